This design comes from an exercise in tuning for small area, a short achievable clock period and few clock cycles per item on the open sky130 flow, not from production work.
At most, simulation tests tie the RTL to the original design; equivalence was not proved.
The runs stand in the order in which they began. Some may have run side by side, so a run need not build on the results above it, and the first need not be the original design.
The series may have gaps, and a smaller design here may also do less where the tests do not look.
The RTL of runs 1 to 6 and 10 was laid out without a check of its function.

### flow/design.v
package stac_pkg;
	localparam int DEFAULT_TABLE_DEPTH = 16;
	localparam int COEF_W = 16;
	localparam int EXP_W = 8;
	typedef enum logic [1:0] {
		OP_INSERT = 2'd0,
		OP_DUMP   = 2'd1,
		OP_CLEAR  = 2'd2
	} op_t;
	typedef enum logic [1:0] {
		ST_OK    = 2'd0,
		ST_FULL  = 2'd1,
		ST_SAT   = 2'd2,
		ST_EMPTY = 2'd3
	} status_t;
	function automatic logic exp_gt(input logic [EXP_W-1:0] a, input logic [EXP_W-1:0] b);
		logic [EXP_W-1:0] g, e;
		g = a & ~b;
		e = ~(a ^ b);
		for (int d = 1; d < EXP_W; d = d * 2) begin
			for (int i = EXP_W - 1; i >= 0; i--) begin
				if ((i % (2 * d)) == (2 * d - 1)) begin
					g[i] = g[i] | (e[i] & g[i-d]);
					e[i] = e[i] & e[i-d];
				end
			end
		end
		exp_gt = g[EXP_W-1];
	endfunction
	function automatic logic [COEF_W:0] coef_add(input logic [COEF_W-1:0] a, input logic [COEF_W-1:0] b);
		logic [COEF_W-1:0] g, p, x;
		logic [COEF_W:0]   c;
		g = a & b;
		p = a ^ b;
		x = p;
		for (int d = 1; d < COEF_W; d = d * 2) begin
			for (int i = COEF_W - 1; i >= d; i--) begin
				g[i] = g[i] | (p[i] & g[i-d]);
				p[i] = p[i] & p[i-d];
			end
		end
		c = {g, 1'b0};
		coef_add = {c[COEF_W] ^ c[COEF_W-1], x ^ c[COEF_W-1:0]};
	endfunction
endpackage
module stac_cell #(
	parameter int IDX_W = 4
) (
	input  logic                                clk,
	input  logic                                valid,
	input  logic        [stac_pkg::EXP_W-1:0]   in_exp,
	input  logic        [IDX_W-1:0]             next_rank,
	input  logic                                write_new,
	input  logic                                write_coef,
	input  logic                                bump,
	input  logic                                new_top,
	input  logic        [stac_pkg::EXP_W-1:0]   wr_exp,
	input  logic signed [stac_pkg::COEF_W-1:0]  wr_coef,
	input  logic        [IDX_W-1:0]             wr_rank,
	output logic        [stac_pkg::EXP_W-1:0]   term_exp,
	output logic signed [stac_pkg::COEF_W-1:0]  term_coef,
	output logic                                in_gt,
	output logic                                in_eq,
	output logic                                next_hit,
	output logic                                top_d
);
	logic        [stac_pkg::EXP_W-1:0]  exp_q;
	logic signed [stac_pkg::COEF_W-1:0] coef_q;
	logic        [IDX_W-1:0]            rank_q;
	assign in_gt = stac_pkg::exp_gt(exp_q, in_exp);
	assign in_eq = exp_q == in_exp;
	assign next_hit = valid && (rank_q == next_rank);
	assign top_d = write_new ? new_top : ((rank_q == '0) && !bump);
	always_ff @(posedge clk) begin
		if (write_new) begin
			exp_q <= wr_exp;
		end
		if (write_new || write_coef) begin
			coef_q <= wr_coef;
		end
		if (write_new) begin
			rank_q <= wr_rank;
		end else if (bump) begin
			rank_q <= rank_q + 1'b1;
		end
	end
	assign term_exp  = exp_q;
	assign term_coef = coef_q;
endmodule
module sorted_term_accumulator_unit #(
	parameter int TABLE_DEPTH = stac_pkg::DEFAULT_TABLE_DEPTH
) (
	input  logic                                clk,
	input  logic                                arst_n,
	input  logic                                in_valid,
	output logic                                in_stall,
	input  logic        [1:0]                   opcode,
	input  logic signed [stac_pkg::COEF_W-1:0]  coefficient,
	input  logic        [stac_pkg::EXP_W-1:0]   exponent,
	output logic                                out_valid,
	input  logic                                out_stall,
	output logic signed [stac_pkg::COEF_W-1:0]  term_coefficient,
	output logic        [stac_pkg::EXP_W-1:0]   term_exponent,
	output logic        [1:0]                   status,
	output logic                                last
);
	localparam int CNT_W = $clog2(TABLE_DEPTH + 1);
	localparam int IDX_W = $clog2(TABLE_DEPTH);
	localparam int CW = stac_pkg::COEF_W;
	localparam int EW = stac_pkg::EXP_W;
	logic                   item_v_q;
	logic [1:0]             item_op_q;
	logic signed [CW-1:0]   item_c_q;
	logic [EW-1:0]          item_e_q;
	logic [TABLE_DEPTH-1:0] item_gt_q;    
	logic [TABLE_DEPTH-1:0] item_sel_q;   
	logic                   item_eq_q;    
	logic [TABLE_DEPTH-1:0] valid_q;      
	logic [CNT_W-1:0]       count_q;
	logic [IDX_W-1:0]       k_q;
	logic                   out_valid_q;
	logic signed [CW-1:0]   res_coef_q;
	logic [EW-1:0]          res_exp_q;
	stac_pkg::status_t      res_status_q;
	logic                   res_last_q;
	logic out_free, exec, done, accept, dump_step;
	logic is_ins, is_dump, is_clear, nz, empty, full, last_term;
	logic ins_new, ins_merge, new_top;
	logic [TABLE_DEPTH-1:0] valid_d, fill_v, bump_v, top_v, hit_v;
	logic [TABLE_DEPTH-1:0] in_gt_v, in_eq_v, nxt_gt_v, nxt_eq_v, sel_d;
	logic                   run_gt, run_eq;
	logic [EW-1:0]          cexp  [TABLE_DEPTH];
	logic signed [CW-1:0]   ccoef [TABLE_DEPTH];
	logic [IDX_W-1:0]       new_rank, k_next;
	logic signed [CW-1:0]   rd_coef;
	logic [EW-1:0]          rd_exp;
	logic [CW:0]            sum;
	logic                   ovf;
	logic signed [CW-1:0]   merged, wr_coef;
	stac_pkg::status_t      res_status;
	assign out_free  = !out_valid_q || !out_stall;
	assign exec      = item_v_q && out_free;
	assign is_ins    = item_op_q == stac_pkg::OP_INSERT;
	assign is_dump   = item_op_q == stac_pkg::OP_DUMP;
	assign is_clear  = item_op_q == stac_pkg::OP_CLEAR;
	assign nz        = item_c_q != '0;
	assign empty     = !valid_q[0];
	assign full      = valid_q[TABLE_DEPTH-1];
	assign last_term = CNT_W'(k_q) == count_q - 1'b1;
	assign done      = exec && (!is_dump || empty || last_term);
	assign dump_step = exec && is_dump && !empty && !last_term;
	assign in_stall  = item_v_q && !done;
	assign accept    = in_valid && !in_stall;
	assign ins_merge = exec && is_ins && nz && item_eq_q;
	assign ins_new   = exec && is_ins && nz && !item_eq_q && !full;
	function automatic logic [IDX_W-1:0] count_ones(input logic [TABLE_DEPTH-1:0] v);
		logic [IDX_W-1:0] s [2*TABLE_DEPTH];
		for (int i = 0; i < TABLE_DEPTH; i++)
			s[TABLE_DEPTH+i] = IDX_W'(v[i]);
		for (int i = TABLE_DEPTH - 1; i >= 1; i--)
			s[i] = s[2*i] + s[2*i+1];
		count_ones = s[1];
	endfunction
	assign new_rank = count_ones(item_gt_q);
	assign new_top  = item_gt_q == '0;
	assign k_next   = k_q + 1'b1;
	always_comb begin
		valid_d = valid_q;
		if (exec && is_clear)
			valid_d = '0;
		else if (ins_new)
			valid_d = {valid_q[TABLE_DEPTH-2:0], 1'b1};
	end
	for (genvar g = 0; g < TABLE_DEPTH; g++) begin : g_cell
		if (g == 0) begin : g_first
			assign fill_v[g] = !valid_q[g];
		end else begin : g_rest
			assign fill_v[g] = !valid_q[g] && valid_q[g-1];
		end
		assign bump_v[g] = ins_new && valid_q[g] && !item_gt_q[g];
		stac_cell #(.IDX_W(IDX_W)) u_cell (
			.clk        (clk),
			.valid      (valid_q[g]),
			.in_exp     (exponent),
			.next_rank  (k_next),
			.write_new  (ins_new && fill_v[g]),
			.write_coef (ins_merge && item_sel_q[g]),
			.bump       (bump_v[g]),
			.new_top    (new_top),
			.wr_exp     (item_e_q),
			.wr_coef    (wr_coef),
			.wr_rank    (new_rank),
			.term_exp   (cexp[g]),
			.term_coef  (ccoef[g]),
			.in_gt      (in_gt_v[g]),
			.in_eq      (in_eq_v[g]),
			.next_hit   (hit_v[g]),
			.top_d      (top_v[g])
		);
	end
	assign run_gt   = stac_pkg::exp_gt(item_e_q, exponent);
	assign run_eq   = item_e_q == exponent;
	assign nxt_gt_v = ((in_gt_v & ~fill_v) | ({TABLE_DEPTH{run_gt}} & fill_v)) & valid_d;
	assign nxt_eq_v = ((in_eq_v & ~fill_v) | ({TABLE_DEPTH{run_eq}} & fill_v)) & valid_d;
	always_comb begin
		if (!accept)
			sel_d = hit_v;
		else if (opcode == stac_pkg::OP_DUMP)
			sel_d = top_v & valid_d;
		else
			sel_d = nxt_eq_v;
	end
	always_comb begin
		rd_coef = '0;
		rd_exp  = '0;
		for (int i = 0; i < TABLE_DEPTH; i++) begin
			rd_coef = rd_coef | (ccoef[i] & {CW{item_sel_q[i]}});
			rd_exp  = rd_exp  | (cexp[i]  & {EW{item_sel_q[i]}});
		end
	end
	assign sum     = stac_pkg::coef_add(rd_coef, item_c_q);
	assign ovf     = sum[CW];
	assign merged  = ovf ? {rd_coef[CW-1], {(CW-1){~rd_coef[CW-1]}}} : sum[CW-1:0];
	assign wr_coef = item_eq_q ? merged : item_c_q;
	always_comb begin
		res_status = stac_pkg::ST_OK;
		if (is_ins) begin
			if (!nz)
				res_status = stac_pkg::ST_OK;
			else if (item_eq_q)
				res_status = ovf ? stac_pkg::ST_SAT : stac_pkg::ST_OK;
			else if (full)
				res_status = stac_pkg::ST_FULL;
		end else if (is_dump && empty) begin
			res_status = stac_pkg::ST_EMPTY;
		end
	end
	always_ff @(posedge clk or negedge arst_n) begin
		if (!arst_n) begin
			item_v_q    <= 1'b0;
			valid_q     <= '0;
			count_q     <= '0;
			k_q         <= '0;
			out_valid_q <= 1'b0;
		end else begin
			if (accept)
				item_v_q <= 1'b1;
			else if (done)
				item_v_q <= 1'b0;
			valid_q <= valid_d;
			if (ins_new)
				count_q <= count_q + 1'b1;
			else if (exec && is_clear)
				count_q <= '0;
			if (exec)
				k_q <= done ? '0 : k_next;
			if (exec)
				out_valid_q <= 1'b1;
			else if (!out_stall)
				out_valid_q <= 1'b0;
		end
	end
	always_ff @(posedge clk) begin
		if (accept) begin
			item_op_q <= opcode;
			item_c_q  <= coefficient;
			item_e_q  <= exponent;
			item_gt_q <= nxt_gt_v;
			item_eq_q <= |nxt_eq_v;
		end
		if (accept || dump_step)
			item_sel_q <= sel_d;
		if (exec) begin
			res_coef_q   <= (is_dump && !empty) ? rd_coef : '0;
			res_exp_q    <= (is_dump && !empty) ? rd_exp : '0;
			res_status_q <= res_status;
			res_last_q   <= !is_dump || empty || last_term;
		end
	end
	assign out_valid        = out_valid_q;
	assign term_coefficient = res_coef_q;
	assign term_exponent    = res_exp_q;
	assign status           = res_status_q;
	assign last             = res_last_q;
endmodule
### flow/config.mk
export PLATFORM = sky130hd
export DESIGN_NAME = sorted_term_accumulator_unit
export DESIGN_NICKNAME = sorted_term_accumulator_unit
export VERILOG_FILES = /design/flow/design.v
export SDC_FILE = /design/flow/constraint.sdc
export NUM_CORES = 4
export LEC_CHECK = 0
export CAP_MARGIN = 20
export CORE_MARGIN = 2
export CORE_UTILIZATION = 40
export SLEW_MARGIN = 20
### flow/constraint.sdc
create_clock -name core_clock -period 6.0 [get_ports {clk}]
set_input_delay 1.2000 -clock core_clock [delete_from_list [all_inputs] [get_ports {clk}]]
set_output_delay 1.2000 -clock core_clock [all_outputs]
set_load 0.01 [all_outputs]
### flow/run.sh
#!/bin/bash
# synth_recipe.tcl (not shown) runs the flow's synth.tcl, then flattens the netlist and writes it again
# the make line also repeats each setting of config.mk as NAME=value (left out here)
make -C /OpenROAD-flow-scripts/flow DESIGN_CONFIG=/design/flow/config.mk WORK_HOME=/design/flow/orfs CLKGATE_MAP_FILE= SYNTH_SCRIPT=/design/flow/synth_recipe.tcl finish
==> results of run 1 <==
metal layers:
metal	up-vias	share of wire, %
met5	-	0.025
met4	4	3.8
met3	201	9.8
met2	1028	44
met1	9871	42
li1	8816	-
area by class of cell:
type / count / area (µm²)
multi-input cells: 1482 / 10780
fillers: 6390 / 37960
inverters: 105 / 396.6
repair buffers: 121 / 1061
clock inverters: 36 / 405.4
clock buffers: 71 / 1539
flip-flops and latches: 561 / 16710
well taps: 940 / 1176
path summary, 6_finish.rpt:
| check | endpoint | depth (start not counted) | startpoint | slack, ps |
|---|---|---|---|---|
| worst max-delay path | g_cell[1].u_cell.coef_q[7]$_DFFE_PP_ | 13 | item_sel_q[13]$_DFFE_PP_ | 710 |
| worst min-delay path | out_valid_q$_DFFE_PN0P_ | 1 | item_v_q$_DFFE_PN0P_ | 560 |
| worst max register to register | g_cell[1].u_cell.coef_q[7]$_DFFE_PP_ | 13 | item_sel_q[13]$_DFFE_PP_ | 710 |
| worst min register to register | out_valid_q$_DFFE_PN0P_ | 1 | item_v_q$_DFFE_PN0P_ | 560 |
| max in group asynchronous | count_q[0]$_DFFE_PN0P_ | 2 | arst_n | 4690 |
| min in group asynchronous | valid_q[3]$_DFF_PN0_ | 2 | arst_n | 970 |
kinds of logic after synthesis:
group           share of synthesized area, %
mux                                   0.7971
xor+xnor                               3.658
simple gates                           9.933
flops                                  59.15
buf+inv                                2.874
fa+ha+maj                              9.362
compound gates                         14.23
synth_stat cells (all sizes together) (50+ instances only):
cell type and number:
a21o 50, a21oi 92, a221oi 54, a22o 58, a22oi 94, clkbuf 75
edfxtp 534, ha 193, inv 104, nand2 162, nand3 68, nor2 99
o21ai 119, xnor2 61, xor2 57
metrics by stage:
| step | setup slack, ps | hold WS, ps |
|---|---|---|
| final | 709.6 | 563.2 |
| after global routing | 498.3 | 586.5 |
| after CTS | 861.3 | 569.3 |
| after detailed placement | 883.5 | 547.4 |
| after global placement | 1023 | 544.2 |
| after floorplan | 1929 | 504.9 |
worst register-to-register path: cells and delay by family (launching register included):
kind                     cells  cell delay (ps)
AO/OA/AOI/OAI                7             2270
adder cells (fa/ha/maj)      1              370
AND/OR/NAND/NOR              4             1120
buffers and inverters        1              390
flip-flops                   1              840
state kept, by name (all words and copies together) (netlist names):
name                  cells
g_cell.u_cell.coef_q    256
g_cell.u_cell.exp_q     128
g_cell.u_cell.rank_q     64
item_c_q                 16
item_gt_q                16
item_sel_q               16
res_coef_q               16
valid_q                  16
item_e_q                  8
res_exp_q                 8
count_q                   5
k_q                       4
item_op_q                 2
res_status_q              2
item_eq_q                 1
item_v_q                  1
out_valid_q               1
res_last_q                1
==> results.sh, run 1 <==
export IMPL_outcome="no timing/DRC/antenna violations"
export IMPL_syn_inst=2250
export IMPL_path_max_fanout=18
export IMPL_avgSynthCellArea_um2=12.56
export IMPL_viasPerCell=6.007
export IMPL_slowest_delay_ps=840
export IMPL_critPathCaptureType="flop"
export IMPL_synthArstFlopShare_pct=4.813
export IMPL_grt_pass1_vias=19422
export IMPL_wire_per_inst_um=26.99
export IMPL_drc_errors=0
export IMPL_grtUsageMet2_pct=37.00
export IMPL_period_share_pct=88.17
export IMPL_cts_buffers=57
export IMPL_ant_nets=0
export IMPL_finalClockSkew_ps=51.44
export IMPL_seq_area_frac_synth_pct=59.15
export IMPL_worst_slew_pin_slew_ps=1142
export IMPL_fmax_ghz=0.1890
export IMPL_routed_wl_mm=89.48
export IMPL_worstSkewPairLatency_ps=650
export IMPL_drive_gt1_share_pct=7.702
export IMPL_synth_distinct_cells=77
export IMPL_grt_util_met3_pct=4.632
export IMPL_fin_nets=2562
export IMPL_final_util_pct=45.79
export IMPL_setup_tns_ps=0
export IMPL_synth_edf_count=534
export IMPL_busiest_layer="met2"
export IMPL_dominantRegCellSynth="edfxtp_1"
export IMPL_io_buffers=58
export IMPL_critical_path_top_delay_family="compound AO/OA/AOI/OAI gates"
export IMPL_final_common_cell="edfxtp_1"
export IMPL_die_y_um=269.8
export IMPL_crit_slowest_cell="edfxtp_1"
export IMPL_arrival_ps=5650
export IMPL_rsz0062_at_grt="false"
export IMPL_first_pass_iters=6
export IMPL_startpoint_type="flop"
export IMPL_die_w_um=269.8
export IMPL_met1_usage_pct=34.30
export IMPL_area_delta_synth_final_pct=13.49
export IMPL_syn_num_nets=2484
export IMPL_clock_path_buffers=3
export IMPL_num_rows=97
export IMPL_clkSinkCount=561
export IMPL_min_path_type="flop to flop"
export IMPL_required_ps=6360
export IMPL_cts_tree="built"
export IMPL_dp_hpwl_mm=62.36
export IMPL_place_congestion=0.9738
export IMPL_antenna_cells=0
export IMPL_yosysWarnings=6
export IMPL_post_cts_setup_buffers=0
export IMPL_vias=19920
export IMPL_setup_violations=0
export IMPL_core_area_um2=70030
export IMPL_netlist_area_um2=28250
export IMPL_netlist_area_leader_share_pct=56.76
export IMPL_io_pins=59
export IMPL_grt_usage_pct=24.20
export IMPL_finalMaxSlewViolations=0
export IMPL_root_buffer="clkbuf_16"
export IMPL_drt_iter0_drc=2644
export IMPL_finalNonFillerCells=3316
export IMPL_maxCapViolations=0
export IMPL_cts_resized=0
export IMPL_grt_first_pass_wirelength_mm=131.3
export IMPL_start_util_pct=40.35
export IMPL_critPathBufInv=1
export IMPL_antenna_found_initial=4
export IMPL_ys_seq_elements=561
export IMPL_grt_overflow_total=0
export IMPL_clk_pin_slew_ps=60
export IMPL_final_cell_mix="534 x edfxtp_1, 192 x ha_1, 159 x nand2_1"
export IMPL_grt_max_degree=44
export IMPL_post_place_cells=3208
export IMPL_yosys_top_cells_area="edfxtp_1 57%, ha_1 8.5%, a22oi_1 2.5%"
export IMPL_htreeDepth=2
export IMPL_dieArea_um2=72780
export IMPL_yosys_area_top_type="edfxtp_1"
export IMPL_holdBufCountCts=0
export IMPL_slew_headroom_pct=23.84
export IMPL_place_area_um2=30100
export IMPL_hold_viol=0
export IMPL_stdcell_area_um2=32060
export IMPL_critPathKind="flop to flop"
export IMPL_min_period_ps=5290
export IMPL_crit_chain="buf_4 > a22o_1 > a221oi_1 > and3_1 > nand4_1 > ha_1 > a21oi_1 > o211ai_1 > nand3b_1 > or4b_1 > a21o_1 > a211oi_1 > a221o_1"
Power of run 1 is not shown: the default activity estimate is doubtful for this run.
==> run 2: changes to the inputs <==
==> flow/design.v (replaced) <==
package stac_pkg;
	localparam int DEFAULT_TABLE_DEPTH = 16;
	localparam int COEF_W = 16;
	localparam int EXP_W = 8;
	typedef enum logic [1:0] {
		OP_INSERT = 2'd0,
		OP_DUMP   = 2'd1,
		OP_CLEAR  = 2'd2
	} op_t;
	typedef enum logic [1:0] {
		ST_OK    = 2'd0,
		ST_FULL  = 2'd1,
		ST_SAT   = 2'd2,
		ST_EMPTY = 2'd3
	} status_t;
	function automatic logic exp_gt(input logic [EXP_W-1:0] a, input logic [EXP_W-1:0] b);
		logic [EXP_W-1:0] g, e;
		g = a & ~b;
		e = ~(a ^ b);
		for (int d = 1; d < EXP_W; d = d * 2) begin
			for (int i = EXP_W - 1; i >= 0; i--) begin
				if ((i % (2 * d)) == (2 * d - 1)) begin
					g[i] = g[i] | (e[i] & g[i-d]);
					e[i] = e[i] & e[i-d];
				end
			end
		end
		exp_gt = g[EXP_W-1];
	endfunction
	function automatic logic [COEF_W:0] coef_add(input logic [COEF_W-1:0] a, input logic [COEF_W-1:0] b);
		logic [COEF_W-1:0] g, p, x;
		logic [COEF_W:0]   c;
		g = a & b;
		p = a ^ b;
		x = p;
		for (int d = 1; d < COEF_W; d = d * 2) begin
			for (int i = COEF_W - 1; i >= d; i--) begin
				g[i] = g[i] | (p[i] & g[i-d]);
				p[i] = p[i] & p[i-d];
			end
		end
		c = {g, 1'b0};
		coef_add = {c[COEF_W] ^ c[COEF_W-1], x ^ c[COEF_W-1:0]};
	endfunction
endpackage
module stac_cell (
	input  logic                                clk,
	input  logic        [stac_pkg::EXP_W-1:0]   in_exp,
	input  logic                                take_left,
	input  logic                                take_new,
	input  logic                                write_coef,
	input  logic        [stac_pkg::EXP_W-1:0]   left_exp,
	input  logic signed [stac_pkg::COEF_W-1:0]  left_coef,
	input  logic        [stac_pkg::EXP_W-1:0]   wr_exp,
	input  logic signed [stac_pkg::COEF_W-1:0]  wr_coef,
	output logic        [stac_pkg::EXP_W-1:0]   term_exp,
	output logic signed [stac_pkg::COEF_W-1:0]  term_coef,
	output logic                                in_gt,
	output logic                                in_eq
);
	logic        [stac_pkg::EXP_W-1:0]  exp_q;
	logic signed [stac_pkg::COEF_W-1:0] coef_q;
	assign in_gt = stac_pkg::exp_gt(exp_q, in_exp);
	assign in_eq = exp_q == in_exp;
	always_ff @(posedge clk) begin
		if (take_left || take_new) begin
			exp_q <= take_left ? left_exp : wr_exp;
		end
		if (take_left || take_new || write_coef) begin
			coef_q <= take_left ? left_coef : wr_coef;
		end
	end
	assign term_exp  = exp_q;
	assign term_coef = coef_q;
endmodule
module sorted_term_accumulator_unit #(
	parameter int TABLE_DEPTH = stac_pkg::DEFAULT_TABLE_DEPTH
) (
	input  logic                                clk,
	input  logic                                arst_n,
	input  logic                                in_valid,
	output logic                                in_stall,
	input  logic        [1:0]                   opcode,
	input  logic signed [stac_pkg::COEF_W-1:0]  coefficient,
	input  logic        [stac_pkg::EXP_W-1:0]   exponent,
	output logic                                out_valid,
	input  logic                                out_stall,
	output logic signed [stac_pkg::COEF_W-1:0]  term_coefficient,
	output logic        [stac_pkg::EXP_W-1:0]   term_exponent,
	output logic        [1:0]                   status,
	output logic                                last
);
	localparam int N  = TABLE_DEPTH;
	localparam int CW = stac_pkg::COEF_W;
	localparam int EW = stac_pkg::EXP_W;
	logic                 item_v_q;
	logic [1:0]           item_op_q;
	logic signed [CW-1:0] item_c_q;
	logic [EW-1:0]        item_e_q;
	logic [N-1:0]         item_gt_q;    
	logic [N-1:0]         item_sel_q;   
	logic                 item_eq_q;    
	logic [N-1:0]         valid_q;      
	logic                 out_valid_q;
	logic signed [CW-1:0] res_coef_q;
	logic [EW-1:0]        res_exp_q;
	stac_pkg::status_t    res_status_q;
	logic                 res_last_q;
	logic out_free, exec, done, accept, dump_step;
	logic is_ins, is_dump, is_clear, nz, empty, full, last_term;
	logic place, ins_new, ins_merge;
	logic [N-1:0]         valid_d, lt_v, left_v, new_v, sel_next;
	logic [N-1:0]         in_gt_v, in_eq_v, nxt_gt_v, nxt_eq_v, sel_d;
	logic                 run_gt, run_eq;
	logic [EW-1:0]        cexp  [N];
	logic signed [CW-1:0] ccoef [N];
	logic signed [CW-1:0] rd_coef;
	logic [EW-1:0]        rd_exp;
	logic [CW:0]          sum;
	logic                 ovf;
	logic signed [CW-1:0] merged, wr_coef;
	stac_pkg::status_t    res_status;
	assign out_free  = !out_valid_q || !out_stall;
	assign exec      = item_v_q && out_free;
	assign is_ins    = item_op_q == stac_pkg::OP_INSERT;
	assign is_dump   = item_op_q == stac_pkg::OP_DUMP;
	assign is_clear  = item_op_q == stac_pkg::OP_CLEAR;
	assign nz        = item_c_q != '0;
	assign empty     = !valid_q[0];
	assign full      = valid_q[N-1];
	assign sel_next  = {item_sel_q[N-2:0], 1'b0};
	assign last_term = (sel_next & valid_q) == '0;
	assign done      = exec && (!is_dump || empty || last_term);
	assign dump_step = exec && is_dump && !empty && !last_term;
	assign in_stall  = item_v_q && !done;
	assign accept    = in_valid && !in_stall;
	assign place     = item_v_q && is_ins && nz && !item_eq_q && !full;
	assign ins_new   = place && out_free;
	assign ins_merge = exec && is_ins && nz && item_eq_q;
	assign lt_v = valid_q & ~item_gt_q;
	assign left_v = {lt_v[N-2:0], 1'b0};
	assign new_v  = ~item_gt_q & {item_gt_q[N-2:0], 1'b1};
	always_comb begin
		valid_d = valid_q;
		if (exec && is_clear)
			valid_d = '0;
		else if (ins_new)
			valid_d = {valid_q[N-2:0], 1'b1};
	end
	for (genvar g = 0; g < N; g++) begin : g_cell
		logic [EW-1:0]        l_exp;
		logic signed [CW-1:0] l_coef;
		if (g == 0) begin : g_first
			assign l_exp  = item_e_q;
			assign l_coef = wr_coef;
		end else begin : g_rest
			assign l_exp  = cexp[g-1];
			assign l_coef = ccoef[g-1];
		end
		stac_cell u_cell (
			.clk        (clk),
			.in_exp     (exponent),
			.take_left  (ins_new && left_v[g]),
			.take_new   (ins_new && new_v[g]),
			.write_coef (ins_merge && item_sel_q[g]),
			.left_exp   (l_exp),
			.left_coef  (l_coef),
			.wr_exp     (item_e_q),
			.wr_coef    (wr_coef),
			.term_exp   (cexp[g]),
			.term_coef  (ccoef[g]),
			.in_gt      (in_gt_v[g]),
			.in_eq      (in_eq_v[g])
		);
	end
	assign run_gt = stac_pkg::exp_gt(item_e_q, exponent);
	assign run_eq = item_e_q == exponent;
	always_comb begin
		for (int i = 0; i < N; i++) begin
			if (i > 0 && place && left_v[i]) begin
				nxt_gt_v[i] = in_gt_v[(i > 0) ? i - 1 : 0];
				nxt_eq_v[i] = in_eq_v[(i > 0) ? i - 1 : 0];
			end else if (place && new_v[i]) begin
				nxt_gt_v[i] = run_gt;
				nxt_eq_v[i] = run_eq;
			end else begin
				nxt_gt_v[i] = in_gt_v[i];
				nxt_eq_v[i] = in_eq_v[i];
			end
		end
		nxt_gt_v = nxt_gt_v & valid_d;
		nxt_eq_v = nxt_eq_v & valid_d;
	end
	always_comb begin
		if (!accept)
			sel_d = sel_next;
		else if (opcode == stac_pkg::OP_DUMP)
			sel_d = N'(1);
		else
			sel_d = nxt_eq_v;
	end
	always_comb begin
		rd_coef = '0;
		rd_exp  = '0;
		for (int i = 0; i < N; i++) begin
			rd_coef = rd_coef | (ccoef[i] & {CW{item_sel_q[i]}});
			rd_exp  = rd_exp  | (cexp[i]  & {EW{item_sel_q[i]}});
		end
	end
	assign sum     = stac_pkg::coef_add(rd_coef, item_c_q);
	assign ovf     = sum[CW];
	assign merged  = ovf ? {rd_coef[CW-1], {(CW-1){~rd_coef[CW-1]}}} : sum[CW-1:0];
	assign wr_coef = item_eq_q ? merged : item_c_q;
	always_comb begin
		res_status = stac_pkg::ST_OK;
		if (is_ins) begin
			if (!nz)
				res_status = stac_pkg::ST_OK;
			else if (item_eq_q)
				res_status = ovf ? stac_pkg::ST_SAT : stac_pkg::ST_OK;
			else if (full)
				res_status = stac_pkg::ST_FULL;
		end else if (is_dump && empty) begin
			res_status = stac_pkg::ST_EMPTY;
		end
	end
	always_ff @(posedge clk or negedge arst_n) begin
		if (!arst_n) begin
			item_v_q    <= 1'b0;
			valid_q     <= '0;
			out_valid_q <= 1'b0;
		end else begin
			if (accept)
				item_v_q <= 1'b1;
			else if (done)
				item_v_q <= 1'b0;
			valid_q <= valid_d;
			if (exec)
				out_valid_q <= 1'b1;
			else if (!out_stall)
				out_valid_q <= 1'b0;
		end
	end
	always_ff @(posedge clk) begin
		if (accept) begin
			item_op_q <= opcode;
			item_c_q  <= coefficient;
			item_e_q  <= exponent;
			item_gt_q <= nxt_gt_v;
			item_eq_q <= |nxt_eq_v;
		end
		if (accept || dump_step)
			item_sel_q <= sel_d;
		if (exec) begin
			res_coef_q   <= (is_dump && !empty) ? rd_coef : '0;
			res_exp_q    <= (is_dump && !empty) ? rd_exp : '0;
			res_status_q <= res_status;
			res_last_q   <= !is_dump || empty || last_term;
		end
	end
	assign out_valid        = out_valid_q;
	assign term_coefficient = res_coef_q;
	assign term_exponent    = res_exp_q;
	assign status           = res_status_q;
	assign last             = res_last_q;
endmodule
==> run 2 against run 1 <==
Against the previous run: clock skew increased by 1.2 ps; sequential share of layout area decreased by 6.1 points; critical path depth increased by 1; setup slack got worse by 330 ps; fmax decreased by 5.8%; via count increased by 24%; critical path type unchanged; non-clock buffer count increased by 63; wire length increased by 30%; hold slack got worse by 46 ps; count of clock-buffer cells in the layout decreased by 2.
==> results.sh, run 2 <==
export IMPL_startpoint_type="flop"
export IMPL_yosys_top_cells_area="edfxtp_1 51%, nand2_1 9.6%, ha_1 6.8%"
export IMPL_cts_tree="built"
export IMPL_place_congestion=1.011
export IMPL_finalClockSkew_ps=52.63
export IMPL_cts_resized=0
export IMPL_path_max_fanout=16
export IMPL_drt_iter0_drc=4295
export IMPL_required_ps=6320
export IMPL_min_path_type="primary input to async pin"
export IMPL_seq_area_frac_synth_pct=52.29
export IMPL_syn_inst=2730
export IMPL_arrival_ps=5940
export IMPL_critPathKind="flop to flop"
export IMPL_ys_seq_elements=488
export IMPL_dp_hpwl_mm=79.67
export IMPL_avgSynthCellArea_um2=10.20
export IMPL_worst_slew_pin_slew_ps=1078
export IMPL_die_y_um=267.9
export IMPL_post_cts_setup_buffers=0
export IMPL_final_util_pct=46.02
export IMPL_area_delta_synth_final_pct=13.53
export IMPL_period_share_pct=93.60
export IMPL_top_register="g_cell.u_cell.coef_q"
export IMPL_synth_distinct_cells=71
export IMPL_setup_tns_ps=0
export IMPL_cts_buffers=56
export IMPL_synthArstFlopShare_pct=3.689
export IMPL_syn_num_nets=2913
export IMPL_first_pass_iters=12
export IMPL_grt_first_pass_wirelength_mm=164.3
export IMPL_wire_per_inst_um=31.08
export IMPL_fmax_ghz=0.1781
export IMPL_multi_input_area_um2=12450
export IMPL_seqCellArea_um2=14560
export IMPL_setup_violations=0
export IMPL_htreeDepth=2
export IMPL_hold_viol=0
export IMPL_drc_errors=0
export IMPL_final_cell_mix="708 x nand2_1, 470 x edfxtp_1, 167 x o211ai_1"
export IMPL_fillCellCount=6445
export IMPL_clkSinkCount=488
export IMPL_min_period_ps=5616
export IMPL_rsz0062_at_grt="false"
export IMPL_vias=24746
export IMPL_io_buffers=58
export IMPL_drive_gt1_share_pct=9.097
export IMPL_die_w_um=267.9
export IMPL_routed_wl_mm=116.1
export IMPL_clock_path_buffers=3
export IMPL_grt_overflow_total=0
export IMPL_worstSkewPairLatency_ps=660
export IMPL_dieArea_um2=71760
export IMPL_ant_nets=0
export IMPL_root_buffer="clkbuf_16"
export IMPL_largest_reg_flops=256
export IMPL_grt_pass1_vias=23315
export IMPL_finalMaxSlewViolations=0
export IMPL_final_common_cell="nand2_1"
export IMPL_outcome="no timing/DRC/antenna violations"
export IMPL_antenna_found_initial=2
export IMPL_core_area_um2=68710
export IMPL_grt_max_degree=44
export IMPL_clk_pin_slew_ps=60
export IMPL_netlist_area_leader_share_pct=50.67
export IMPL_netlist_area_um2=27850
export IMPL_grt_usage_pct=31.84
export IMPL_start_util_pct=40.54
export IMPL_synth_edf_count=470
export IMPL_yosys_area_top_type="edfxtp_1"
export IMPL_yosysWarnings=4
export IMPL_largestRegisters="g_cell.u_cell.coef_q (256), g_cell.u_cell.exp_q (128)"
export IMPL_dominantRegCellSynth="edfxtp_1"
export IMPL_yosysMostFrequentCell="nand2_1"
export IMPL_num_rows=96
export IMPL_critPathCaptureType="flop"
export IMPL_viasPerCell=6.625
export IMPL_fin_nets=2943
export IMPL_synth_common_cells="710 x nand2_1, 470 x edfxtp_1, 167 x o211ai_1"
export IMPL_slew_headroom_pct=27.95
export IMPL_maxCapViolations=0
export IMPL_holdBufCountCts=0
export IMPL_io_pins=59
run 2: cell types whose count changed after synthesis, sizes merged, moves of 35 or more:
cell    delta
xnor2     -52
xor2      -55
o211ai   +154
inv       -80
nand2    +548
clkbuf    +75
o21ai     -68
nand3     -42
buf       +35
ha        -41
edfxtp    -64
run 2: metrics by stage:
step / cells / area [µm²] / setup slack (ps) / hold WS [ps]
after floorplan: 2730 / 27850 / 1665 / 492.5
after global placement: 3633 / 29810 / 528.8 / 550.7
after detailed placement: 3633 / 29820 / 652.5 / 562.7
after CTS: 3734 / 31620 / 583.4 / 552.4
after global routing: 3734 / 31620 / 223.8 / 548.5
final: 3735 / 31620 / 383.7 / 517.0
run 2: area by class of cell:
class,count,share of cell area [%]
Antenna cell,1,0.007914
Tap cell,931,3.684
Multi-Input combinational cell,2006,39.38
Timing Repair Buffer,184,4.891
Clock inverter,32,1.041
Sequential cell,488,46.06
Inverter,24,0.2849
Clock buffer,69,4.653
run 2: logic make-up after synthesis:
logic type | Yosys count | share of synthesized area [%]
buf+inv | 236 | 3.441
xor+xnor | 11 | 0.3459
simple gates | 1057 | 16.42
mux | 16 | 0.5930
compound gates | 768 | 19.98
flops | 488 | 52.29
fa+ha+maj | 154 | 6.936
run 2: worst max-delay path, cell delays in order, from the launching register on:
cell and delay (ps):
edfxtp_1 790, a22o_1 380, a221oi_1 260, nand4_1 350, ha_1 490, and2_1 230
o21ai_0 110, o21ai_1 320, a221o_1 430, a21boi_0 430, nor3_2 240, buf_4 210
buf_4 200, a21oi_2 620, o211ai_1 200
run 2: path summary, 6_finish.rpt:
path                                                    endpoint  slack [ps]                                   from  cells after the start
min in group core_clock    g_cell[12].u_cell.coef_q[3]$_DFFE_PP_         550  g_cell[11].u_cell.coef_q[3]$_DFFE_PP_                      2
min                                         item_v_q$_DFFE_PN0P_         520                                 arst_n                      1
max in group asynchronous                  valid_q[12]$_DFF_PN0_        5120                                 arst_n                      1
max reg2reg                g_cell[14].u_cell.coef_q[8]$_DFFE_PP_         380                item_sel_q[7]$_DFFE_PP_                     14
min reg2reg                g_cell[12].u_cell.coef_q[3]$_DFFE_PP_         550  g_cell[11].u_cell.coef_q[3]$_DFFE_PP_                      2
max                        g_cell[14].u_cell.coef_q[8]$_DFFE_PP_         380                item_sel_q[7]$_DFFE_PP_                     14
run 2: per-layer routing:
| metal | wire length (µm) | part of all wire (%) | GRT usage [%] | vias up |
|---|---|---|---|---|
| met5 | 13 | 0.011 | 0 | - |
| met4 | 9305 | 8.0 | 21.44 | 2 |
| met3 | 15520 | 13 | 7.202 | 460 |
| met2 | 49270 | 42 | 47.30 | 2086 |
| met1 | 41970 | 36 | 41.57 | 11776 |
| li1 | - | - | - | 10422 |
Power of run 2 is not shown: the default activity estimate is doubtful for this run.
==> run 3: changes to the inputs <==
==> flow/design.v (replaced) <==
package stac_pkg;
	localparam int DEFAULT_TABLE_DEPTH = 16;
	localparam int COEF_W = 16;
	localparam int EXP_W = 8;
	typedef enum logic [1:0] {
		OP_INSERT = 2'd0,
		OP_DUMP   = 2'd1,
		OP_CLEAR  = 2'd2
	} op_t;
	typedef enum logic [1:0] {
		ST_OK    = 2'd0,
		ST_FULL  = 2'd1,
		ST_SAT   = 2'd2,
		ST_EMPTY = 2'd3
	} status_t;
	function automatic logic exp_gt(input logic [EXP_W-1:0] a, input logic [EXP_W-1:0] b);
		logic [EXP_W-1:0] g, e;
		g = a & ~b;
		e = ~(a ^ b);
		for (int d = 1; d < EXP_W; d = d * 2) begin
			for (int i = EXP_W - 1; i >= 0; i--) begin
				if ((i % (2 * d)) == (2 * d - 1)) begin
					g[i] = g[i] | (e[i] & g[i-d]);
					e[i] = e[i] & e[i-d];
				end
			end
		end
		exp_gt = g[EXP_W-1];
	endfunction
	function automatic logic [COEF_W:0] coef_add(input logic [COEF_W-1:0] a, input logic [COEF_W-1:0] b);
		logic [COEF_W-1:0] g, p, x;
		logic [COEF_W:0]   c;
		g = a & b;
		p = a ^ b;
		x = p;
		for (int d = 1; d < COEF_W; d = d * 2) begin
			for (int i = COEF_W - 1; i >= d; i--) begin
				g[i] = g[i] | (p[i] & g[i-d]);
				p[i] = p[i] & p[i-d];
			end
		end
		c = {g, 1'b0};
		coef_add = {c[COEF_W] ^ c[COEF_W-1], x ^ c[COEF_W-1:0]};
	endfunction
endpackage
module stac_cell #(
	parameter int IDX_W = 4
) (
	input  logic                                clk,
	input  logic                                valid,
	input  logic        [stac_pkg::EXP_W-1:0]   in_exp,
	input  logic        [IDX_W-1:0]             next_rank,
	input  logic                                write_new,
	input  logic                                write_coef,
	input  logic                                bump,
	input  logic        [stac_pkg::EXP_W-1:0]   wr_exp,
	input  logic signed [stac_pkg::COEF_W-1:0]  wr_coef,
	input  logic        [IDX_W-1:0]             wr_rank,
	output logic        [stac_pkg::EXP_W-1:0]   term_exp,
	output logic signed [stac_pkg::COEF_W-1:0]  term_coef,
	output logic                                in_gt,
	output logic                                in_eq,
	output logic                                next_hit,
	output logic                                rank_zero
);
	logic        [stac_pkg::EXP_W-1:0]  exp_q;
	logic signed [stac_pkg::COEF_W-1:0] coef_q;
	logic        [IDX_W-1:0]            rank_q;
	assign in_gt = stac_pkg::exp_gt(exp_q, in_exp);
	assign in_eq = exp_q == in_exp;
	assign next_hit = valid && (rank_q == next_rank);
	assign rank_zero = rank_q == '0;
	always_ff @(posedge clk) begin
		if (write_new) begin
			exp_q <= wr_exp;
		end
		if (write_coef) begin
			coef_q <= wr_coef;
		end
		if (write_new) begin
			rank_q <= wr_rank;
		end else if (bump) begin
			rank_q <= rank_q + 1'b1;
		end
	end
	assign term_exp  = exp_q;
	assign term_coef = coef_q;
endmodule
module sorted_term_accumulator_unit #(
	parameter int TABLE_DEPTH = stac_pkg::DEFAULT_TABLE_DEPTH
) (
	input  logic                                clk,
	input  logic                                arst_n,
	input  logic                                in_valid,
	output logic                                in_stall,
	input  logic        [1:0]                   opcode,
	input  logic signed [stac_pkg::COEF_W-1:0]  coefficient,
	input  logic        [stac_pkg::EXP_W-1:0]   exponent,
	output logic                                out_valid,
	input  logic                                out_stall,
	output logic signed [stac_pkg::COEF_W-1:0]  term_coefficient,
	output logic        [stac_pkg::EXP_W-1:0]   term_exponent,
	output logic        [1:0]                   status,
	output logic                                last
);
	localparam int N     = TABLE_DEPTH;
	localparam int CNT_W = $clog2(N + 1);
	localparam int IDX_W = $clog2(N);
	localparam int CW    = stac_pkg::COEF_W;
	localparam int EW    = stac_pkg::EXP_W;
	logic                 item_v_q;
	logic [1:0]           item_op_q;
	logic signed [CW-1:0] item_c_q;
	logic [EW-1:0]        item_e_q;
	logic [N-1:0]         item_gt_q;    
	logic [N-1:0]         item_sel_q;   
	logic                 item_eq_q;    
	logic [N-1:0]         valid_q;      
	logic [CNT_W-1:0]     count_q;
	logic [IDX_W-1:0]     k_q;
	logic                 m_v_q;
	logic                 m_write_q;    
	logic                 m_merge_q;    
	logic                 m_term_q;     
	logic [N-1:0]         m_sel_q;
	logic signed [CW-1:0] m_rd_q;
	logic signed [CW-1:0] m_c_q;
	logic [EW-1:0]        m_exp_q;
	stac_pkg::status_t    m_status_q;
	logic                 m_last_q;
	logic                 out_valid_q;
	logic signed [CW-1:0] res_coef_q;
	logic [EW-1:0]        res_exp_q;
	stac_pkg::status_t    res_status_q;
	logic                 res_last_q;
	logic adv, exec, done, accept, dump_step;
	logic is_ins, is_dump, is_clear, nz, empty, full, last_term, item_last;
	logic ins_new, ins_merge, new_top, fwd, place, wipe;
	logic [N-1:0]         valid_d, valid_w, fill_v, bump_v, top_v, hit_v, zero_v;
	logic [N-1:0]         in_gt_v, in_eq_v, nxt_gt_v, nxt_eq_v, sel_d;
	logic                 run_gt, run_eq;
	logic [EW-1:0]        cexp  [N];
	logic signed [CW-1:0] ccoef [N];
	logic [IDX_W-1:0]     new_rank, k_next;
	logic signed [CW-1:0] rd_coef;
	logic [EW-1:0]        rd_exp;
	logic [CW:0]          sum;
	logic                 ovf;
	logic signed [CW-1:0] merged, wr_coef;
	stac_pkg::status_t    item_status;
	assign adv       = !(out_valid_q && out_stall);
	assign exec      = item_v_q && adv;
	assign is_ins    = item_op_q == stac_pkg::OP_INSERT;
	assign is_dump   = item_op_q == stac_pkg::OP_DUMP;
	assign is_clear  = item_op_q == stac_pkg::OP_CLEAR;
	assign nz        = item_c_q != '0;
	assign empty     = !valid_q[0];
	assign full      = valid_q[N-1];
	assign last_term = CNT_W'(k_q) == count_q - 1'b1;
	assign item_last = !is_dump || empty || last_term;
	assign done      = exec && item_last;
	assign dump_step = exec && !item_last;
	assign in_stall  = (item_v_q && out_valid_q && out_stall) || (item_v_q && !item_last);
	assign accept    = in_valid && !in_stall;
	assign place     = item_v_q && is_ins && nz && !item_eq_q && !full;
	assign wipe      = item_v_q && is_clear;
	assign ins_merge = exec && is_ins && nz && item_eq_q;
	assign ins_new   = place && adv;
	function automatic logic [1:0] fa(input logic a, input logic b, input logic c);
		fa = {(a & b) | (a & c) | (b & c), a ^ b ^ c};
	endfunction
	function automatic logic [IDX_W-1:0] count_ones(input logic [N-1:0] v);
		logic [1:0] f1, f2, f3, f4, f5, f6, f7, f9, f10, f11, f13;
		logic [1:0] h8, h12, h14;
		f1  = fa(v[0], v[1], v[2]);
		f2  = fa(v[3], v[4], v[5]);
		f3  = fa(v[6], v[7], v[8]);
		f4  = fa(v[9], v[10], v[11]);
		f5  = fa(v[12], v[13], v[14]);
		f6  = fa(f1[0], f2[0], f3[0]);
		f7  = fa(f4[0], f5[0], v[15]);
		h8  = {f6[0] & f7[0], f6[0] ^ f7[0]};
		f9  = fa(f1[1], f2[1], f3[1]);
		f10 = fa(f4[1], f5[1], f6[1]);
		f11 = fa(f9[0], f10[0], f7[1]);
		h12 = {f11[0] & h8[1], f11[0] ^ h8[1]};
		f13 = fa(f9[1], f10[1], f11[1]);
		h14 = {f13[0] & h12[1], f13[0] ^ h12[1]};
		count_ones = {f13[1] ^ h14[1], h14[0], h12[0], h8[0]};
	endfunction
	assign new_rank = count_ones(item_gt_q);
	assign new_top  = item_gt_q == '0;
	assign k_next   = k_q + 1'b1;
	always_comb begin
		valid_w = valid_q;
		if (wipe)
			valid_w = '0;
		else if (place)
			valid_w = {valid_q[N-2:0], 1'b1};
	end
	assign valid_d = adv ? valid_w : valid_q;
	for (genvar g = 0; g < N; g++) begin : g_cell
		if (g == 0) begin : g_first
			assign fill_v[g] = !valid_q[g];
		end else begin : g_rest
			assign fill_v[g] = !valid_q[g] && valid_q[g-1];
		end
		assign bump_v[g] = ins_new && valid_q[g] && !item_gt_q[g];
		stac_cell #(.IDX_W(IDX_W)) u_cell (
			.clk        (clk),
			.valid      (valid_q[g]),
			.in_exp     (exponent),
			.next_rank  (k_next),
			.write_new  (ins_new && fill_v[g]),
			.write_coef (m_v_q && adv && m_write_q && m_sel_q[g]),
			.bump       (bump_v[g]),
			.wr_exp     (item_e_q),
			.wr_coef    (wr_coef),
			.wr_rank    (new_rank),
			.term_exp   (cexp[g]),
			.term_coef  (ccoef[g]),
			.in_gt      (in_gt_v[g]),
			.in_eq      (in_eq_v[g]),
			.next_hit   (hit_v[g]),
			.rank_zero  (zero_v[g])
		);
		assign top_v[g] = (place && fill_v[g]) ? new_top
		                : (zero_v[g] && !(place && valid_q[g] && !item_gt_q[g]));
	end
	assign run_gt   = stac_pkg::exp_gt(item_e_q, exponent);
	assign run_eq   = item_e_q == exponent;
	assign nxt_gt_v = ((in_gt_v & ~fill_v) | ({N{run_gt}} & fill_v)) & valid_w;
	assign nxt_eq_v = ((in_eq_v & ~fill_v) | ({N{run_eq}} & fill_v)) & valid_w;
	always_comb begin
		if (item_v_q && !item_last)
			sel_d = hit_v;
		else if (opcode == stac_pkg::OP_DUMP)
			sel_d = top_v & valid_w;
		else
			sel_d = nxt_eq_v;
	end
	always_comb begin
		rd_coef = '0;
		rd_exp  = '0;
		for (int i = 0; i < N; i++) begin
			rd_coef = rd_coef | (ccoef[i] & {CW{item_sel_q[i]}});
			rd_exp  = rd_exp  | (cexp[i]  & {EW{item_sel_q[i]}});
		end
	end
	assign fwd = m_v_q && m_write_q && ((m_sel_q & item_sel_q) != '0);
	always_comb begin
		item_status = stac_pkg::ST_OK;
		if (is_ins && nz && !item_eq_q && full)
			item_status = stac_pkg::ST_FULL;
		else if (is_dump && empty)
			item_status = stac_pkg::ST_EMPTY;
	end
	assign sum    = stac_pkg::coef_add(m_rd_q, m_c_q);
	assign ovf    = sum[CW];
	assign merged = ovf ? {m_rd_q[CW-1], {(CW-1){~m_rd_q[CW-1]}}} : sum[CW-1:0];
	assign wr_coef = m_merge_q ? merged : m_c_q;
	always_ff @(posedge clk or negedge arst_n) begin
		if (!arst_n) begin
			item_v_q    <= 1'b0;
			valid_q     <= '0;
			count_q     <= '0;
			k_q         <= '0;
			m_v_q       <= 1'b0;
			out_valid_q <= 1'b0;
		end else begin
			if (accept)
				item_v_q <= 1'b1;
			else if (done)
				item_v_q <= 1'b0;
			valid_q <= valid_d;
			if (ins_new)
				count_q <= count_q + 1'b1;
			else if (exec && is_clear)
				count_q <= '0;
			if (exec)
				k_q <= item_last ? '0 : k_next;
			if (adv)
				m_v_q <= item_v_q;
			if (adv)
				out_valid_q <= m_v_q;
		end
	end
	always_ff @(posedge clk) begin
		if (accept) begin
			item_op_q <= opcode;
			item_c_q  <= coefficient;
			item_e_q  <= exponent;
			item_gt_q <= nxt_gt_v;
			item_eq_q <= |nxt_eq_v;
		end
		if (accept || dump_step)
			item_sel_q <= sel_d;
		if (exec) begin
			m_write_q  <= ins_merge || ins_new;
			m_merge_q  <= is_ins && nz && item_eq_q;
			m_term_q   <= is_dump && !empty;
			m_sel_q    <= item_eq_q ? item_sel_q : fill_v;
			m_rd_q     <= fwd ? wr_coef : rd_coef;
			m_c_q      <= item_c_q;
			m_exp_q    <= rd_exp;
			m_status_q <= item_status;
			m_last_q   <= item_last;
		end
		if (adv && m_v_q) begin
			res_coef_q   <= m_term_q ? m_rd_q : '0;
			res_exp_q    <= m_term_q ? m_exp_q : '0;
			res_status_q <= (m_merge_q && ovf) ? stac_pkg::ST_SAT : m_status_q;
			res_last_q   <= m_last_q;
		end
	end
	assign out_valid        = out_valid_q;
	assign term_coefficient = res_coef_q;
	assign term_exponent    = res_exp_q;
	assign status           = res_status_q;
	assign last             = res_last_q;
endmodule
--- a/flow/config.mk
+++ b/flow/config.mk
@@ -10,2 +10,3 @@
 export CORE_UTILIZATION = 40
+export SETUP_SLACK_MARGIN = 3.0
 export SLEW_MARGIN = 20
==> run 3 against run 2 <==
Against the previous run: critical endpoint is now g_cell[12].u_cell.rank_q[3]$_DFFE_PP_; global-route usage down 6.4 points; non-clock buffer count up 55; highest routed layer unchanged; hold slack worse by 91 ps; fmax up 50%; critical path depth down 3; synthesized cell count down 10%; sequential cell count up 136; sequential share of layout area up 2.9 points; first-iteration DRC count down 41%; register-to-register slack better by 1900 ps.
==> results.sh, run 3 <==
export IMPL_top_register="g_cell.u_cell.coef_q"
export IMPL_final_common_cell="edfxtp_1"
export IMPL_clock_path_buffers=3
export IMPL_synthArstFlopShare_pct=4.487
export IMPL_fmax_ghz=0.2671
export IMPL_drive_gt1_share_pct=20.33
export IMPL_ff2ff_path_depth=11
export IMPL_finalMaxSlewViolations=0
export IMPL_synth_common_cells="596 x edfxtp_1, 193 x ha_1, 167 x nand2_1"
export IMPL_fin_nets=2876
export IMPL_outcome="no timing/DRC/antenna violations"
export IMPL_clk_pin_slew_ps=60
export IMPL_slowest_delay_ps=570
export IMPL_yosys_area_top_type="edfxtp_1"
export IMPL_fillCellCount=6680
export IMPL_min_path_cells=0
export IMPL_io_buffers=58
export IMPL_ys_seq_elements=624
export IMPL_slew_headroom_pct=26.87
export IMPL_antenna_found_initial=2
export IMPL_cts_buffers=71
export IMPL_dominantRegCellSynth="edfxtp_1"
export IMPL_vias=22619
export IMPL_synth_distinct_cells=77
export IMPL_cp_num_cells=11
export IMPL_num_rows=102
export IMPL_yosys_top_cells_area="edfxtp_1 58%, ha_1 7.8%, a21oi_1 2.3%"
export IMPL_critPathCaptureType="flop"
export IMPL_startpoint_type="flop"
export IMPL_maxCapViolations=0
export IMPL_first_pass_iters=6
export IMPL_largest_reg_flops=256
export IMPL_netlist_area_um2=30960
export IMPL_final_cell_mix="596 x edfxtp_1, 154 x nand2_1, 154 x ha_1"
export IMPL_critical_path_top_delay_family="adder cells"
export IMPL_hold_viol=0
export IMPL_finalClockSkew_ps=23.53
export IMPL_grt_usage_pct=25.43
export IMPL_die_w_um=282.2
export IMPL_dp_hpwl_mm=64.65
export IMPL_worstSkewPairLatency_ps=630
export IMPL_wire_per_inst_um=27.32
export IMPL_syn_inst=2451
export IMPL_htreeDepth=3
export IMPL_setup_violations=0
export IMPL_avgSynthCellArea_um2=12.63
export IMPL_antenna_cells=0
export IMPL_io_pins=59
export IMPL_yosysWarnings=4
export IMPL_path_max_fanout=8
export IMPL_root_buffer="clkbuf_16"
export IMPL_viasPerCell=6.056
export IMPL_cts_tree="built"
export IMPL_crit_slowest_cell="fa_1"
export IMPL_crit_chain="fa_1 > inv_2 > fa_2 > fa_1 > fa_2 > inv_2 > fa_1 > ha_4 > xnor2_4 > buf_6 > o21ai_0"
export IMPL_arrival_ps=4100
export IMPL_routed_wl_mm=102.0
export IMPL_netlist_area_leader_share_pct=57.80
export IMPL_largestRegisters="g_cell.u_cell.coef_q (256), g_cell.u_cell.exp_q (128), g_cell.u_cell.rank_q (64)"
export IMPL_period_share_pct=62.39
export IMPL_critPathKind="flop to flop"
export IMPL_grt_max_degree=46
export IMPL_synth_edf_count=596
export IMPL_min_path_type="flop to flop"
export IMPL_start_util_pct=40.17
export IMPL_setup_tns_ps=0
export IMPL_seq_area_frac_synth_pct=60.07
export IMPL_grt_pass1_vias=22608
export IMPL_required_ps=6350
export IMPL_min_period_ps=3744
export IMPL_drt_iter0_drc=2521
export IMPL_drc_errors=0
export IMPL_core_area_um2=77080
export IMPL_critPathBufInv=3
export IMPL_worst_slew_pin_slew_ps=1097
export IMPL_syn_num_nets=2686
export IMPL_dieArea_um2=79650
export IMPL_grt_first_pass_wirelength_mm=147.8
export IMPL_crit_path_frequent_cell="fa_1"
export IMPL_rsz0062_at_grt="true"
export IMPL_grt_overflow_total=0
export IMPL_ant_nets=0
export IMPL_place_congestion=0.9551
export IMPL_yosysMostFrequentCell="edfxtp_1"
export IMPL_area_delta_synth_final_pct=22.79
export IMPL_die_y_um=282.2
export IMPL_clkSinkCount=624
run 3: final timing paths:
path	startpoint	endpoint	slack, ps
worst max-delay path	item_gt_q[1]$_DFFE_PP_	g_cell[12].u_cell.rank_q[3]$_DFFE_PP_	2260
worst min-delay path	m_last_q$_DFFE_PP_	res_last_q$_DFFE_PP_	430
worst max register to register	item_gt_q[1]$_DFFE_PP_	g_cell[12].u_cell.rank_q[3]$_DFFE_PP_	2260
worst min register to register	m_last_q$_DFFE_PP_	res_last_q$_DFFE_PP_	430
max in group asynchronous	arst_n	count_q[0]$_DFFE_PN0P_	4620
min in group asynchronous	arst_n	valid_q[11]$_DFFE_PN0N_	990
run 3: stage by stage:
step	utilization [%]	instances	area (µm²)	hold slack, ps	setup slack (ps)
finish	49.32	3735	38020	425.9	2256
global route	49.32	3735	38020	442.7	2131
CTS	48.00	3695	37000	427.2	2295
detailed placement	42.95	3476	33110	413.2	1350
global placement	42.91	3475	33080	413.1	1347
floorplan	-	2451	31340	400.3	2409
run 3: metal layers:
metal,up-vias,global-route usage (%),routed length [µm],part of all wire (%)
li1,9891,-,-,-
met5,-,0,11,0.011
met3,250,4.353,8004,7.8
met1,11335,33.02,40210,39
met4,2,9.782,4285,4.2
met2,1141,42.55,49520,49
run 3: what timing repair did:
action,in CTS,in global routing
gates resized for setup,199,126
pin swaps,57,51
endpoints found under the setup margin,673,407
hold buffers,0,0
cloned,3,1
setup buffers,89,39
run 3: cell families (layout without fill, tap and decap cells):
kind of cell    after synthesis  in the layout  synth area share (%)
compound gates              677            677                 15.06
flops                       624            624                 60.07
simple gates                580            581                 9.274
buf+inv                     223            466                 2.792
fa+ha+maj                   205            205                 8.575
xor+xnor                    115            115                 3.253
mux                          27             27                0.9779
run 3: final cells by class:
type                            count  area [µm²]  share of cell area [%]
Timing Repair Buffer              239        2460                   6.470
Multi-Input combinational cell   1605       13060                   34.34
Clock inverter                     38       267.8                  0.7043
Sequential cell                   624       18600                   48.92
Clock buffer                       89        1906                   5.012
Tap cell                         1040        1301                   3.423
Inverter                          100       427.9                   1.126
Power of run 3 is not shown: the default activity estimate is doubtful for this run.
==> run 4: changes to the inputs <==
==> flow/design.v (replaced) <==
package stac_pkg;
	localparam int DEFAULT_TABLE_DEPTH = 16;
	localparam int COEF_W = 16;
	localparam int EXP_W = 8;
	typedef enum logic [1:0] {
		OP_INSERT = 2'd0,
		OP_DUMP   = 2'd1,
		OP_CLEAR  = 2'd2
	} op_t;
	typedef enum logic [1:0] {
		ST_OK    = 2'd0,
		ST_FULL  = 2'd1,
		ST_SAT   = 2'd2,
		ST_EMPTY = 2'd3
	} status_t;
	function automatic logic exp_gt(input logic [EXP_W-1:0] a, input logic [EXP_W-1:0] b);
		logic [EXP_W-1:0] g, e;
		g = a & ~b;
		e = ~(a ^ b);
		for (int d = 1; d < EXP_W; d = d * 2) begin
			for (int i = EXP_W - 1; i >= 0; i--) begin
				if ((i % (2 * d)) == (2 * d - 1)) begin
					g[i] = g[i] | (e[i] & g[i-d]);
					e[i] = e[i] & e[i-d];
				end
			end
		end
		exp_gt = g[EXP_W-1];
	endfunction
	function automatic logic [COEF_W:0] coef_add(input logic [COEF_W-1:0] a, input logic [COEF_W-1:0] b);
		logic [COEF_W-1:0] g, p, x;
		logic [COEF_W:0]   c;
		g = a & b;
		p = a ^ b;
		x = p;
		for (int d = 1; d < COEF_W; d = d * 2) begin
			for (int i = COEF_W - 1; i >= d; i--) begin
				g[i] = g[i] | (p[i] & g[i-d]);
				p[i] = p[i] & p[i-d];
			end
		end
		c = {g, 1'b0};
		coef_add = {c[COEF_W] ^ c[COEF_W-1], x ^ c[COEF_W-1:0]};
	endfunction
endpackage
module stac_cell (
	input  logic                                clk,
	input  logic        [stac_pkg::EXP_W-1:0]   in_exp,
	input  logic                                take_left,
	input  logic                                take_new,
	input  logic                                write_coef,
	input  logic        [stac_pkg::EXP_W-1:0]   left_exp,
	input  logic signed [stac_pkg::COEF_W-1:0]  left_coef,
	input  logic        [stac_pkg::EXP_W-1:0]   wr_exp,
	input  logic signed [stac_pkg::COEF_W-1:0]  wr_coef,
	output logic        [stac_pkg::EXP_W-1:0]   term_exp,
	output logic signed [stac_pkg::COEF_W-1:0]  term_coef,
	output logic                                in_gt,
	output logic                                in_eq
);
	logic        [stac_pkg::EXP_W-1:0]  exp_q;
	logic signed [stac_pkg::COEF_W-1:0] coef_q;
	assign in_gt = stac_pkg::exp_gt(exp_q, in_exp);
	assign in_eq = exp_q == in_exp;
	always_ff @(posedge clk) begin
		if (take_left || take_new) begin
			exp_q <= take_left ? left_exp : wr_exp;
		end
		if (take_left || write_coef) begin
			coef_q <= write_coef ? wr_coef : left_coef;
		end
	end
	assign term_exp  = exp_q;
	assign term_coef = coef_q;
endmodule
module sorted_term_accumulator_unit #(
	parameter int TABLE_DEPTH = stac_pkg::DEFAULT_TABLE_DEPTH
) (
	input  logic                                clk,
	input  logic                                arst_n,
	input  logic                                in_valid,
	output logic                                in_stall,
	input  logic        [1:0]                   opcode,
	input  logic signed [stac_pkg::COEF_W-1:0]  coefficient,
	input  logic        [stac_pkg::EXP_W-1:0]   exponent,
	output logic                                out_valid,
	input  logic                                out_stall,
	output logic signed [stac_pkg::COEF_W-1:0]  term_coefficient,
	output logic        [stac_pkg::EXP_W-1:0]   term_exponent,
	output logic        [1:0]                   status,
	output logic                                last
);
	localparam int N  = TABLE_DEPTH;
	localparam int CW = stac_pkg::COEF_W;
	localparam int EW = stac_pkg::EXP_W;
	logic                 item_v_q;
	logic [1:0]           item_op_q;
	logic signed [CW-1:0] item_c_q;
	logic [EW-1:0]        item_e_q;
	logic [N-1:0]         item_gt_q;    
	logic [N-1:0]         item_sel_q;   
	logic                 item_eq_q;    
	logic [N-1:0]         valid_q;      
	logic                 m_v_q;
	logic                 m_write_q;    
	logic                 m_term_q;     
	logic [N-1:0]         m_sel_q;
	logic signed [CW-1:0] m_sum_q;
	logic                 m_ovf_q;      
	logic                 m_neg_q;
	logic [EW-1:0]        m_exp_q;
	stac_pkg::status_t    m_status_q;
	logic                 m_last_q;
	logic adv, exec, done, accept, dump_step;
	logic is_ins, is_dump, is_clear, nz, empty, full, last_term, item_last;
	logic place, wipe, ins_new, ins_merge, m_wr, fwd;
	logic [N-1:0]         valid_w, valid_d, lt_v, left_v, new_v, tgt_v, sel_next;
	logic [N-1:0]         in_gt_v, in_eq_v, nxt_gt_v, nxt_eq_v, sel_d;
	logic                 run_gt, run_eq;
	logic [EW-1:0]        cexp  [N];
	logic signed [CW-1:0] ccoef [N];
	logic signed [CW-1:0] rd_coef;
	logic [EW-1:0]        rd_exp;
	logic [CW:0]          sum;
	logic                 ovf;
	logic signed [CW-1:0] opa, opb, wr_coef;
	stac_pkg::status_t    item_status;
	assign adv       = !(m_v_q && out_stall);
	assign exec      = item_v_q && adv;
	assign is_ins    = item_op_q == stac_pkg::OP_INSERT;
	assign is_dump   = item_op_q == stac_pkg::OP_DUMP;
	assign is_clear  = item_op_q == stac_pkg::OP_CLEAR;
	assign nz        = item_c_q != '0;
	assign empty     = !valid_q[0];
	assign full      = valid_q[N-1];
	assign sel_next  = {item_sel_q[N-2:0], 1'b0};
	assign last_term = (sel_next & valid_q) == '0;
	assign item_last = !is_dump || empty || last_term;
	assign done      = exec && item_last;
	assign dump_step = exec && !item_last;
	assign in_stall  = (item_v_q && m_v_q && out_stall) || (item_v_q && !item_last);
	assign accept    = in_valid && !in_stall;
	assign place     = item_v_q && is_ins && nz && !item_eq_q && !full;
	assign wipe      = item_v_q && is_clear;
	assign ins_new   = place && adv;
	assign ins_merge = exec && is_ins && nz && item_eq_q;
	assign lt_v   = valid_q & ~item_gt_q;
	assign left_v = {lt_v[N-2:0], 1'b0};
	assign new_v  = ~item_gt_q & {item_gt_q[N-2:0], 1'b1};
	always_comb begin
		valid_w = valid_q;
		if (wipe)
			valid_w = '0;
		else if (place)
			valid_w = {valid_q[N-2:0], 1'b1};
	end
	assign valid_d = adv ? valid_w : valid_q;
	assign m_wr = m_v_q && adv && m_write_q;
	always_comb begin
		for (int i = 0; i < N; i++) begin
			if (ins_new && left_v[i])
				tgt_v[i] = m_sel_q[(i > 0) ? i - 1 : 0];
			else if (ins_new && new_v[i])
				tgt_v[i] = 1'b0;
			else
				tgt_v[i] = m_sel_q[i];
		end
	end
	for (genvar g = 0; g < N; g++) begin : g_cell
		logic [EW-1:0]        l_exp;
		logic signed [CW-1:0] l_coef;
		if (g == 0) begin : g_first
			assign l_exp  = item_e_q;
			assign l_coef = wr_coef;
		end else begin : g_rest
			assign l_exp  = cexp[g-1];
			assign l_coef = ccoef[g-1];
		end
		stac_cell u_cell (
			.clk        (clk),
			.in_exp     (exponent),
			.take_left  (ins_new && left_v[g]),
			.take_new   (ins_new && new_v[g]),
			.write_coef (m_wr && tgt_v[g]),
			.left_exp   (l_exp),
			.left_coef  (l_coef),
			.wr_exp     (item_e_q),
			.wr_coef    (wr_coef),
			.term_exp   (cexp[g]),
			.term_coef  (ccoef[g]),
			.in_gt      (in_gt_v[g]),
			.in_eq      (in_eq_v[g])
		);
	end
	assign run_gt = stac_pkg::exp_gt(item_e_q, exponent);
	assign run_eq = item_e_q == exponent;
	always_comb begin
		for (int i = 0; i < N; i++) begin
			if (i > 0 && place && left_v[i]) begin
				nxt_gt_v[i] = in_gt_v[(i > 0) ? i - 1 : 0];
				nxt_eq_v[i] = in_eq_v[(i > 0) ? i - 1 : 0];
			end else if (place && new_v[i]) begin
				nxt_gt_v[i] = run_gt;
				nxt_eq_v[i] = run_eq;
			end else begin
				nxt_gt_v[i] = in_gt_v[i];
				nxt_eq_v[i] = in_eq_v[i];
			end
		end
		nxt_gt_v = nxt_gt_v & valid_w;
		nxt_eq_v = nxt_eq_v & valid_w;
	end
	always_comb begin
		if (item_v_q && !item_last)
			sel_d = sel_next;
		else if (opcode == stac_pkg::OP_DUMP)
			sel_d = N'(1);
		else
			sel_d = nxt_eq_v;
	end
	always_comb begin
		rd_coef = '0;
		rd_exp  = '0;
		for (int i = 0; i < N; i++) begin
			rd_coef = rd_coef | (ccoef[i] & {CW{item_sel_q[i]}});
			rd_exp  = rd_exp  | (cexp[i]  & {EW{item_sel_q[i]}});
		end
	end
	assign fwd = m_v_q && m_write_q && ((m_sel_q & item_sel_q) != '0);
	assign opa = fwd ? wr_coef : rd_coef;
	assign opb = is_ins ? item_c_q : '0;
	assign sum = stac_pkg::coef_add(opa, opb);
	assign ovf = sum[CW];
	always_comb begin
		item_status = stac_pkg::ST_OK;
		if (is_ins && nz && !item_eq_q && full)
			item_status = stac_pkg::ST_FULL;
		else if (is_dump && empty)
			item_status = stac_pkg::ST_EMPTY;
	end
	assign wr_coef = m_ovf_q ? {m_neg_q, {(CW-1){~m_neg_q}}} : m_sum_q;
	always_ff @(posedge clk or negedge arst_n) begin
		if (!arst_n) begin
			item_v_q <= 1'b0;
			valid_q  <= '0;
			m_v_q    <= 1'b0;
		end else begin
			if (accept)
				item_v_q <= 1'b1;
			else if (done)
				item_v_q <= 1'b0;
			valid_q <= valid_d;
			if (adv)
				m_v_q <= item_v_q;
		end
	end
	always_ff @(posedge clk) begin
		if (accept) begin
			item_op_q <= opcode;
			item_c_q  <= coefficient;
			item_e_q  <= exponent;
			item_gt_q <= nxt_gt_v;
			item_eq_q <= |nxt_eq_v;
		end
		if (accept || dump_step)
			item_sel_q <= sel_d;
		if (exec) begin
			m_write_q  <= ins_merge || ins_new;
			m_term_q   <= is_dump && !empty;
			m_sel_q    <= item_eq_q ? item_sel_q : new_v;
			m_sum_q    <= sum[CW-1:0];
			m_ovf_q    <= ovf;
			m_neg_q    <= item_c_q[CW-1];
			m_exp_q    <= rd_exp;
			m_status_q <= item_status;
			m_last_q   <= item_last;
		end
	end
	assign out_valid        = m_v_q;
	assign term_coefficient = m_term_q ? m_sum_q : '0;
	assign term_exponent    = m_term_q ? m_exp_q : '0;
	assign status           = m_ovf_q ? stac_pkg::ST_SAT : m_status_q;
	assign last             = m_last_q;
endmodule
==> run 4 against run 3 <==
Against the previous run: via count increased by 12%; critical endpoint is now m_ovf_q$_DFFE_PP_; highest routed layer unchanged; clock skew grew 32 ps; hold slack gained 100 ps; design area is 5.0% lower.
==> results.sh, run 4 <==
export IMPL_grt_max_degree=35
export IMPL_place_ws_ps=1240
export IMPL_min_path_type="flop to flop"
export IMPL_rr_startpoint="m_sel_q[0]$_DFFE_PP_"
export IMPL_viasPerCell=6.656
export IMPL_io_pins=59
export IMPL_maxCapViolations=0
export IMPL_critPathCaptureType="flop"
export IMPL_first_pass_iters=8
export IMPL_yosys_area_top_type="edfxtp_1"
export IMPL_synthArstFlopShare_pct=3.543
export IMPL_netlist_area_um2=28420
export IMPL_dieArea_um2=73200
export IMPL_synthSimpleGateAreaFrac_pct=11.77
export IMPL_slew_headroom_pct=26.66
export IMPL_path_max_fanout=4
export IMPL_core_area_um2=70150
export IMPL_synth_distinct_cells=78
export IMPL_grt_overflow_total=0
export IMPL_routed_wl_mm=120.3
export IMPL_grt_pass1_vias=23707
export IMPL_min_from="g_cell[12].u_cell.coef_q[9]$_DFFE_PP_"
export IMPL_rsz0062_at_grt="true"
export IMPL_start_util_pct=40.51
export IMPL_largest_reg_flops=256
export IMPL_top_register="g_cell.u_cell.coef_q"
export IMPL_grt_first_pass_wirelength_mm=164.8
export IMPL_required_ps=6380
export IMPL_wire_per_inst_um=31.68
export IMPL_hold_viol=0
export IMPL_finalClockSkew_ps=55.73
export IMPL_synthAdderAreaFrac_pct=6.762
export IMPL_vias=25274
export IMPL_drt_iter0_drc=3567
export IMPL_ff2ff_path_depth=18
export IMPL_dominantRegCellSynth="edfxtp_1"
export IMPL_seq_area_frac_synth_pct=53.36
export IMPL_htreeDepth=2
export IMPL_arrival_ps=4330
export IMPL_area_delta_synth_final_pct=27.09
export IMPL_period_share_pct=65.72
export IMPL_largestRegisters="g_cell.u_cell.coef_q (256), g_cell.u_cell.exp_q (128)"
export IMPL_ys_seq_elements=508
export IMPL_io_buffers=58
export IMPL_outcome="no timing/DRC/antenna violations"
export IMPL_cts_tree="built"
export IMPL_clk_pin_slew_ps=60
export IMPL_avgSynthCellArea_um2=11.05
export IMPL_root_buffer="clkbuf_16"
export IMPL_synth_comb_area_leader="compound AO/OA/AOI/OAI gates"
export IMPL_die_w_um=270.6
export IMPL_hold_slack_ps=527.1
export IMPL_startpoint_type="flop"
export IMPL_fin_ws_ps=2057
export IMPL_synth_xor_area_share_pct=0.4006
export IMPL_yosys_top_cells_area="edfxtp_1 52%, ha_1 6.7%, mux2_2 5.1%"
export IMPL_min_path_cells=2
export IMPL_synth_edf_count=490
export IMPL_syn_num_nets=2754
export IMPL_ant_nets=0
export IMPL_drc_errors=0
export IMPL_place_congestion=1.004
export IMPL_yosysWarnings=4
export IMPL_final_common_cell="edfxtp_1"
export IMPL_critPathKind="flop to flop"
export IMPL_cts_buffers=55
export IMPL_setup_violations=0
export IMPL_cp_startpoint="m_sel_q[0]$_DFFE_PP_"
export IMPL_netlist_area_leader_share_pct=51.77
export IMPL_setup_tns_ps=0
export IMPL_num_rows=97
export IMPL_final_cell_mix="490 x edfxtp_1, 289 x nand2_1, 213 x o21ai_0"
export IMPL_clkSinkCount=508
export IMPL_worst_slew_pin_slew_ps=1100
export IMPL_grt_usage_pct=30.77
export IMPL_antenna_found_initial=4
export IMPL_min_period_ps=3943
export IMPL_syn_inst=2571
export IMPL_dp_hpwl_mm=72.12
export IMPL_fmax_ghz=0.2536
export IMPL_synth_compound_area_share_pct=19.17
export IMPL_fin_nets=2999
export IMPL_finalMaxSlewViolations=0
export IMPL_worstSkewPairLatency_ps=670
export IMPL_synthMuxAreaShare_pct=5.380
export IMPL_drive_gt1_share_pct=27.40
export IMPL_yosysMostFrequentCell="edfxtp_1"
export IMPL_clock_path_buffers=3
export IMPL_synth_common_cells="490 x edfxtp_1, 300 x nand2_1, 262 x o21ai_0"
export IMPL_die_y_um=270.6
-- run 4: changes by cell type after synthesis, moves of 13 or more --
cell / previous run / this run
ha_1: 193 / 152
o21ai_0: 114 / 262
nand2b_1: 15 / 33
mux2_2: 26 / 129
clkbuf_1: 101 / 135
nand2_1: 167 / 300
xnor2_1: 76 / 10
inv_1: 99 / 44
a22oi_1: 84 / 99
edfxtp_1: 596 / 490
a31oi_1: 30 / 9
xor2_1: 39 / 3
nand3_1: 53 / 40
a22o_1: 60 / 76
-- run 4: area by class of cell --
cell class              count  area (µm²)
repair buffers            362        3747
clock inverters            29       214.0
multi-input cells        1845       14190
clock buffers              66        1418
flip-flops and latches    508       15170
fillers                  6103       34030
well taps                 940        1176
inverters                  44       195.2
diodes                      3       7.507
-- run 4: logic make-up after synthesis --
group | Yosys count
AOI/OAI and AO/OA | 834
buffers and inverters | 223
xor gates and xnor gates | 13
muxes | 136
adders and majority gates | 153
and+or+nand+nor | 704
DFF | 508
-- run 4: critical path: stages, from the launching register on --
cell and delay (ps):
edfxtp_1 450, a22o_1 290, a221oi_2 180, and3_4 240, a31oi_4 110, buf_6 140
buf_6 100, buf_12 120, buf_16 130, a21oi_4 300, ha_4 280, a211oi_2 280
o21ai_2 90, nand2_1 80, o21ai_2 80, o41ai_4 370, o21ai_1 160, a21oi_1 190
xnor2_1 90
-- run 4: per-layer routing --
metal	wire length, µm	vias to the layer above	share of wire (%)	GRT usage [%]
met4	6886	4	5.7	13.07
met2	50660	1985	42	45.50
met3	17930	490	15	10.60
met1	44760	12337	37	40.99
li1	-	10458	-	-
met5	53	-	0.044	0
-- run 4: path summary, 6_finish.rpt --
check / endpoint / slack (ps)
max reg2reg: m_ovf_q$_DFFE_PP_ / 2060
max: m_ovf_q$_DFFE_PP_ / 2060
min in group asynchronous: valid_q[1]$_DFFE_PN0N_ / 1030
max in group asynchronous: valid_q[3]$_DFFE_PN0N_ / 4430
min reg2reg: g_cell[13].u_cell.coef_q[9]$_DFFE_PP_ / 530
min: g_cell[13].u_cell.coef_q[9]$_DFFE_PP_ / 530
-- run 4: what timing repair did --
item / in CTS / in global routing
resized for setup: 208 / 232
cloned: 8 / 10
pin swaps: 70 / 106
endpoints found under the setup margin: 726 / 404
hold buffers: 0 / 0
setup buffers: 149 / 59
-- run 4: stage by stage --
stage	std cells	instance area, µm²	util [%]
global placement	3473	30590	43.60
CTS	3725	34370	48.99
detailed placement	3473	30590	43.61
global route	3794	36110	51.48
floorplan	2571	28930	-
finish	3797	36120	51.49
Power of run 4 is not shown: the default activity estimate is doubtful for this run.
==> run 5: changes to the inputs <==
--- a/flow/config.mk
+++ b/flow/config.mk
@@ -10,2 +10,4 @@
 export CORE_UTILIZATION = 40
+export CTS_BUF_LIST = sky130_fd_sc_hd__clkbuf_8
+export CTS_CLUSTER_SIZE = 30
 export SETUP_SLACK_MARGIN = 3.0
==> run 5 against run 4 <==
Against the previous run: still clean on timing, DRC and antenna; utilization is 1.3 points lower; fmax about the same; critical path depth unchanged; hold slack better by 12 ps; setup slack gained 2.7 ps; sequential share of layout area rose by 1.1 points; area after synthesis is the same; wire length shrank 1.1%; global-route usage up 0.21 points; register-to-register slack about the same; largest cell class unchanged.
==> results.sh, run 5 <==
export IMPL_die_w_um=270.6
export IMPL_place_ws_ps=1240
export IMPL_hold_viol=0
export IMPL_critPathKind="flop to flop"
export IMPL_syn_inst=2571
export IMPL_min_period_ps=3941
export IMPL_seq_area_frac_synth_pct=53.36
export IMPL_antenna_found_initial=7
export IMPL_synth_distinct_cells=78
export IMPL_netlist_area_leader_share_pct=51.77
export IMPL_place_congestion=1.004
export IMPL_synthArstFlopShare_pct=3.543
export IMPL_die_y_um=270.6
export IMPL_io_buffers=58
export IMPL_required_ps=6420
export IMPL_grt_pass1_vias=24064
export IMPL_grt_overflow_total=0
export IMPL_yosysWarnings=4
export IMPL_clock_path_buffers=3
export IMPL_critPathCaptureType="flop"
export IMPL_arrival_ps=4360
export IMPL_htreeDepth=3
export IMPL_final_cell_mix="490 x edfxtp_1, 283 x nand2_1, 207 x o21ai_0"
export IMPL_synth_edf_count=490
export IMPL_finalMaxSlewViolations=0
export IMPL_top_register="g_cell.u_cell.coef_q"
export IMPL_io_pins=59
export IMPL_clk_pin_slew_ps=60
export IMPL_drt_iter0_drc=3702
export IMPL_vias=25140
export IMPL_area_delta_synth_final_pct=23.91
export IMPL_ant_nets=0
export IMPL_start_util_pct=40.51
export IMPL_cts_buffers=85
export IMPL_largestRegisters="g_cell.u_cell.coef_q (256), g_cell.u_cell.exp_q (128)"
export IMPL_finalClockSkew_ps=57.70
export IMPL_maxCapViolations=0
export IMPL_setup_tns_ps=0
export IMPL_fin_nets=3005
export IMPL_grt_usage_pct=30.98
export IMPL_yosysMostFrequentCell="edfxtp_1"
export IMPL_first_pass_iters=8
export IMPL_cts_tree="built"
export IMPL_grt_max_degree=35
export IMPL_clkSinkCount=508
export IMPL_dp_hpwl_mm=72.12
export IMPL_min_path_type="flop to flop"
export IMPL_worstSkewPairLatency_ps=730
export IMPL_yosys_area_top_type="edfxtp_1"
export IMPL_wire_per_inst_um=31.07
export IMPL_setup_violations=0
export IMPL_netlist_area_um2=28420
export IMPL_finalNonFillerCells=3827
export IMPL_final_common_cell="edfxtp_1"
export IMPL_drive_gt1_share_pct=25.80
export IMPL_synth_common_cells="490 x edfxtp_1, 300 x nand2_1, 262 x o21ai_0"
export IMPL_multi_input_area_um2=13760
export IMPL_yosys_top_cells_area="edfxtp_1 52%, ha_1 6.7%, mux2_2 5.1%"
export IMPL_fillCellCount=6250
export IMPL_num_rows=97
export IMPL_outcome="no timing/DRC/antenna violations"
export IMPL_path_max_fanout=4
export IMPL_fin_ws_ps=2059
export IMPL_period_share_pct=65.68
export IMPL_core_area_um2=70150
export IMPL_dieArea_um2=73200
export IMPL_syn_num_nets=2754
export IMPL_drc_errors=0
export IMPL_fmax_ghz=0.2538
export IMPL_startpoint_type="flop"
export IMPL_root_buffer="clkbuf_8"
export IMPL_worst_slew_pin_slew_ps=1121
export IMPL_seqCellArea_um2=15170
export IMPL_slew_headroom_pct=25.24
export IMPL_ys_seq_elements=508
export IMPL_grt_first_pass_wirelength_mm=165.6
export IMPL_avgSynthCellArea_um2=11.05
export IMPL_holdBufCountCts=0
export IMPL_dominantRegCellSynth="edfxtp_1"
export IMPL_post_place_cells=3473
export IMPL_rsz0062_at_grt="true"
export IMPL_routed_wl_mm=118.9
export IMPL_viasPerCell=6.569
export IMPL_hold_slack_ps=539.0
export IMPL_largest_reg_flops=256
==> run 5: changes by cell type in the layout (fill, tap and decap cells not counted), moves of 15 or more <==
| cell | change |
|---|---|
| clkbuf_8 | +86 |
| clkbuf_16 | -58 |
| inv_1 | +31 |
| buf_6 | -19 |
| ha_1 | +16 |
| ha_4 | -15 |
==> run 5: kinds of logic (layout without fill, tap and decap cells) <==
group           count (synthesis)  count (layout)  synth area share [%]
compound gates                834             834                 19.17
xor+xnor                       13              13                0.4006
simple gates                  704             709                 11.77
flops                         508             508                 53.36
buf+inv                       223             531                 3.152
mux                           136             136                 5.380
other cells                     0               3                     0
fa+ha+maj                     153             153                 6.762
==> run 5: final timing paths <==
path / startpoint / endpoint / slack (ps) / depth (start not counted)
max reg2reg: item_sel_q[5]$_DFFE_PP_ / m_ovf_q$_DFFE_PP_ / 2060 / 18
min reg2reg: g_cell[12].u_cell.coef_q[9]$_DFFE_PP_ / g_cell[13].u_cell.coef_q[9]$_DFFE_PP_ / 540 / 2
min in group asynchronous: arst_n / valid_q[9]$_DFFE_PN0N_ / 950 / 1
min: g_cell[12].u_cell.coef_q[9]$_DFFE_PP_ / g_cell[13].u_cell.coef_q[9]$_DFFE_PP_ / 540 / 2
max: item_sel_q[5]$_DFFE_PP_ / m_ovf_q$_DFFE_PP_ / 2060 / 18
max in group asynchronous: arst_n / valid_q[15]$_DFFE_PN0N_ / 4460 / 1
==> run 5: what timing repair did <==
action,in CTS,in global routing
resized for setup,226,143
setup buffers,144,43
hold endpoints to repair,0,0
gates cloned,8,6
pin swaps,60,52
setup endpoints to repair,721,463
==> run 5: through the flow <==
step / instance area (µm²) / utilization [%]
CTS: 34280 / 48.87
finish: 35220 / 50.20
global route: 35210 / 50.19
floorplan: 28930 / -
global placement: 30590 / 43.60
detailed placement: 30590 / 43.61
==> run 5: per-layer routing <==
metal	GRT usage (%)	part of all wire (%)	vias to the layer above	wire length, µm
li1	-	-	10487	-
met1	40.76	37	12295	44500
met2	45.48	42	1887	49940
met3	10.70	15	465	17740
met4	15.09	5.6	6	6711
met5	0	0.031	-	37
==> run 5: worst max-delay path, cell delays in order, from the launching register on <==
cell and delay [ps]:
edfxtp_1 460, buf_4 180, a221oi_2 260, and3_4 240, a31oi_4 100, buf_12 180, buf_12 130, nor3_4 180
a21oi_4 70, ha_4 170, fa_2 400, a211oi_2 260, o21ai_1 130, nand2_1 100, o21ai_2 80, o41ai_4 290
o21ai_1 140, a21oi_1 190, xnor2_1 80
==> run 5: cell type report <==
class	count	share of cell area [%]
flip-flops and latches	508	43.07
multi-input cells	1845	39.07
repair buffers	338	9.629
clock buffers	87	3.400
well taps	940	3.340
clock inverters	62	0.9131
inverters	44	0.5543
diodes	3	0.02132
Power of run 5 is not shown: the default activity estimate is doubtful for this run.
==> run 6: changes to the inputs <==
--- a/flow/design.v
+++ b/flow/design.v
@@ -44,2 +44,18 @@
 	endfunction
+	function automatic logic [9:0] byte_add(input logic [7:0] a, input logic [7:0] b, input logic ci);
+		logic [7:0] g, p, x;
+		logic [8:0] c;
+		g = a & b;
+		p = a ^ b;
+		x = p;
+		g[0] = g[0] | (p[0] & ci);
+		for (int d = 1; d < 8; d = d * 2) begin
+			for (int i = 7; i >= d; i--) begin
+				g[i] = g[i] | (p[i] & g[i-d]);
+				p[i] = p[i] & p[i-d];
+			end
+		end
+		c = {g, ci};
+		byte_add = {c[8] ^ c[7], c[8], x ^ c[7:0]};
+	endfunction
 endpackage
@@ -95,2 +111,6 @@
 	localparam int EW = stac_pkg::EXP_W;
+	logic                 s_v_q;
+	logic [1:0]           s_op_q;
+	logic signed [CW-1:0] s_c_q;
+	logic [EW-1:0]        s_e_q;
 	logic                 item_v_q;
@@ -99,3 +119,2 @@
 	logic [EW-1:0]        item_e_q;
-	logic [N-1:0]         item_gt_q;    
 	logic [N-1:0]         item_sel_q;   
@@ -103,2 +122,3 @@
 	logic [N-1:0]         valid_q;      
+	logic                 hold_q;       
 	logic                 m_v_q;
@@ -107,5 +127,7 @@
 	logic [N-1:0]         m_sel_q;
-	logic signed [CW-1:0] m_sum_q;
-	logic                 m_ovf_q;      
-	logic                 m_neg_q;
+	logic [7:0]           m_lo_q;       
+	logic                 m_ci_q;       
+	logic [8:0]           m_hi0_q;      
+	logic [8:0]           m_hi1_q;      
+	logic                 m_neg_q;      
 	logic [EW-1:0]        m_exp_q;
@@ -113,6 +135,9 @@
 	logic                 m_last_q;
-	logic adv, exec, done, accept, dump_step;
-	logic is_ins, is_dump, is_clear, nz, empty, full, last_term, item_last;
+	logic adv, exec, done, accept, dump_step, hold_d, a_free, load;
+	logic [1:0]           src_op;
+	logic signed [CW-1:0] src_c;
+	logic [EW-1:0]        src_e;
+	logic is_ins, is_dump, is_clear, nz, empty, full;
 	logic place, wipe, ins_new, ins_merge, m_wr, fwd;
-	logic [N-1:0]         valid_w, valid_d, lt_v, left_v, new_v, tgt_v, sel_next;
+	logic [N-1:0]         valid_w, valid_d, ge_v, lt_v, left_v, new_v, tgt_v, sel_next;
 	logic [N-1:0]         in_gt_v, in_eq_v, nxt_gt_v, nxt_eq_v, sel_d;
@@ -123,3 +148,3 @@
 	logic [EW-1:0]        rd_exp;
-	logic [CW:0]          sum;
+	logic [9:0]           lo, hi0, hi1;
 	logic                 ovf;
@@ -136,8 +161,21 @@
 	assign sel_next  = {item_sel_q[N-2:0], 1'b0};
-	assign last_term = (sel_next & valid_q) == '0;
-	assign item_last = !is_dump || empty || last_term;
-	assign done      = exec && item_last;
-	assign dump_step = exec && !item_last;
-	assign in_stall  = (item_v_q && m_v_q && out_stall) || (item_v_q && !item_last);
-	assign accept    = in_valid && !in_stall;
+	assign done      = exec && !hold_q;
+	assign dump_step = exec && hold_q;
+	assign in_stall  = s_v_q;
+	assign accept    = in_valid && !s_v_q;
+	assign a_free    = !item_v_q || done;
+	assign load      = a_free && (s_v_q || accept);
+	assign src_op    = s_v_q ? s_op_q : opcode;
+	assign src_c     = s_v_q ? s_c_q : coefficient;
+	assign src_e     = s_v_q ? s_e_q : exponent;
+	always_comb begin
+		if (dump_step)
+			hold_d = (({sel_next[N-2:0], 1'b0}) & valid_q) != '0;
+		else if (load)
+			hold_d = (src_op == stac_pkg::OP_DUMP) && valid_w[1];
+		else if (exec)
+			hold_d = 1'b0;
+		else
+			hold_d = hold_q;
+	end
 	assign place     = item_v_q && is_ins && nz && !item_eq_q && !full;
@@ -146,5 +184,10 @@
 	assign ins_merge = exec && is_ins && nz && item_eq_q;
-	assign lt_v   = valid_q & ~item_gt_q;
+	always_comb begin
+		ge_v = item_sel_q;
+		for (int d = 1; d < N; d = d * 2)
+			ge_v = ge_v | (ge_v << d);
+	end
+	assign lt_v   = valid_q & ge_v;
 	assign left_v = {lt_v[N-2:0], 1'b0};
-	assign new_v  = ~item_gt_q & {item_gt_q[N-2:0], 1'b1};
+	assign new_v  = item_sel_q;
 	always_comb begin
@@ -180,3 +223,3 @@
 			.clk        (clk),
-			.in_exp     (exponent),
+			.in_exp     (src_e),
 			.take_left  (ins_new && left_v[g]),
@@ -194,4 +237,4 @@
 	end
-	assign run_gt = stac_pkg::exp_gt(item_e_q, exponent);
-	assign run_eq = item_e_q == exponent;
+	assign run_gt = stac_pkg::exp_gt(item_e_q, src_e);
+	assign run_eq = item_e_q == src_e;
 	always_comb begin
@@ -213,8 +256,8 @@
 	always_comb begin
-		if (item_v_q && !item_last)
+		if (hold_q)
 			sel_d = sel_next;
-		else if (opcode == stac_pkg::OP_DUMP)
+		else if (src_op == stac_pkg::OP_DUMP)
 			sel_d = N'(1);
 		else
-			sel_d = nxt_eq_v;
+			sel_d = ~nxt_gt_v & {nxt_gt_v[N-2:0], 1'b1};
 	end
@@ -229,6 +272,2 @@
 	assign fwd = m_v_q && m_write_q && ((m_sel_q & item_sel_q) != '0);
-	assign opa = fwd ? wr_coef : rd_coef;
-	assign opb = is_ins ? item_c_q : '0;
-	assign sum = stac_pkg::coef_add(opa, opb);
-	assign ovf = sum[CW];
 	always_comb begin
@@ -240,6 +279,15 @@
 	end
-	assign wr_coef = m_ovf_q ? {m_neg_q, {(CW-1){~m_neg_q}}} : m_sum_q;
+	assign opa = (is_ins && !item_eq_q) ? '0 : (fwd ? wr_coef : rd_coef);
+	assign opb = is_ins ? item_c_q : '0;
+	assign lo  = stac_pkg::byte_add(opa[7:0], opb[7:0], 1'b0);
+	assign hi0 = stac_pkg::byte_add(opa[15:8], opb[15:8], 1'b0);
+	assign hi1 = stac_pkg::byte_add(opa[15:8], opb[15:8], 1'b1);
+	assign ovf     = m_ci_q ? m_hi1_q[8] : m_hi0_q[8];
+	assign wr_coef = ovf ? {m_neg_q, {(CW-1){~m_neg_q}}}
+	               : {(m_ci_q ? m_hi1_q[7:0] : m_hi0_q[7:0]), m_lo_q};
 	always_ff @(posedge clk or negedge arst_n) begin
 		if (!arst_n) begin
+			s_v_q    <= 1'b0;
 			item_v_q <= 1'b0;
+			hold_q   <= 1'b0;
 			valid_q  <= '0;
@@ -247,3 +295,7 @@
 		end else begin
-			if (accept)
+			if (accept && !a_free)
+				s_v_q <= 1'b1;
+			else if (a_free)
+				s_v_q <= 1'b0;
+			if (load)
 				item_v_q <= 1'b1;
@@ -252,2 +304,3 @@
 			valid_q <= valid_d;
+			hold_q  <= hold_d;
 			if (adv)
@@ -257,10 +310,14 @@
 	always_ff @(posedge clk) begin
-		if (accept) begin
-			item_op_q <= opcode;
-			item_c_q  <= coefficient;
-			item_e_q  <= exponent;
-			item_gt_q <= nxt_gt_v;
+		if (accept && !a_free) begin
+			s_op_q <= opcode;
+			s_c_q  <= coefficient;
+			s_e_q  <= exponent;
+		end
+		if (load) begin
+			item_op_q <= src_op;
+			item_c_q  <= src_c;
+			item_e_q  <= src_e;
 			item_eq_q <= |nxt_eq_v;
 		end
-		if (accept || dump_step)
+		if (load || dump_step)
 			item_sel_q <= sel_d;
@@ -269,5 +326,7 @@
 			m_term_q   <= is_dump && !empty;
-			m_sel_q    <= item_eq_q ? item_sel_q : new_v;
-			m_sum_q    <= sum[CW-1:0];
-			m_ovf_q    <= ovf;
+			m_sel_q    <= item_sel_q;
+			m_lo_q     <= lo[7:0];
+			m_ci_q     <= lo[8];
+			m_hi0_q    <= {hi0[9], hi0[7:0]};
+			m_hi1_q    <= {hi1[9], hi1[7:0]};
 			m_neg_q    <= item_c_q[CW-1];
@@ -275,3 +334,3 @@
 			m_status_q <= item_status;
-			m_last_q   <= item_last;
+			m_last_q   <= !hold_q;
 		end
@@ -279,5 +338,5 @@
 	assign out_valid        = m_v_q;
-	assign term_coefficient = m_term_q ? m_sum_q : '0;
+	assign term_coefficient = m_term_q ? {m_hi0_q[7:0], m_lo_q} : '0;
 	assign term_exponent    = m_term_q ? m_exp_q : '0;
-	assign status           = m_ovf_q ? stac_pkg::ST_SAT : m_status_q;
+	assign status           = ovf ? stac_pkg::ST_SAT : m_status_q;
 	assign last             = m_last_q;
==> run 6 against run 5 <==
Against the previous run: hold slack lost 71 ps; final cell count shrank 1.9%; via count shrank 2.3%; largest cell class unchanged; first-iteration DRC count grew 0.32%; still clean on timing, DRC and antenna; count of clock-buffer cells in the layout grew 6; fmax grew 5.2%.
==> results.sh, run 6 <==
export IMPL_first_pass_iters=7
export IMPL_clock_path_buffers=3
export IMPL_setup_tns_ps=0
export IMPL_core_area_um2=73210
export IMPL_critPathCaptureType="flop"
export IMPL_die_w_um=276.2
export IMPL_die_y_um=276.2
export IMPL_fillCellCount=6109
export IMPL_slew_headroom_pct=21.65
export IMPL_path_max_fanout=5
export IMPL_rr_startpoint="m_sel_q[7]$_DFFE_PP_"
export IMPL_r2r_end="m_ci_q$_DFFE_PP_"
export IMPL_yosys_area_top_type="edfxtp_1"
export IMPL_wire_per_inst_um=30.76
export IMPL_fin_nets=2907
export IMPL_dieArea_um2=76270
export IMPL_min_period_ps=3748
export IMPL_synth_common_cells="510 x edfxtp_1, 310 x mux2_2, 153 x ha_1"
export IMPL_netlist_area_leader_share_pct=51.68
export IMPL_grt_first_pass_wirelength_mm=160.5
export IMPL_final_cell_mix="510 x edfxtp_1, 203 x mux2_2, 193 x buf_4"
export IMPL_largest_reg_flops=256
export IMPL_area_delta_synth_final_pct=29.50
export IMPL_avgSynthCellArea_um2=12.43
export IMPL_clkSinkCount=530
export IMPL_finalMaxSlewViolations=0
export IMPL_finalClockSkew_ps=62.39
export IMPL_syn_inst=2384
export IMPL_critPathKind="flop to flop"
export IMPL_viasPerCell=6.540
export IMPL_root_buffer="clkbuf_8"
export IMPL_start_util_pct=40.48
export IMPL_reg2reg_setup_slack_ps=2250
export IMPL_arrival_ps=4250
export IMPL_final_common_cell="edfxtp_1"
export IMPL_seq_area_frac_synth_pct=53.37
export IMPL_io_pins=59
export IMPL_io_buffers=58
export IMPL_drt_iter0_drc=3714
export IMPL_grt_usage_pct=28.50
export IMPL_num_rows=99
export IMPL_worst_slew_pin_slew_ps=1175
export IMPL_top_register="g_cell.u_cell.coef_q"
export IMPL_grt_max_degree=45
export IMPL_ys_seq_elements=530
export IMPL_required_ps=6500
export IMPL_cts_buffers=92
export IMPL_yosysMostFrequentCell="edfxtp_1"
export IMPL_synthArstFlopShare_pct=3.774
export IMPL_dominantRegCellSynth="edfxtp_1"
export IMPL_fmax_ghz=0.2668
export IMPL_synth_edf_count=510
export IMPL_drive_gt1_share_pct=38.68
export IMPL_rsz0062_at_grt="true"
export IMPL_startpoint_type="flop"
export IMPL_maxCapViolations=0
export IMPL_yosysWarnings=4
export IMPL_setup_violations=0
export IMPL_seqCellArea_um2=15820
export IMPL_ff2ff_path_depth=15
export IMPL_antenna_found_initial=4
export IMPL_yosys_top_cells_area="edfxtp_1 52%, mux2_2 12%, ha_1 6.5%"
export IMPL_cp_startpoint="m_sel_q[7]$_DFFE_PP_"
export IMPL_largestRegisters="g_cell.u_cell.coef_q (256), g_cell.u_cell.exp_q (128)"
export IMPL_outcome="no timing/DRC/antenna violations"
export IMPL_cp_endpoint="m_ci_q$_DFFE_PP_"
export IMPL_netlist_area_um2=29630
export IMPL_syn_num_nets=2570
export IMPL_min_path_type="primary input to async pin"
export IMPL_grt_pass1_vias=23768
export IMPL_place_congestion=0.9418
export IMPL_multi_input_area_um2=15330
export IMPL_clk_pin_slew_ps=60
export IMPL_routed_wl_mm=115.5
export IMPL_hold_viol=0
export IMPL_drc_errors=0
export IMPL_grt_overflow_total=0
export IMPL_dp_hpwl_mm=70.93
export IMPL_period_share_pct=62.46
export IMPL_htreeDepth=3
export IMPL_worstSkewPairLatency_ps=750
export IMPL_cts_tree="built"
export IMPL_synth_distinct_cells=80
export IMPL_ant_nets=0
export IMPL_vias=24564
-- run 6: area by class of cell --
class	instances	share of cell area, %
diodes	2	0.01304
inverters	40	0.3978
multi-input cells	1669	39.95
clock buffers	93	3.336
clock inverters	75	1.060
flip-flops and latches	530	41.23
well taps	959	3.127
repair buffers	388	10.89
-- run 6: worst min path at each step --
stage,end,slack [ps],depth (start not counted),from
floorplan,m_sel_q[15]$_DFFE_PP_,430,0,item_sel_q[15]$_DFFE_PP_
global placement,m_neg_q$_DFFE_PP_,510,0,item_c_q[15]$_DFFE_PP_
detailed placement,m_neg_q$_DFFE_PP_,510,0,item_c_q[15]$_DFFE_PP_
CTS,valid_q[1]$_DFFE_PN0N_,530,2,valid_q[1]$_DFFE_PN0N_
global route,valid_q[11]$_DFFE_PN0N_,490,1,arst_n
finish,valid_q[11]$_DFFE_PN0N_,470,1,arst_n
-- run 6: cells by family after synthesis --
kind of cell / synth area share [%]
AND/OR/NAND/NOR: 9.471
AO/OA/AOI/OAI: 14.09
buffers and inverters: 2.597
multiplexers: 13.22
XOR/XNOR: 0.5911
adder cells (fa/ha/maj): 6.663
flip-flops: 53.37
-- run 6: what timing repair did --
action                                 4_1_cts  5_1_grt
cloned                                       7        9
hold buffers                                 0        0
pin swaps                                  106       74
setup endpoints to repair                  722      398
endpoints found under the hold margin        0        0
setup buffers                              179       76
gates resized for setup                    371      285
-- run 6: layer usage --
metal / vias to the layer above / track usage (%) / part of all wire (%)
met1: 12286 / 38.34 / 39
met4: 6 / 10.83 / 4.1
li1: 10116 / - / -
met3: 356 / 8.002 / 13
met2: 1800 / 43.72 / 44
met5: - / 0 / 0.033
-- run 6: worst max-delay path: stages (launching register included) --
cell      delay, ps
edfxtp_1        490
a22o_1          290
a221oi_1        210
nand4_1         290
nand3_4         270
buf_12          150
buf_12          130
nor2_1           40
a211oi_1        650
ha_1            410
inv_1            80
o21bai_1         80
a21oi_2         170
nor2b_1          60
o21ai_1         130
nand2b_1         70
-- run 6: through the flow --
step | std cells | hold slack, ps | util, % | worst slack (ps) | area, µm²
finish | 3756 | 467.6 | 52.42 | 2252 | 38370
global route | 3755 | 485.4 | 52.42 | 2181 | 38370
CTS | 3669 | 527.4 | 49.87 | 2426 | 36510
detailed placement | 3315 | 513.3 | 43.61 | 1241 | 31930
global placement | 3315 | 508.6 | 43.61 | 1276 | 31930
floorplan | 2384 | 425.5 | - | 2235 | 30470
Power of run 6 is not shown: the default activity estimate is doubtful for this run.
==> run 7: changes to the inputs <==
--- a/flow/design.v
+++ b/flow/design.v
@@ -44,18 +44,2 @@
 	endfunction
-	function automatic logic [9:0] byte_add(input logic [7:0] a, input logic [7:0] b, input logic ci);
-		logic [7:0] g, p, x;
-		logic [8:0] c;
-		g = a & b;
-		p = a ^ b;
-		x = p;
-		g[0] = g[0] | (p[0] & ci);
-		for (int d = 1; d < 8; d = d * 2) begin
-			for (int i = 7; i >= d; i--) begin
-				g[i] = g[i] | (p[i] & g[i-d]);
-				p[i] = p[i] & p[i-d];
-			end
-		end
-		c = {g, ci};
-		byte_add = {c[8] ^ c[7], c[8], x ^ c[7:0]};
-	endfunction
 endpackage
@@ -111,6 +95,2 @@
 	localparam int EW = stac_pkg::EXP_W;
-	logic                 s_v_q;
-	logic [1:0]           s_op_q;
-	logic signed [CW-1:0] s_c_q;
-	logic [EW-1:0]        s_e_q;
 	logic                 item_v_q;
@@ -127,7 +107,4 @@
 	logic [N-1:0]         m_sel_q;
-	logic [7:0]           m_lo_q;       
-	logic                 m_ci_q;       
-	logic [8:0]           m_hi0_q;      
-	logic [8:0]           m_hi1_q;      
-	logic                 m_neg_q;      
+	logic signed [CW-1:0] m_rd_q;       
+	logic signed [CW-1:0] m_c_q;        
 	logic [EW-1:0]        m_exp_q;
@@ -135,6 +112,8 @@
 	logic                 m_last_q;
-	logic adv, exec, done, accept, dump_step, hold_d, a_free, load;
-	logic [1:0]           src_op;
-	logic signed [CW-1:0] src_c;
-	logic [EW-1:0]        src_e;
+	logic                 out_valid_q;
+	logic signed [CW-1:0] res_coef_q;
+	logic [EW-1:0]        res_exp_q;
+	stac_pkg::status_t    res_status_q;
+	logic                 res_last_q;
+	logic adv, exec, done, accept, dump_step, hold_d;
 	logic is_ins, is_dump, is_clear, nz, empty, full;
@@ -148,7 +127,7 @@
 	logic [EW-1:0]        rd_exp;
-	logic [9:0]           lo, hi0, hi1;
+	logic [CW:0]          sum;
 	logic                 ovf;
-	logic signed [CW-1:0] opa, opb, wr_coef;
+	logic signed [CW-1:0] wr_coef;
 	stac_pkg::status_t    item_status;
-	assign adv       = !(m_v_q && out_stall);
+	assign adv       = !(out_valid_q && out_stall);
 	assign exec      = item_v_q && adv;
@@ -163,9 +142,4 @@
 	assign dump_step = exec && hold_q;
-	assign in_stall  = s_v_q;
-	assign accept    = in_valid && !s_v_q;
-	assign a_free    = !item_v_q || done;
-	assign load      = a_free && (s_v_q || accept);
-	assign src_op    = s_v_q ? s_op_q : opcode;
-	assign src_c     = s_v_q ? s_c_q : coefficient;
-	assign src_e     = s_v_q ? s_e_q : exponent;
+	assign in_stall  = hold_q || (item_v_q && out_valid_q && out_stall);
+	assign accept    = in_valid && !in_stall;
 	always_comb begin
@@ -173,4 +147,4 @@
 			hold_d = (({sel_next[N-2:0], 1'b0}) & valid_q) != '0;
-		else if (load)
-			hold_d = (src_op == stac_pkg::OP_DUMP) && valid_w[1];
+		else if (accept)
+			hold_d = (opcode == stac_pkg::OP_DUMP) && valid_w[1];
 		else if (exec)
@@ -223,3 +197,3 @@
 			.clk        (clk),
-			.in_exp     (src_e),
+			.in_exp     (exponent),
 			.take_left  (ins_new && left_v[g]),
@@ -237,4 +211,4 @@
 	end
-	assign run_gt = stac_pkg::exp_gt(item_e_q, src_e);
-	assign run_eq = item_e_q == src_e;
+	assign run_gt = stac_pkg::exp_gt(item_e_q, exponent);
+	assign run_eq = item_e_q == exponent;
 	always_comb begin
@@ -258,3 +232,3 @@
 			sel_d = sel_next;
-		else if (src_op == stac_pkg::OP_DUMP)
+		else if (opcode == stac_pkg::OP_DUMP)
 			sel_d = N'(1);
@@ -279,13 +253,7 @@
 	end
-	assign opa = (is_ins && !item_eq_q) ? '0 : (fwd ? wr_coef : rd_coef);
-	assign opb = is_ins ? item_c_q : '0;
-	assign lo  = stac_pkg::byte_add(opa[7:0], opb[7:0], 1'b0);
-	assign hi0 = stac_pkg::byte_add(opa[15:8], opb[15:8], 1'b0);
-	assign hi1 = stac_pkg::byte_add(opa[15:8], opb[15:8], 1'b1);
-	assign ovf     = m_ci_q ? m_hi1_q[8] : m_hi0_q[8];
-	assign wr_coef = ovf ? {m_neg_q, {(CW-1){~m_neg_q}}}
-	               : {(m_ci_q ? m_hi1_q[7:0] : m_hi0_q[7:0]), m_lo_q};
+	assign sum     = stac_pkg::coef_add(m_rd_q, m_c_q);
+	assign ovf     = sum[CW];
+	assign wr_coef = ovf ? {m_c_q[CW-1], {(CW-1){~m_c_q[CW-1]}}} : sum[CW-1:0];
 	always_ff @(posedge clk or negedge arst_n) begin
 		if (!arst_n) begin
-			s_v_q    <= 1'b0;
 			item_v_q <= 1'b0;
@@ -294,8 +262,5 @@
 			m_v_q    <= 1'b0;
+			out_valid_q <= 1'b0;
 		end else begin
-			if (accept && !a_free)
-				s_v_q <= 1'b1;
-			else if (a_free)
-				s_v_q <= 1'b0;
-			if (load)
+			if (accept)
 				item_v_q <= 1'b1;
@@ -307,2 +272,4 @@
 				m_v_q <= item_v_q;
+			if (adv)
+				out_valid_q <= m_v_q;
 		end
@@ -310,14 +277,9 @@
 	always_ff @(posedge clk) begin
-		if (accept && !a_free) begin
-			s_op_q <= opcode;
-			s_c_q  <= coefficient;
-			s_e_q  <= exponent;
-		end
-		if (load) begin
-			item_op_q <= src_op;
-			item_c_q  <= src_c;
-			item_e_q  <= src_e;
+		if (accept) begin
+			item_op_q <= opcode;
+			item_c_q  <= coefficient;
+			item_e_q  <= exponent;
 			item_eq_q <= |nxt_eq_v;
 		end
-		if (load || dump_step)
+		if (accept || dump_step)
 			item_sel_q <= sel_d;
@@ -327,7 +289,4 @@
 			m_sel_q    <= item_sel_q;
-			m_lo_q     <= lo[7:0];
-			m_ci_q     <= lo[8];
-			m_hi0_q    <= {hi0[9], hi0[7:0]};
-			m_hi1_q    <= {hi1[9], hi1[7:0]};
-			m_neg_q    <= item_c_q[CW-1];
+			m_rd_q     <= (is_ins && !item_eq_q) ? '0 : (fwd ? wr_coef : rd_coef);
+			m_c_q      <= is_ins ? item_c_q : '0;
 			m_exp_q    <= rd_exp;
@@ -336,8 +295,14 @@
 		end
+		if (adv && m_v_q) begin
+			res_coef_q   <= m_term_q ? m_rd_q : '0;
+			res_exp_q    <= m_term_q ? m_exp_q : '0;
+			res_status_q <= ovf ? stac_pkg::ST_SAT : m_status_q;
+			res_last_q   <= m_last_q;
+		end
 	end
-	assign out_valid        = m_v_q;
-	assign term_coefficient = m_term_q ? {m_hi0_q[7:0], m_lo_q} : '0;
-	assign term_exponent    = m_term_q ? m_exp_q : '0;
-	assign status           = ovf ? stac_pkg::ST_SAT : m_status_q;
-	assign last             = m_last_q;
+	assign out_valid        = out_valid_q;
+	assign term_coefficient = res_coef_q;
+	assign term_exponent    = res_exp_q;
+	assign status           = res_status_q;
+	assign last             = res_last_q;
 endmodule
--- a/flow/config.mk
+++ b/flow/config.mk
@@ -14 +14,2 @@
 export SLEW_MARGIN = 20
+export TNS_END_PERCENT = 10
==> run 7 against run 6 <==
Against the previous run: wire length shrank 9.1%; largest cell class unchanged; still clean on timing, DRC and antenna; setup slack gained 290 ps; area after synthesis shrank 2.3%; utilization shrank 3.9 points; critical endpoint is now m_rd_q[12]$_SDFFCE_PP0P_; critical path type unchanged; first-iteration DRC count shrank 23%; register-to-register slack gained 290 ps; die area shrank 2.3%.
==> results.sh, run 7 <==
export IMPL_outcome="no timing/DRC/antenna violations"
export IMPL_rsz0062_at_grt="true"
export IMPL_crit_path_frequent_cell="buf_4"
export IMPL_core_area_um2=71610
export IMPL_synthMuxAreaShare_pct=5.508
export IMPL_synth_comb_area_leader="compound AO/OA/AOI/OAI gates"
export IMPL_die_y_um=273.0
export IMPL_synthArstFlopShare_pct=3.738
export IMPL_setup_violations=0
export IMPL_viasPerCell=6.327
export IMPL_min_period_ps=3460
export IMPL_io_buffers=58
export IMPL_critPathKind="flop to flop"
export IMPL_final_cell_mix="515 x edfxtp_1, 301 x nand2_1, 204 x o21ai_0"
export IMPL_place_congestion=0.8970
export IMPL_yosys_area_top_type="edfxtp_1"
export IMPL_cts_tree="built"
export IMPL_multi_input_area_um2=13010
export IMPL_top_register="g_cell.u_cell.coef_q"
export IMPL_routed_wl_mm=105.0
export IMPL_num_rows=98
export IMPL_root_buffer="clkbuf_8"
export IMPL_place_area_um2=30730
export IMPL_area_delta_synth_final_pct=19.97
export IMPL_die_w_um=273.0
export IMPL_drive_gt1_share_pct=21.99
export IMPL_syn_num_nets=2728
export IMPL_setup_tns_ps=0
export IMPL_netlist_area_um2=28940
export IMPL_yosysMostFrequentCell="edfxtp_1"
export IMPL_worstSkewPairLatency_ps=740
export IMPL_first_pass_iters=6
export IMPL_synthSimpleGateAreaFrac_pct=10.97
export IMPL_fmax_ghz=0.2891
export IMPL_clock_path_buffers=3
export IMPL_largestRegisters="g_cell.u_cell.coef_q (256), g_cell.u_cell.exp_q (128)"
export IMPL_period_share_pct=57.66
export IMPL_hold_slack_ps=434.6
export IMPL_min_path_type="flop to flop"
export IMPL_fin_nets=2926
export IMPL_ant_nets=0
export IMPL_avgSynthCellArea_um2=11.37
export IMPL_synth_xor_area_share_pct=0.3026
export IMPL_vias=23833
export IMPL_syn_inst=2545
export IMPL_startpoint_type="flop"
export IMPL_final_common_cell="edfxtp_1"
export IMPL_path_max_fanout=33
export IMPL_netlist_area_leader_share_pct=53.43
export IMPL_wire_per_inst_um=27.88
export IMPL_grt_usage_pct=27.36
export IMPL_hold_viol=0
export IMPL_largest_reg_flops=256
export IMPL_grt_first_pass_wirelength_mm=151.2
export IMPL_clkSinkCount=535
export IMPL_dieArea_um2=74520
export IMPL_yosys_top_cells_area="edfxtp_1 53%, ha_1 6.6%, mux2_2 5.1%"
export IMPL_htreeDepth=3
export IMPL_arrival_ps=3860
export IMPL_drc_errors=0
export IMPL_holdBufCountCts=0
export IMPL_synth_common_cells="515 x edfxtp_1, 306 x nand2_1, 262 x o21ai_0"
export IMPL_finalClockSkew_ps=57.16
export IMPL_required_ps=6410
export IMPL_grt_pass1_vias=23075
export IMPL_clk_pin_slew_ps=60
export IMPL_crit_chain="buf_4 > a22oi_1 > nand2_1 > o311a_1 > buf_4 > nor3_1 > a211oi_1"
export IMPL_dominantRegCellSynth="edfxtp_1"
export IMPL_yosysWarnings=4
export IMPL_maxCapViolations=0
export IMPL_drt_iter0_drc=2845
export IMPL_ys_seq_elements=535
export IMPL_slew_headroom_pct=30.17
export IMPL_dp_hpwl_mm=67.44
export IMPL_synthAdderAreaFrac_pct=6.640
export IMPL_grt_overflow_total=0
export IMPL_slowest_delay_ps=910
export IMPL_start_util_pct=40.42
export IMPL_finalMaxSlewViolations=0
export IMPL_cts_buffers=94
export IMPL_critPathCaptureType="flop"
export IMPL_synth_distinct_cells=77
export IMPL_grt_max_degree=67
export IMPL_antenna_found_initial=1
export IMPL_synth_compound_area_share_pct=18.43
export IMPL_crit_slowest_cell="nor3_1"
export IMPL_worst_slew_pin_slew_ps=1040
export IMPL_fillCellCount=6498
export IMPL_seqCellArea_um2=15970
export IMPL_stdcell_area_um2=34720
export IMPL_io_pins=59
export IMPL_seq_area_frac_synth_pct=55.16
export IMPL_synth_edf_count=515
-- run 7: cell types whose count changed after synthesis, moves of 13 or more --
cell / before / now
mux2_1: 13 / 0
nor3_1: 12 / 29
clkbuf_1: 104 / 119
nor2_1: 113 / 128
nand3_1: 66 / 47
nand2_1: 150 / 306
mux2i_1: 28 / 13
a21o_1: 35 / 61
a22oi_1: 77 / 96
mux2_2: 310 / 130
o21ai_0: 94 / 262
a221oi_1: 78 / 61
-- run 7: repair_timing --
action                                  in CTS  in global routing
pin swaps                                   48                 36
setup buffers                               87                 50
resized for setup                          109                124
gates cloned                                 4                  3
endpoints found under the hold margin        0                  0
endpoints found under the setup margin     769                735
-- run 7: critical path, delay by kind of cell (launching register included) --
| kind | cells | cell delay (ps) |
|---|---|---|
| and+or+nand+nor | 2 | 990 |
| DFF | 1 | 760 |
| buffers and inverters | 2 | 730 |
| AOI/OAI and AO/OA | 3 | 670 |
-- run 7: routing by layer --
metal | vias to the layer above | share of wire (%) | GRT usage [%]
li1 | 10281 | - | -
met1 | 11651 | 38 | 34.47
met2 | 1493 | 46 | 44.38
met3 | 408 | 9.2 | 4.885
met4 | 0 | 6.3 | 15.72
met5 | - | 0 | 0
-- run 7: final timing paths --
check | to | slack, ps | startpoint | depth (start not counted)
min reg2reg | res_last_q$_DFFE_PP_ | 430 | m_last_q$_DFFE_PP_ | 0
max | m_rd_q[12]$_SDFFCE_PP0P_ | 2540 | item_sel_q[11]$_DFFE_PP_ | 7
min | res_last_q$_DFFE_PP_ | 430 | m_last_q$_DFFE_PP_ | 0
max reg2reg | m_rd_q[12]$_SDFFCE_PP0P_ | 2540 | item_sel_q[11]$_DFFE_PP_ | 7
min in group asynchronous | valid_q[7]$_DFFE_PN0N_ | 470 | arst_n | 1
max in group asynchronous | valid_q[12]$_DFFE_PN0N_ | 5150 | arst_n | 1
-- run 7: final cells by class --
class,count,area share (%)
Antenna cell,2,0.01441
Clock buffer,101,4.003
Clock inverter,67,1.009
Inverter,52,0.6486
Multi-Input combinational cell,1799,37.48
Sequential cell,535,45.98
Tap cell,950,3.423
Timing Repair Buffer,261,7.445
-- run 7: kinds of logic after synthesis --
group,count (synthesis)
multiplexers,143
XOR/XNOR,10
AO/OA/AOI/OAI,798
adder cells (fa/ha/maj),153
buffers and inverters,215
AND/OR/NAND/NOR,691
flip-flops,535
-- run 7: through the flow --
step	std cells	util (%)	setup WS, ps
global placement	3453	42.91	1511
finish	3767	48.49	2541
CTS	3712	47.34	2625
global route	3767	48.49	2526
floorplan	2545	-	2662
detailed placement	3453	42.91	1535
Testbench counts for the RTL of run 7, summed over its fixed seeds: cycles 8,948, items 5,750.
Power of run 7 is not shown: the default activity estimate is doubtful for this run.
==> run 8: changes to the inputs <==
--- a/flow/config.mk
+++ b/flow/config.mk
@@ -9,3 +9,3 @@
 export CORE_MARGIN = 2
-export CORE_UTILIZATION = 40
+export CORE_UTILIZATION = 55
 export CTS_BUF_LIST = sky130_fd_sc_hd__clkbuf_8
==> run 8 against run 7 <==
Against the previous run: die area down 27%; via count up 2.4%; hold slack worse by 6.3 ps.
==> results.sh, run 8 <==
export IMPL_slew_headroom_pct=20.81
export IMPL_root_buffer="clkbuf_8"
export IMPL_arrival_ps=3960
export IMPL_first_pass_iters=6
export IMPL_hold_viol=0
export IMPL_r2r_end="g_cell[4].u_cell.coef_q[4]$_DFFE_PP_"
export IMPL_post_place_cells=3195
export IMPL_die_y_um=233.4
export IMPL_finalMaxSlewViolations=0
export IMPL_min_path_cells=0
export IMPL_finalNonFillerCells=3511
export IMPL_ant_nets=0
export IMPL_dp_hpwl_mm=68.93
export IMPL_setup_violations=0
export IMPL_setup_tns_ps=0
export IMPL_critPathKind="flop to flop"
export IMPL_ys_seq_elements=535
export IMPL_maxCapViolations=0
export IMPL_required_ps=6450
export IMPL_worst_slew_pin_slew_ps=1179
export IMPL_critPathBufInv=4
export IMPL_vias=24412
export IMPL_grt_overflow_total=0
export IMPL_start_util_pct=55.29
export IMPL_num_rows=84
export IMPL_multi_input_area_um2=13260
export IMPL_slowest_delay_ps=470
export IMPL_stdcell_area_um2=34560
export IMPL_htreeDepth=3
export IMPL_dominantRegCellSynth="edfxtp_1"
export IMPL_seq_area_frac_synth_pct=55.16
export IMPL_io_pins=59
export IMPL_antenna_found_initial=5
export IMPL_yosys_area_top_type="edfxtp_1"
export IMPL_clk_pin_slew_ps=60
export IMPL_reg2reg_setup_slack_ps=2490
export IMPL_drive_gt1_share_pct=22.27
export IMPL_syn_num_nets=2728
export IMPL_finalClockSkew_ps=36.88
export IMPL_fin_nets=2927
export IMPL_yosysWarnings=4
export IMPL_seqCellArea_um2=15970
export IMPL_avgSynthCellArea_um2=11.37
export IMPL_top_register="g_cell.u_cell.coef_q"
export IMPL_wire_per_inst_um=31.23
export IMPL_place_area_um2=30430
export IMPL_holdPathEnd="res_last_q$_DFFE_PP_"
export IMPL_worstSkewPairLatency_ps=720
export IMPL_dieArea_um2=54470
export IMPL_largestRegisters="g_cell.u_cell.coef_q (256), g_cell.u_cell.exp_q (128)"
export IMPL_final_cell_mix="515 x edfxtp_1, 299 x nand2_1, 219 x o21ai_0"
export IMPL_netlist_area_um2=28940
export IMPL_path_max_fanout=8
export IMPL_outcome="no timing/DRC/antenna violations"
export IMPL_largest_reg_flops=256
export IMPL_grt_max_degree=45
export IMPL_synth_common_cells="515 x edfxtp_1, 306 x nand2_1, 262 x o21ai_0"
export IMPL_ff2ff_path_depth=13
export IMPL_final_common_cell="edfxtp_1"
export IMPL_yosysMostFrequentCell="edfxtp_1"
export IMPL_clock_path_buffers=3
export IMPL_critPathCaptureType="flop"
export IMPL_drt_iter0_drc=3155
export IMPL_crit_slowest_cell="a2111o_1"
export IMPL_area_delta_synth_final_pct=19.41
export IMPL_rr_startpoint="m_rd_q[0]$_SDFFCE_PP0P_"
export IMPL_min_period_ps=3515
export IMPL_min_path_type="flop to flop"
export IMPL_synth_distinct_cells=77
export IMPL_drc_errors=0
export IMPL_yosys_top_cells_area="edfxtp_1 53%, ha_1 6.6%, mux2_2 5.1%"
export IMPL_synth_edf_count=515
export IMPL_crit_chain="ha_4 > buf_4 > a211oi_4 > o21ai_4 > a2111o_1 > and3_4 > a311o_2 > and2_4 > buf_12 > a21oi_4 > buf_4 > buf_12 > o21ai_0"
export IMPL_rsz0062_at_grt="true"
export IMPL_critical_path_top_delay_family="compound AO/OA/AOI/OAI gates"
export IMPL_core_area_um2=52340
export IMPL_fmax_ghz=0.2845
export IMPL_netlist_area_leader_share_pct=53.43
export IMPL_cts_tree="built"
export IMPL_clkSinkCount=535
export IMPL_synthArstFlopShare_pct=3.738
export IMPL_grt_usage_pct=39.22
export IMPL_fillCellCount=4089
export IMPL_startpoint_type="flop"
export IMPL_io_buffers=58
export IMPL_cts_buffers=92
export IMPL_cp_startpoint="m_rd_q[0]$_SDFFCE_PP0P_"
export IMPL_syn_inst=2545
export IMPL_viasPerCell=6.953
export IMPL_holdBufCountCts=0
export IMPL_routed_wl_mm=109.6
export IMPL_place_congestion=0.9456
export IMPL_period_share_pct=58.58
export IMPL_grt_pass1_vias=22889
export IMPL_min_from="m_last_q$_DFFE_PP_"
export IMPL_die_w_um=233.4
export IMPL_grt_first_pass_wirelength_mm=153.6
run 8: cell counts after synthesis:
Identical to the previous run, type by type.
run 8: cell type report:
cell class / count / area share, %
clock inverter: 77 / 0.9776
clock buffer: 93 / 3.704
antenna: 3 / 0.02172
inverter: 52 / 0.6698
multi-input combinational: 1800 / 38.37
sequential: 535 / 46.20
timing repair buffer: 263 / 7.563
tap: 688 / 2.491
run 8: worst max-delay path by stage:
stage / slack, ps / to / depth (start not counted)
after global placement: 1240 / item_eq_q$_DFFE_PP_ / 12
final: 2490 / g_cell[4].u_cell.coef_q[4]$_DFFE_PP_ / 13
after floorplan: 2660 / item_sel_q[10]$_DFFE_PP_ / 9
after CTS: 2540 / m_rd_q[12]$_SDFFCE_PP0P_ / 7
after global routing: 2420 / g_cell[4].u_cell.coef_q[12]$_DFFE_PP_ / 14
after detailed placement: 1230 / item_eq_q$_DFFE_PP_ / 12
run 8: logic make-up after synthesis:
kind of cell / Yosys count / synth area share, %
AOI/OAI and AO/OA: 798 / 18.43
and+or+nand+nor: 691 / 10.97
DFF: 535 / 55.16
buffers and inverters: 215 / 2.987
adders and majority gates: 153 / 6.640
muxes: 143 / 5.508
xor gates and xnor gates: 10 / 0.3026
run 8: layer usage:
layer / wire (µm) / track usage, %
met5: 12 / 0
met4: 6998 / 21.56
met2: 48360 / 59.37
met1: 41250 / 52.92
met3: 13010 / 8.203
run 8: repair_timing:
item                       4_1_cts  5_1_grt
pin swaps                       35       58
cloned                           2        9
setup endpoints to repair      746      800
gates resized for setup         83      175
setup buffers                   67       64
run 8: stage by stage:
step | setup WS [ps] | hold WS [ps] | util [%]
global route | 2420 | 460.0 | 66.02
floorplan | 2662 | 400.3 | -
global placement | 1244 | 410.7 | 58.14
CTS | 2544 | 426.7 | 63.32
detailed placement | 1235 | 411.5 | 58.14
finish | 2485 | 428.2 | 66.03
Power of run 8 is not shown: the default activity estimate is doubtful for this run.
==> run 9: changes to the inputs <==
--- a/flow/config.mk
+++ b/flow/config.mk
@@ -9,3 +9,3 @@
 export CORE_MARGIN = 2
-export CORE_UTILIZATION = 55
+export CORE_UTILIZATION = 40
 export CTS_BUF_LIST = sky130_fd_sc_hd__clkbuf_8
@@ -14,2 +14 @@
 export SLEW_MARGIN = 20
-export TNS_END_PERCENT = 10
==> run 9 against run 8 <==
Against the previous run: still clean on timing, DRC and antenna; critical path depth decreased by 1; count of clock-buffer cells in the layout increased by 3; non-clock buffer count increased by 28; utilization decreased by 16 points; setup slack improved by 120 ps; design area increased by 3.7%.
==> results.sh, run 9 <==
export IMPL_maxCapViolations=0
export IMPL_min_from="m_last_q$_DFFE_PP_"
export IMPL_clkSinkCount=535
export IMPL_arrival_ps=3860
export IMPL_crit_chain="ha_1 > o21ai_1 > o21ai_2 > a2111o_1 > buf_6 > a31oi_4 > nand4b_1 > a21oi_4 > buf_6 > a21oi_4 > inv_4 > mux2_4"
export IMPL_path_max_fanout=7
export IMPL_drt_iter0_drc=2862
export IMPL_min_path_type="flop to flop"
export IMPL_clock_path_buffers=3
export IMPL_fin_nets=2959
export IMPL_finalNonFillerCells=3801
export IMPL_period_share_pct=56.58
export IMPL_cp_startpoint="m_rd_q[2]$_SDFFCE_PP0P_"
export IMPL_netlist_area_um2=28940
export IMPL_viasPerCell=6.311
export IMPL_setup_tns_ps=0
export IMPL_syn_inst=2545
export IMPL_worst_slew_pin_slew_ps=1168
export IMPL_vias=23989
export IMPL_finalClockSkew_ps=60.20
export IMPL_synth_distinct_cells=77
export IMPL_yosysMostFrequentCell="edfxtp_1"
export IMPL_fin_ws_ps=2605
export IMPL_netlist_area_leader_share_pct=53.43
export IMPL_grt_pass1_vias=23184
export IMPL_ys_seq_elements=535
export IMPL_root_buffer="clkbuf_8"
export IMPL_place_congestion=0.9186
export IMPL_min_path_cells=0
export IMPL_worstSkewPairLatency_ps=760
export IMPL_ant_nets=0
export IMPL_dp_hpwl_mm=68.01
export IMPL_slew_headroom_pct=22.15
export IMPL_setup_violations=0
export IMPL_synth_edf_count=515
export IMPL_critPathCaptureType="flop"
export IMPL_avgSynthCellArea_um2=11.37
export IMPL_routed_wl_mm=107.7
export IMPL_synth_common_cells="515 x edfxtp_1, 306 x nand2_1, 262 x o21ai_0"
export IMPL_num_rows=98
export IMPL_first_pass_iters=6
export IMPL_drive_gt1_share_pct=26.94
export IMPL_hold_viol=0
export IMPL_rsz0062_at_grt="true"
export IMPL_rr_startpoint="m_rd_q[2]$_SDFFCE_PP0P_"
export IMPL_die_y_um=273.0
export IMPL_cts_tree="built"
export IMPL_yosys_top_cells_area="edfxtp_1 53%, ha_1 6.6%, mux2_2 5.1%"
export IMPL_antenna_found_initial=0
export IMPL_required_ps=6470
export IMPL_fmax_ghz=0.2946
export IMPL_largest_reg_flops=256
export IMPL_holdPathEnd="res_last_q$_DFFE_PP_"
export IMPL_outcome="no timing/DRC/antenna violations"
export IMPL_startpoint_type="flop"
export IMPL_cts_buffers=95
export IMPL_dominantRegCellSynth="edfxtp_1"
export IMPL_holdBufCountCts=0
export IMPL_grt_usage_pct=27.64
export IMPL_critPathKind="flop to flop"
export IMPL_place_ws_ps=1454
export IMPL_wire_per_inst_um=28.34
export IMPL_crit_slowest_cell="edfxtp_1"
export IMPL_synthArstFlopShare_pct=3.738
export IMPL_seq_area_frac_synth_pct=55.16
export IMPL_io_pins=59
export IMPL_syn_num_nets=2728
export IMPL_post_place_cells=3450
export IMPL_grt_max_degree=58
export IMPL_area_delta_synth_final_pct=23.81
export IMPL_grt_first_pass_wirelength_mm=152.6
export IMPL_clk_pin_slew_ps=60
export IMPL_die_w_um=273.0
export IMPL_io_buffers=58
export IMPL_yosys_area_top_type="edfxtp_1"
export IMPL_antenna_cells=0
export IMPL_ff2ff_path_depth=12
export IMPL_finalMaxSlewViolations=0
export IMPL_grt_overflow_total=0
export IMPL_htreeDepth=3
export IMPL_dieArea_um2=74520
export IMPL_fillCellCount=6269
export IMPL_final_cell_mix="515 x edfxtp_1, 294 x nand2_1, 150 x buf_4"
export IMPL_final_common_cell="edfxtp_1"
export IMPL_r2r_end="g_cell[10].u_cell.coef_q[14]$_DFFE_PP_"
export IMPL_yosysWarnings=4
export IMPL_core_area_um2=71610
export IMPL_largestRegisters="g_cell.u_cell.coef_q (256), g_cell.u_cell.exp_q (128)"
export IMPL_start_util_pct=40.42
export IMPL_reg2reg_setup_slack_ps=2610
export IMPL_drc_errors=0
export IMPL_min_period_ps=3395
export IMPL_top_register="g_cell.u_cell.coef_q"
export IMPL_slowest_delay_ps=450
==> run 9: cell counts after synthesis <==
Identical to the previous run, type by type.
==> run 9: routing by layer <==
metal | routed length [µm] | track usage [%] | share of wire (%) | up-vias
li1 | - | - | - | 10377
met4 | 7275 | 16.52 | 6.8 | 0
met3 | 9243 | 4.332 | 8.6 | 380
met1 | 41810 | 35.63 | 39 | 11747
met2 | 49380 | 44.04 | 46 | 1485
met5 | 0 | 0 | 0 | -
==> run 9: worst max-delay path, delay by kind of cell (launching register included) <==
family / cells / cell delay, ps
AO/OA/AOI/OAI: 6 / 1310
adder cells (fa/ha/maj): 1 / 390
buffers and inverters: 3 / 420
flip-flops: 1 / 450
multiplexers: 1 / 280
AND/OR/NAND/NOR: 1 / 260
==> run 9: how the worst max path moves through the flow <==
stage                                                         to  cells past startpoint
final                     g_cell[10].u_cell.coef_q[14]$_DFFE_PP_                     12
after global routing       g_cell[11].u_cell.coef_q[6]$_DFFE_PP_                     13
after CTS                   g_cell[6].u_cell.coef_q[6]$_DFFE_PP_                     13
after detailed placement                     item_eq_q$_DFFE_PP_                     12
after global placement                       item_eq_q$_DFFE_PP_                     12
after floorplan                         item_sel_q[10]$_DFFE_PP_                      9
==> run 9: through the flow <==
step | utilization, % | cell area (µm²) | hold WS [ps]
5_1_grt | 50.04 | 35830 | 442.0
4_1_cts | 48.46 | 34700 | 423.1
3_5_place_dp | 43.27 | 30990 | 409.9
2_1_floorplan | - | 29440 | 400.3
6_report | 50.04 | 35830 | 421.0
3_3_place_gp | 43.21 | 30940 | 407.4
==> run 9: cell families after synthesis <==
family          count (synthesis)  share of synthesized area, %
compound gates                798                         18.43
simple gates                  691                         10.97
flops                         535                         55.16
buf+inv                       215                         2.987
fa+ha+maj                     153                         6.640
mux                           143                         5.508
xor+xnor                       10                        0.3026
==> run 9: timing repair <==
item | 4_1_cts | 5_1_grt
gates resized for setup | 235 | 153
gates cloned | 4 | 7
setup buffers | 111 | 56
endpoints found under the setup margin | 718 | 525
pin swaps | 64 | 57
==> run 9: final cells by class <==
cell class                 count  area [µm²]  area share (%)
sequential                   535       15970           44.55
multi-input combinational   1801       13600           37.96
timing repair buffer         291        3120           8.708
clock buffer                  96        1321           3.687
tap                          950        1189           3.317
clock inverter                76       406.6           1.135
inverter                      52       227.7          0.6355
Power of run 9 is not shown: the default activity estimate is doubtful for this run.
==> run 10: changes to the inputs <==
--- a/flow/design.v
+++ b/flow/design.v
@@ -103,20 +103,26 @@
 	logic                 hold_q;       
-	logic                 m_v_q;
-	logic                 m_write_q;    
-	logic                 m_term_q;     
-	logic [N-1:0]         m_sel_q;
-	logic signed [CW-1:0] m_rd_q;       
-	logic signed [CW-1:0] m_c_q;        
-	logic [EW-1:0]        m_exp_q;
-	stac_pkg::status_t    m_status_q;
-	logic                 m_last_q;
-	logic                 out_valid_q;
-	logic signed [CW-1:0] res_coef_q;
-	logic [EW-1:0]        res_exp_q;
-	stac_pkg::status_t    res_status_q;
-	logic                 res_last_q;
+	logic                 b_v_q;
+	logic                 b_write_q;    
+	logic                 b_term_q;     
+	logic [N-1:0]         b_sel_q;
+	logic signed [CW-1:0] b_rd_q;       
+	logic                 b_fwd_q;      
+	logic signed [CW-1:0] b_c_q;        
+	logic [EW-1:0]        b_exp_q;
+	stac_pkg::status_t    b_status_q;
+	logic                 b_last_q;
+	logic                 w_v_q;
+	logic                 w_write_q;    
+	logic                 w_term_q;     
+	logic [N-1:0]         w_sel_q;
+	logic signed [CW-1:0] w_sum_q;
+	logic                 w_ovf_q;      
+	logic                 w_neg_q;
+	logic [EW-1:0]        w_exp_q;
+	stac_pkg::status_t    w_status_q;
+	logic                 w_last_q;
 	logic adv, exec, done, accept, dump_step, hold_d;
 	logic is_ins, is_dump, is_clear, nz, empty, full;
-	logic place, wipe, ins_new, ins_merge, m_wr, fwd;
-	logic [N-1:0]         valid_w, valid_d, ge_v, lt_v, left_v, new_v, tgt_v, sel_next;
+	logic place, wipe, ins_new, ins_merge, w_wr, fwd_w, fwd_b;
+	logic [N-1:0]         valid_w, valid_d, ge_v, lt_v, left_v, new_v, tgt_v, b_tgt_v, sel_next;
 	logic [N-1:0]         in_gt_v, in_eq_v, nxt_gt_v, nxt_eq_v, sel_d;
@@ -128,6 +134,5 @@
 	logic [CW:0]          sum;
-	logic                 ovf;
-	logic signed [CW-1:0] wr_coef;
+	logic signed [CW-1:0] wr_coef, opa;
 	stac_pkg::status_t    item_status;
-	assign adv       = !(out_valid_q && out_stall);
+	assign adv       = !(w_v_q && out_stall);
 	assign exec      = item_v_q && adv;
@@ -142,3 +147,3 @@
 	assign dump_step = exec && hold_q;
-	assign in_stall  = hold_q || (item_v_q && out_valid_q && out_stall);
+	assign in_stall  = hold_q || (item_v_q && w_v_q && out_stall);
 	assign accept    = in_valid && !in_stall;
@@ -174,11 +179,15 @@
 	assign valid_d = adv ? valid_w : valid_q;
-	assign m_wr = m_v_q && adv && m_write_q;
+	assign w_wr = w_v_q && adv && w_write_q;
 	always_comb begin
 		for (int i = 0; i < N; i++) begin
-			if (ins_new && left_v[i])
-				tgt_v[i] = m_sel_q[(i > 0) ? i - 1 : 0];
-			else if (ins_new && new_v[i])
-				tgt_v[i] = 1'b0;
-			else
-				tgt_v[i] = m_sel_q[i];
+			if (ins_new && left_v[i]) begin
+				tgt_v[i]   = w_sel_q[(i > 0) ? i - 1 : 0];
+				b_tgt_v[i] = b_sel_q[(i > 0) ? i - 1 : 0];
+			end else if (ins_new && new_v[i]) begin
+				tgt_v[i]   = 1'b0;
+				b_tgt_v[i] = 1'b0;
+			end else begin
+				tgt_v[i]   = w_sel_q[i];
+				b_tgt_v[i] = b_sel_q[i];
+			end
 		end
@@ -200,3 +209,3 @@
 			.take_new   (ins_new && new_v[g]),
-			.write_coef (m_wr && tgt_v[g]),
+			.write_coef (w_wr && tgt_v[g]),
 			.left_exp   (l_exp),
@@ -245,3 +254,4 @@
 	end
-	assign fwd = m_v_q && m_write_q && ((m_sel_q & item_sel_q) != '0);
+	assign fwd_w = w_v_q && w_write_q && ((w_sel_q & item_sel_q) != '0);
+	assign fwd_b = b_v_q && b_write_q && ((b_sel_q & item_sel_q) != '0);
 	always_comb begin
@@ -253,5 +263,5 @@
 	end
-	assign sum     = stac_pkg::coef_add(m_rd_q, m_c_q);
-	assign ovf     = sum[CW];
-	assign wr_coef = ovf ? {m_c_q[CW-1], {(CW-1){~m_c_q[CW-1]}}} : sum[CW-1:0];
+	assign opa = b_fwd_q ? wr_coef : b_rd_q;
+	assign sum = stac_pkg::coef_add(opa, b_c_q);
+	assign wr_coef = w_ovf_q ? {w_neg_q, {(CW-1){~w_neg_q}}} : w_sum_q;
 	always_ff @(posedge clk or negedge arst_n) begin
@@ -261,4 +271,4 @@
 			valid_q  <= '0;
-			m_v_q    <= 1'b0;
-			out_valid_q <= 1'b0;
+			b_v_q    <= 1'b0;
+			w_v_q    <= 1'b0;
 		end else begin
@@ -271,5 +281,5 @@
 			if (adv)
-				m_v_q <= item_v_q;
+				b_v_q <= item_v_q;
 			if (adv)
-				out_valid_q <= m_v_q;
+				w_v_q <= b_v_q;
 		end
@@ -286,23 +296,29 @@
 		if (exec) begin
-			m_write_q  <= ins_merge || ins_new;
-			m_term_q   <= is_dump && !empty;
-			m_sel_q    <= item_sel_q;
-			m_rd_q     <= (is_ins && !item_eq_q) ? '0 : (fwd ? wr_coef : rd_coef);
-			m_c_q      <= is_ins ? item_c_q : '0;
-			m_exp_q    <= rd_exp;
-			m_status_q <= item_status;
-			m_last_q   <= !hold_q;
-		end
-		if (adv && m_v_q) begin
-			res_coef_q   <= m_term_q ? m_rd_q : '0;
-			res_exp_q    <= m_term_q ? m_exp_q : '0;
-			res_status_q <= ovf ? stac_pkg::ST_SAT : m_status_q;
-			res_last_q   <= m_last_q;
-		end
-	end
-	assign out_valid        = out_valid_q;
-	assign term_coefficient = res_coef_q;
-	assign term_exponent    = res_exp_q;
-	assign status           = res_status_q;
-	assign last             = res_last_q;
+			b_write_q  <= ins_merge || ins_new;
+			b_term_q   <= is_dump && !empty;
+			b_sel_q    <= item_sel_q;
+			b_rd_q     <= (is_ins && !item_eq_q) ? '0 : (fwd_w ? wr_coef : rd_coef);
+			b_fwd_q    <= !(is_ins && !item_eq_q) && fwd_b;
+			b_c_q      <= is_ins ? item_c_q : '0;
+			b_exp_q    <= rd_exp;
+			b_status_q <= item_status;
+			b_last_q   <= !hold_q;
+		end
+		if (adv) begin
+			w_write_q  <= b_write_q;
+			w_term_q   <= b_term_q;
+			w_sel_q    <= b_tgt_v;
+			w_sum_q    <= sum[CW-1:0];
+			w_ovf_q    <= sum[CW];
+			w_neg_q    <= b_c_q[CW-1];
+			w_exp_q    <= b_exp_q;
+			w_status_q <= b_status_q;
+			w_last_q   <= b_last_q;
+		end
+	end
+	assign out_valid        = w_v_q;
+	assign term_coefficient = w_term_q ? w_sum_q : '0;
+	assign term_exponent    = w_term_q ? w_exp_q : '0;
+	assign status           = w_ovf_q ? stac_pkg::ST_SAT : w_status_q;
+	assign last             = w_last_q;
 endmodule
==> run 10 against run 9 <==
Against the previous run: final cell count grew 4.4%; critical path depth is 3 higher; sequential share of layout area hardly changed; count of clock-buffer cells in the layout is 5 higher; design area is 3.9% higher; hold slack worse by 12 ps; utilization is essentially flat; sequential cell count rose by 21; critical path type unchanged.
==> results.sh, run 10 <==
export IMPL_outcome="no timing/DRC/antenna violations"
export IMPL_synth_edf_count=536
export IMPL_vias=25717
export IMPL_drc_errors=0
export IMPL_grt_usage_pct=30.53
export IMPL_clkSinkCount=556
export IMPL_syn_inst=2628
export IMPL_top_register="g_cell.u_cell.coef_q"
export IMPL_avgSynthCellArea_um2=11.45
export IMPL_synth_distinct_cells=79
export IMPL_io_buffers=58
export IMPL_finalClockSkew_ps=44.14
export IMPL_critPathKind="flop to flop"
export IMPL_routed_wl_mm=122.2
export IMPL_viasPerCell=6.483
export IMPL_grt_overflow_total=0
export IMPL_fmax_ghz=0.3038
export IMPL_final_common_cell="edfxtp_1"
export IMPL_cp_startpoint="w_ovf_q$_DFFE_PN_"
export IMPL_netlist_area_leader_share_pct=53.50
export IMPL_grt_first_pass_wirelength_mm=172.1
export IMPL_area_delta_synth_final_pct=23.77
export IMPL_worst_slew_pin_slew_ps=1034
export IMPL_start_util_pct=40.41
export IMPL_finalMaxSlewViolations=0
export IMPL_dominantRegCellSynth="edfxtp_1"
export IMPL_dp_hpwl_mm=73.79
export IMPL_seq_area_frac_synth_pct=55.16
export IMPL_yosys_top_cells_area="edfxtp_1 53%, ha_1 6.3%, mux2_2 5.4%"
export IMPL_startpoint_type="flop"
export IMPL_clock_path_buffers=3
export IMPL_first_pass_iters=6
export IMPL_fillCellCount=6518
export IMPL_required_ps=6470
export IMPL_rr_startpoint="w_ovf_q$_DFFE_PN_"
export IMPL_setup_tns_ps=0
export IMPL_largestRegisters="g_cell.u_cell.coef_q (256), g_cell.u_cell.exp_q (128)"
export IMPL_antenna_found_initial=4
export IMPL_synth_common_cells="536 x edfxtp_1, 227 x nand2_1, 215 x nor2_1"
export IMPL_ys_seq_elements=556
export IMPL_setup_violations=0
export IMPL_synthArstFlopShare_pct=3.597
export IMPL_wire_per_inst_um=30.80
export IMPL_place_congestion=0.9627
export IMPL_period_share_pct=54.86
export IMPL_yosysWarnings=4
export IMPL_drive_gt1_share_pct=28.23
export IMPL_ant_nets=0
export IMPL_slew_headroom_pct=30.81
export IMPL_netlist_area_um2=30090
export IMPL_arrival_ps=3770
export IMPL_cts_tree="built"
export IMPL_rsz0062_at_grt="true"
export IMPL_yosysMostFrequentCell="edfxtp_1"
export IMPL_die_w_um=278.3
export IMPL_root_buffer="clkbuf_8"
export IMPL_drt_iter0_drc=3440
export IMPL_final_cell_mix="536 x edfxtp_1, 220 x nand2_1, 210 x buf_4"
export IMPL_fin_nets=3098
export IMPL_largest_reg_flops=256
export IMPL_syn_num_nets=2811
export IMPL_io_pins=59
export IMPL_yosys_area_top_type="edfxtp_1"
export IMPL_core_area_um2=74450
export IMPL_dieArea_um2=77420
export IMPL_min_period_ps=3291
export IMPL_htreeDepth=3
export IMPL_hold_viol=0
export IMPL_grt_pass1_vias=24901
export IMPL_num_rows=100
export IMPL_worstSkewPairLatency_ps=770
export IMPL_clk_pin_slew_ps=60
export IMPL_critPathCaptureType="flop"
export IMPL_maxCapViolations=0
export IMPL_die_y_um=278.3
export IMPL_path_max_fanout=4
export IMPL_cts_buffers=99
export IMPL_grt_max_degree=60
export IMPL_hold_slack_ps=409.3
export IMPL_min_path_type="flop to flop"
export IMPL_min_from="b_exp_q[2]$_DFFE_PP_"
## run 10: final cells by class
type                    count  area [µm²]  area share (%)
clock buffers             101        1390           3.733
clock inverters            78       435.4           1.169
well taps                 969        1212           3.256
repair buffers            350        3398           9.126
diodes                      5       12.51         0.03360
inverters                  58       256.5          0.6888
multi-input cells        1850       13930           37.41
flip-flops and latches    556       16600           44.58
## run 10: cells by family after synthesis
logic type,after synthesis,share of synthesized area (%)
AOI/OAI and AO/OA,807,17.75
xor gates and xnor gates,14,0.4076
adders and majority gates,153,6.388
buffers and inverters,231,3.157
DFF,556,55.16
muxes,160,5.931
and+or+nand+nor,707,11.21
## run 10: worst paths after layout
check,end,slack (ps),cells past startpoint
min in group asynchronous,valid_q[4]$_DFFE_PN0N_,980,1
max,w_ovf_q$_DFFE_PN_,2710,15
max reg2reg,w_ovf_q$_DFFE_PN_,2710,15
min,w_exp_q[2]$_DFFE_PN_,410,0
min reg2reg,w_exp_q[2]$_DFFE_PN_,410,0
max in group asynchronous,w_v_q$_DFFE_PN0N_,4360,1
## run 10: metrics by stage
| step | util [%] | cell area (µm²) | setup slack, ps | cells |
|---|---|---|---|---|
| 3_3_place_gp | 43.04 | 32040 | 1131 | 3559 |
| 3_5_place_dp | 43.10 | 32080 | 1145 | 3561 |
| 2_1_floorplan | - | 30380 | 2654 | 2628 |
| 4_1_cts | 48.57 | 36160 | 2735 | 3900 |
| 5_1_grt | 50.01 | 37230 | 2623 | 3965 |
| 6_report | 50.02 | 37240 | 2709 | 3967 |
## run 10: metal layers
layer  global-route usage (%)  up-vias  share of wire [%]
met5                        0        -                  0
met4                    17.09        0                6.8
met3                    7.371      484                 12
met2                    46.51     1883                 44
met1                    39.97    12594                 38
li1                         -    10756                  -
## run 10: timing repair
| item | 4_1_cts | 5_1_grt |
|---|---|---|
| setup buffers | 151 | 59 |
| gates cloned | 9 | 3 |
| gates resized for setup | 239 | 193 |
| endpoints found under the setup margin | 916 | 458 |
| hold buffers | 0 | 0 |
| pin swaps | 63 | 63 |
## run 10: worst max-delay path, stage by stage (launching register included)
cell and delay (ps):
edfxtp_1 440, clkinv_4 120, nor2_4 180, buf_12 130, a21oi_2 30, buf_4 130
a21oi_2 130, ha_1 260, nor2b_4 140, o31a_1 300, o41ai_4 300, o22ai_2 150
o21ai_2 270, a21oi_4 120, a211oi_2 220, xor2_1 90
Power of run 10 is not shown: the default activity estimate is doubtful for this run.
==> run 11: changes to the inputs <==
==> flow/design.v: back to that of run 7 <==
--- a/flow/config.mk
+++ b/flow/config.mk
@@ -10,3 +10,3 @@
 export CORE_UTILIZATION = 40
-export CTS_BUF_LIST = sky130_fd_sc_hd__clkbuf_8
+export CTS_BUF_LIST = sky130_fd_sc_hd__clkbuf_4
 export CTS_CLUSTER_SIZE = 30
==> run 11 against run 10 <==
Against the previous run: count of clock-buffer cells in the layout rose by 117; sequential share of layout area grew 0.35 points; sequential cell count decreased by 21; design area down 4.6%; non-clock buffer count down 81; hold slack better by 12 ps; register-to-register slack worse by 150 ps; clock skew increased by 58 ps; area after synthesis shrank 3.8%; utilization down 0.40 points; largest cell class unchanged.
==> results.sh, run 11 <==
export IMPL_crit_chain="ha_2 > inv_2 > fa_2 > nor2b_2 > o31a_1 > o211ai_1 > a211o_1 > a311o_2 > and2_4 > buf_12 > a21oi_4 > inv_4 > mux2_2"
export IMPL_synthArstFlopShare_pct=3.738
export IMPL_post_place_cells=3450
export IMPL_place_congestion=0.9186
export IMPL_netlist_area_um2=28940
export IMPL_grt_overflow_total=0
export IMPL_yosys_top_cells_area="edfxtp_1 53%, ha_1 6.6%, mux2_2 5.1%"
export IMPL_period_share_pct=57.41
export IMPL_place_ws_ps=1454
export IMPL_finalMaxSlewViolations=0
export IMPL_grt_pass1_vias=23651
export IMPL_grt_max_degree=58
export IMPL_core_area_um2=71610
export IMPL_grtUsageMet2_pct=44.25
export IMPL_netlist_area_leader_share_pct=53.43
export IMPL_cts_buffers=151
export IMPL_area_delta_synth_final_pct=22.77
export IMPL_critPathBufInv=3
export IMPL_drc_errors=0
export IMPL_io_buffers=58
export IMPL_path_max_fanout=8
export IMPL_die_y_um=273.0
export IMPL_grt_util_met3_pct=5.421
export IMPL_stdcell_area_um2=35530
export IMPL_clk_pin_slew_ps=60
export IMPL_yosys_area_top_type="edfxtp_1"
export IMPL_busiest_layer="met2"
export IMPL_fmax_ghz=0.2903
export IMPL_finalNonFillerCells=3867
export IMPL_setup_tns_ps=0
export IMPL_hold_viol=0
export IMPL_grt_usage_pct=27.82
export IMPL_critical_path_top_delay_family="compound AO/OA/AOI/OAI gates"
export IMPL_fillCellCount=6367
export IMPL_synth_common_cells="515 x edfxtp_1, 306 x nand2_1, 262 x o21ai_0"
export IMPL_critPathCaptureType="flop"
export IMPL_min_path_type="flop to flop"
export IMPL_synth_distinct_cells=77
export IMPL_start_util_pct=40.42
export IMPL_setup_violations=0
export IMPL_place_area_um2=30990
export IMPL_yosysWarnings=4
export IMPL_outcome="no timing/DRC/antenna violations"
export IMPL_slowest_delay_ps=400
export IMPL_clock_path_buffers=3
export IMPL_crit_slowest_cell="edfxtp_1"
export IMPL_arrival_ps=4170
export IMPL_maxCapViolations=0
export IMPL_largestRegisters="g_cell.u_cell.coef_q (256), g_cell.u_cell.exp_q (128)"
export IMPL_top_register="g_cell.u_cell.coef_q"
export IMPL_yosysMostFrequentCell="edfxtp_1"
export IMPL_seq_area_frac_synth_pct=55.16
export IMPL_drt_iter0_drc=2885
export IMPL_viasPerCell=6.260
export IMPL_dominantRegCellSynth="edfxtp_1"
export IMPL_io_pins=59
export IMPL_drive_gt1_share_pct=28.38
export IMPL_grt_first_pass_wirelength_mm=153.2
export IMPL_syn_inst=2545
export IMPL_synth_edf_count=515
export IMPL_fin_ws_ps=2556
export IMPL_required_ps=6720
export IMPL_met1_usage_pct=35.15
export IMPL_final_cell_mix="515 x edfxtp_1, 295 x nand2_1, 218 x clkbuf_4"
export IMPL_finalClockSkew_ps=101.7
export IMPL_dieArea_um2=74520
export IMPL_routed_wl_mm=106.5
export IMPL_startpoint_type="flop"
export IMPL_final_common_cell="edfxtp_1"
export IMPL_num_rows=98
export IMPL_critPathKind="flop to flop"
export IMPL_dp_hpwl_mm=68.01
export IMPL_htreeDepth=4
export IMPL_worstSkewPairLatency_ps=1030
export IMPL_ys_seq_elements=535
export IMPL_cts_tree="built"
export IMPL_wire_per_inst_um=27.53
export IMPL_syn_num_nets=2728
export IMPL_rsz0062_at_grt="true"
export IMPL_worst_slew_pin_slew_ps=1158
export IMPL_vias=24209
export IMPL_avgSynthCellArea_um2=11.37
export IMPL_antenna_found_initial=2
export IMPL_min_period_ps=3444
export IMPL_slew_headroom_pct=22.23
export IMPL_ant_nets=0
export IMPL_first_pass_iters=9
export IMPL_die_w_um=273.0
export IMPL_clkSinkCount=535
export IMPL_root_buffer="clkbuf_4"
export IMPL_fin_nets=2991
export IMPL_largest_reg_flops=256
[run 11: cell types whose count changed after synthesis, moves of 15 or more]
cell	change
a21oi_1	-83
a22o_1	-15
buf_2	-17
edfxtp_1	-21
nand2_1	+79
nand3_1	-16
nor2_1	-87
o21ai_0	+88
o21ai_1	-18
[run 11: per-layer routing]
metal	vias up	routed length (µm)
met2	1496	48500
li1	10525	-
met3	412	9108
met4	0	7492
met1	11776	41360
met5	-	0
[run 11: cell type report]
cell class              count  area [µm²]  share of cell area [%]
flip-flops and latches    535       15970                   44.93
multi-input cells        1799       13380                   37.65
repair buffers            269        2907                   8.180
clock buffers             218        1637                   4.606
well taps                 950        1189                   3.345
inverters                  52       227.7                  0.6409
clock inverters            37       211.5                  0.5951
diodes                      7       17.52                 0.04930
[run 11: timing repair]
action                                 CTS  global route
setup buffers                          107            39
resized for setup                      237           139
setup endpoints to repair              762           517
hold buffers                             0             0
cloned                                   6             3
endpoints found under the hold margin    0             0
pin swaps                               53            52
[run 11: metrics by stage]
stage / hold slack [ps] / util [%]
after floorplan: 400.3 / -
after global placement: 407.4 / 43.21
after detailed placement: 409.9 / 43.27
after CTS: 423.8 / 48.45
after global routing: 441.1 / 49.62
final: 421.0 / 49.62
[run 11: logic make-up (layout without fill, tap and decap cells)]
kind of cell	count (synthesis)	in the layout	share of synthesized area (%)
fa+ha+maj	153	153	6.640
compound gates	798	800	18.43
xor+xnor	10	10	0.3026
mux	143	144	5.508
simple gates	691	692	10.97
other cells	0	7	0
flops	535	535	55.16
buf+inv	215	576	2.987
[run 11: worst reg2reg max path, delay by kind of cell (launching register included)]
kind | cells | cell delay (ps)
buffers and inverters | 3 | 280
AOI/OAI and AO/OA | 5 | 1280
adders and majority gates | 2 | 590
muxes | 1 | 280
DFF | 1 | 400
and+or+nand+nor | 2 | 350
[run 11: path summary, 6_finish.rpt]
kind                                              start                                      to  slack, ps  cells after the start
worst min-delay path                 m_last_q$_DFFE_PP_                    res_last_q$_DFFE_PP_        420                      0
worst max-delay path            m_rd_q[0]$_SDFFCE_PP0P_  g_cell[10].u_cell.coef_q[14]$_DFFE_PP_       2560                     13
max in group asynchronous                        arst_n                 valid_q[10]$_DFFE_PN0N_       4580                      1
worst min register to register       m_last_q$_DFFE_PP_                    res_last_q$_DFFE_PP_        420                      0
min in group asynchronous                        arst_n                  valid_q[5]$_DFFE_PN0N_        760                      1
worst max register to register  m_rd_q[0]$_SDFFCE_PP0P_  g_cell[10].u_cell.coef_q[14]$_DFFE_PP_       2560                     13
Testbench counts for the RTL of run 11, summed over its fixed seeds: cycles 8,948, items 5,750.
Power of run 11 is not shown: the default activity estimate is doubtful for this run.
==> run 12: changes to the inputs <==
--- a/flow/config.mk
+++ b/flow/config.mk
@@ -10,5 +10,5 @@
 export CORE_UTILIZATION = 40
-export CTS_BUF_LIST = sky130_fd_sc_hd__clkbuf_4
+export CTS_BUF_LIST = sky130_fd_sc_hd__clkbuf_8
 export CTS_CLUSTER_SIZE = 30
-export SETUP_SLACK_MARGIN = 3.0
+export SETUP_SLACK_MARGIN = 2.8
 export SLEW_MARGIN = 20
==> run 12 against run 11 <==
Against the previous run: fmax is 1.8% lower; critical path depth is 1 higher; non-clock buffer count is 15 higher; register-to-register slack worse by 60 ps; sequential share of layout area is 0.24 points lower; setup slack worse by 63 ps; count of clock-buffer cells in the layout is 119 lower; synthesized cell count stayed put; first-iteration DRC count is 5.9% higher; sequential cell count stayed put; largest cell class unchanged.
==> results.sh, run 12 <==
export IMPL_startpoint_type="flop"
export IMPL_finalMaxSlewViolations=0
export IMPL_syn_num_nets=2728
export IMPL_place_ws_ps=1407
export IMPL_viasPerCell=6.415
export IMPL_period_share_pct=58.46
export IMPL_antenna_found_initial=3
export IMPL_avgSynthCellArea_um2=11.37
export IMPL_final_common_cell="edfxtp_1"
export IMPL_drc_errors=0
export IMPL_syn_inst=2545
export IMPL_wire_per_inst_um=28.98
export IMPL_holdBufCountCts=0
export IMPL_grt_usage_pct=28.65
export IMPL_io_pins=59
export IMPL_outcome="no timing/DRC/antenna violations"
export IMPL_top_register="g_cell.u_cell.coef_q"
export IMPL_area_delta_synth_final_pct=23.44
export IMPL_final_util_pct=49.89
export IMPL_htreeDepth=3
export IMPL_synth_edf_count=515
export IMPL_grt_max_degree=67
export IMPL_drive_gt1_share_pct=27.29
export IMPL_critPathCaptureType="flop"
export IMPL_root_buffer="clkbuf_8"
export IMPL_grt_first_pass_wirelength_mm=157.7
export IMPL_fillCellCount=6348
export IMPL_synth_common_cells="515 x edfxtp_1, 306 x nand2_1, 262 x o21ai_0"
export IMPL_dominantRegCellSynth="edfxtp_1"
export IMPL_die_y_um=273.0
export IMPL_synth_distinct_cells=77
export IMPL_start_util_pct=40.42
export IMPL_grt_overflow_total=0
export IMPL_critPathKind="flop to flop"
export IMPL_slowest_delay_ps=470
export IMPL_worst_slew_pin_slew_ps=1122
export IMPL_finalClockSkew_ps=69.61
export IMPL_clock_path_buffers=3
export IMPL_netlist_area_um2=28940
export IMPL_crit_slowest_cell="edfxtp_1"
export IMPL_yosysMostFrequentCell="edfxtp_1"
export IMPL_yosys_area_top_type="edfxtp_1"
export IMPL_min_path_type="flop to flop"
export IMPL_path_max_fanout=8
export IMPL_seqCellArea_um2=15970
export IMPL_netlist_area_leader_share_pct=53.43
export IMPL_min_period_ps=3507
export IMPL_hold_viol=0
export IMPL_worstSkewPairLatency_ps=750
export IMPL_die_w_um=273.0
export IMPL_first_pass_iters=6
export IMPL_setup_tns_ps=0
export IMPL_fmax_ghz=0.2851
export IMPL_ant_nets=0
export IMPL_setup_violations=0
export IMPL_arrival_ps=3940
export IMPL_multi_input_area_um2=13600
export IMPL_clkSinkCount=535
export IMPL_largestRegisters="g_cell.u_cell.coef_q (256), g_cell.u_cell.exp_q (128)"
export IMPL_grt_pass1_vias=23599
export IMPL_crit_path_frequent_cell="buf_6"
export IMPL_dp_hpwl_mm=69.69
export IMPL_ff2ff_path_depth=14
export IMPL_slew_headroom_pct=24.61
export IMPL_min_path_cells=0
export IMPL_vias=24352
export IMPL_yosysWarnings=4
export IMPL_required_ps=6430
export IMPL_io_buffers=58
export IMPL_fin_ws_ps=2493
export IMPL_cts_buffers=95
export IMPL_cts_tree="built"
export IMPL_synthArstFlopShare_pct=3.738
export IMPL_clk_pin_slew_ps=60
export IMPL_final_cell_mix="515 x edfxtp_1, 302 x nand2_1, 140 x buf_4"
export IMPL_core_area_um2=71610
export IMPL_crit_chain="ha_4 > a21o_1 > a221o_1 > a2111o_1 > buf_6 > a31oi_4 > nand4b_1 > buf_6 > a21oi_4 > buf_12 > buf_6 > a21oi_4 > buf_12 > o21ai_2"
export IMPL_routed_wl_mm=110.0
export IMPL_num_rows=98
export IMPL_ys_seq_elements=535
export IMPL_largest_reg_flops=256
export IMPL_drt_iter0_drc=3055
export IMPL_maxCapViolations=0
export IMPL_dieArea_um2=74520
export IMPL_seq_area_frac_synth_pct=55.16
export IMPL_rsz0062_at_grt="true"
export IMPL_place_congestion=0.9566
export IMPL_fin_nets=2953
export IMPL_yosys_top_cells_area="edfxtp_1 53%, ha_1 6.6%, mux2_2 5.1%"
run 12: cell counts after synthesis:
Identical to the previous run, type by type.
run 12: what timing repair did:
action                     CTS  global route
cloned                      12             4
resized for setup          312           229
setup buffers              112            40
setup endpoints to repair  724           537
hold endpoints to repair     0             0
pin swaps                   97            73
run 12: worst paths after layout:
path,startpoint,endpoint,slack [ps]
setup / recovery,m_rd_q[6]$_SDFFCE_PP0P_,g_cell[10].u_cell.coef_q[12]$_DFFE_PP_,2490
hold / removal,m_last_q$_DFFE_PP_,res_last_q$_DFFE_PP_,420
setup reg to reg,m_rd_q[6]$_SDFFCE_PP0P_,g_cell[10].u_cell.coef_q[12]$_DFFE_PP_,2490
hold reg to reg,m_last_q$_DFFE_PP_,res_last_q$_DFFE_PP_,420
max in group asynchronous,arst_n,valid_q[11]$_DFFE_PN0N_,5110
min in group asynchronous,arst_n,item_v_q$_DFFE_PN0P_,470
run 12: cells by family after synthesis:
group	share of synthesized area, %
AO/OA/AOI/OAI	18.43
AND/OR/NAND/NOR	10.97
flip-flops	55.16
buffers and inverters	2.987
adder cells (fa/ha/maj)	6.640
multiplexers	5.508
XOR/XNOR	0.3026
run 12: metrics by stage:
stage               hold slack (ps)  cell area, µm²  std cells
CTS                           424.3           34650       3750
detailed placement            425.0           30860       3455
floorplan                     400.3           29190       2545
global placement              431.2           30860       3455
finish                        416.0           35720       3796
global route                  427.7           35720       3796
run 12: per-layer routing:
layer	up-vias	track usage (%)	part of all wire [%]
met3	432	5.579	9.2
met5	-	0	0.010
met2	1566	46.05	46
met4	2	15.57	6.5
met1	11984	36.48	38
li1	10368	-	-
run 12: layout make-up:
| class | count | share of cell area, % |
|---|---|---|
| inverter | 52 | 0.6725 |
| clock buffer | 99 | 3.814 |
| timing repair buffer | 284 | 8.423 |
| tap | 950 | 3.327 |
| antenna | 2 | 0.01401 |
| multi-input combinational | 1802 | 38.06 |
| sequential | 535 | 44.69 |
| clock inverter | 72 | 1.002 |
run 12: worst max-delay path: cells and delay by family (launching register included):
| family | cells | cell delay, ps |
|---|---|---|
| AO/OA/AOI/OAI | 7 | 1490 |
| buffers and inverters | 5 | 770 |
| flip-flops | 1 | 470 |
| adder cells (fa/ha/maj) | 1 | 250 |
| AND/OR/NAND/NOR | 1 | 190 |
Power of run 12 is not shown: the default activity estimate is doubtful for this run.

what the ideal ports hide:
How much do the figures lean on ideal ports? The routed layouts below were timed once more, with nothing changed but the port constraints.
Step 1 (the two cells are an assumption about what drives the block):
set clk [get_ports {clk}]
set_driving_cell -lib_cell sky130_fd_sc_hd__clkbuf_16 $clk
set_driving_cell -lib_cell sky130_fd_sc_hd__buf_2 [delete_from_list [all_inputs] $clk]
Step 2 times the ports against the registers' clock, not the clock port: input delays grow and output delays shrink by t, the midpoint of the rising clock arrivals with the driver on.
Slacks: ideal / step 1 / step 2; pairs: ideal / step 1.
run	t (ns)	setup WS [ns]	hold WS [ns]
run 1	0.691	0.710 / 0.710 / 0.710	0.563 / 0.563 / 0.563
run 2	0.698	0.384 / 0.384 / 0.384	0.517 / 0.524 / 0.554
run 3	0.685	2.256 / 2.256 / 2.256	0.426 / 0.426 / 0.426
run 4	0.708	2.057 / 2.057 / 2.057	0.527 / 0.527 / 0.527
run 5	0.762	2.059 / 2.059 / 2.031	0.539 / 0.539 / 0.539
run 6	0.776	2.252 / 2.252 / 1.763	0.468 / 0.434 / 0.530
run 7	0.766	2.540 / 2.540 / 1.970	0.435 / 0.435 / 0.435
run 8	0.756	2.485 / 2.485 / 1.866	0.428 / 0.428 / 0.428
run 9	0.783	2.605 / 2.605 / 2.281	0.421 / 0.421 / 0.421
run 10	0.812	2.709 / 2.709 / 2.149	0.409 / 0.409 / 0.409
run 11	1.042	2.556 / 2.556 / 2.232	0.421 / 0.421 / 0.421
run 12	0.769	2.493 / 2.493 / 2.056	0.416 / 0.416 / 0.416
After both steps setup and hold are still met in every run listed. For run 8, which loses most, drivers alone change the setup slack by 0.000 ns; drivers and shift together by -0.619 ns.
